Context: an optimization exercise on an open-source flow, tuned for a short achievable clock period and few clock cycles per item. The choices shown serve that exercise and are no tape-out recipe.
The RTL was checked by simulation tests, not by an equivalence proof against the original design.
Runs are listed by start time; runs that overlapped did not see each other's results, and the first one shown may already differ from the original design.
Not every run is shown, and edits may drop behaviour that the tests do not exercise.
No driver is modelled on the clock port, so clock power and skew are understated where the tree is cut down; a real chip needs a root buffer or a tree.
Power and IR drop assume default switching activity.

[flow/run.sh]
#!/bin/bash
# synth_recipe.tcl (not shown) runs the flow's synth.tcl, then flattens the netlist and writes it again
# the make line also repeats each setting of config.mk as NAME=value (left out here)
make -C /OpenROAD-flow-scripts/flow DESIGN_CONFIG=/design/flow/config.mk WORK_HOME=/design/flow/orfs CLKGATE_MAP_FILE= SYNTH_SCRIPT=/design/flow/synth_recipe.tcl finish
[flow/config.mk]
export PLATFORM = sky130hd
export DESIGN_NAME = keyed_queue_move_to_front
export DESIGN_NICKNAME = keyed_queue_move_to_front
export VERILOG_FILES = /design/flow/design.v
export SDC_FILE = /design/flow/constraint.sdc
export NUM_CORES = 4
export LEC_CHECK = 0
export CAP_MARGIN = 20
export CORE_MARGIN = 2
export CORE_UTILIZATION = 40
export SLEW_MARGIN = 20
[flow/constraint.sdc]
create_clock -name core_clock -period 3.0 [get_ports {clk}]
set_input_delay 0.6000 -clock core_clock [delete_from_list [all_inputs] [get_ports {clk}]]
set_output_delay 0.6000 -clock core_clock [all_outputs]
set_load 0.01 [all_outputs]
[flow/design.v]
`default_nettype none
package kqm_pkg;
  localparam logic [1:0] MODE_ENQ = 2'd0;
  localparam logic [1:0] MODE_DEQ = 2'd1;
  localparam logic [1:0] MODE_PRO = 2'd2;
  localparam logic [1:0] ST_OK    = 2'd0;
  localparam logic [1:0] ST_EMPTY = 2'd1;
  localparam logic [1:0] ST_FULL  = 2'd2;
  localparam logic [1:0] ST_MISS  = 2'd3;
  typedef struct packed {
    logic enq;     
    logic deq;     
    logic pro;     
    logic found;   
  } cell_ctl_t;
endpackage
`default_nettype wire
`default_nettype none
module kqm_cell #(
  parameter int KEY_BITS = 16
) (
  input  wire logic                  clk,
  input  wire logic                  rst,
  input  wire kqm_pkg::cell_ctl_t    ctl,
  input  wire logic [KEY_BITS-1:0]   in_key,
  input  wire logic [KEY_BITS-1:0]   prev_key,
  input  wire logic                  prev_valid,
  input  wire logic [KEY_BITS-1:0]   next_key,
  input  wire logic                  next_valid,
  input  wire logic                  before_in,
  output logic                       before_out,
  output logic [KEY_BITS-1:0]        key_q,
  output logic                       valid_q
);
  logic match;
  logic is_tail_slot;
  logic shift_in;
  always_comb begin
    match        = valid_q && (key_q == in_key);
    before_out   = before_in | match;
    is_tail_slot = ~valid_q & prev_valid;
    shift_in     = ctl.pro & ctl.found & ~before_in;
  end
  always_ff @(posedge clk) begin
    if (rst) begin
      valid_q <= 1'b0;
    end else if (ctl.enq && is_tail_slot) begin
      valid_q <= 1'b1;
    end else if (ctl.deq) begin
      valid_q <= next_valid;
    end
  end
  always_ff @(posedge clk) begin
    if (ctl.enq && is_tail_slot) begin
      key_q <= in_key;
    end else if (ctl.deq) begin
      key_q <= next_key;
    end else if (shift_in) begin
      key_q <= prev_key;
    end
  end
endmodule
`default_nettype wire
`default_nettype none
module keyed_queue_move_to_front #(
  parameter int DEPTH    = 16,
  parameter int KEY_BITS = 16
) (
  input  wire logic                          clk,
  input  wire logic                          rst,
  input  wire logic                          in_valid,
  output logic                               in_stall,
  input  wire logic [1:0]                    mode,
  input  wire logic [KEY_BITS-1:0]           key,
  output logic                               out_valid,
  input  wire logic                          out_stall,
  output logic [KEY_BITS-1:0]                out_key,
  output logic [1:0]                         status,
  output logic [$clog2(DEPTH+1)-1:0]         occupancy
);
  localparam int CW = $clog2(DEPTH+1);
  logic [CW-1:0]       count;
  logic [CW-1:0]       count_next;
  logic                take;
  logic                full;
  logic                empty;
  logic                found;
  logic [1:0]          status_next;
  kqm_pkg::cell_ctl_t           ctl;
  logic [KEY_BITS-1:0] cell_key [DEPTH];
  logic [DEPTH-1:0]    cell_valid;
  logic [DEPTH:0]      hit_seen;
  assign in_stall = out_valid & out_stall;
  assign take     = in_valid & ~in_stall;
  assign full  = (count == CW'(DEPTH));
  assign empty = (count == '0);
  assign found = hit_seen[DEPTH];
  always_comb begin
    ctl.enq   = take && (mode == kqm_pkg::MODE_ENQ) && !full;
    ctl.deq   = take && (mode == kqm_pkg::MODE_DEQ) && !empty;
    ctl.pro   = take && (mode == kqm_pkg::MODE_PRO);
    ctl.found = found;
  end
  assign hit_seen[0] = 1'b0;
  for (genvar i = 0; i < DEPTH; i++) begin : g_cell
    logic [KEY_BITS-1:0] prev_key;
    logic                prev_valid;
    logic [KEY_BITS-1:0] next_key;
    logic                next_valid;
    if (i == 0) begin : g_head
      assign prev_key   = key;
      assign prev_valid = 1'b1;
    end else begin : g_body
      assign prev_key   = cell_key[i-1];
      assign prev_valid = cell_valid[i-1];
    end
    if (i == DEPTH-1) begin : g_last
      assign next_key   = cell_key[i];
      assign next_valid = 1'b0;
    end else begin : g_inner
      assign next_key   = cell_key[i+1];
      assign next_valid = cell_valid[i+1];
    end
    kqm_cell #(
      .KEY_BITS (KEY_BITS)
    ) u_cell (
      .clk        (clk),
      .rst        (rst),
      .ctl        (ctl),
      .in_key     (key),
      .prev_key   (prev_key),
      .prev_valid (prev_valid),
      .next_key   (next_key),
      .next_valid (next_valid),
      .before_in  (hit_seen[i]),
      .before_out (hit_seen[i+1]),
      .key_q      (cell_key[i]),
      .valid_q    (cell_valid[i])
    );
  end
  always_comb begin
    count_next  = count;
    status_next = kqm_pkg::ST_OK;
    case (mode)
      kqm_pkg::MODE_ENQ: begin
        if (full) begin
          status_next = kqm_pkg::ST_FULL;
        end else begin
          count_next = count + CW'(1);
        end
      end
      kqm_pkg::MODE_DEQ: begin
        if (empty) begin
          status_next = kqm_pkg::ST_EMPTY;
        end else begin
          count_next = count - CW'(1);
        end
      end
      kqm_pkg::MODE_PRO: begin
        if (!found) begin
          status_next = kqm_pkg::ST_MISS;
        end
      end
      default: begin
        status_next = kqm_pkg::ST_OK;
      end
    endcase
  end
  always_ff @(posedge clk) begin
    if (rst) begin
      count <= '0;
    end else if (take) begin
      count <= count_next;
    end
  end
  always_ff @(posedge clk) begin
    if (rst) begin
      out_valid <= 1'b0;
    end else if (take) begin
      out_valid <= 1'b1;
    end else if (!out_stall) begin
      out_valid <= 1'b0;
    end
  end
  always_ff @(posedge clk) begin
    if (take) begin
      out_key   <= ctl.deq ? cell_key[0] : '0;
      status    <= status_next;
      occupancy <= count_next;
    end
  end
endmodule
`default_nettype wire
==> results of run 1 <==
## cell usage after synthesis (9+ instances only)
library cell,count
nand3_1,14
and3_1,19
nor4_1,34
nor2_1,245
mux2_2,17
xor2_1,119
a31oi_1,238
nand2_1,544
o211ai_1,11
buf_2,60
dfxtp_1,22
clkbuf_1,61
xnor2_1,141
nor3_1,11
buf_8,9
buf_4,35
edfxtp_1,279
nand4_1,34
## area by class of cell
class                      instances  area (sq um)
clock inverter                    11          63.8
multi-input combinational       1489          8360
clock buffer                      56          1090
tap                              592           741
timing repair buffer             216          2320
fill                            4148         22900
sequential                       301          8820
inverter                           6          22.5
## worst max-delay path, cell delays in order, from the launching register on
cell	delay, ns
edfxtp_1	0.49
xor2_1	0.24
nor4_1	0.10
nand4_1	0.12
o22ai_1	0.12
or4_4	0.59
nand4b_1	0.30
o22ai_1	0.31
buf_4	0.26
## stage by stage
step | utilization | power [mW] | worst slack [ns]
6_report | 0.483 | 10.0 | 0.134
5_1_grt | 0.483 | 10.3 | 0.0241
4_1_cts | 0.483 | 10.1 | 0.0385
3_5_place_dp | 0.457 | 5.74 | -0.471
3_3_place_gp | 0.457 | 5.73 | -0.468
2_1_floorplan | - | 5.40 | -0.250
## cells in the final DEF (no fill, tap or decap), types with 11 or more instances in the layout
master / instances
clkbuf_1: 13
nand2_1: 543
xnor2_2: 13
xnor2_1: 128
nor3_1: 11
clkdlybuf4s50_1: 30
buf_4: 117
nand4_1: 34
buf_2: 16
xor2_1: 119
a31oi_1: 238
o211ai_1: 11
and3_1: 19
buf_12: 53
nor2_1: 244
clkbuf_16: 40
nand3_1: 13
edfxtp_1: 279
nor4_1: 30
dfxtp_1: 22
mux2_2: 17
## worst min-delay path by stage
stage | start | endpoint | slack (ns) | cells after the start
final | key[6] | g_cell[8].u_cell.key_q[6] | 0.52 | 3
after global routing | key[1] | g_cell[7].u_cell.key_q[1] | 0.52 | 3
after CTS | key[13] | g_cell[8].u_cell.key_q[13] | 0.49 | 3
after detailed placement | g_cell[1].u_cell.valid_q | g_cell[1].u_cell.valid_q | 0.52 | 2
after global placement | g_cell[1].u_cell.valid_q | g_cell[1].u_cell.valid_q | 0.52 | 2
after floorplan | g_cell[4].u_cell.valid_q | g_cell[3].u_cell.valid_q | 0.49 | 2
## state kept, by name (all words and copies together) (netlist names)
name	count
count	5
g_cell.u_cell.key_q	256
g_cell.u_cell.valid_q	16
occupancy	5
out_key	16
out_valid	1
status	2
## routing by layer
layer,GRT usage,share of wire
met4,0.0607,0.024
met2,0.345,0.44
met3,0.0380,0.083
met5,0,0
met1,0.335,0.45
## cells by family after synthesis
logic type / count (synthesis) / synth area share
AND/OR/NAND/NOR: 936 / 0.218
flip-flops: 301 / 0.489
AO/OA/AOI/OAI: 272 / 0.0956
XOR/XNOR: 260 / 0.126
buffers and inverters: 181 / 0.0581
multiplexers: 19 / 0.0117
adder cells (fa/ha/maj): 2 / 0.00139
## power groups by stage
stage	Clock, mW	Sequential [mW]	Combinational (mW)
detailed placement	0	4.81	0.934
global route	4.56	4.73	1.01
global placement	0	4.81	0.920
CTS	4.42	4.72	0.938
floorplan	0	4.79	0.602
finish	4.35	4.72	0.942
==> summary.txt, run 1 <==
Status
  • Status: complete, no violations

CTS
  • Hold-fix buffers at CTS: 0
  • CTS tree: done
  • Setup bufs post-CTS: 0
  • Num CTS Buffers: 38
  • Post-CTS resize count: 0
  • Clk root buf: clkbuf_16
  • Clk latency of the worst-skew pair: 0.56 ns
  • Worst-case clock buffer depth: 3
  • CTS clk-pin slew, worst paths: about 0.060 ns
  • H-tree levels: 2
  • Clock Sinks: roughly 300

Drt
  • Vias/cell: 5.56
  • ANT nets after route: 0
  • Vias: 14800
  • WL per Instance: roughly 20 microns
  • Final WL: 53.6 mm
  • Initial DRC Count: 1837
  • DRT Pass-1 Iters: 6
  • DRC: 0

Pwr
  • Combinational share of power: 0.094
  • Reg power frac: 0.472
  • Switching share of power: 0.242
  • PD cells: 467 mW/mm^2
  • Psw: 2.42 mW
  • Leak Pwr: 7.95 nW
  • Clock power share: 0.434
  • Max IR drop VDD: 0.385 mV
  • Pint: 7.59 mW

Floorplanning
  • FP Rows: 77
  • Io pins: 47
  • Die footprint: 0.0468 sq mm
  • DIE HEIGHT: about 220 microns
  • Initial Utilization: 0.407
  • Chip Width: between 200 and 250 microns
  • Core area: 0.0443 sq mm

Yosys
  • Yosys warnings: 3
  • Synth Flop Type: edfxtp_1
  • FFs w/ async S/R, synth: 0
  • Syn Area/Cell: around 9 sq um
  • Number of synthesized flops with an enable pin: 279
  • Synth top area cells: edfxtp_1 (46%), nand2_1 (11%), a31oi_1 (8.3%)
  • Seq/Total Area, Yosys: 0.489
  • Yosys reg bits: 301
  • Post-synthesis cell count: roughly 2000
  • Synth Net Count: 1995
  • Top-area cell type share of the netlist area: 0.464
  • Yosys top cell by area: edfxtp_1
  • Cell variety after synth: 48
  • Synth Cell Area: 0.0180 sq mm

Global route
  • Via count of the first global-routing pass: 14000
  • Pin count of the biggest net entering global routing: 56
  • Grt total ovfl: 0
  • Initial antenna violation count: 0
  • Global-route wire length before repair: approximately 83 mm
  • Total Routing Usage GR: 0.227

Setup path
  • Worst Setup SP: g_cell[8].u_cell.key_q[6]
  • Max FO, Critical Path: 9
  • Reg2reg end: g_cell[15].u_cell.key_q[5]
  • Worst R2R Path Depth: 8
  • Worst setup path end: g_cell[15].u_cell.key_q[5]
  • Setup crit start kind: flip-flop
  • Worst reg2reg startpoint: g_cell[8].u_cell.key_q[6]
  • Crit path kind: flip-flop to flip-flop
  • CP required: 3.23 ns
  • Reg2reg setup slack: 0.13 ns
  • Worst EP arrival: approximately 3.1 ns
  • Crit. End Element: flip-flop

Placement
  • Placed Cells: roughly 2600
  • # port buffers: 46
  • Routability Congestion: around 0.88
  • Post-Place Cell Area: between 0.02 and 0.025 sq mm
  • HPWL after detailed placement: 38.9 mm

Timing
  • Final Hold Vio Count: 0
  • RSZ-0062 raised after global routing: no
  • Period utilization: 0.955
  • Clock skew: 0.0392 ns
  • Setup_tns: 0 ns
  • Headroom to the max-slew limit: 0.306
  • Final Setup Violations: 0
  • Worst hold margin: 0.524 ns
  • Achievable frequency: 349 MHz
  • Worst-Margin Slew: 1.04 ns
  • Min cycle time layout: around 2.9 ns
  • Final max-slew violation count: 0

Job
  • Maxcap violations: 0

Final layout
  • Fin nets: between 2000 and 2500
  • Final instance area: about 0.021 sq mm
  • P&R area growth vs syn: 18.7%
  • Ant. Diodes: 0
  • Finished Layout Cells: 2671
  • Proportion of layout cells with a drive suffix above 1: 0.141

Worst hold path
  • Hold Path Class: primary input to flip-flop
Testbench counts, summed over its fixed seeds: cycles 24,008, items 24,000.
==> run 2: changes to the inputs <==
==> flow/design.v (replaced) <==
`default_nettype none
package kqm_pkg;
  localparam logic [1:0] MODE_ENQ = 2'd0;
  localparam logic [1:0] MODE_DEQ = 2'd1;
  localparam logic [1:0] MODE_PRO = 2'd2;
  localparam logic [1:0] ST_OK    = 2'd0;
  localparam logic [1:0] ST_EMPTY = 2'd1;
  localparam logic [1:0] ST_FULL  = 2'd2;
  localparam logic [1:0] ST_MISS  = 2'd3;
  typedef struct packed {
    logic enq;     
    logic deq;     
    logic pro;     
    logic found;   
  } cell_ctl_t;
endpackage
`default_nettype wire
`default_nettype none
module kqm_cell #(
  parameter int KEY_BITS = 16
) (
  input  wire logic                  clk,
  input  wire logic                  rst,
  input  wire logic                  shift_in,    
  input  wire logic                  deq,         
  input  wire logic                  load,        
  input  wire logic [KEY_BITS-1:0]   in_key,
  input  wire logic [KEY_BITS-1:0]   prev_key,
  input  wire logic [KEY_BITS-1:0]   next_key,
  input  wire logic                  next_valid,
  output logic [KEY_BITS-1:0]        key_q,
  output logic                       valid_q
);
  logic [KEY_BITS-1:0] other;
  always_comb begin
    if (deq)       other = next_key;
    else if (load) other = in_key;
    else           other = key_q;
  end
  always_ff @(posedge clk) begin
    if (rst) begin
      valid_q <= 1'b0;
    end else if (deq) begin
      valid_q <= next_valid;
    end else if (load) begin
      valid_q <= 1'b1;
    end
  end
  always_ff @(posedge clk) begin
    key_q <= shift_in ? prev_key : other;
  end
endmodule
`default_nettype wire
`default_nettype none
module keyed_queue_move_to_front #(
  parameter int DEPTH    = 16,
  parameter int KEY_BITS = 16
) (
  input  wire logic                          clk,
  input  wire logic                          rst,
  input  wire logic                          in_valid,
  output logic                               in_stall,
  input  wire logic [1:0]                    mode,
  input  wire logic [KEY_BITS-1:0]           key,
  output logic                               out_valid,
  input  wire logic                          out_stall,
  output logic [KEY_BITS-1:0]                out_key,
  output logic [1:0]                         status,
  output logic [$clog2(DEPTH+1)-1:0]         occupancy
);
  localparam int CW = $clog2(DEPTH+1);
  localparam int OQ = 4;                  
  localparam int NW = $clog2(OQ+1);
  localparam int RW = KEY_BITS + 2 + CW;  
  logic                a_v;
  logic [1:0]          a_mode;
  logic [KEY_BITS-1:0] a_key;
  logic                take;
  assign take = in_valid & ~in_stall;
  always_ff @(posedge clk) begin
    if (rst) a_v <= 1'b0;
    else     a_v <= take;
  end
  always_ff @(posedge clk) begin
    a_mode <= mode;
    a_key  <= key;
  end
  logic                x_v;       
  logic                x_deq;     
  logic                x_enq;     
  logic                x_pro;     
  logic [1:0]          x_st;      
  logic [KEY_BITS-1:0] x_key;
  logic [DEPTH-1:0]    x_m;       
  logic [KEY_BITS-1:0] cell_key [DEPTH];
  logic [DEPTH-1:0]    cell_valid;
  logic [CW-1:0]       count;
  logic [DEPTH-1:0]    hit_ahead;    
  logic [DEPTH-1:0]    hit_behind;     
  logic [DEPTH-1:0]    shift_in;  
  logic [DEPTH-1:0]    tail;      
  logic [DEPTH-1:0]    load;
  logic                found;
  always_comb begin
    for (int i = 0; i < DEPTH; i++) begin
      hit_ahead[i] = |(x_m & ((DEPTH)'((1 << i) - 1)));
      hit_behind[i]  = |(x_m >> i);
      shift_in[i] = x_pro & ~hit_ahead[i] & hit_behind[i];
      tail[i]   = ~cell_valid[i] & ((i == 0) ? 1'b1 : cell_valid[(i == 0) ? 0 : i-1]);
      load[i]   = x_enq & tail[i];
    end
    found = hit_behind[0];
  end
  for (genvar i = 0; i < DEPTH; i++) begin : g_cell
    logic [KEY_BITS-1:0] prev_key;
    logic [KEY_BITS-1:0] next_key;
    logic                next_valid;
    if (i == 0) begin : g_head
      assign prev_key = x_key;
    end else begin : g_body
      assign prev_key = cell_key[i-1];
    end
    if (i == DEPTH-1) begin : g_last
      assign next_key   = cell_key[i];
      assign next_valid = 1'b0;
    end else begin : g_inner
      assign next_key   = cell_key[i+1];
      assign next_valid = cell_valid[i+1];
    end
    kqm_cell #(
      .KEY_BITS (KEY_BITS)
    ) u_cell (
      .clk        (clk),
      .rst        (rst),
      .shift_in   (shift_in[i]),
      .deq        (x_deq),
      .load       (load[i]),
      .in_key     (x_key),
      .prev_key   (prev_key),
      .next_key   (next_key),
      .next_valid (next_valid),
      .key_q      (cell_key[i]),
      .valid_q    (cell_valid[i])
    );
  end
  always_ff @(posedge clk) begin
    if (rst) count <= '0;
    else     count <= count + CW'(x_enq) - CW'(x_deq);
  end
  logic [DEPTH-1:0]    eq;        
  logic                e_ax;      
  logic [DEPTH-1:0]    m_next;
  logic [DEPTH-1:0]    v_next;
  always_comb begin
    for (int i = 0; i < DEPTH; i++) begin
      eq[i] = cell_valid[i] & (cell_key[i] == a_key);
    end
    e_ax = (a_key == x_key);
    for (int i = 0; i < DEPTH; i++) begin
      logic other;
      if (x_deq)        other = (i == DEPTH-1) ? 1'b0 : eq[(i == DEPTH-1) ? i : i+1];
      else              other = eq[i] | (load[i] & e_ax);
      if (shift_in[i])  m_next[i] = (i == 0) ? e_ax : eq[(i == 0) ? 0 : i-1];
      else              m_next[i] = other;
    end
    for (int i = 0; i < DEPTH; i++) begin
      if (x_deq) v_next[i] = (i == DEPTH-1) ? 1'b0 : cell_valid[(i == DEPTH-1) ? i : i+1];
      else       v_next[i] = cell_valid[i] | load[i];
    end
  end
  always_ff @(posedge clk) begin
    if (rst) begin
      x_v   <= 1'b0;
      x_deq <= 1'b0;
      x_enq <= 1'b0;
      x_pro <= 1'b0;
    end else begin
      x_v   <= a_v;
      x_deq <= a_v && (a_mode == kqm_pkg::MODE_DEQ) && v_next[0];
      x_enq <= a_v && (a_mode == kqm_pkg::MODE_ENQ) && !v_next[DEPTH-1];
      x_pro <= a_v && (a_mode == kqm_pkg::MODE_PRO);
    end
  end
  always_ff @(posedge clk) begin
    x_key <= a_key;
    x_m   <= m_next;
    case (a_mode)
      kqm_pkg::MODE_ENQ: x_st <= v_next[DEPTH-1] ? kqm_pkg::ST_FULL : kqm_pkg::ST_OK;
      kqm_pkg::MODE_DEQ: x_st <= v_next[0] ? kqm_pkg::ST_OK : kqm_pkg::ST_EMPTY;
      default:           x_st <= kqm_pkg::ST_OK;
    endcase
  end
  logic [RW-1:0] res;
  logic [1:0]    res_st;
  always_comb begin
    res_st = x_pro ? (found ? kqm_pkg::ST_OK : kqm_pkg::ST_MISS) : x_st;
    res    = {(x_deq ? cell_key[0] : {KEY_BITS{1'b0}}), res_st,
              CW'(count + CW'(x_enq) - CW'(x_deq))};
  end
  logic [OQ-1:0] o_v;
  logic [RW-1:0] o_d [OQ];
  logic [NW-1:0] owed;      
  logic [NW-1:0] owed_next;
  logic          pop;
  assign pop = o_v[0] & ~out_stall;
  always_ff @(posedge clk) begin
    if (rst) begin
      o_v <= '0;
    end else begin
      for (int i = 0; i < OQ; i++) begin
        logic nv, pv;
        nv = (i == OQ-1) ? 1'b0 : o_v[(i == OQ-1) ? i : i+1];
        pv = (i == 0) ? 1'b1 : o_v[(i == 0) ? 0 : i-1];
        if (pop) o_v[i] <= nv | (x_v & o_v[i]  & ~nv);
        else     o_v[i] <= o_v[i] | (x_v & pv);
      end
    end
  end
  always_ff @(posedge clk) begin
    for (int i = 0; i < OQ; i++) begin
      if (pop) begin
        if (i < OQ-1 && o_v[(i == OQ-1) ? i : i+1]) o_d[i] <= o_d[(i == OQ-1) ? i : i+1];
        else                                       o_d[i] <= res;
      end else begin
        if (!o_v[i]) o_d[i] <= res;
      end
    end
  end
  assign owed_next = owed + NW'(take) - NW'(pop);
  always_ff @(posedge clk) begin
    if (rst) begin
      owed     <= '0;
      in_stall <= 1'b0;
    end else begin
      owed     <= owed_next;
      in_stall <= (owed_next >= NW'(OQ));
    end
  end
  assign out_valid = o_v[0];
  assign {out_key, status, occupancy} = o_d[0];
endmodule
`default_nettype wire
--- a/flow/config.mk
+++ b/flow/config.mk
@@ -7,2 +7,3 @@
 export LEC_CHECK = 0
+export ABC_CLOCK_PERIOD_IN_PS = 1500
 export CAP_MARGIN = 20
@@ -10,2 +11,3 @@
 export CORE_UTILIZATION = 40
+export SETUP_SLACK_MARGIN = 1.5
 export SLEW_MARGIN = 20
==> run 2 against run 1 <==
Effect of this change:
- still clean
- clock power increased by 36%
- sequential cell count up 132
- first-iteration DRC count up 50%
- worst hold slack lost 0.11 ns
- register-to-register slack improved by 0.57 ns
- non-clock buffer count is 149 higher
- sequential power rose by 39%
- design area up 49%
- global-route usage up 6.8 points
- synthesized cell count increased by 15%
- critical endpoint is now g_cell[2].u_cell.key_q[6]
- largest power group unchanged
- highest routed layer unchanged
==> summary.txt, run 2 <==
Drt
  • DRT Pass-1 Iters: 6 (unchanged)
  • ANT nets after route: 0 (unchanged)
  • Final WL: 92.9 mm (+73%)
  • WL per Instance: 28.3 microns (+41%)
  • DRC: 0 (unchanged)
  • Wire length on met3: 11.0 mm (+150%)
  • Vias: 20900 (+41%)
  • Initial DRC Count: 2757 (+50%)
  • Met2 WL post-DR: 41.4 mm (+75%)
  • DR top layer: met4
  • M1 wire length: 33.9 mm (+40%)
  • Vias/cell: 6.38 (+15%)

Pwr
  • Max IR drop VDD: 0.446 mV (+16%)
  • PD cells: 435 mW/mm^2 (-6.9%)
  • Leak Pwr: 11.4 nW (+43%)

Global route
  • Total Routing Usage GR: 0.295 (+0.0678)
  • Global-route wire length before repair: 126 mm (+51%)
  • Initial antenna violation count: 0 (unchanged)
  • Via count of the first global-routing pass: 19400 (+39%)
  • Grt total ovfl: 0 (unchanged)
  • Pin count of the biggest net entering global routing: 76 (+36%)

Yosys
  • Synth top area cells: edfxtp_1 (38%), dfxtp_1 (14%), xnor2_1 (11%)
  • Number of synthesized flops with an enable pin: 279 (unchanged)
  • Post-synthesis cell count: 2267 (+15%)
  • FFs w/ async S/R, synth: 0 (unchanged)
  • Top-area cell type share of the netlist area: 0.380 (-0.0843)
  • Synth Flop Type: edfxtp_1
  • Syn Area/Cell: 9.72 sq um (+6.2%)
  • Seq/Total Area, Yosys: 0.520 (+0.0312)
  • Synth Cell Area: 0.0220 sq mm (+22%)
  • Yosys reg bits: 433 (+44%)
  • Cell variety after synth: 65 (+35%)
  • Synth Net Count: 2298 (+15%)
  • Yosys warnings: 5 (+2)
  • Most frequent cell after synthesis: a21oi_1
  • Post-synth top cells: a21oi_1 (398), edfxtp_1 (279), xnor2_1 (268), nand2_1 (222), nor2_1 (209)
  • Yosys top cell by area: edfxtp_1

Timing
  • PnR worst setup slack: 0.709 ns (+0.575 ns)
  • Achievable frequency: 436 MHz (+25%)
  • Final Setup Violations: 0 (unchanged)
  • Final max-slew violation count: 0 (unchanged)
  • Worst-Margin Slew: 0.566 ns (-0.471 ns)
  • Period utilization: 0.764 (-0.192)
  • Setup_tns: 0 ns (unchanged)
  • RSZ-0062 raised after global routing: yes
  • Headroom to the max-slew limit: 0.622 (+0.315)
  • Final Hold Vio Count: 0 (unchanged)
  • Min cycle time layout: 2.29 ns (-0.575 ns)
  • Clock skew: 0.0301 ns (-0.00915 ns)

Setup path
  • Worst EP arrival: 2.62 ns (-0.47 ns)
  • Crit. path cell count: 4 (-4)
  • CP required: 3.33 ns (+0.10 ns)
  • Crit path kind: flip-flop to flip-flop
  • Crit. End Element: flip-flop
  • CP Cell Sequence: or4_4 -> nor3_4 -> a21oi_2 -> or3_4
  • Setup crit start kind: flip-flop
  • CP Buf/Inv Count: 0 (-1)
  • Max FO, Critical Path: 8 (-1)
  • Worst path top cell family by delay: simple AND/OR/NAND/NOR gates
  • Worst R2R Path Depth: 4 (-4)
  • Slowest cell on crit path: or4_4
  • CP peak stage delay: 0.65 ns (+0.06 ns)

CTS
  • Clk root buf: clkbuf_16
  • Clock Sinks: 433 (+44%)
  • Num CTS Buffers: 47 (+24%)
  • CTS tree: done
  • Clk latency of the worst-skew pair: 0.62 ns (+0.06 ns)
  • H-tree levels: 2 (unchanged)
  • Hold-fix buffers at CTS: 0 (unchanged)
  • CTS clk-pin slew, worst paths: 0.06 ns (about the same)
  • Worst-case clock buffer depth: 3 (unchanged)

Worst hold path
  • Hold Path Class: flip-flop to flip-flop
  • Hold depth: 0 (-3)

Floorplanning
  • FP Rows: 86 (+12%)
  • Chip Width: 239 microns (+10%)
  • Initial Utilization: 0.402 (-0.00464)
  • Core area: 0.0548 sq mm (+24%)
  • Io pins: 47 (unchanged)
  • DIE HEIGHT: 239 microns (+10%)
  • Die footprint: 0.0570 sq mm (+22%)

Final layout
  • Fin nets: 2571 (+24%)
  • Filler instances: 4315 (+4.0%)
  • Max reg flops: 256 (unchanged)
  • Most frequent cells in the layout: a21oi_1 (305), edfxtp_1 (279), xnor2_1 (229)
  • P&R area growth vs syn: 44.7%
  • Top Registers: g_cell.u_cell.key_q: 256 flops, o_d: 92 flops
  • Proportion of layout cells with a drive suffix above 1: 0.384 (+0.243)
  • Commonest non-fill, non-tap cell in the layout: a21oi_1
  • Largest register by flop count: g_cell.u_cell.key_q

Placement
  • Placement Setup Slack: 0.223 ns (+0.694 ns)
  • HPWL after detailed placement: 50.6 mm (+30%)
  • # port buffers: 46 (unchanged)
  • Routability Congestion: 0.892 (+1.5%)

Status
  • Status: complete, no violations

Job
  • Maxcap violations: 0 (unchanged)
-- run 2: cell count changes in the layout (fill, tap and decap cells not counted), sizes merged, moves of 36 or more --
cell,before,now
a21oi,6,399
xnor2,141,268
nor2,246,210
buf,186,312
dfxtp,22,154
o21ai,5,180
a31oi,238,1
clkbuf,56,101
xor2,119,11
nand2,544,234
-- run 2: final timing paths --
check,start,to,slack [ns]
hold reg to reg,a_key[8],x_key[8],0.41
setup / recovery,x_m[15],g_cell[2].u_cell.key_q[6],0.71
hold / removal,a_key[8],x_key[8],0.41
setup reg to reg,x_m[15],g_cell[2].u_cell.key_q[6],0.71
-- run 2: kinds of logic (layout without fill, tap and decap cells) --
family,Yosys count,in the layout,synth area share
AOI/OAI and AO/OA,683,686,0.170
xor gates and xnor gates,279,279,0.111
adders and majority gates,9,9,0.00579
buffers and inverters,202,485,0.0386
DFF,433,433,0.520
muxes,43,43,0.0233
other,0,1,0
and+or+nand+nor,618,644,0.131
-- run 2: final cells by class --
class	instances	area (sq um)	share of cell area
sequential	433	11600	0.364
inverter	32	143	0.00447
antenna	1	2.50	0.0000785
multi-input combinational	1661	12900	0.404
clock inverter	14	78.8	0.00247
clock buffer	74	1460	0.0458
tap	704	881	0.0276
timing repair buffer	365	4830	0.152
-- run 2: report_power, final --
group	switching (mW)	internal, mW
Sequential	0.121	6.45
Combinational	0.737	0.662
Clock	2.57	3.34
-- run 2: per-layer routing --
| metal | up-vias | global-route usage |
|---|---|---|
| met3 | 463 | 0.0517 |
| met4 | 0 | 0.170 |
| met2 | 1648 | 0.462 |
| met1 | 10100 | 0.385 |
| li1 | 8747 | - |
| met5 | - | 0 |
-- run 2: timing repair --
action	CTS	global route
setup endpoints to repair	657	641
endpoints found under the hold margin	0	0
gates resized for setup	414	444
setup buffers	95	80
pin swaps	69	81
cloned	44	40
-- run 2: stage by stage --
step	power (mW)	hold slack, ns	instance area [sq um]	instances	util
finish	13.9	0.411	31900	3284	0.582
floorplan	7.41	0.332	23600	2267	-
global route	14.2	0.419	31900	3283	0.582
CTS	13.7	0.403	28700	3163	0.525
detailed placement	7.76	0.443	24300	2936	0.443
global placement	7.74	0.436	24300	2936	0.443
Testbench counts for the RTL of run 2, summed over its fixed seeds: cycles 24,024, items 24,000.
==> run 3: changes to the inputs <==
--- a/flow/config.mk
+++ b/flow/config.mk
@@ -7,3 +7,2 @@
 export LEC_CHECK = 0
-export ABC_CLOCK_PERIOD_IN_PS = 1500
 export CAP_MARGIN = 20
@@ -11,3 +10,2 @@
 export CORE_UTILIZATION = 40
-export SETUP_SLACK_MARGIN = 1.5
 export SLEW_MARGIN = 20
==> run 3 against run 2 <==
Effect of this change:
- sequential share of layout area rose by 9.5 points
- count of clock-buffer cells in the layout rose by 3
- die area did not move
- via count fell by 15%
- critical path depth did not move
- register-to-register slack got worse by 0.33 ns
- clock skew fell by 0.0074 ns
- global-route usage fell by 5.2 points
- clock power fell by 1%
- worst hold slack improved by 0.036 ns
- setup slack got worse by 0.33 ns
- final cell count fell by 7.6%
- critical path type unchanged
- largest cell class is now flip-flops and latches
- largest power group unchanged
- highest routed layer unchanged
==> summary.txt, run 3 <==
Global route
  • Pin count of the biggest net entering global routing: 181 (+140%)
  • Via count of the first global-routing pass: 17100 (-12%)
  • Global-route wire length before repair: 105 mm (-16%)
  • Total Routing Usage GR: 0.243 (-0.0523)
  • Grt total ovfl: 0 (unchanged)
  • Initial antenna violation count: 0 (unchanged)

Final layout
  • Final instance area: 0.0250 sq mm (-22%)
  • Max reg flops: 256 (unchanged)
  • Commonest non-fill, non-tap cell in the layout: a21oi_1
  • Fin nets: 2322 (-9.7%)
  • Proportion of layout cells with a drive suffix above 1: 0.100 (-0.284)
  • Most frequent cells in the layout: a21oi_1 (398), edfxtp_1 (279), xnor2_1 (268)
  • Ant. Diodes: 0 (-1)
  • P&R area growth vs syn: 13.5%
  • Largest register by flop count: g_cell.u_cell.key_q
  • Top Registers: g_cell.u_cell.key_q: 256 flops, o_d: 92 flops

Yosys
  • Synth Cell Area: 0.0220 sq mm (unchanged)
  • Top-area cell type share of the netlist area: 0.380 (unchanged)
  • Post-synthesis cell count: 2267 (unchanged)
  • Number of synthesized flops with an enable pin: 279 (unchanged)
  • Syn Area/Cell: 9.72 sq um (unchanged)
  • FFs w/ async S/R, synth: 0 (unchanged)
  • Synth Net Count: 2298 (unchanged)
  • Synth Flop Type: edfxtp_1
  • Most frequent cell after synthesis: a21oi_1
  • Cell variety after synth: 65 (unchanged)
  • Synth top area cells: edfxtp_1 (38%), dfxtp_1 (14%), xnor2_1 (11%)
  • Post-synth top cells: a21oi_1 (398), edfxtp_1 (279), xnor2_1 (268), nand2_1 (222), nor2_1 (209)
  • Yosys top cell by area: edfxtp_1
  • Yosys reg bits: 433 (unchanged)
  • Seq/Total Area, Yosys: 0.520 (unchanged)
  • Yosys warnings: 5 (unchanged)

Floorplanning
  • Core area: 0.0548 sq mm (unchanged)
  • Initial Utilization: 0.402 (unchanged)
  • Io pins: 47 (unchanged)
  • FP Rows: 86 (unchanged)
  • DIE HEIGHT: 239 microns (unchanged)
  • Chip Width: 239 microns (unchanged)
  • Die footprint: 0.0570 sq mm (unchanged)

Pwr
  • Max IR drop VDD: 0.341 mV (-23%)
  • Pint: 10.3 mW (-1.8%)
  • Leak Pwr: 8.43 nW (-26%)
  • PD cells: 536 mW/mm^2 (+23%)
  • Clock power share: 0.435 (+0.009)
  • Reg power frac: 0.488 (+0.014)
  • Combinational share of power: 0.077 (-0.024)
  • Psw: 3.14 mW (-8.1%)
  • Switching share of power: 0.234 (-0.0122)

CTS
  • Num CTS Buffers: 47 (unchanged)
  • Worst-case clock buffer depth: 3 (unchanged)
  • Clk root buf: clkbuf_16
  • Clock Sinks: 433 (unchanged)
  • CTS tree: done
  • Hold-fix buffers at CTS: 0 (unchanged)
  • CTS clk-pin slew, worst paths: 0.06 ns (about the same)
  • Post-CTS resize count: 0 (-100%)
  • Setup bufs post-CTS: 0 (-100%)
  • H-tree levels: 2 (unchanged)
  • Clk latency of the worst-skew pair: 0.61 ns (about the same)

Placement
  • # port buffers: 46 (unchanged)
  • Post-Place Cell Area: 0.0235 sq mm (-3.2%)
  • HPWL after detailed placement: 47.6 mm (-6.0%)
  • Routability Congestion: 0.886 (-0.68%)

Setup path
  • Worst reg2reg startpoint: x_m[12]
  • Reg2reg setup slack: 0.38 ns (-0.33 ns)
  • Setup crit start kind: flip-flop
  • Worst path top cell family by delay: simple AND/OR/NAND/NOR gates
  • Worst EP arrival: 2.85 ns (+0.23 ns)
  • CP Cell Sequence: or4_1 -> nor2_1 -> a211oi_4 -> or3_1
  • Crit path kind: flip-flop to flip-flop
  • Slowest cell on crit path: or3_1
  • CP required: 3.22 ns (-0.11 ns)
  • Max FO, Critical Path: 16 (+8)
  • Crit. End Element: flip-flop
  • CP peak stage delay: 0.68 ns (+0.03 ns)
  • CP Buf/Inv Count: 0 (unchanged)
  • Worst Setup SP: x_m[12]

Timing
  • Min cycle time layout: 2.62 ns (+0.332 ns)
  • RSZ-0062 raised after global routing: no
  • Period utilization: 0.874 (+0.111)
  • Clock skew: 0.0227 ns (-0.00737 ns)
  • Final max-slew violation count: 0 (unchanged)
  • Final Setup Violations: 0 (unchanged)
  • Achievable frequency: 381 MHz (-13%)
  • Final Hold Vio Count: 0 (unchanged)
  • Headroom to the max-slew limit: 0.336 (-0.285)
  • Setup_tns: 0 ns (unchanged)
  • Worst-Margin Slew: 0.994 ns (+0.428 ns)

Job
  • Maxcap violations: 0 (unchanged)

Worst hold path
  • Hold path startpoint: key[5]
  • Hold Path Class: primary input to flip-flop

Drt
  • DRT Pass-1 Iters: 5 (-1)
  • Vias/cell: 5.85 (-8.2%)
  • WL per Instance: 23.0 microns (-19%)
  • DRC: 0 (unchanged)
  • Vias: 17700 (-15%)
  • ANT nets after route: 0 (unchanged)
  • Final WL: 69.7 mm (-25%)
  • Initial DRC Count: 2081 (-25%)

Status
  • Status: complete, no violations
## run 3: cell types whose count changed in the layout (fill, tap and decap cells not counted), sizes merged
cell | previous run | this run
clkbuf | 101 | 77
o21a | 7 | 4
clkinv | 15 | 10
bufinv | 0 | 2
nand2 | 234 | 223
clkdlybuf4s15 | 1 | 0
bufbuf | 5 | 0
or3 | 31 | 16
buf | 312 | 99
diode | 1 | 0
clkdlybuf4s50 | 20 | 46
## run 3: kinds of logic (layout without fill, tap and decap cells)
logic type               count (synthesis)  in the layout  synth area share
flip-flops                             433            433             0.520
XOR/XNOR                               279            279             0.111
AO/OA/AOI/OAI                          683            683             0.170
AND/OR/NAND/NOR                        618            618             0.131
adder cells (fa/ha/maj)                  9              9           0.00579
multiplexers                            43             43            0.0233
buffers and inverters                  202            265            0.0386
## run 3: through the flow
stage                     utilization  hold WS, ns  worst slack [ns]  std cells  total power [mW]
after floorplan                     -        0.326             0.349       2267              7.29
after global placement          0.429        0.434             0.236       2946              7.67
after detailed placement        0.429        0.443             0.300       2946              7.69
after CTS                       0.457        0.426             0.396       3034              13.5
after global routing            0.457        0.434             0.308       3034              13.8
final                           0.457        0.447             0.377       3034              13.4
## run 3: cell type report
class,instances,area [sq um]
inverters,32,120
multi-input cells,1632,9770
clock inverters,11,120
well taps,704,881
flip-flops and latches,433,11500
repair buffers,145,1250
fillers,5129,29800
clock buffers,77,1410
## run 3: worst reg2reg max path, cell delays in order (launching register included)
cell and delay [ns]:
dfxtp_1 0.38, or4_1 0.66, nor2_1 0.39, a211oi_4 0.12
or3_1 0.68
## run 3: worst paths after layout
kind / end / depth (start not counted)
max: g_cell[5].u_cell.key_q[4] / 4
min: a_key[5] / 1
max reg2reg: g_cell[5].u_cell.key_q[4] / 4
min reg2reg: o_d[3][12] / 2
## run 3: power groups by stage
stage / Clock, mW / Sequential, mW / Combinational, mW
2_1_floorplan: 0 / 6.66 / 0.628
3_3_place_gp: 0 / 6.67 / 1.00
3_5_place_dp: 0 / 6.67 / 1.02
4_1_cts: 5.92 / 6.54 / 1.02
5_1_grt: 6.15 / 6.55 / 1.11
6_report: 5.84 / 6.54 / 1.03
## run 3: metal layers
layer / GRT usage / part of all wire / vias to the layer above
met2: 0.375 / 0.44 / 873
met4: 0.105 / 0.047 / 0
li1: - / - / 8151
met3: 0.0475 / 0.091 / 183
met1: 0.332 / 0.42 / 8541
met5: 0 / 0 / -
==> run 4: changes to the inputs <==
==> flow/design.v (replaced) <==
`default_nettype none
package kqm_pkg;
  localparam logic [1:0] MODE_ENQ = 2'd0;
  localparam logic [1:0] MODE_DEQ = 2'd1;
  localparam logic [1:0] MODE_PRO = 2'd2;
  localparam logic [1:0] ST_OK    = 2'd0;
  localparam logic [1:0] ST_EMPTY = 2'd1;
  localparam logic [1:0] ST_FULL  = 2'd2;
  localparam logic [1:0] ST_MISS  = 2'd3;
  typedef struct packed {
    logic enq;     
    logic deq;     
    logic pro;     
    logic found;   
  } cell_ctl_t;
endpackage
`default_nettype wire
`default_nettype none
module kqm_cell #(
  parameter int KEY_BITS = 16
) (
  input  wire logic                  clk,
  input  wire logic                  rst,
  input  wire logic                  shift_in,    
  input  wire logic                  deq,         
  input  wire logic                  load,        
  input  wire logic [KEY_BITS-1:0]   in_key,
  input  wire logic [KEY_BITS-1:0]   prev_key,
  input  wire logic [KEY_BITS-1:0]   next_key,
  input  wire logic                  next_valid,
  output logic [KEY_BITS-1:0]        key_q,
  output logic                       valid_q
);
  logic                hold;
  logic [KEY_BITS-1:0] key_d;
  assign hold  = ~(shift_in | deq | load);
  assign key_d = ({KEY_BITS{shift_in}} & prev_key)
               | ({KEY_BITS{deq}}      & next_key)
               | ({KEY_BITS{load}}     & in_key)
               | ({KEY_BITS{hold}}     & key_q);
  always_ff @(posedge clk) begin
    if (rst) valid_q <= 1'b0;
    else     valid_q <= (deq & next_valid) | (~deq & (valid_q | load));
  end
  always_ff @(posedge clk) begin
    key_q <= key_d;
  end
endmodule
`default_nettype wire
`default_nettype none
module keyed_queue_move_to_front #(
  parameter int DEPTH    = 16,
  parameter int KEY_BITS = 16
) (
  input  wire logic                          clk,
  input  wire logic                          rst,
  input  wire logic                          in_valid,
  output logic                               in_stall,
  input  wire logic [1:0]                    mode,
  input  wire logic [KEY_BITS-1:0]           key,
  output logic                               out_valid,
  input  wire logic                          out_stall,
  output logic [KEY_BITS-1:0]                out_key,
  output logic [1:0]                         status,
  output logic [$clog2(DEPTH+1)-1:0]         occupancy
);
  localparam int CW = $clog2(DEPTH+1);
  localparam int OQ = 5;                  
  localparam int RW = KEY_BITS + 2 + CW;  
  logic [KEY_BITS-1:0] cell_key [DEPTH];
  logic [DEPTH-1:0]    cell_valid;
  logic [DEPTH-1:0]    tail;       
  logic                x_v;        
  logic [KEY_BITS-1:0] x_key;
  logic [DEPTH-1:0]    x_s;        
  logic                x_pf;       
  logic                x_deq;      
  logic                x_enq;      
  logic [1:0]          x_st;
  logic [CW-1:0]       x_occ;      
  always_comb begin
    for (int i = 0; i < DEPTH; i++) begin
      tail[i] = ~cell_valid[i] & ((i == 0) ? 1'b1 : cell_valid[(i == 0) ? 0 : i-1]);
    end
  end
  logic                a_v;
  logic [1:0]          a_mode;
  logic [KEY_BITS-1:0] a_key;
  logic                take;
  assign take = in_valid & ~in_stall;
  always_ff @(posedge clk) begin
    if (rst) a_v <= 1'b0;
    else     a_v <= take;
  end
  always_ff @(posedge clk) begin
    a_mode <= mode;
    a_key  <= key;
  end
  logic [DEPTH-1:0] eq;        
  logic             e_ax;      
  logic             e_ac;      
  logic [DEPTH-1:0] m_a;       
  logic                c_v;
  logic [1:0]          c_mode;
  logic [KEY_BITS-1:0] c_key;
  logic [DEPTH-1:0]    c_m;        
  logic                c_e;        
  always_comb begin
    for (int i = 0; i < DEPTH; i++) begin
      eq[i] = cell_valid[i] & (cell_key[i] == a_key);
    end
    e_ax = (a_key == x_key);
    e_ac = (a_key == c_key);
    for (int i = 0; i < DEPTH; i++) begin
      if (x_s[i])     m_a[i] = (i == 0) ? e_ax : eq[(i == 0) ? 0 : i-1];
      else if (x_deq) m_a[i] = (i == DEPTH-1) ? 1'b0 : eq[(i == DEPTH-1) ? i : i+1];
      else            m_a[i] = eq[i] | (x_enq & tail[i] & e_ax);
    end
  end
  always_ff @(posedge clk) begin
    if (rst) c_v <= 1'b0;
    else     c_v <= a_v;
  end
  always_ff @(posedge clk) begin
    c_mode <= a_mode;
    c_key  <= a_key;
    c_m    <= m_a;
    c_e    <= e_ac;
  end
  logic [DEPTH:0]   um;        
  logic [DEPTH-1:0] um1;       
  logic [DEPTH-1:0] u;         
  logic             found;
  logic             vn_head;   
  logic             vn_last;   
  logic             c_deq, c_enq, c_pf;
  logic [DEPTH-1:0] c_s;
  logic [1:0]       c_st;
  logic [CW-1:0]    c_occ;
  always_comb begin
    um[0] = 1'b1;
    for (int i = 0; i < DEPTH; i++) um[i+1] = um[i] & ~c_m[i];
    um1[0] = 1'b1;
    for (int i = 1; i < DEPTH; i++) um1[i] = um1[i-1] & ~c_m[i];
    for (int i = 0; i < DEPTH; i++) begin
      if (i == 0)     u[i] = 1'b1;
      else if (x_pf)  u[i] = ~c_e & (x_s[(i == 0) ? 0 : i-1] ? um[(i == 0) ? 0 : i-1] : um[i]);
      else if (x_deq) u[i] = um1[i];
      else if (x_enq) u[i] = um[i] & ~(c_e & ~cell_valid[(i == 0) ? 0 : i-1]);
      else            u[i] = um[i];
    end
    if (x_deq) found = |c_m[DEPTH-1:1];
    else       found = (|c_m) | (x_enq & c_e);
    vn_head = x_deq ? cell_valid[1] : (cell_valid[0] | x_enq);
    vn_last = x_deq ? 1'b0 : (cell_valid[DEPTH-1] | (x_enq & cell_valid[DEPTH-2]));
    c_deq = c_v && (c_mode == kqm_pkg::MODE_DEQ) && vn_head;
    c_enq = c_v && (c_mode == kqm_pkg::MODE_ENQ) && !vn_last;
    c_pf  = c_v && (c_mode == kqm_pkg::MODE_PRO) && found;
    c_s   = {DEPTH{c_pf}} & u;
    case (c_mode)
      kqm_pkg::MODE_ENQ: c_st = vn_last ? kqm_pkg::ST_FULL : kqm_pkg::ST_OK;
      kqm_pkg::MODE_DEQ: c_st = vn_head ? kqm_pkg::ST_OK : kqm_pkg::ST_EMPTY;
      kqm_pkg::MODE_PRO: c_st = found ? kqm_pkg::ST_OK : kqm_pkg::ST_MISS;
      default:           c_st = kqm_pkg::ST_OK;
    endcase
    if (c_enq)      c_occ = x_occ + CW'(1);
    else if (c_deq) c_occ = x_occ - CW'(1);
    else            c_occ = x_occ;
  end
  always_ff @(posedge clk) begin
    if (rst) begin
      x_v   <= 1'b0;
      x_s   <= '0;
      x_pf  <= 1'b0;
      x_deq <= 1'b0;
      x_enq <= 1'b0;
      x_occ <= '0;
    end else begin
      x_v   <= c_v;
      x_s   <= c_s;
      x_pf  <= c_pf;
      x_deq <= c_deq;
      x_enq <= c_enq;
      x_occ <= c_occ;
    end
  end
  always_ff @(posedge clk) begin
    x_key <= c_key;
    x_st  <= c_st;
  end
  for (genvar i = 0; i < DEPTH; i++) begin : g_cell
    logic [KEY_BITS-1:0] prev_key;
    logic [KEY_BITS-1:0] next_key;
    logic                next_valid;
    if (i == 0) begin : g_head
      assign prev_key = x_key;
    end else begin : g_body
      assign prev_key = cell_key[i-1];
    end
    if (i == DEPTH-1) begin : g_last
      assign next_key   = cell_key[i];
      assign next_valid = 1'b0;
    end else begin : g_inner
      assign next_key   = cell_key[i+1];
      assign next_valid = cell_valid[i+1];
    end
    kqm_cell #(
      .KEY_BITS (KEY_BITS)
    ) u_cell (
      .clk        (clk),
      .rst        (rst),
      .shift_in   (x_s[i]),
      .deq        (x_deq),
      .load       (x_enq & tail[i]),
      .in_key     (x_key),
      .prev_key   (prev_key),
      .next_key   (next_key),
      .next_valid (next_valid),
      .key_q      (cell_key[i]),
      .valid_q    (cell_valid[i])
    );
  end
  logic [RW-1:0] res;
  assign res = {({KEY_BITS{x_deq}} & cell_key[0]), x_st, x_occ};
  logic [OQ-1:0] o_v;
  logic [RW-1:0] o_d [OQ];
  logic [OQ-1:0] owed;      
  logic          pop;
  assign pop = o_v[0] & ~out_stall;
  always_ff @(posedge clk) begin
    if (rst) begin
      o_v <= '0;
    end else begin
      for (int i = 0; i < OQ; i++) begin
        logic nv, pv;
        nv = (i == OQ-1) ? 1'b0 : o_v[(i == OQ-1) ? i : i+1];
        pv = (i == 0) ? 1'b1 : o_v[(i == 0) ? 0 : i-1];
        o_v[i] <= pop ? (nv | (x_v & o_v[i])) : (o_v[i] | (x_v & pv));
      end
    end
  end
  for (genvar i = 0; i < OQ; i++) begin : g_oq
    logic          sel_next, sel_hold, sel_res;
    logic [RW-1:0] nd;
    if (i == OQ-1) begin : g_end
      assign sel_next = 1'b0;
      assign nd       = '0;
    end else begin : g_mid
      assign sel_next = pop & o_v[i+1];
      assign nd       = o_d[i+1];
    end
    assign sel_hold = ~pop & o_v[i];
    assign sel_res  = ~sel_next & ~sel_hold;
    always_ff @(posedge clk) begin
      o_d[i] <= ({RW{sel_next}} & nd) | ({RW{sel_hold}} & o_d[i]) | ({RW{sel_res}} & res);
    end
  end
  always_ff @(posedge clk) begin
    if (rst) begin
      owed     <= '0;
      in_stall <= 1'b0;
    end else begin
      for (int j = 0; j < OQ; j++) begin
        logic up_v, dn_v;
        up_v = (j == 0) ? 1'b1 : owed[(j == 0) ? 0 : j-1];
        dn_v = (j == OQ-1) ? 1'b0 : owed[(j == OQ-1) ? j : j+1];
        if (take & ~pop)      owed[j] <= up_v;
        else if (pop & ~take) owed[j] <= dn_v;
      end
      if (take & ~pop)      in_stall <= owed[OQ-2];
      else if (pop & ~take) in_stall <= 1'b0;
      else                  in_stall <= owed[OQ-1];
    end
  end
  assign out_valid = o_v[0];
  assign {out_key, status, occupancy} = o_d[0];
endmodule
`default_nettype wire
--- a/flow/config.mk
+++ b/flow/config.mk
@@ -7,2 +7,3 @@
 export LEC_CHECK = 0
+export ABC_CLOCK_PERIOD_IN_PS = 1500
 export CAP_MARGIN = 20
@@ -10,2 +11,3 @@
 export CORE_UTILIZATION = 40
+export SETUP_SLACK_MARGIN = 1.5
 export SLEW_MARGIN = 20
==> run 4 against run 3 <==
Effect of this change:
- still clean
- power is 9.6% higher
- clock power is 16% higher
- design area is 28% higher
- via count is 28% higher
- synthesized cell count up 11%
- final cell count grew 18%
- first-iteration DRC count increased by 85%
- worst hold slack got worse by 0.12 ns
- register-to-register slack improved by 0.64 ns
- largest power group unchanged
==> summary.txt, run 4 <==
Yosys
  • Yosys top cell by area: dfxtp_1
  • Cell variety after synth: 70 (+7.7%)
  • Top-area cell type share of the netlist area: 0.414 (+0.0341)
  • Number of synthesized flops with an enable pin: 23 (-92%)
  • Yosys warnings: 5 (unchanged)
  • Synth top area cells: dfxtp_1 (41%), xnor2_1 (11%), a222oi_1 (9.9%)
  • Synth Net Count: 2536 (+10%)
  • Most frequent cell after synthesis: nand2_1
  • Post-synthesis cell count: 2509 (+11%)
  • Seq/Total Area, Yosys: 0.445 (-0.0754)
  • Syn Area/Cell: 9.07 sq um (-6.7%)
  • Synth Cell Area: 0.0228 sq mm (+3.3%)
  • FFs w/ async S/R, synth: 0 (unchanged)
  • Synth Flop Type: dfxtp_1
  • Post-synth top cells: nand2_1 (555), dfxtp_1 (471), xnor2_1 (289), a222oi_1 (224), clkbuf_1 (156)
  • Yosys reg bits: 494 (+14%)

Pwr
  • PD cells: 460 mW/mm^2 (-14%)
  • Leak Pwr: 12.7 nW (+51%)
  • Max IR drop VDD: 0.495 mV (+45%)
  • Design Power: 14.7 mW (+9.6%)

Timing
  • Worst-Margin Slew: 0.995 ns (+0.00136 ns)
  • Setup_tns: 0 ns (unchanged)
  • Final Setup Violations: 0 (unchanged)
  • Clock skew: 0.0214 ns (-0.00136 ns)
  • Period utilization: 0.660 (-0.214)
  • Final Hold Vio Count: 0 (unchanged)
  • Min cycle time layout: 1.98 ns (-0.642 ns)
  • RSZ-0062 raised after global routing: yes
  • Headroom to the max-slew limit: 0.336 (-0.000453)
  • Achievable frequency: 505 MHz (+32%)
  • Final max-slew violation count: 0 (unchanged)

Floorplanning
  • Initial Utilization: 0.404 (+0.00205)
  • Core area: 0.0563 sq mm (+2.8%)
  • Chip Width: 243 microns (+1.6%)
  • DIE HEIGHT: 243 microns (+1.6%)
  • Io pins: 47 (unchanged)
  • FP Rows: 87 (+1.2%)
  • Die footprint: 0.0588 sq mm (+3.2%)

Drt
  • Initial DRC Count: 3852 (+85%)
  • ANT nets after route: 0 (unchanged)
  • WL per Instance: 25.2 microns (+9.6%)
  • Final WL: 90.2 mm (+29%)
  • DRC: 0 (unchanged)
  • Vias/cell: 6.35 (+8.6%)
  • DRT Pass-1 Iters: 13 (+8)
  • Vias: 22800 (+28%)

Worst hold path
  • Hold Path Class: flip-flop to flip-flop

Final layout
  • Proportion of layout cells with a drive suffix above 1: 0.325 (+0.225)
  • Final instance area: 0.0320 sq mm (+28%)
  • Top Registers: g_cell.u_cell.key_q: 256 flops, o_d: 92 flops
  • Max reg flops: 256 (unchanged)
  • Filler instances: 4649 (-9.4%)
  • Most frequent cells in the layout: nand2_1 (473), dfxtp_1 (417), xnor2_1 (269)
  • P&R area growth vs syn: 40.5%
  • Fin util: 0.568 (+0.112)
  • Finished Layout Cells: 3583 (+18%)
  • Fin nets: 2815 (+21%)
  • Commonest non-fill, non-tap cell in the layout: nand2_1
  • Largest register by flop count: g_cell.u_cell.key_q

CTS
  • Clk latency of the worst-skew pair: 0.62 ns (about the same)
  • Worst-case clock buffer depth: 3 (unchanged)
  • Clk root buf: clkbuf_16
  • Num CTS Buffers: 53 (+13%)
  • CTS tree: done
  • CTS clk-pin slew, worst paths: 0.07 ns (about the same)
  • H-tree levels: 2 (unchanged)
  • Hold-fix buffers at CTS: 0 (unchanged)
  • Clock Sinks: 494 (+14%)

Status
  • Status: complete, no violations

Placement
  • Placed Cells: 3185 (+8.1%)
  • # port buffers: 46 (unchanged)
  • Routability Congestion: 0.871 (-1.7%)
  • HPWL after detailed placement: 51.1 mm (+7.3%)
  • Post-Place Cell Area: 0.0242 sq mm (+2.9%)

Setup path
  • Crit path kind: flip-flop to flip-flop
  • Max FO, Critical Path: 6 (-10)
  • CP required: 3.47 ns (+0.25 ns)
  • Reg2reg setup slack: 1.02 ns (+0.64 ns)
  • Crit. End Element: flip-flop
  • Setup crit start kind: flip-flop
  • Worst EP arrival: 2.45 ns (-0.40 ns)

Global route
  • Pin count of the biggest net entering global routing: 72 (-60%)
  • Initial antenna violation count: 1 (+1)
  • Total Routing Usage GR: 0.274 (+0.0308)
  • Grt total ovfl: 0 (unchanged)
  • Global-route wire length before repair: 128 mm (+22%)
  • Via count of the first global-routing pass: 21000 (+23%)

Job
  • Maxcap violations: 0 (unchanged)
run 4: cell count changes after synthesis, moves of 32 or more:
cell      before  now
a21oi_1      398   30
a222oi_1       0  224
a22oi_1        0   86
dfxtp_1      154  471
clkbuf_1     104  156
nor2_1       209   73
nand2_1      222  555
edfxtp_1     279   23
a221o_1        0   32
o21ai_0      150   86
run 4: per-layer routing:
layer  wire, microns  GRT usage
met2           41800      0.442
met4            5580      0.141
met3            9320     0.0464
met1           33400      0.352
met5               0          0
run 4: layout make-up:
class	instances	area [sq um]	area share
multi-input combinational	1747	13300	0.416
sequential	494	10200	0.320
timing repair buffer	434	5480	0.171
clock buffer	76	1560	0.0489
tap	756	946	0.0296
inverter	58	243	0.00759
clock inverter	17	199	0.00622
antenna	1	2.50	0.0000782
run 4: logic make-up (layout without fill, tap and decap cells):
family,after synthesis,after routing,share of synthesized area
xor gates and xnor gates,292,292,0.113
muxes,7,7,0.00308
AOI/OAI and AO/OA,595,595,0.217
DFF,494,494,0.445
other,0,1,0
buffers and inverters,278,585,0.0545
and+or+nand+nor,838,848,0.165
adders and majority gates,5,5,0.00308
run 4: report_power, final:
group	total [mW]	internal [mW]	switching, mW
Clock	6.75	3.87	2.88
Combinational	1.05	0.524	0.526
Sequential	6.91	6.72	0.197
Total	14.7	11.1	3.60
run 4: final timing paths:
kind              depth (start not counted)       from                   endpoint
setup reg to reg                          9      x_deq  g_cell[2].u_cell.key_q[9]
hold / removal                            0  a_mode[0]                  c_mode[0]
hold reg to reg                           0  a_mode[0]                  c_mode[0]
setup / recovery                          9      x_deq  g_cell[2].u_cell.key_q[9]
run 4: repair_timing:
action | 4_1_cts | 5_1_grt
pin swaps | 112 | 153
gates cloned | 30 | 35
setup endpoints to repair | 453 | 451
gates resized for setup | 462 | 367
setup buffers | 160 | 79
run 4: per-stage QoR:
stage / setup WS (ns) / hold slack [ns]
final: 1.02 / 0.324
after global routing: 0.949 / 0.330
after CTS: 1.07 / 0.326
after detailed placement: 0.520 / 0.315
after global placement: 0.492 / 0.312
after floorplan: 1.06 / 0.310
run 4: worst max-delay path, cell delays in order (launching register included):
cell and delay, ns:
dfxtp_4 0.39, buf_6 0.12, buf_6 0.10, buf_6 0.11
buf_8 0.11, buf_12 0.13, buf_6 0.12, buf_16 0.12
a222oi_1 0.43, nand2_1 0.18
Testbench counts for the RTL of run 4, summed over its fixed seeds: cycles 24,032, items 24,000.
==> run 5: changes to the inputs <==
--- a/flow/design.v
+++ b/flow/design.v
@@ -74,4 +74,5 @@
   logic [KEY_BITS-1:0] x_key;
+  logic [DEPTH-1:0]    x_u;        
+  logic                x_pf;       
   logic [DEPTH-1:0]    x_s;        
-  logic                x_pf;       
   logic                x_deq;      
@@ -80,2 +81,3 @@
   logic [CW-1:0]       x_occ;      
+  assign x_s = x_u & {DEPTH{x_pf}};
   always_comb begin
@@ -85,2 +87,7 @@
   end
+  logic                c_v;
+  logic [1:0]          c_mode;
+  logic [KEY_BITS-1:0] c_key;
+  logic [DEPTH-1:0]    c_m;        
+  logic                c_e;        
   logic                a_v;
@@ -94,2 +101,3 @@
   end
+  logic a_ex;
   always_ff @(posedge clk) begin
@@ -97,2 +105,3 @@
     a_key  <= key;
+    a_ex   <= (key == c_key);
   end
@@ -102,7 +111,2 @@
   logic [DEPTH-1:0] m_a;       
-  logic                c_v;
-  logic [1:0]          c_mode;
-  logic [KEY_BITS-1:0] c_key;
-  logic [DEPTH-1:0]    c_m;        
-  logic                c_e;        
   always_comb begin
@@ -111,3 +115,3 @@
     end
-    e_ax = (a_key == x_key);
+    e_ax = a_ex;
     e_ac = (a_key == c_key);
@@ -136,5 +140,17 @@
   logic             c_deq, c_enq, c_pf;
-  logic [DEPTH-1:0] c_s;
+  logic [DEPTH-1:0] c_u;
   logic [1:0]       c_st;
   logic [CW-1:0]    c_occ;
+  logic [CW-1:0]    occ_inc, occ_dec;
+  always_comb begin
+    logic all1, all0;
+    all1 = 1'b1;
+    all0 = 1'b1;
+    for (int k = 0; k < CW; k++) begin
+      occ_inc[k] = x_occ[k] ^ all1;
+      occ_dec[k] = x_occ[k] ^ all0;
+      all1 = all1 & x_occ[k];
+      all0 = all0 & ~x_occ[k];
+    end
+  end
   always_comb begin
@@ -146,3 +162,3 @@
       if (i == 0)     u[i] = 1'b1;
-      else if (x_pf)  u[i] = ~c_e & (x_s[(i == 0) ? 0 : i-1] ? um[(i == 0) ? 0 : i-1] : um[i]);
+      else if (x_pf)  u[i] = ~c_e & (x_u[(i == 0) ? 0 : i-1] ? um[(i == 0) ? 0 : i-1] : um[i]);
       else if (x_deq) u[i] = um1[i];
@@ -158,3 +174,3 @@
     c_pf  = c_v && (c_mode == kqm_pkg::MODE_PRO) && found;
-    c_s   = {DEPTH{c_pf}} & u;
+    c_u   = {DEPTH{c_v && (c_mode == kqm_pkg::MODE_PRO)}} & u;
     case (c_mode)
@@ -165,4 +181,4 @@
     endcase
-    if (c_enq)      c_occ = x_occ + CW'(1);
-    else if (c_deq) c_occ = x_occ - CW'(1);
+    if (c_enq)      c_occ = occ_inc;
+    else if (c_deq) c_occ = occ_dec;
     else            c_occ = x_occ;
@@ -172,3 +188,3 @@
       x_v   <= 1'b0;
-      x_s   <= '0;
+      x_u   <= '0;
       x_pf  <= 1'b0;
@@ -179,3 +195,3 @@
       x_v   <= c_v;
-      x_s   <= c_s;
+      x_u   <= c_u;
       x_pf  <= c_pf;
==> run 5 against run 4 <==
Effect of this change:
- combinational power shrank 24%
- core utilization shrank 1.5 points
- clock power shrank 0.9%
- sequential cell count up 2
- worst hold slack better by 0.0050 ns
- critical endpoint is now c_m[6]
- power fell by 1.6%
- non-clock buffer count down 75
- synthesized cell count is 2.2% lower
- largest cell class unchanged
- synthesized area is 2.2% lower
- sequential power increased by 1%
==> summary.txt, run 5 <==
Final layout
  • Ant. Diodes: 0 (-1)
  • Largest register by flop count: g_cell.u_cell.key_q
  • Final instance area: 0.0305 sq mm (-4.7%)
  • Max reg flops: 256 (unchanged)
  • Most frequent cells in the layout: nand2_1 (437), dfxtp_1 (421), a222oi_1 (240)
  • Proportion of layout cells with a drive suffix above 1: 0.282 (-0.0433)
  • Commonest non-fill, non-tap cell in the layout: nand2_1
  • P&R area growth vs syn: 36.9%
  • Fin nets: 2687 (-4.5%)
  • Top Registers: g_cell.u_cell.key_q: 256 flops, o_d: 92 flops

Placement
  • Post-Place Cell Area: 0.0236 sq mm (-2.3%)
  • # port buffers: 46 (unchanged)
  • HPWL after detailed placement: 49.6 mm (-2.9%)
  • Routability Congestion: 0.899 (+3.2%)

Floorplanning
  • Chip Width: 240 microns (-1.1%)
  • Die footprint: 0.0576 sq mm (-2.2%)
  • Core area: 0.0551 sq mm (-2.1%)
  • Io pins: 47 (unchanged)
  • DIE HEIGHT: 240 microns (-1.1%)
  • FP Rows: 86 (-1.1%)
  • Initial Utilization: 0.404 (about the same)

Yosys
  • Top-area cell type share of the netlist area: 0.425 (+0.0111)
  • Seq/Total Area, Yosys: 0.456 (+0.0118)
  • Post-synth top cells: nand2_1 (536), dfxtp_1 (473), a222oi_1 (240), xor2_1 (192), clkbuf_1 (147)
  • Synth top area cells: dfxtp_1 (43%), a222oi_1 (11%), nand2_1 (9.0%)
  • Syn Area/Cell: 9.07 sq um (about the same)
  • Yosys reg bits: 496 (+0.40%)
  • XOR/XNOR Fraction of Synth Area: 0.115 (+0.00219)
  • Yosys top cell by area: dfxtp_1
  • Yosys warnings: 5 (unchanged)
  • Most frequent cell after synthesis: nand2_1
  • Cell variety after synth: 57 (-19%)
  • Multiplexer share of the synthesized area: 0.0137 (+0.0106)
  • Compound-Gate Fraction of Synth Area: 0.204 (-0.0133)
  • Adder-Cell Fraction of Synth Area: 0.000562 (-0.00252)
  • Synth Cell Area: 0.0223 sq mm (-2.2%)
  • Simple-gate portion of the synthesized area: 0.160 (-0.00518)
  • Number of synthesized flops with an enable pin: 23 (unchanged)
  • FFs w/ async S/R, synth: 0 (unchanged)
  • Combinational family with the most area after synthesis: compound AO/OA/AOI/OAI gates
  • Post-synthesis cell count: 2454 (-2.2%)
  • Synth Flop Type: dfxtp_1
  • Synth Net Count: 2477 (-2.3%)

CTS
  • Num CTS Buffers: 52 (-1.9%)
  • Clk root buf: clkbuf_16
  • CTS tree: done
  • Clock Sinks: 496 (+0.40%)
  • CTS clk-pin slew, worst paths: 0.07 ns (about the same)
  • Clk latency of the worst-skew pair: 0.62 ns (about the same)
  • H-tree levels: 2 (unchanged)
  • Worst-case clock buffer depth: 3 (unchanged)

Drt
  • DRT Pass-1 Iters: 13 (unchanged)
  • Vias: 22200 (-2.4%)
  • Final WL: 88.3 mm (-2.1%)
  • DRC: 0 (unchanged)
  • WL per Instance: 25.6 microns (+1.6%)
  • Vias/cell: 6.43 (+1.2%)
  • Initial DRC Count: 4033 (+4.7%)
  • ANT nets after route: 0 (unchanged)

Pwr
  • Max IR drop VDD: 0.398 mV (-20%)
  • Design Power: 14.5 mW (-1.6%)
  • PD cells: 475 mW/mm^2 (+3.3%)
  • Leak Pwr: 12.9 nW (+1.1%)

Setup path
  • CP Buf/Inv Count: 2 (-5)
  • Worst reg2reg startpoint: a_key[2]
  • Max FO, Critical Path: 6 (unchanged)
  • CP peak stage delay: 0.39 ns (-0.04 ns)
  • Crit. path cell count: 8 (-1)
  • Worst path top cell family by delay: simple AND/OR/NAND/NOR gates
  • CP required: 3.53 ns (+0.06 ns)
  • Crit path kind: flip-flop to flip-flop
  • Setup crit start kind: flip-flop
  • Worst R2R Path Depth: 8 (-1)
  • CP Cell Sequence: clkbuf_16 -> buf_4 -> xor2_1 -> nor3_1 -> nand4_1 -> nor3_2 -> mux2i_1 -> o21ai_1
  • Worst Setup SP: a_key[2]
  • Slowest cell on crit path: dfxtp_4
  • Crit. End Element: flip-flop
  • Worst EP arrival: 2.50 ns (+0.05 ns)

Timing
  • Headroom to the max-slew limit: 0.214 (-0.121)
  • Final max-slew violation count: 0 (unchanged)
  • RSZ-0062 raised after global routing: yes
  • Clock skew: 0.0193 ns (-0.00211 ns)
  • Worst-Margin Slew: 1.18 ns (+0.182 ns)
  • Setup_tns: 0 ns (unchanged)
  • Period utilization: 0.655 (-0.00570)
  • Final Hold Vio Count: 0 (unchanged)
  • Achievable frequency: 509 MHz (+0.87%)
  • Final Setup Violations: 0 (unchanged)
  • Min cycle time layout: 1.96 ns (-0.0171 ns)

Global route
  • Initial antenna violation count: 0 (-1)
  • Total Routing Usage GR: 0.275 (+0.00119)
  • Via count of the first global-routing pass: 20400 (-2.8%)
  • Global-route wire length before repair: 123 mm (-3.7%)
  • Grt total ovfl: 0 (unchanged)
  • Pin count of the biggest net entering global routing: 56 (-22%)

Worst hold path
  • Hold Path Class: flip-flop to flip-flop
  • Hold depth: 0 (unchanged)
  • Hold path startpoint: a_mode[0]

Job
  • Maxcap violations: 0 (unchanged)

Status
  • Status: complete, no violations
[run 5: cell types whose count changed after synthesis, sizes merged, moves of 19 or more]
| cell | previous run | this run |
|---|---|---|
| xnor2 | 290 | 100 |
| nor3 | 33 | 58 |
| nand2 | 555 | 536 |
| a211oi | 42 | 2 |
| xor2 | 2 | 192 |
| nor4 | 21 | 48 |
| mux2i | 7 | 27 |
| nand4 | 59 | 30 |
[run 5: cells by family after synthesis]
kind of cell	Yosys count
and+or+nand+nor	808
AOI/OAI and AO/OA	553
DFF	496
xor gates and xnor gates	292
buffers and inverters	274
muxes	30
adders and majority gates	1
[run 5: report_power, final]
part           internal [mW]  switching, mW
clock                   3.90           2.79
sequential              6.73          0.251
combinational          0.420          0.378
total                   11.1           3.42
[run 5: final cells by class]
cell class / count / area [sq um]
Timing Repair Buffer: 359 / 4740
Fill cell: 4558 / 24600
Clock inverter: 21 / 209
Clock buffer: 76 / 1540
Sequential cell: 496 / 10300
Multi-Input combinational cell: 1698 / 12500
Inverter: 57 / 238
Tap cell: 748 / 936
[run 5: repair_timing]
| action | CTS | global route |
|---|---|---|
| cloned | 27 | 37 |
| pin swaps | 93 | 168 |
| endpoints found under the setup margin | 453 | 369 |
| setup buffers | 116 | 63 |
| hold buffers | 0 | 0 |
| resized for setup | 375 | 340 |
[run 5: through the flow]
step | hold WS [ns] | setup WS (ns) | util | cells
after detailed placement | 0.313 | 0.539 | 0.428 | 3115
final | 0.329 | 1.04 | 0.553 | 3455
after CTS | 0.336 | 1.11 | 0.509 | 3355
after global routing | 0.334 | 0.978 | 0.553 | 3455
after floorplan | 0.310 | 1.28 | - | 2454
after global placement | 0.319 | 0.558 | 0.428 | 3115
[run 5: routing by layer]
layer / routed length, microns / up-vias / GRT usage / share of wire
met5: 0 / - / 0 / 0
met4: 5200 / 0 / 0.120 / 0.059
met1: 33300 / 10700 / 0.367 / 0.38
li1: - / 9528 / - / -
met2: 39100 / 1636 / 0.432 / 0.44
met3: 10700 / 364 / 0.0537 / 0.12
[run 5: path summary, 6_finish.rpt]
| check | endpoint | slack, ns |
|---|---|---|
| setup / recovery | c_m[6] | 1.04 |
| hold / removal | c_mode[0] | 0.33 |
| setup reg to reg | c_m[6] | 1.04 |
| hold reg to reg | c_mode[0] | 0.33 |
Testbench counts for the RTL of run 5, summed over its fixed seeds: cycles 24,032, items 24,000.
==> run 6: changes to the inputs <==
--- a/flow/design.v
+++ b/flow/design.v
@@ -71,3 +71,2 @@
   logic [DEPTH-1:0]    cell_valid;
-  logic [DEPTH-1:0]    tail;       
   logic                x_v;        
@@ -78,3 +77,5 @@
   logic                x_deq;      
+  logic [DEPTH-1:0]    x_dq;       
   logic                x_enq;      
+  logic [DEPTH-1:0]    x_ld;       
   logic [1:0]          x_st;
@@ -82,7 +83,2 @@
   assign x_s = x_u & {DEPTH{x_pf}};
-  always_comb begin
-    for (int i = 0; i < DEPTH; i++) begin
-      tail[i] = ~cell_valid[i] & ((i == 0) ? 1'b1 : cell_valid[(i == 0) ? 0 : i-1]);
-    end
-  end
   logic                c_v;
@@ -95,4 +91,15 @@
   logic [KEY_BITS-1:0] a_key;
-  logic                take;
+  logic [DEPTH-1:0]    a_r;        
+  logic                a_e1;       
+  logic                a_e2;       
+  logic                a_ec;       
+  logic [DEPTH-1:0]    p_s, p_dq, p_ld;   
+  logic             take;
+  logic [DEPTH-1:0] r_raw;
   assign take = in_valid & ~in_stall;
+  always_comb begin
+    for (int i = 0; i < DEPTH; i++) begin
+      r_raw[i] = cell_valid[i] & (cell_key[i] == key);
+    end
+  end
   always_ff @(posedge clk) begin
@@ -101,3 +108,2 @@
   end
-  logic a_ex;
   always_ff @(posedge clk) begin
@@ -105,7 +111,11 @@
     a_key  <= key;
-    a_ex   <= (key == c_key);
+    a_r    <= r_raw;
+    a_e1   <= (key == x_key);
+    a_e2   <= (key == c_key);
+    a_ec   <= (key == a_key);
+    p_s    <= x_s;
+    p_dq   <= x_dq;
+    p_ld   <= x_ld;
   end
-  logic [DEPTH-1:0] eq;        
-  logic             e_ax;      
-  logic             e_ac;      
+  logic [DEPTH-1:0] m1;        
   logic [DEPTH-1:0] m_a;       
@@ -113,10 +123,10 @@
     for (int i = 0; i < DEPTH; i++) begin
-      eq[i] = cell_valid[i] & (cell_key[i] == a_key);
+      if (p_s[i])       m1[i] = (i == 0) ? a_e1 : a_r[(i == 0) ? 0 : i-1];
+      else if (p_dq[i]) m1[i] = (i == DEPTH-1) ? 1'b0 : a_r[(i == DEPTH-1) ? i : i+1];
+      else              m1[i] = a_r[i] | (p_ld[i] & a_e1);
     end
-    e_ax = a_ex;
-    e_ac = (a_key == c_key);
     for (int i = 0; i < DEPTH; i++) begin
-      if (x_s[i])     m_a[i] = (i == 0) ? e_ax : eq[(i == 0) ? 0 : i-1];
-      else if (x_deq) m_a[i] = (i == DEPTH-1) ? 1'b0 : eq[(i == DEPTH-1) ? i : i+1];
-      else            m_a[i] = eq[i] | (x_enq & tail[i] & e_ax);
+      if (x_s[i])       m_a[i] = (i == 0) ? a_e2 : m1[(i == 0) ? 0 : i-1];
+      else if (x_dq[i]) m_a[i] = (i == DEPTH-1) ? 1'b0 : m1[(i == DEPTH-1) ? i : i+1];
+      else              m_a[i] = m1[i] | (x_ld[i] & a_e2);
     end
@@ -131,3 +141,3 @@
     c_m    <= m_a;
-    c_e    <= e_ac;
+    c_e    <= a_ec;
   end
@@ -137,6 +147,6 @@
   logic             found;
-  logic             vn_head;   
-  logic             vn_last;   
+  logic [DEPTH-1:0] vn;        
   logic             c_deq, c_enq, c_pf;
   logic [DEPTH-1:0] c_u;
+  logic [DEPTH-1:0] c_dq, c_ld;
   logic [1:0]       c_st;
@@ -169,11 +179,17 @@
     else       found = (|c_m) | (x_enq & c_e);
-    vn_head = x_deq ? cell_valid[1] : (cell_valid[0] | x_enq);
-    vn_last = x_deq ? 1'b0 : (cell_valid[DEPTH-1] | (x_enq & cell_valid[DEPTH-2]));
-    c_deq = c_v && (c_mode == kqm_pkg::MODE_DEQ) && vn_head;
-    c_enq = c_v && (c_mode == kqm_pkg::MODE_ENQ) && !vn_last;
+    for (int i = 0; i < DEPTH; i++) begin
+      if (x_dq[i]) vn[i] = (i == DEPTH-1) ? 1'b0 : cell_valid[(i == DEPTH-1) ? i : i+1];
+      else         vn[i] = cell_valid[i] | x_ld[i];
+    end
+    c_deq = c_v && (c_mode == kqm_pkg::MODE_DEQ) && vn[0];
+    c_enq = c_v && (c_mode == kqm_pkg::MODE_ENQ) && !vn[DEPTH-1];
     c_pf  = c_v && (c_mode == kqm_pkg::MODE_PRO) && found;
     c_u   = {DEPTH{c_v && (c_mode == kqm_pkg::MODE_PRO)}} & u;
+    for (int i = 0; i < DEPTH; i++) begin
+      c_dq[i] = c_deq & vn[i];
+      c_ld[i] = c_enq & ~vn[i] & ((i == 0) ? 1'b1 : vn[(i == 0) ? 0 : i-1]);
+    end
     case (c_mode)
-      kqm_pkg::MODE_ENQ: c_st = vn_last ? kqm_pkg::ST_FULL : kqm_pkg::ST_OK;
-      kqm_pkg::MODE_DEQ: c_st = vn_head ? kqm_pkg::ST_OK : kqm_pkg::ST_EMPTY;
+      kqm_pkg::MODE_ENQ: c_st = vn[DEPTH-1] ? kqm_pkg::ST_FULL : kqm_pkg::ST_OK;
+      kqm_pkg::MODE_DEQ: c_st = vn[0] ? kqm_pkg::ST_OK : kqm_pkg::ST_EMPTY;
       kqm_pkg::MODE_PRO: c_st = found ? kqm_pkg::ST_OK : kqm_pkg::ST_MISS;
@@ -191,3 +207,5 @@
       x_deq <= 1'b0;
+      x_dq  <= '0;
       x_enq <= 1'b0;
+      x_ld  <= '0;
       x_occ <= '0;
@@ -198,3 +216,5 @@
       x_deq <= c_deq;
+      x_dq  <= c_dq;
       x_enq <= c_enq;
+      x_ld  <= c_ld;
       x_occ <= c_occ;
@@ -228,4 +248,4 @@
       .shift_in   (x_s[i]),
-      .deq        (x_deq),
-      .load       (x_enq & tail[i]),
+      .deq        (x_dq[i]),
+      .load       (x_ld[i]),
       .in_key     (x_key),
@@ -264,6 +284,6 @@
     end else begin : g_mid
-      assign sel_next = pop & o_v[i+1];
+      assign sel_next = ~out_stall & o_v[i+1];
       assign nd       = o_d[i+1];
     end
-    assign sel_hold = ~pop & o_v[i];
+    assign sel_hold = out_stall & o_v[i];
     assign sel_res  = ~sel_next & ~sel_hold;
==> run 6 against run 5 <==
Effect of this change:
- first-iteration DRC count is 6.5% lower
- power rose by 23%
- still clean
- design area is essentially flat
- core utilization fell by 5.7 points
- synthesized area grew 11%
- die area is 11% higher
- non-clock buffer count decreased by 146
- combinational power increased by 7.4%
- register-to-register slack improved by 0.27 ns
==> summary.txt, run 6 <==
Global route
  • Via count of the first global-routing pass: 21000 (+2.9%)
  • Grt total ovfl: 0 (unchanged)
  • Initial antenna violation count: 0 (unchanged)
  • Pin count of the biggest net entering global routing: 40 (-29%)
  • Global-route wire length before repair: 130 mm (+5.7%)
  • Total Routing Usage GR: 0.263 (-0.0117)

Yosys
  • Cell variety after synth: 69 (+21%)
  • Synth Cell Area: 0.0248 sq mm (+11%)
  • Seq/Total Area, Yosys: 0.488 (+0.0319)
  • Most frequent cell after synthesis: nand2_1
  • Yosys top cell by area: dfxtp_1
  • Synth top area cells: dfxtp_1 (46%), a222oi_1 (9.7%), nand2_1 (9.0%)
  • Yosys reg bits: 593 (+20%)
  • Synth Flop Type: dfxtp_1
  • FFs w/ async S/R, synth: 0 (unchanged)
  • Post-synthesis cell count: 2702 (+10%)
  • Post-synth top cells: nand2_1 (595), dfxtp_1 (570), a222oi_1 (240), xnor2_1 (240), clkbuf_1 (183)
  • Top-area cell type share of the netlist area: 0.460 (+0.0350)
  • Synth Net Count: 2725 (+10%)
  • Number of synthesized flops with an enable pin: 23 (unchanged)
  • Yosys warnings: 5 (unchanged)
  • Syn Area/Cell: 9.17 sq um (+1.1%)

Final layout
  • Ant. Diodes: 0 (unchanged)
  • Filler instances: 5549 (+22%)
  • Fin nets: 2773 (+3.2%)
  • Top Registers: g_cell.u_cell.key_q: 256 flops, o_d: 92 flops
  • Fin util: 0.496 (-0.0575)
  • Max reg flops: 256 (unchanged)
  • Final instance area: 0.0305 sq mm (about the same)
  • Commonest non-fill, non-tap cell in the layout: nand2_1
  • Proportion of layout cells with a drive suffix above 1: 0.183 (-0.0988)
  • Most frequent cells in the layout: nand2_1 (592), dfxtp_1 (499), a222oi_1 (240), xnor2_1 (240), buf_4 (117)
  • P&R area growth vs syn: 23.0%
  • Largest register by flop count: g_cell.u_cell.key_q

Placement
  • # port buffers: 46 (unchanged)
  • HPWL after detailed placement: 55.1 mm (+11%)
  • Routability Congestion: 0.881 (-2.0%)
  • Post-Place Cell Area: 0.0263 sq mm (+11%)

Setup path
  • Crit path kind: flip-flop to output port
  • CP Cell Sequence: buf_6
  • CP peak stage delay: 0.36 ns (-0.03 ns)
  • Worst path top cell family by delay: flip-flops
  • Worst EP arrival: 1.13 ns (-1.37 ns)
  • Max FO, Critical Path: 2 (-4)
  • Worst reg2reg startpoint: c_m[7]
  • Reg2reg end: x_st[0]
  • Crit. End Element: output port
  • Worst R2R Path Depth: 4 (-4)
  • Reg2reg setup slack: 1.31 ns (+0.27 ns)
  • Slowest cell on crit path: dfxtp_2
  • CP Buf/Inv Count: 1 (-1)
  • CP required: 2.40 ns (-1.13 ns)
  • Crit. path cell count: 1 (-7)
  • Setup crit start kind: flip-flop

Pwr
  • Max IR drop VDD: 0.519 mV (+31%)
  • PD cells: 584 mW/mm^2 (+23%)
  • Leak Pwr: 12.4 nW (-3.7%)
  • Design Power: 17.8 mW (+23%)

Drt
  • Vias/cell: 6.23 (-3.1%)
  • ANT nets after route: 0 (unchanged)
  • DRT Pass-1 Iters: 12 (-1)
  • Final WL: 88.4 mm (about the same)
  • Vias: 22400 (+0.77%)
  • WL per Instance: 24.6 microns (-3.8%)
  • DRC: 0 (unchanged)
  • Initial DRC Count: 3771 (-6.5%)

Worst hold path
  • Hold Path Class: flip-flop to flip-flop
  • Hold endpoint: c_mode[1]
  • Hold depth: 0 (unchanged)
  • Hold path startpoint: a_mode[1]

CTS
  • CTS tree: done
  • Clk root buf: clkbuf_16
  • Num CTS Buffers: 61 (+17%)
  • H-tree levels: 2 (unchanged)
  • Clk latency of the worst-skew pair: 0.67 ns (+0.05 ns)
  • Clock Sinks: 593 (+20%)
  • Hold-fix buffers at CTS: 0 (unchanged)
  • CTS clk-pin slew, worst paths: 0.06 ns (about the same)
  • Worst-case clock buffer depth: 3 (unchanged)

Timing
  • Min cycle time layout: 1.73 ns (-0.236 ns)
  • Period utilization: 0.576 (-0.0787)
  • Achievable frequency: 579 MHz (+14%)
  • Headroom to the max-slew limit: 0.582 (+0.368)
  • Final Hold Vio Count: 0 (unchanged)
  • Final max-slew violation count: 0 (unchanged)
  • RSZ-0062 raised after global routing: yes
  • Worst-Margin Slew: 0.626 ns (-0.551 ns)
  • Clock skew: 0.0895 ns (+0.0702 ns)
  • Setup_tns: 0 ns (unchanged)
  • Final Setup Violations: 0 (unchanged)

Job
  • Maxcap violations: 0 (unchanged)

Floorplanning
  • DIE HEIGHT: 253 microns (+5.4%)
  • Core area: 0.0615 sq mm (+12%)
  • FP Rows: 91 (+5.8%)
  • Io pins: 47 (unchanged)
  • Chip Width: 253 microns (+5.4%)
  • Die footprint: 0.0640 sq mm (+11%)
  • Initial Utilization: 0.403 (-0.000954)

Status
  • Status: complete, no violations
-- run 6: cell count changes in the layout (fill, tap and decap cells not counted), sizes merged, moves of 28 or more --
cell,before,now
dfxtp,473,570
a211oi,2,30
nor3,59,27
nand2,536,595
xnor2,100,240
buf,317,176
nor2,62,93
xor2,192,64
nand4,30,60
-- run 6: through the flow --
step / hold WS (ns) / setup slack, ns / instances
2_1_floorplan: 0.310 / 1.34 / 2702
3_3_place_gp: 0.324 / 0.580 / 3393
3_5_place_dp: 0.324 / 0.450 / 3393
4_1_cts: 0.333 / 1.23 / 3560
5_1_grt: 0.346 / 1.22 / 3593
6_report: 0.327 / 1.27 / 3593
-- run 6: kinds of logic (layout without fill, tap and decap cells) --
| kind of cell | count (synthesis) | in the layout | share of synthesized area |
|---|---|---|---|
| and+or+nand+nor | 931 | 932 | 0.167 |
| DFF | 593 | 593 | 0.488 |
| AOI/OAI and AO/OA | 576 | 576 | 0.187 |
| xor gates and xnor gates | 304 | 304 | 0.107 |
| buffers and inverters | 288 | 388 | 0.0459 |
| muxes | 9 | 9 | 0.00389 |
| adders and majority gates | 1 | 1 | 0.000505 |
-- run 6: layout make-up --
cell class              instances  area, sq um  area share
clock inverters                39          676      0.0222
flip-flops and latches        593        12200       0.401
repair buffers                213         2410      0.0792
inverters                      59          229     0.00751
clock buffers                  77         1700      0.0557
multi-input cells            1822        12300       0.402
well taps                     790          988      0.0324
-- run 6: worst reg2reg max path, delay by kind of cell (launching register included) --
kind,cells,cell delay (ns)
AO/OA/AOI/OAI,1,0.08
AND/OR/NAND/NOR,3,1.23
flip-flops,1,0.32
-- run 6: worst max-delay path by stage --
stage | slack (ns) | end | start
2_1_floorplan | 1.34 | o_d[1][21] | out_stall
3_3_place_gp | 0.58 | o_d[3][7] | out_stall
3_5_place_dp | 0.45 | o_d[3][3] | out_stall
4_1_cts | 1.23 | occupancy[3] | o_d[0][3]
5_1_grt | 1.22 | out_key[4] | o_d[0][11]
6_report | 1.27 | out_key[8] | o_d[0][15]
-- run 6: power breakdown --
group          internal [mW]  switching (mW)
logic                  0.390           0.468
clock network           5.34            3.41
registers               8.02           0.176
total                   13.8            4.05
-- run 6: routing by layer --
layer | vias to the layer above | track usage | wire, microns
met5 | - | 0 | 0
met4 | 0 | 0.141 | 5640
li1 | 9900 | - | -
met1 | 10800 | 0.348 | 35300
met2 | 1388 | 0.401 | 38000
met3 | 349 | 0.0556 | 9380
-- run 6: what timing repair did --
action	CTS	global route
setup buffers	37	28
resized for setup	264	126
endpoints found under the setup margin	319	223
pin swaps	16	47
gates cloned	14	5
Testbench counts for the RTL of run 6, summed over its fixed seeds: cycles 24,032, items 24,000.
==> run 7: changes to the inputs <==
--- a/flow/design.v
+++ b/flow/design.v
@@ -80,3 +80,4 @@
   logic [DEPTH-1:0]    x_ld;       
-  logic [1:0]          x_st;
+  logic [1:0]          x_st;       
+  logic                x_pro;      
   logic [CW-1:0]       x_occ;      
@@ -86,3 +87,6 @@
   logic [KEY_BITS-1:0] c_key;
-  logic [DEPTH-1:0]    c_m;        
+  logic                c_isdeq;    
+  logic                c_isenq;    
+  logic                c_ispro;    
+  logic [DEPTH-1:0]    c_mn;       
   logic                c_e;        
@@ -134,4 +138,13 @@
   always_ff @(posedge clk) begin
-    if (rst) c_v <= 1'b0;
-    else     c_v <= a_v;
+    if (rst) begin
+      c_v     <= 1'b0;
+      c_isdeq <= 1'b0;
+      c_isenq <= 1'b0;
+      c_ispro <= 1'b0;
+    end else begin
+      c_v     <= a_v;
+      c_isdeq <= a_v && (a_mode == kqm_pkg::MODE_DEQ);
+      c_isenq <= a_v && (a_mode == kqm_pkg::MODE_ENQ);
+      c_ispro <= a_v && (a_mode == kqm_pkg::MODE_PRO);
+    end
   end
@@ -140,3 +153,3 @@
     c_key  <= a_key;
-    c_m    <= m_a;
+    c_mn   <= ~m_a;
     c_e    <= a_ec;
@@ -167,5 +180,5 @@
     um[0] = 1'b1;
-    for (int i = 0; i < DEPTH; i++) um[i+1] = um[i] & ~c_m[i];
+    for (int i = 0; i < DEPTH; i++) um[i+1] = um[i] & c_mn[i];
     um1[0] = 1'b1;
-    for (int i = 1; i < DEPTH; i++) um1[i] = um1[i-1] & ~c_m[i];
+    for (int i = 1; i < DEPTH; i++) um1[i] = um1[i-1] & c_mn[i];
     for (int i = 0; i < DEPTH; i++) begin
@@ -177,4 +190,4 @@
     end
-    if (x_deq) found = |c_m[DEPTH-1:1];
-    else       found = (|c_m) | (x_enq & c_e);
+    if (x_deq) found = ~&c_mn[DEPTH-1:1];
+    else       found = ~&c_mn | (x_enq & c_e);
     for (int i = 0; i < DEPTH; i++) begin
@@ -183,9 +196,9 @@
     end
-    c_deq = c_v && (c_mode == kqm_pkg::MODE_DEQ) && vn[0];
-    c_enq = c_v && (c_mode == kqm_pkg::MODE_ENQ) && !vn[DEPTH-1];
-    c_pf  = c_v && (c_mode == kqm_pkg::MODE_PRO) && found;
-    c_u   = {DEPTH{c_v && (c_mode == kqm_pkg::MODE_PRO)}} & u;
+    c_deq = c_isdeq & vn[0];
+    c_enq = c_isenq & ~vn[DEPTH-1];
+    c_pf  = c_ispro & found;
+    c_u   = {DEPTH{c_ispro}} & u;
     for (int i = 0; i < DEPTH; i++) begin
-      c_dq[i] = c_deq & vn[i];
-      c_ld[i] = c_enq & ~vn[i] & ((i == 0) ? 1'b1 : vn[(i == 0) ? 0 : i-1]);
+      c_dq[i] = c_isdeq & vn[i];
+      c_ld[i] = c_isenq & ~vn[i] & ((i == 0) ? 1'b1 : vn[(i == 0) ? 0 : i-1]);
     end
@@ -194,3 +207,2 @@
       kqm_pkg::MODE_DEQ: c_st = vn[0] ? kqm_pkg::ST_OK : kqm_pkg::ST_EMPTY;
-      kqm_pkg::MODE_PRO: c_st = found ? kqm_pkg::ST_OK : kqm_pkg::ST_MISS;
       default:           c_st = kqm_pkg::ST_OK;
@@ -225,2 +237,3 @@
     x_st  <= c_st;
+    x_pro <= c_ispro;
   end
@@ -259,3 +272,4 @@
   logic [RW-1:0] res;
-  assign res = {({KEY_BITS{x_deq}} & cell_key[0]), x_st, x_occ};
+  assign res = {({KEY_BITS{x_deq}} & cell_key[0]),
+                (x_pro ? (x_pf ? kqm_pkg::ST_OK : kqm_pkg::ST_MISS) : x_st), x_occ};
   logic [OQ-1:0] o_v;
==> flow/flow/run.sh (new file) <==
#!/bin/bash
set -euo pipefail
here=$(pwd)
bash standard.sh PRE_CTS_TCL="$here/flow/pre_cts.tcl" finish > "$here/standard_flow.log" 2>&1
==> flow/flow/pre_cts.tcl (new file) <==
rename clock_tree_synthesis my_flow_orig_cts

proc my_flow_is_tree_buf {inst} {
  return [string match "sky130_fd_sc_hd__clkbuf_*" [[$inst getMaster] getName]]
}

proc my_flow_rebuild_top {} {
  set db [ord::get_db]
  set block [ord::get_db_block]
  set clk_net [[$block findBTerm clk] getNet]
  set buf_master [$db findMaster sky130_fd_sc_hd__clkbuf_16]

  # Walk the tree from the port: buffers, their output nets and levels.
  set upper {}
  set leaves {}
  set frontier [list $clk_net]
  set seen [dict create]
  while {[llength $frontier]} {
    set next {}
    foreach net $frontier {
      foreach it [$net getITerms] {
        if {![$it isInputSignal]} { continue }
        set inst [$it getInst]
        if {![my_flow_is_tree_buf $inst]} { continue }
        set name [$inst getName]
        if {[dict exists $seen $name]} { continue }
        dict set seen $name 1
        set onet [[$inst findITerm X] getNet]
        if {$onet eq "NULL"} { lappend upper $inst; continue }
        set drives_sinks 0
        foreach jt [$onet getITerms] {
          if {[$jt isInputSignal] && [[[$jt getInst] getMaster] isSequential]} { set drives_sinks 1 }
        }
        if {$drives_sinks} { lappend leaves $inst } else { lappend upper $inst; lappend next $onet }
      }
    }
    set frontier $next
  }
  # Cluster buffers fed by an upper buffer or the port.
  set upper_nets [dict create [$clk_net getName] 1]
  foreach inst $upper {
    set onet [[$inst findITerm X] getNet]
    if {$onet ne "NULL"} { dict set upper_nets [$onet getName] 1 }
  }
  set tops {}
  foreach inst $leaves {
    if {[dict exists $upper_nets [[[$inst findITerm A] getNet] getName]]} { lappend tops $inst }
  }
  if {[llength $tops] <= 4} {
    puts "bench flow: [llength $tops] cluster buffers at the top, tree left as it is"
    return
  }
  # Quadrants around the median cluster buffer position.
  set xs {}; set ys {}
  foreach inst $tops {
    lassign [$inst getLocation] x y
    lappend xs $x; lappend ys $y
  }
  set n [llength $tops]
  set mx [lindex [lsort -integer $xs] [expr {$n / 2}]]
  set my [lindex [lsort -integer $ys] [expr {$n / 2}]]
  set groups [dict create]
  foreach inst $tops x $xs y $ys {
    set q [expr {($x >= $mx ? 1 : 0) + ($y >= $my ? 2 : 0)}]
    dict lappend groups $q $inst
  }
  # Take out the upper levels, with the dummy loads TritonCTS hung on them.
  set dummies {}
  foreach name [dict keys $upper_nets] {
    set net [$block findNet $name]
    foreach it [$net getITerms] {
      if {![$it isInputSignal]} { continue }
      set inst [$it getInst]
      if {[my_flow_is_tree_buf $inst] || [[$inst getMaster] isSequential]} { continue }
      set used 0
      foreach jt [$inst getITerms] {
        if {[$jt isOutputSignal] && [$jt getNet] ne "NULL"} { set used 1 }
      }
      if {!$used} { lappend dummies $inst }
    }
  }
  foreach inst $dummies {
    foreach it [$inst getITerms] { if {[$it getNet] ne "NULL"} { $it disconnect } }
    odb::dbInst_destroy $inst
  }
  foreach inst $upper {
    set onet [[$inst findITerm X] getNet]
    foreach it [$inst getITerms] { if {[$it getNet] ne "NULL"} { $it disconnect } }
    odb::dbInst_destroy $inst
    if {$onet ne "NULL" && [$onet getName] ne [$clk_net getName]} { odb::dbNet_destroy $onet }
  }
  # One buffer per quadrant, at the centre of its cluster buffers.
  set k 0
  dict for {q members} $groups {
    set sx 0; set sy 0
    foreach inst $members {
      lassign [$inst getLocation] x y
      incr sx $x; incr sy $y
    }
    set cnt [llength $members]
    set bx [expr {$sx / $cnt}]; set by [expr {$sy / $cnt}]
    set b [odb::dbInst_create $block $buf_master "clkbuf_top_${k}_clk"]
    $b setLocation $bx $by
    $b setPlacementStatus PLACED
    set net [odb::dbNet_create $block "clknet_top_${k}_clk"]
    $net setSigType CLOCK
    [$b findITerm A] connect $clk_net
    [$b findITerm X] connect $net
    foreach inst $members {
      set a [$inst findITerm A]
      $a disconnect
      $a connect $net
    }
    puts "bench flow: top buffer [$b getName] drives $cnt cluster buffers"
    incr k
  }
  puts "bench flow: removed [llength $upper] upper tree buffers and [llength $dummies] dummy loads, added $k"
}

proc clock_tree_synthesis {args} {
  my_flow_orig_cts {*}$args
  my_flow_rebuild_top
}
==> flow/standard.sh (new file) <==
#!/bin/bash
# synth_recipe.tcl (not shown) runs the flow's synth.tcl, then flattens the netlist and writes it again
# the make line also repeats each setting of config.mk as NAME=value (left out here)
make -C /OpenROAD-flow-scripts/flow DESIGN_CONFIG=/design/flow/config.mk WORK_HOME=/design/flow/orfs CLKGATE_MAP_FILE= SYNTH_SCRIPT=/design/flow/synth_recipe.tcl "${@:-finish}"
removed: flow/run.sh
==> run 7 against run 6 <==
Effect of this change:
- clock skew fell by 0.0024 ns
- sequential cell count rose by 4
- critical path depth grew 5
- clock power is 11% lower
- setup slack gained 0.18 ns
- register-to-register slack improved by 0.18 ns
- worst hold slack better by 0.025 ns
- design area shrank 1.8%
- sequential power increased by 0.6%
- wire length decreased by 0.68%
- first-iteration DRC count rose by 5.9%
==> summary.txt, run 7 <==
Timing
  • Achievable frequency: 647 MHz (+12%)
  • Setup_tns: 0 ns (unchanged)
  • Period utilization: 0.515 (-0.0605)
  • Clock skew: 0.0870 ns (-0.00245 ns)
  • Min cycle time layout: 1.55 ns (-0.182 ns)
  • Final Setup Violations: 0 (unchanged)
  • Headroom to the max-slew limit: 0.423 (-0.159)
  • Final Hold Vio Count: 0 (unchanged)
  • Final max-slew violation count: 0 (unchanged)
  • Worst-Margin Slew: 0.864 ns (+0.238 ns)
  • RSZ-0062 raised after global routing: yes

Worst hold path
  • Hold depth: 0 (unchanged)
  • Hold endpoint: c_key[15]
  • Hold path startpoint: a_key[15]
  • Hold Path Class: flip-flop to flip-flop

Yosys
  • Cell variety after synth: 52 (-25%)
  • Synth Cell Area: 0.0248 sq mm (about the same)
  • Top-area cell type share of the netlist area: 0.463 (+0.00290)
  • Most frequent cell after synthesis: nand2_1
  • Synth Flop Type: dfxtp_1
  • Syn Area/Cell: 9.18 sq um (about the same)
  • Seq/Total Area, Yosys: 0.491 (+0.00288)
  • Yosys top cell by area: dfxtp_1
  • Post-synth top cells: nand2_1 (585), dfxtp_1 (574), xnor2_1 (244), a222oi_1 (240), clkbuf_1 (133)
  • Synth top area cells: dfxtp_1 (46%), a222oi_1 (9.7%), nand2_1 (8.9%)
  • Yosys reg bits: 597 (+0.67%)
  • Yosys warnings: 5 (unchanged)
  • Number of synthesized flops with an enable pin: 23 (unchanged)
  • Post-synthesis cell count: 2702 (unchanged)
  • FFs w/ async S/R, synth: 0 (unchanged)
  • Synth Net Count: 2725 (unchanged)

Pwr
  • Max IR drop VDD: 0.539 mV (+3.7%)
  • PD cells: 565 mW/mm^2 (-3.2%)
  • Leak Pwr: 12.2 nW (-1.9%)
  • Design Power: 16.9 mW (-5.0%)

Final layout
  • Largest register by flop count: g_cell.u_cell.key_q
  • Footprint of the multi-input gates: 0.0118 sq mm (-3.4%)
  • Sequential cell area: 0.0123 sq mm (+0.60%)
  • Proportion of layout cells with a drive suffix above 1: 0.168 (-0.0147)
  • Commonest non-fill, non-tap cell in the layout: nand2_1
  • Fin util: 0.487 (-0.00891)
  • Filler instances: 5620 (+1.3%)
  • Final instance area: 0.0299 sq mm (-1.8%)
  • P&R area growth vs syn: 20.7%
  • Max reg flops: 256 (unchanged)
  • Fin nets: 2780 (+0.25%)
  • Top Registers: g_cell.u_cell.key_q: 256 flops, o_d: 92 flops
  • Most frequent cells in the layout: nand2_1 (583), dfxtp_1 (506), xnor2_1 (244)

Setup path
  • Crit path kind: primary input to flip-flop
  • Worst R2R Path Depth: 4 (unchanged)
  • Worst EP arrival: 1.93 ns (+0.80 ns)
  • CP Cell Sequence: clkdlybuf4s15_2 -> bufbuf_16 -> xor2_1 -> nor4_1 -> nand4_1 -> nor4_2
  • Max FO, Critical Path: 10 (+8)
  • CP required: 3.38 ns (+0.98 ns)
  • CP peak stage delay: 0.34 ns (-0.02 ns)
  • Reg2reg setup slack: 1.49 ns (+0.18 ns)
  • Worst reg2reg startpoint: c_mn[8]
  • Reg2reg end: x_u[13]
  • CP Buf/Inv Count: 2 (+1)
  • Worst path top cell family by delay: buffers and inverters
  • Slowest cell on crit path: bufbuf_16
  • Setup crit start kind: primary input
  • Crit. End Element: flip-flop

Drt
  • Initial DRC Count: 3992 (+5.9%)
  • Vias: 22200 (-0.90%)
  • ANT nets after route: 0 (unchanged)
  • DRT Pass-1 Iters: 13 (+1)
  • Vias/cell: 6.17 (-0.96%)
  • WL per Instance: 24.4 microns (-0.74%)
  • DRC: 0 (unchanged)
  • Final WL: 87.8 mm (-0.68%)

Floorplanning
  • Chip Width: 253 microns (about the same)
  • Die footprint: 0.0640 sq mm (about the same)
  • FP Rows: 91 (unchanged)
  • Io pins: 47 (unchanged)
  • DIE HEIGHT: 253 microns (about the same)
  • Core area: 0.0615 sq mm (unchanged)
  • Initial Utilization: 0.403 (about the same)

Placement
  • HPWL after detailed placement: 55.2 mm (+0.15%)
  • Routability Congestion: 0.905 (+2.7%)
  • # port buffers: 46 (unchanged)
  • Post-Place Cell Area: 0.0261 sq mm (-0.44%)

Job
  • Maxcap violations: 0 (unchanged)

CTS
  • Clk latency of the worst-skew pair: 0.48 ns (-0.19 ns)
  • Hold-fix buffers at CTS: 0 (unchanged)
  • Clock Sinks: 597 (+0.67%)
  • CTS tree: done
  • Num CTS Buffers: 67 (+9.8%)
  • CTS clk-pin slew, worst paths: 0.06 ns (about the same)

Global route
  • Via count of the first global-routing pass: 21000 (-0.10%)
  • Grt total ovfl: 0 (unchanged)
  • Global-route wire length before repair: 131 mm (+0.29%)
  • Pin count of the biggest net entering global routing: 37 (-7.5%)
  • Initial antenna violation count: 4 (+4)
  • Total Routing Usage GR: 0.264 (+0.00135)

Status
  • Status: complete, no violations
-- run 7: cell types whose count changed in the layout (fill, tap and decap cells not counted), sizes merged, moves of 7 or more --
| cell | delta |
|---|---|
| bufinv | -11 |
| o31ai | -23 |
| clkbuf | +9 |
| a211oi | -9 |
| a22oi | +11 |
| inv | -16 |
| a21oi | +39 |
| buf | +24 |
| o21ai | +15 |
| or3 | -7 |
| nand2 | -10 |
| nor3 | +8 |
-- run 7: worst register-to-register path, delay by kind of cell, from the launching register on --
| family | cells | cell delay (ns) |
|---|---|---|
| AOI/OAI and AO/OA | 2 | 0.46 |
| DFF | 1 | 0.44 |
| and+or+nand+nor | 2 | 0.52 |
-- run 7: cell families (layout without fill, tap and decap cells) --
family | Yosys count | in the layout | share of synthesized area
multiplexers | 4 | 4 | 0.00161
AND/OR/NAND/NOR | 916 | 916 | 0.165
AO/OA/AOI/OAI | 598 | 598 | 0.187
buffers and inverters | 277 | 379 | 0.0462
flip-flops | 597 | 597 | 0.491
adder cells (fa/ha/maj) | 1 | 1 | 0.000504
XOR/XNOR | 309 | 309 | 0.109
other | 0 | 1 | 0
-- run 7: report_power, final --
group          internal [mW]  leakage, nW  switching (mW)  total [mW]
sequential              8.07         4.96           0.175        8.25
combinational          0.416         6.18           0.475       0.890
clock                   4.59         1.03            3.19        7.78
-- run 7: worst max path at each step --
stage	from	end	slack, ns	depth (start not counted)
floorplan	out_stall	owed[2]	1.37	9
global placement	key[11]	a_r[14]	0.51	5
detailed placement	out_stall	o_d[1][22]	0.52	4
CTS	o_d[0][3]	occupancy[3]	1.43	1
global route	key[13]	a_r[11]	1.32	6
finish	key[13]	a_r[11]	1.45	6
-- run 7: through the flow --
stage                     setup WS (ns)  std cells  hold slack (ns)
after floorplan                    1.37       2702            0.310
after global placement            0.511       3392            0.339
after detailed placement          0.521       3392            0.340
after CTS                          1.43       3554            0.356
after global routing               1.32       3594            0.357
final                              1.45       3595            0.353
-- run 7: metal layers --
| metal | track usage | vias up | share of wire |
|---|---|---|---|
| met1 | 0.353 | 10600 | 0.39 |
| met2 | 0.398 | 1408 | 0.43 |
| met4 | 0.140 | 6 | 0.060 |
| li1 | - | 9904 | - |
| met5 | 0 | - | 0.0013 |
| met3 | 0.0585 | 308 | 0.12 |
-- run 7: timing repair --
action,4_1_cts,5_1_grt
endpoints found under the setup margin,483,225
pin swaps,25,54
gates cloned,13,3
gates resized for setup,301,97
setup buffers,38,37
-- run 7: layout make-up, without the clock buffers --
cell class	instances	share of cell area
clock inverter	20	0.00753
timing repair buffer	223	0.0857
inverter	45	0.00573
buffer	4	0.00334
antenna	1	0.0000836
multi-input combinational	1828	0.395
tap	790	0.0330
sequential	597	0.411
Testbench counts for the RTL of run 7, summed over its fixed seeds: cycles 24,032, items 24,000.
==> run 8: changes to the inputs <==
--- a/flow/design.v
+++ b/flow/design.v
@@ -67,3 +67,3 @@
   localparam int CW = $clog2(DEPTH+1);
-  localparam int OQ = 5;                  
+  localparam int OQ = 6;                  
   localparam int RW = KEY_BITS + 2 + CW;  
@@ -95,15 +95,13 @@
   logic [KEY_BITS-1:0] a_key;
-  logic [DEPTH-1:0]    a_r;        
+  logic                a_e0;       
   logic                a_e1;       
   logic                a_e2;       
-  logic                a_ec;       
+  logic                b_v;
+  logic [1:0]          b_mode;
+  logic [KEY_BITS-1:0] b_key;
+  logic [DEPTH-1:0]    b_r;        
+  logic                b_e0, b_e1, b_e2;
   logic [DEPTH-1:0]    p_s, p_dq, p_ld;   
-  logic             take;
-  logic [DEPTH-1:0] r_raw;
+  logic take;
   assign take = in_valid & ~in_stall;
-  always_comb begin
-    for (int i = 0; i < DEPTH; i++) begin
-      r_raw[i] = cell_valid[i] & (cell_key[i] == key);
-    end
-  end
   always_ff @(posedge clk) begin
@@ -115,6 +113,23 @@
     a_key  <= key;
-    a_r    <= r_raw;
-    a_e1   <= (key == x_key);
-    a_e2   <= (key == c_key);
-    a_ec   <= (key == a_key);
+    a_e0   <= (key == c_key);
+    a_e1   <= (key == b_key);
+    a_e2   <= (key == a_key);
+  end
+  logic [DEPTH-1:0] r_raw;
+  always_comb begin
+    for (int i = 0; i < DEPTH; i++) begin
+      r_raw[i] = cell_valid[i] & (cell_key[i] == a_key);
+    end
+  end
+  always_ff @(posedge clk) begin
+    if (rst) b_v <= 1'b0;
+    else     b_v <= a_v;
+  end
+  always_ff @(posedge clk) begin
+    b_mode <= a_mode;
+    b_key  <= a_key;
+    b_r    <= r_raw;
+    b_e0   <= a_e0;
+    b_e1   <= a_e1;
+    b_e2   <= a_e2;
     p_s    <= x_s;
@@ -124,13 +139,13 @@
   logic [DEPTH-1:0] m1;        
-  logic [DEPTH-1:0] m_a;       
+  logic [DEPTH-1:0] m_b;       
   always_comb begin
     for (int i = 0; i < DEPTH; i++) begin
-      if (p_s[i])       m1[i] = (i == 0) ? a_e1 : a_r[(i == 0) ? 0 : i-1];
-      else if (p_dq[i]) m1[i] = (i == DEPTH-1) ? 1'b0 : a_r[(i == DEPTH-1) ? i : i+1];
-      else              m1[i] = a_r[i] | (p_ld[i] & a_e1);
+      if (p_s[i])       m1[i] = (i == 0) ? b_e0 : b_r[(i == 0) ? 0 : i-1];
+      else if (p_dq[i]) m1[i] = (i == DEPTH-1) ? 1'b0 : b_r[(i == DEPTH-1) ? i : i+1];
+      else              m1[i] = b_r[i] | (p_ld[i] & b_e0);
     end
     for (int i = 0; i < DEPTH; i++) begin
-      if (x_s[i])       m_a[i] = (i == 0) ? a_e2 : m1[(i == 0) ? 0 : i-1];
-      else if (x_dq[i]) m_a[i] = (i == DEPTH-1) ? 1'b0 : m1[(i == DEPTH-1) ? i : i+1];
-      else              m_a[i] = m1[i] | (x_ld[i] & a_e2);
+      if (x_s[i])       m_b[i] = (i == 0) ? b_e1 : m1[(i == 0) ? 0 : i-1];
+      else if (x_dq[i]) m_b[i] = (i == DEPTH-1) ? 1'b0 : m1[(i == DEPTH-1) ? i : i+1];
+      else              m_b[i] = m1[i] | (x_ld[i] & b_e1);
     end
@@ -144,6 +159,6 @@
     end else begin
-      c_v     <= a_v;
-      c_isdeq <= a_v && (a_mode == kqm_pkg::MODE_DEQ);
-      c_isenq <= a_v && (a_mode == kqm_pkg::MODE_ENQ);
-      c_ispro <= a_v && (a_mode == kqm_pkg::MODE_PRO);
+      c_v     <= b_v;
+      c_isdeq <= b_v && (b_mode == kqm_pkg::MODE_DEQ);
+      c_isenq <= b_v && (b_mode == kqm_pkg::MODE_ENQ);
+      c_ispro <= b_v && (b_mode == kqm_pkg::MODE_PRO);
     end
@@ -151,6 +166,6 @@
   always_ff @(posedge clk) begin
-    c_mode <= a_mode;
-    c_key  <= a_key;
-    c_mn   <= ~m_a;
-    c_e    <= a_ec;
+    c_mode <= b_mode;
+    c_key  <= b_key;
+    c_mn   <= ~m_b;
+    c_e    <= b_e2;
   end
--- a/flow/config.mk
+++ b/flow/config.mk
@@ -11,2 +11,4 @@
 export CORE_UTILIZATION = 40
+export CTS_CLUSTER_DIAMETER = 100
+export CTS_CLUSTER_SIZE = 30
 export SETUP_SLACK_MARGIN = 1.5
==> run 8 against run 7 <==
Effect of this change:
- still clean on timing, DRC and antenna
- maximum frequency decreased by 3.0%
- via count increased by 1.3%
- synthesized area rose by 5.8%
- clock power down 43%
- clock skew rose by 0.0035 ns
- sequential share of layout area rose by 2.6 points
- critical path depth is 2 lower
- core utilization shrank 1.7 points
- sequential cell count up 47
- power decreased by 18%
==> summary.txt, run 8 <==
Yosys
  • Seq/Total Area, Yosys: 0.500 (+0.00890)
  • Syn Area/Cell: 9.30 sq um (+1.3%)
  • Most frequent cell after synthesis: dfxtp_1
  • Yosys top cell by area: dfxtp_1
  • Cell variety after synth: 59 (+13%)
  • Synth Cell Area: 0.0262 sq mm (+5.8%)
  • Yosys reg bits: 644 (+7.9%)
  • Synth top area cells: dfxtp_1 (47%), a222oi_1 (9.3%), nand2_1 (8.7%)
  • Post-synthesis cell count: 2821 (+4.4%)
  • Synth Net Count: 2844 (+4.4%)
  • Post-synth top cells: dfxtp_1 (621), nand2_1 (606), a222oi_1 (243), xnor2_1 (240), clkbuf_1 (158)
  • Yosys warnings: 5 (unchanged)
  • Top-area cell type share of the netlist area: 0.474 (+0.0104)
  • FFs w/ async S/R, synth: 0 (unchanged)
  • Synth Flop Type: dfxtp_1
  • Number of synthesized flops with an enable pin: 23 (unchanged)

Timing
  • Min cycle time layout: 1.60 ns (+0.0486 ns)
  • PnR worst setup slack: 1.40 ns (-0.0486 ns)
  • Period utilization: 0.532 (+0.0162)
  • RSZ-0062 raised after global routing: yes
  • Headroom to the max-slew limit: 0.354 (-0.0691)
  • Achievable frequency: 627 MHz (-3.0%)
  • Setup_tns: 0 ns (unchanged)
  • Clock skew: 0.0906 ns (+0.00354 ns)
  • Worst-Margin Slew: 0.968 ns (+0.103 ns)
  • Worst hold margin: 0.328 ns (-0.0244 ns)
  • Final Hold Vio Count: 0 (unchanged)
  • Final Setup Violations: 0 (unchanged)
  • Final max-slew violation count: 0 (unchanged)

Global route
  • Initial antenna violation count: 0 (-4)
  • Grt total ovfl: 0 (unchanged)
  • Via count of the first global-routing pass: 21800 (+3.7%)
  • Total Routing Usage GR: 0.237 (-0.0273)
  • Global-route wire length before repair: 127 mm (-2.7%)
  • Pin count of the biggest net entering global routing: 32 (-14%)

Worst hold path
  • Hold path startpoint: a_e0
  • Hold endpoint: b_e0
  • Hold depth: 0 (unchanged)
  • Hold Path Class: flip-flop to flip-flop

Setup path
  • CP required: 3.24 ns (-0.14 ns)
  • Worst R2R Path Depth: 4 (unchanged)
  • Worst reg2reg startpoint: a_key[11]
  • Reg2reg end: b_r[15]
  • CP peak stage delay: 0.46 ns (+0.12 ns)
  • Crit. End Element: flip-flop
  • CP Cell Sequence: buf_4 -> xnor2_1 -> nand4_1 -> nor4_4
  • Max FO, Critical Path: 6 (-4)
  • Setup crit start kind: flip-flop
  • Reg2reg setup slack: 1.40 ns (-0.09 ns)
  • Crit path kind: flip-flop to flip-flop
  • Worst EP arrival: 1.84 ns (-0.09 ns)
  • Slowest cell on crit path: dfxtp_4

Final layout
  • Most frequent cells in the layout: nand2_1 (603), dfxtp_1 (546), a222oi_1 (243)
  • P&R area growth vs syn: 15.9%
  • Fin util: 0.470 (-0.0166)
  • Footprint of the multi-input gates: 0.0127 sq mm (+7.5%)
  • Fin nets: 2887 (+3.8%)
  • Proportion of layout cells with a drive suffix above 1: 0.163 (-0.00514)
  • Sequential cell area: 0.0133 sq mm (+8.0%)
  • Filler instances: 6100 (+8.5%)
  • Commonest non-fill, non-tap cell in the layout: nand2_1
  • Top Registers: g_cell.u_cell.key_q: 256 flops, o_d: 115 flops
  • Finished Layout Cells: 3729 (+3.7%)
  • Ant. Diodes: 0 (-1)
  • Largest register by flop count: g_cell.u_cell.key_q
  • Max reg flops: 256 (unchanged)

Floorplanning
  • Die footprint: 0.0677 sq mm (+5.7%)
  • Chip Width: 260 microns (+2.8%)
  • Core area: 0.0647 sq mm (+5.2%)
  • FP Rows: 93 (+2.2%)
  • DIE HEIGHT: 260 microns (+2.8%)
  • Initial Utilization: 0.406 (+0.00223)
  • Io pins: 47 (unchanged)

CTS
  • CTS clk-pin slew, worst paths: 0.12 ns (+0.06 ns)
  • Clock Sinks: 644 (+7.9%)
  • Num CTS Buffers: 26 (-61%)
  • CTS tree: done
  • Hold-fix buffers at CTS: 0 (unchanged)
  • Clk latency of the worst-skew pair: 0.41 ns (-0.07 ns)

Status
  • Status: complete, no violations

Placement
  • # port buffers: 46 (unchanged)
  • Routability Congestion: 0.906 (+0.15%)
  • Placed Cells: 3571 (+5.3%)
  • HPWL after detailed placement: 58.5 mm (+6.0%)
  • Placement Setup Slack: 0.442 ns (-0.0792 ns)

Drt
  • WL per Instance: 22.2 microns (-9.3%)
  • Initial DRC Count: 3374 (-15%)
  • Vias: 22500 (+1.3%)
  • DRC: 0 (unchanged)
  • DRT Pass-1 Iters: 9 (-4)
  • Vias/cell: 6.03 (-2.3%)
  • ANT nets after route: 0 (unchanged)
  • Final WL: 82.6 mm (-5.9%)

Pwr
  • Leak Pwr: 12.3 nW (+1.2%)
  • PD cells: 459 mW/mm^2 (-19%)
  • Max IR drop VDD: 0.428 mV (-21%)

Job
  • Maxcap violations: 0 (unchanged)
[run 8: changes by cell type in the layout (fill, tap and decap cells not counted), sizes merged, moves of 11 or more]
cell / delta
a21oi: -14
a22oi: +23
buf: +29
clkbuf: -60
dfxtp: +47
dlygate4sd2: +14
nand2: +21
o21ai: +11
o31a: +14
[run 8: critical path, delay by kind of cell (launching register included)]
kind | cells | cell delay (ns)
AND/OR/NAND/NOR | 2 | 0.59
flip-flops | 1 | 0.46
XOR/XNOR | 1 | 0.17
buffers and inverters | 1 | 0.21
[run 8: metrics by stage]
| step | cell area, sq um | total power [mW] |
|---|---|---|
| floorplan | 26500 | 9.36 |
| global placement | 27500 | 9.59 |
| detailed placement | 27500 | 9.59 |
| CTS | 29500 | 14.0 |
| global route | 30400 | 14.4 |
| finish | 30400 | 14.0 |
[run 8: cell families (layout without fill, tap and decap cells)]
family,after synthesis,after routing,synth area share
AOI/OAI and AO/OA,639,639,0.190
buffers and inverters,283,336,0.0441
DFF,644,644,0.500
adders and majority gates,1,1,0.000477
and+or+nand+nor,942,942,0.160
muxes,7,7,0.00277
xor gates and xnor gates,305,305,0.102
[run 8: timing repair]
item                                    in CTS  in global routing
setup buffers                               74                 42
endpoints found under the setup margin     520                247
pin swaps                                   55                 58
gates cloned                                 1                  2
gates resized for setup                    323                114
[run 8: layout make-up, without the clock buffers]
class                   count  area share
well taps                 855      0.0352
multi-input cells        1894       0.418
repair buffers            252      0.0792
flip-flops and latches    644       0.436
inverters                  45     0.00568
plain buffers               4     0.00329
clock inverters             5     0.00193
[run 8: per-layer routing]
layer  part of all wire  global-route usage  vias to the layer above
met5                  0                   0                        -
met4              0.032              0.0840                        0
met3              0.084              0.0319                      182
met2               0.46               0.384                     1167
met1               0.42               0.324                    10800
li1                   -                   -                    10300
[run 8: how the worst max path moves through the flow]
stage,endpoint,startpoint,slack (ns)
2_1_floorplan,owed[1],out_stall,1.35
3_3_place_gp,o_d[0][7],out_stall,0.59
3_5_place_dp,o_d[1][8],out_stall,0.44
4_1_cts,b_r[15],a_key[8],1.40
5_1_grt,b_r[13],a_key[5],1.37
6_report,b_r[15],a_key[11],1.40
[run 8: report_power, final]
group          internal (mW)  switching (mW)
combinational          0.339           0.338
sequential              8.67           0.189
clock                   1.74            2.68
total                   10.8            3.21
Testbench counts for the RTL of run 8, summed over its fixed seeds: cycles 24,040, items 24,000.
==> run 9: changes to the inputs <==
--- a/flow/design.v
+++ b/flow/design.v
@@ -34,8 +34,9 @@
   logic                hold;
+  logic [KEY_BITS-1:0] other;
   logic [KEY_BITS-1:0] key_d;
-  assign hold  = ~(shift_in | deq | load);
-  assign key_d = ({KEY_BITS{shift_in}} & prev_key)
-               | ({KEY_BITS{deq}}      & next_key)
-               | ({KEY_BITS{load}}     & in_key)
-               | ({KEY_BITS{hold}}     & key_q);
+  assign hold  = ~(deq | load);
+  assign other = ({KEY_BITS{deq}}  & next_key)
+               | ({KEY_BITS{load}} & in_key)
+               | ({KEY_BITS{hold}} & key_q);
+  assign key_d = ({KEY_BITS{shift_in}} & prev_key) | ({KEY_BITS{~shift_in}} & other);
   always_ff @(posedge clk) begin
@@ -67,3 +68,3 @@
   localparam int CW = $clog2(DEPTH+1);
-  localparam int OQ = 6;                  
+  localparam int OQ = 7;                  
   localparam int RW = KEY_BITS + 2 + CW;  
@@ -82,3 +83,3 @@
   logic                x_pro;      
-  logic [CW-1:0]       x_occ;      
+  logic [DEPTH:0]      x_occ;      
   assign x_s = x_u & {DEPTH{x_pf}};
@@ -98,2 +99,3 @@
   logic                a_e2;       
+  logic                a_e3;       
   logic                b_v;
@@ -101,5 +103,11 @@
   logic [KEY_BITS-1:0] b_key;
-  logic [DEPTH-1:0]    b_r;        
-  logic                b_e0, b_e1, b_e2;
-  logic [DEPTH-1:0]    p_s, p_dq, p_ld;   
+  logic [DEPTH-1:0]    b_lo, b_hi;  
+  logic                b_e0, b_e1, b_e2, b_e3;
+  logic [DEPTH-1:0]    pa_s, pa_dq, pa_ld;   
+  logic                d_v;
+  logic [1:0]          d_mode;
+  logic [KEY_BITS-1:0] d_key;
+  logic [DEPTH-1:0]    d_m;        
+  logic                d_e1, d_e2, d_e3;
+  logic [DEPTH-1:0]    pb_s, pb_dq, pb_ld;   
   logic take;
@@ -114,9 +122,12 @@
     a_e0   <= (key == c_key);
-    a_e1   <= (key == b_key);
-    a_e2   <= (key == a_key);
+    a_e1   <= (key == d_key);
+    a_e2   <= (key == b_key);
+    a_e3   <= (key == a_key);
   end
-  logic [DEPTH-1:0] r_raw;
+  localparam int LB = KEY_BITS / 2;
+  logic [DEPTH-1:0] r_lo, r_hi;
   always_comb begin
     for (int i = 0; i < DEPTH; i++) begin
-      r_raw[i] = cell_valid[i] & (cell_key[i] == a_key);
+      r_lo[i] = cell_valid[i] & (cell_key[i][LB-1:0] == a_key[LB-1:0]);
+      r_hi[i] = (cell_key[i][KEY_BITS-1:LB] == a_key[KEY_BITS-1:LB]);
     end
@@ -130,3 +141,4 @@
     b_key  <= a_key;
-    b_r    <= r_raw;
+    b_lo   <= r_lo;
+    b_hi   <= r_hi;
     b_e0   <= a_e0;
@@ -134,18 +146,44 @@
     b_e2   <= a_e2;
-    p_s    <= x_s;
-    p_dq   <= x_dq;
-    p_ld   <= x_ld;
+    b_e3   <= a_e3;
+    pa_s   <= x_s;
+    pa_dq  <= x_dq;
+    pa_ld  <= x_ld;
   end
-  logic [DEPTH-1:0] m1;        
+  logic [DEPTH-1:0] r_b;       
   logic [DEPTH-1:0] m_b;       
   always_comb begin
+    r_b = b_lo & b_hi;
+    for (int i = 0; i < DEPTH; i++) begin
+      if (pa_s[i])       m_b[i] = (i == 0) ? b_e0 : r_b[(i == 0) ? 0 : i-1];
+      else if (pa_dq[i]) m_b[i] = (i == DEPTH-1) ? 1'b0 : r_b[(i == DEPTH-1) ? i : i+1];
+      else               m_b[i] = r_b[i] | (pa_ld[i] & b_e0);
+    end
+  end
+  always_ff @(posedge clk) begin
+    if (rst) d_v <= 1'b0;
+    else     d_v <= b_v;
+  end
+  always_ff @(posedge clk) begin
+    d_mode <= b_mode;
+    d_key  <= b_key;
+    d_m    <= m_b;
+    d_e1   <= b_e1;
+    d_e2   <= b_e2;
+    d_e3   <= b_e3;
+    pb_s   <= x_s;
+    pb_dq  <= x_dq;
+    pb_ld  <= x_ld;
+  end
+  logic [DEPTH-1:0] m1;        
+  logic [DEPTH-1:0] m_d;       
+  always_comb begin
     for (int i = 0; i < DEPTH; i++) begin
-      if (p_s[i])       m1[i] = (i == 0) ? b_e0 : b_r[(i == 0) ? 0 : i-1];
-      else if (p_dq[i]) m1[i] = (i == DEPTH-1) ? 1'b0 : b_r[(i == DEPTH-1) ? i : i+1];
-      else              m1[i] = b_r[i] | (p_ld[i] & b_e0);
+      if (pb_s[i])       m1[i] = (i == 0) ? d_e1 : d_m[(i == 0) ? 0 : i-1];
+      else if (pb_dq[i]) m1[i] = (i == DEPTH-1) ? 1'b0 : d_m[(i == DEPTH-1) ? i : i+1];
+      else               m1[i] = d_m[i] | (pb_ld[i] & d_e1);
     end
     for (int i = 0; i < DEPTH; i++) begin
-      if (x_s[i])       m_b[i] = (i == 0) ? b_e1 : m1[(i == 0) ? 0 : i-1];
-      else if (x_dq[i]) m_b[i] = (i == DEPTH-1) ? 1'b0 : m1[(i == DEPTH-1) ? i : i+1];
-      else              m_b[i] = m1[i] | (x_ld[i] & b_e1);
+      if (x_s[i])        m_d[i] = (i == 0) ? d_e2 : m1[(i == 0) ? 0 : i-1];
+      else if (x_dq[i])  m_d[i] = (i == DEPTH-1) ? 1'b0 : m1[(i == DEPTH-1) ? i : i+1];
+      else               m_d[i] = m1[i] | (x_ld[i] & d_e2);
     end
@@ -159,6 +197,6 @@
     end else begin
-      c_v     <= b_v;
-      c_isdeq <= b_v && (b_mode == kqm_pkg::MODE_DEQ);
-      c_isenq <= b_v && (b_mode == kqm_pkg::MODE_ENQ);
-      c_ispro <= b_v && (b_mode == kqm_pkg::MODE_PRO);
+      c_v     <= d_v;
+      c_isdeq <= d_v && (d_mode == kqm_pkg::MODE_DEQ);
+      c_isenq <= d_v && (d_mode == kqm_pkg::MODE_ENQ);
+      c_ispro <= d_v && (d_mode == kqm_pkg::MODE_PRO);
     end
@@ -166,6 +204,6 @@
   always_ff @(posedge clk) begin
-    c_mode <= b_mode;
-    c_key  <= b_key;
-    c_mn   <= ~m_b;
-    c_e    <= b_e2;
+    c_mode <= d_mode;
+    c_key  <= d_key;
+    c_mn   <= ~m_d;
+    c_e    <= d_e3;
   end
@@ -180,15 +218,3 @@
   logic [1:0]       c_st;
-  logic [CW-1:0]    c_occ;
-  logic [CW-1:0]    occ_inc, occ_dec;
-  always_comb begin
-    logic all1, all0;
-    all1 = 1'b1;
-    all0 = 1'b1;
-    for (int k = 0; k < CW; k++) begin
-      occ_inc[k] = x_occ[k] ^ all1;
-      occ_dec[k] = x_occ[k] ^ all0;
-      all1 = all1 & x_occ[k];
-      all0 = all0 & ~x_occ[k];
-    end
-  end
+  logic [DEPTH:0]   c_occ;
   always_comb begin
@@ -224,4 +250,4 @@
     endcase
-    if (c_enq)      c_occ = occ_inc;
-    else if (c_deq) c_occ = occ_dec;
+    if (c_enq)      c_occ = {x_occ[DEPTH-1:0], 1'b0};
+    else if (c_deq) c_occ = {1'b0, x_occ[DEPTH:1]};
     else            c_occ = x_occ;
@@ -237,3 +263,3 @@
       x_ld  <= '0;
-      x_occ <= '0;
+      x_occ <= {{DEPTH{1'b0}}, 1'b1};
     end else begin
@@ -287,4 +313,11 @@
   logic [RW-1:0] res;
+  logic [CW-1:0] occ_bin;
+  always_comb begin
+    occ_bin = '0;
+    for (int j = 0; j <= DEPTH; j++) begin
+      occ_bin = occ_bin | ({CW{x_occ[j]}} & CW'(j));
+    end
+  end
   assign res = {({KEY_BITS{x_deq}} & cell_key[0]),
-                (x_pro ? (x_pf ? kqm_pkg::ST_OK : kqm_pkg::ST_MISS) : x_st), x_occ};
+                (x_pro ? (x_pf ? kqm_pkg::ST_OK : kqm_pkg::ST_MISS) : x_st), occ_bin};
   logic [OQ-1:0] o_v;
@@ -322,6 +355,9 @@
   end
+  logic inc, dec;
+  assign in_stall = owed[OQ-1];
+  assign inc      = take & ~pop;
+  assign dec      = pop & ~take;
   always_ff @(posedge clk) begin
     if (rst) begin
-      owed     <= '0;
-      in_stall <= 1'b0;
+      owed <= '0;
     end else begin
@@ -331,8 +367,4 @@
         dn_v = (j == OQ-1) ? 1'b0 : owed[(j == OQ-1) ? j : j+1];
-        if (take & ~pop)      owed[j] <= up_v;
-        else if (pop & ~take) owed[j] <= dn_v;
+        owed[j] <= (inc & up_v) | (dec & dn_v) | (~inc & ~dec & owed[j]);
       end
-      if (take & ~pop)      in_stall <= owed[OQ-2];
-      else if (pop & ~take) in_stall <= 1'b0;
-      else                  in_stall <= owed[OQ-1];
     end
==> run 9 against run 8 <==
Effect of this change:
- still clean
- sequential cell count rose by 93
- sequential share of layout area rose by 1.1 points
- register-to-register slack improved by 0.03 ns
- clock skew fell by 0.049 ns
- wire length rose by 3.1%
- global-route usage fell by 2.4 points
- clock power rose by 17%
- critical path type is now flip-flop to output port
- critical endpoint is now out_valid
==> summary.txt, run 9 <==
Setup path
  • Max FO, Critical Path: 2 (-4)
  • Worst EP arrival: 0.98 ns (-0.86 ns)
  • Setup crit start kind: flip-flop
  • Crit path kind: flip-flop to output port
  • CP required: 2.40 ns (-0.84 ns)
  • Crit. End Element: output port

Final layout
  • Commonest non-fill, non-tap cell in the layout: dfxtp_1
  • Fin util: 0.451 (-0.0190)
  • Top Registers: g_cell.u_cell.key_q: 256 flops, o_d: 138 flops, x_occ: 17 flops
  • Filler instances: 7227 (+18%)
  • Finished Layout Cells: 4297 (+15%)
  • Most frequent cells in the layout: dfxtp_1 (665), a22oi_1 (414), nand2_1 (367)
  • P&R area growth vs syn: 11.4%
  • Final instance area: 0.0337 sq mm (+11%)
  • Largest register by flop count: g_cell.u_cell.key_q
  • Fin nets: 3341 (+16%)
  • Ant. Diodes: 0 (unchanged)
  • Proportion of layout cells with a drive suffix above 1: 0.110 (-0.0532)
  • Max reg flops: 256 (unchanged)

Timing
  • PnR worst setup slack: 1.42 ns (+0.0183 ns)
  • Final Setup Violations: 0 (unchanged)
  • Clock skew: 0.0413 ns (-0.0492 ns)
  • Final Hold Vio Count: 0 (unchanged)
  • Worst-Margin Slew: 0.990 ns (+0.0228 ns)
  • Period utilization: 0.526 (-0.00609)
  • Achievable frequency: 634 MHz (+1.2%)
  • Headroom to the max-slew limit: 0.339 (-0.0152)
  • Setup_tns: 0 ns (unchanged)
  • Final max-slew violation count: 0 (unchanged)
  • Min cycle time layout: 1.58 ns (-0.0183 ns)
  • Worst hold margin: 0.334 ns (+0.00564 ns)
  • RSZ-0062 raised after global routing: yes

Yosys
  • Most frequent cell after synthesis: dfxtp_1
  • Synth Cell Area: 0.0302 sq mm (+15%)
  • Top-area cell type share of the netlist area: 0.473 (-0.00118)
  • Yosys warnings: 5 (unchanged)
  • Yosys reg bits: 737 (+14%)
  • Number of synthesized flops with an enable pin: 23 (unchanged)
  • Synth Net Count: 3394 (+19%)
  • Synth Flop Type: dfxtp_1
  • Post-synth top cells: dfxtp_1 (714), a22oi_1 (414), nand2_1 (379), nor2_1 (366), xnor2_1 (240)
  • Synth top area cells: dfxtp_1 (47%), a22oi_1 (10%), xnor2_1 (6.9%)
  • Seq/Total Area, Yosys: 0.495 (-0.00466)
  • Yosys top cell by area: dfxtp_1
  • Cell variety after synth: 65 (+10%)
  • Syn Area/Cell: 8.98 sq um (-3.5%)
  • FFs w/ async S/R, synth: 0 (unchanged)
  • Post-synthesis cell count: 3370 (+19%)

Floorplanning
  • Die footprint: 0.0778 sq mm (+15%)
  • FP Rows: 100 (+7.5%)
  • DIE HEIGHT: 279 microns (+7.2%)
  • Io pins: 47 (unchanged)
  • Chip Width: 279 microns (+7.2%)
  • Initial Utilization: 0.405 (-0.000680)
  • Core area: 0.0747 sq mm (+15%)

Drt
  • ANT nets after route: 0 (unchanged)
  • Final WL: 85.2 mm (+3.1%)
  • DRC: 0 (unchanged)
  • Initial DRC Count: 2075 (-39%)
  • DRT Pass-1 Iters: 5 (-4)
  • WL per Instance: 19.8 microns (-11%)
  • Vias: 24400 (+8.7%)
  • Vias/cell: 5.69 (-5.6%)

Placement
  • Placed Cells: 4208 (+18%)
  • HPWL after detailed placement: 60.7 mm (+3.8%)
  • # port buffers: 46 (unchanged)
  • Placement Setup Slack: 0.505 ns (+0.0635 ns)
  • Post-Place Cell Area: 0.0315 sq mm (+14%)
  • Routability Congestion: 0.814 (-10%)

Status
  • Status: complete, no violations

Job
  • Maxcap violations: 0 (unchanged)

CTS
  • CTS clk-pin slew, worst paths: 0.11 ns (about the same)
  • Clock Sinks: 737 (+14%)
  • Num CTS Buffers: 30 (+15%)
  • CTS tree: done
  • Clk latency of the worst-skew pair: 0.40 ns (about the same)

Global route
  • Grt total ovfl: 0 (unchanged)
  • Global-route wire length before repair: 136 mm (+6.8%)
  • Total Routing Usage GR: 0.213 (-0.0243)
  • Via count of the first global-routing pass: 23500 (+7.7%)
  • Pin count of the biggest net entering global routing: 39 (+22%)
  • Initial antenna violation count: 1 (+1)

Pwr
  • Leak Pwr: 12.7 nW (+2.8%)
  • Max IR drop VDD: 0.457 mV (+6.9%)
  • PD cells: 472 mW/mm^2 (+2.8%)
  • Design Power: 15.9 mW (+14%)

Worst hold path
  • Hold Path Class: flip-flop to flip-flop
run 9: metal layers:
metal | up-vias | global-route usage | routed length [microns]
met2 | 607 | 0.350 | 39400
met1 | 11800 | 0.300 | 40300
li1 | 11900 | - | -
met4 | 2 | 0.0459 | 1680
met3 | 112 | 0.0244 | 3740
met5 | - | 0 | 9
run 9: area by class of cell, without the clock buffers:
cell class	count	area [sq um]	area share
Buffer	4	100	0.00297
Timing Repair Buffer	200	2010	0.0597
Multi-Input combinational cell	2303	14300	0.425
Clock inverter	8	119	0.00353
Tap cell	969	1210	0.0360
Sequential cell	737	15100	0.447
Inverter	44	168	0.00498
run 9: timing repair:
action / in CTS / in global routing
setup buffers: 17 / 18
pin swaps: 11 / 24
setup endpoints to repair: 386 / 205
resized for setup: 248 / 121
cloned: 5 / 5
hold buffers: 0 / 0
run 9: cell families after synthesis:
kind of cell / count (synthesis) / synth area share
AO/OA/AOI/OAI: 1002 / 0.222
multiplexers: 1 / 0.000331
AND/OR/NAND/NOR: 977 / 0.141
adder cells (fa/ha/maj): 2 / 0.000827
XOR/XNOR: 320 / 0.0927
flip-flops: 737 / 0.495
buffers and inverters: 331 / 0.0470
run 9: final timing paths:
| kind | slack [ns] | end | cells past startpoint | startpoint |
|---|---|---|---|---|
| max | 1.42 | out_valid | 2 | o_v[0] |
| min | 0.33 | b_e0 | 0 | a_e0 |
| max reg2reg | 1.43 | c_mn[1] | 6 | x_pf |
| min reg2reg | 0.33 | b_e0 | 0 | a_e0 |
run 9: where the power goes:
group,switching [mW],internal (mW)
logic,0.326,0.270
registers,0.170,9.94
clock network,3.13,2.06
total,3.63,12.3
run 9: worst max-delay path, cell delays in order, from the launching register on:
cell and delay [ns]:
dfxtp_4 0.36, buf_6 0.11, buf_6 0.11
Testbench counts for the RTL of run 9, summed over its fixed seeds: cycles 24,048, items 24,000.
==> run 10: changes to the inputs <==
--- a/flow/design.v
+++ b/flow/design.v
@@ -371,3 +371,6 @@
   end
-  assign out_valid = o_v[0];
+  always_ff @(posedge clk) begin
+    if (rst) out_valid <= 1'b0;
+    else     out_valid <= o_v[1] | x_v | (o_v[0] & out_stall);
+  end
   assign {out_key, status, occupancy} = o_d[0];
--- a/flow/config.mk
+++ b/flow/config.mk
@@ -12,3 +12,3 @@
 export CTS_CLUSTER_DIAMETER = 100
-export CTS_CLUSTER_SIZE = 30
+export CTS_CLUSTER_SIZE = 24
 export SETUP_SLACK_MARGIN = 1.5
==> run 10 against run 9 <==
Effect of this change:
- worst hold slack worse by 0.086 ns
- combinational power is 13% higher
- core utilization is 0.12 points lower
- clock skew is 0.041 ns higher
- via count is 2.9% higher
- setup slack better by 0.030 ns
- global-route usage is 1.3 points higher
- die area is 0.45% higher
- register-to-register slack better by 0.02 ns
- maximum frequency is 1.9% higher
- highest routed layer unchanged
- sequential share of layout area is 0.26 points lower
==> summary.txt, run 10 <==
Timing
  • PnR worst setup slack: 1.45 ns (+0.0296 ns)
  • Final Hold Vio Count: 0 (unchanged)
  • Period utilization: 0.516 (-0.00987)
  • RSZ-0062 raised after global routing: yes
  • Clock skew: 0.0825 ns (+0.0412 ns)
  • Final Setup Violations: 0 (unchanged)
  • Final max-slew violation count: 0 (unchanged)
  • Setup_tns: 0 ns (unchanged)
  • Min cycle time layout: 1.55 ns (-0.0296 ns)
  • Achievable frequency: 646 MHz (+1.9%)
  • Worst hold margin: 0.248 ns (-0.0861 ns)
  • Worst-Margin Slew: 0.661 ns (-0.329 ns)
  • Headroom to the max-slew limit: 0.559 (+0.220)

Final layout
  • Fin nets: 3397 (+1.7%)
  • Finished Layout Cells: 4359 (+1.4%)
  • Commonest non-fill, non-tap cell in the layout: dfxtp_1
  • Top Registers: g_cell.u_cell.key_q: 256 flops, o_d: 138 flops, x_occ: 17 flops
  • Proportion of layout cells with a drive suffix above 1: 0.122 (+0.0122)
  • P&R area growth vs syn: 11.9%
  • Most frequent cells in the layout: dfxtp_1 (662), a22oi_1 (414), nor2_1 (370)
  • Max reg flops: 256 (unchanged)
  • Largest register by flop count: g_cell.u_cell.key_q
  • Fin util: 0.450 (-0.00121)

Yosys
  • Syn Area/Cell: 9.00 sq um (+0.28%)
  • Synth Cell Area: 0.0304 sq mm (+0.46%)
  • Number of synthesized flops with an enable pin: 23 (unchanged)
  • Cell variety after synth: 65 (unchanged)
  • Most frequent cell after synthesis: dfxtp_1
  • Yosys top cell by area: dfxtp_1
  • Top-area cell type share of the netlist area: 0.471 (-0.00150)
  • Seq/Total Area, Yosys: 0.494 (-0.00161)
  • Yosys reg bits: 738 (+0.14%)
  • Synth top area cells: dfxtp_1 (47%), a22oi_1 (10%), xnor2_1 (6.9%)
  • Post-synth top cells: dfxtp_1 (715), a22oi_1 (423), nor2_1 (379), nand2_1 (351), a31oi_1 (241)
  • Yosys warnings: 5 (unchanged)
  • Synth Net Count: 3400 (+0.18%)
  • FFs w/ async S/R, synth: 0 (unchanged)
  • Synth Flop Type: dfxtp_1
  • Post-synthesis cell count: 3376 (+0.18%)

Drt
  • WL per Instance: 20.9 microns (+5.6%)
  • ANT nets after route: 0 (unchanged)
  • Initial DRC Count: 2410 (+16%)
  • DRT Pass-1 Iters: 6 (+1)
  • Vias: 25200 (+2.9%)
  • Vias/cell: 5.77 (+1.5%)
  • Final WL: 91.2 mm (+7.1%)
  • DRC: 0 (unchanged)

Placement
  • Placement Setup Slack: 0.461 ns (-0.0443 ns)
  • Routability Congestion: 0.828 (+1.7%)
  • # port buffers: 46 (unchanged)
  • Placed Cells: 4222 (+0.33%)
  • HPWL after detailed placement: 62.3 mm (+2.6%)

Setup path
  • CP required: 3.29 ns (+0.89 ns)
  • Worst reg2reg startpoint: d_e1
  • Worst EP arrival: 1.84 ns (+0.86 ns)
  • Crit. End Element: flip-flop
  • Worst Setup SP: d_e1
  • Setup crit start kind: flip-flop
  • Max FO, Critical Path: 6 (+4)
  • Crit path kind: flip-flop to flip-flop

CTS
  • Num CTS Buffers: 38 (+27%)
  • CTS tree: done
  • Clk latency of the worst-skew pair: 0.43 ns (+0.03 ns)
  • Hold-fix buffers at CTS: 0 (unchanged)
  • CTS clk-pin slew, worst paths: 0.10 ns (about the same)
  • Clock Sinks: 738 (+0.14%)

Global route
  • Total Routing Usage GR: 0.226 (+0.0131)
  • Via count of the first global-routing pass: 23400 (-0.34%)
  • Grt total ovfl: 0 (unchanged)
  • Pin count of the biggest net entering global routing: 38 (-2.6%)
  • Global-route wire length before repair: 141 mm (+3.9%)
  • Initial antenna violation count: 2 (+1)

Pwr
  • Leak Pwr: 12.6 nW (-0.23%)
  • PD cells: 479 mW/mm^2 (+1.5%)
  • Max IR drop VDD: 0.450 mV (-1.6%)

Job
  • Maxcap violations: 0 (unchanged)

Floorplanning
  • Die footprint: 0.0782 sq mm (+0.45%)
  • Initial Utilization: 0.402 (-0.00284)
  • FP Rows: 101 (+1.0%)
  • Core area: 0.0756 sq mm (+1.2%)
  • DIE HEIGHT: 280 microns (+0.23%)
  • Io pins: 47 (unchanged)
  • Chip Width: 280 microns (+0.23%)

Status
  • Status: complete, no violations

Worst hold path
  • Hold Path Class: flip-flop to flip-flop
  • Hold path startpoint: a_mode[0]
-- run 10: changes by cell type in the layout (fill, tap and decap cells not counted), sizes merged, moves of 5 or more --
cell / delta
nor2: +13
nand2: -30
a22o: +6
nand3: +5
a22oi: +9
a21bo: -5
a21oi: +17
o32a: -7
inv: -5
buf: +50
o31ai: -12
o31a: +12
-- run 10: timing repair --
action | in CTS | in global routing
setup endpoints to repair | 539 | 178
hold endpoints to repair | 0 | 0
pin swaps | 19 | 36
resized for setup | 265 | 72
setup buffers | 23 | 64
cloned | 2 | 1
-- run 10: area by class of cell, without the clock buffers --
| cell class | count | area (sq um) |
|---|---|---|
| Antenna cell | 1 | 2.50 |
| Inverter | 42 | 158 |
| Sequential cell | 738 | 15100 |
| Tap cell | 978 | 1220 |
| Fill cell | 7316 | 41600 |
| Clock inverter | 3 | 76.3 |
| Multi-Input combinational cell | 2314 | 14400 |
| Timing Repair Buffer | 240 | 2080 |
| Buffer | 4 | 100 |
-- run 10: per-layer routing --
layer	GRT usage	vias to the layer above	wire length, microns
li1	-	12000	-
met1	0.315	12200	41400
met2	0.366	797	42300
met3	0.0321	144	5250
met4	0.0588	2	2180
met5	0	-	11
-- run 10: logic make-up after synthesis --
logic type               Yosys count  share of synthesized area
XOR/XNOR                         320                     0.0922
buffers and inverters            327                     0.0468
multiplexers                       1                   0.000329
AO/OA/AOI/OAI                   1018                      0.226
flip-flops                       738                      0.494
adder cells (fa/ha/maj)            2                   0.000823
AND/OR/NAND/NOR                  970                      0.140
-- run 10: critical path, stage by stage, from the launching register on --
cell and delay, ns:
dfxtp_4 0.43, buf_6 0.15, a211oi_2 0.17, o31a_1 0.23, nor3b_1 0.08, nor3_2 0.33
-- run 10: final timing paths --
path,endpoint,slack [ns],cells after the start
worst min-delay path,b_mode[0],0.25,0
worst max register to register,c_mn[0],1.45,5
worst max-delay path,c_mn[0],1.45,5
worst min register to register,b_mode[0],0.25,0
-- run 10: report_power, final --
part	switching (mW)	total [mW]	internal, mW
clock	3.22	5.52	2.30
combinational	0.372	0.675	0.303
sequential	0.156	10.1	9.94
total	3.74	16.3	12.5
-- run 10: metrics by stage --
| stage | power (mW) | cell area [sq um] |
|---|---|---|
| 2_1_floorplan | 10.7 | 30400 |
| 3_3_place_gp | 10.9 | 31600 |
| 3_5_place_dp | 10.9 | 31600 |
| 4_1_cts | 16.3 | 33200 |
| 5_1_grt | 16.8 | 34000 |
| 6_report | 16.3 | 34000 |
Testbench counts for the RTL of run 10, summed over its fixed seeds: cycles 24,048, items 24,000.
==> run 11: changes to the inputs <==
--- a/flow/config.mk
+++ b/flow/config.mk
@@ -10,5 +10,6 @@
 export CORE_MARGIN = 2
-export CORE_UTILIZATION = 40
+export CORE_UTILIZATION = 50
 export CTS_CLUSTER_DIAMETER = 100
 export CTS_CLUSTER_SIZE = 24
+export PLACE_DENSITY = 0.72
 export SETUP_SLACK_MARGIN = 1.5
==> run 11 against run 10 <==
Effect of this change:
- worst hold slack better by 0.070 ns
- global-route usage up 4.1 points
- sequential power about the same
- wire length down 3.1%
- final cell count down 5.7%
- combinational power down 4.0%
- via count up 1.5%
- first-iteration DRC count up 14%
- sequential share of layout area up 1.1 points
- clock skew down 0.038 ns
- power down 2.6%
- die area down 20%
- critical path type unchanged
- largest power group unchanged
==> summary.txt, run 11 <==
Drt
  • ANT nets after route: 0 (unchanged)
  • DRC: 0 (unchanged)
  • Vias: 25500 (+1.5%)
  • DRT Pass-1 Iters: 6 (unchanged)
  • Vias/cell: 6.21 (+7.6%)
  • Initial DRC Count: 2758 (+14%)
  • WL per Instance: 21.5 microns (+2.8%)
  • Final WL: 88.4 mm (-3.1%)

Yosys
  • Synth Net Count: 3400 (unchanged)
  • Top-area cell type share of the netlist area: 0.471 (unchanged)
  • Yosys top cell by area: dfxtp_1
  • Seq/Total Area, Yosys: 0.494 (unchanged)
  • FFs w/ async S/R, synth: 0 (unchanged)
  • Post-synth top cells: dfxtp_1 (715), a22oi_1 (423), nor2_1 (379), nand2_1 (351), a31oi_1 (241)
  • Synth Flop Type: dfxtp_1
  • Number of synthesized flops with an enable pin: 23 (unchanged)
  • Yosys warnings: 5 (unchanged)
  • Cell variety after synth: 65 (unchanged)
  • Synth top area cells: dfxtp_1 (47%), a22oi_1 (10%), xnor2_1 (6.9%)
  • Syn Area/Cell: 9.00 sq um (unchanged)
  • Yosys reg bits: 738 (unchanged)
  • Post-synthesis cell count: 3376 (unchanged)
  • Most frequent cell after synthesis: dfxtp_1
  • Synth Cell Area: 0.0304 sq mm (unchanged)

Timing
  • Achievable frequency: 628 MHz (-2.8%)
  • Clock skew: 0.0444 ns (-0.0381 ns)
  • Min cycle time layout: 1.59 ns (+0.0443 ns)
  • Worst-Margin Slew: 0.691 ns (+0.0298 ns)
  • RSZ-0062 raised after global routing: yes
  • Final Setup Violations: 0 (unchanged)
  • Final max-slew violation count: 0 (unchanged)
  • Worst hold margin: 0.318 ns (+0.0704 ns)
  • Headroom to the max-slew limit: 0.539 (-0.0199)
  • Period utilization: 0.531 (+0.0148)
  • Setup_tns: 0 ns (unchanged)
  • Final Hold Vio Count: 0 (unchanged)

Global route
  • Grt total ovfl: 0 (unchanged)
  • Global-route wire length before repair: 135 mm (-4.6%)
  • Initial antenna violation count: 2 (unchanged)
  • Via count of the first global-routing pass: 23500 (+0.71%)
  • Pin count of the biggest net entering global routing: 38 (unchanged)
  • Total Routing Usage GR: 0.267 (+0.0410)

Setup path
  • Max FO, Critical Path: 8 (+2)
  • Worst EP arrival: 1.88 ns (+0.04 ns)
  • Worst path top cell family by delay: compound AO/OA/AOI/OAI gates
  • CP peak stage delay: 0.38 ns (-0.05 ns)
  • Setup crit start kind: flip-flop
  • CP Buf/Inv Count: 1 (unchanged)
  • Crit path kind: flip-flop to flip-flop
  • Crit. End Element: flip-flop
  • CP Cell Sequence: or2_4 -> o211ai_4 -> clkbuf_16 -> nand2_1 -> a311oi_2
  • Slowest cell on crit path: dfxtp_4
  • CP required: 3.29 ns (about the same)

Floorplanning
  • Chip Width: 251 microns (-10%)
  • Io pins: 47 (unchanged)
  • Initial Utilization: 0.504 (+0.102)
  • Core area: 0.0602 sq mm (-20%)
  • FP Rows: 90 (-11%)
  • Die footprint: 0.0628 sq mm (-20%)
  • DIE HEIGHT: 251 microns (-10%)

Placement
  • Routability Congestion: 0.867 (+4.6%)
  • HPWL after detailed placement: 59.9 mm (-3.8%)
  • Post-Place Cell Area: 0.0314 sq mm (-0.70%)
  • # port buffers: 46 (unchanged)

Final layout
  • Proportion of layout cells with a drive suffix above 1: 0.110 (-0.0119)
  • Largest register by flop count: g_cell.u_cell.key_q
  • Footprint of the multi-input gates: 0.0144 sq mm (-0.34%)
  • Filler instances: 5337 (-27%)
  • Ant. Diodes: 0 (-1)
  • P&R area growth vs syn: 9.12%
  • Fin nets: 3349 (-1.4%)
  • Top Registers: g_cell.u_cell.key_q: 256 flops, o_d: 138 flops, x_occ: 17 flops
  • Sequential cell area: 0.0151 sq mm (about the same)
  • Most frequent cells in the layout: dfxtp_1 (660), a22oi_1 (420), nor2_1 (371)
  • Commonest non-fill, non-tap cell in the layout: dfxtp_1
  • Max reg flops: 256 (unchanged)
  • Final instance area: 0.0332 sq mm (-2.5%)

CTS
  • Hold-fix buffers at CTS: 0 (unchanged)
  • Clock Sinks: 738 (unchanged)
  • Clk latency of the worst-skew pair: 0.40 ns (-0.03 ns)
  • CTS clk-pin slew, worst paths: 0.10 ns (about the same)

Pwr
  • Psw: 3.52 mW (-6.0%)
  • Design Power: 15.9 mW (-2.6%)
  • Reg power frac: 0.637 (+0.017)
  • Max IR drop VDD: 0.592 mV (+31%)
  • Switching share of power: 0.222 (-0.00800)
  • Combinational share of power: 0.041 (about the same)
  • Clock power share: 0.322 (-0.017)
  • Leak Pwr: 12.4 nW (-2.0%)
  • Pint: 12.3 mW (-1.6%)
  • PD cells: 479 mW/mm^2 (-0.15%)

Status
  • Status: complete, no violations

Job
  • Maxcap violations: 0 (unchanged)

Worst hold path
  • Hold Path Class: flip-flop to flip-flop
run 11: cell counts after synthesis:
No cell type changed its count.
run 11: stage by stage:
step           instances  utilization  setup WS [ns]
2_1_floorplan       3376            -           1.45
3_3_place_gp        4024        0.522          0.429
3_5_place_dp        4024        0.522          0.371
4_1_cts             4078        0.540           1.45
5_1_grt             4109        0.550           1.39
6_report            4109        0.550           1.41
run 11: worst reg2reg max path, stage by stage (launching register included):
cell and delay [ns]:
dfxtp_4 0.38, or2_4 0.26, o211ai_4 0.30, clkbuf_16 0.22, nand2_1 0.07, a311oi_2 0.26
run 11: power groups by stage:
stage               clock network (mW)  registers (mW)  logic (mW)
floorplan                            0            10.2       0.447
global placement                     0            10.3       0.591
detailed placement                   0            10.3       0.599
CTS                               5.16            10.1       0.598
global route                      5.50            10.1       0.682
finish                            5.11            10.1       0.648
run 11: cell families (layout without fill, tap and decap cells):
| family | Yosys count | count (layout) | share of synthesized area |
|---|---|---|---|
| compound gates | 1018 | 1019 | 0.226 |
| buf+inv | 327 | 277 | 0.0468 |
| flops | 738 | 738 | 0.494 |
| mux | 1 | 1 | 0.000329 |
| fa+ha+maj | 2 | 2 | 0.000823 |
| simple gates | 970 | 970 | 0.140 |
| xor+xnor | 320 | 320 | 0.0922 |
run 11: cell type report, without the clock buffers:
cell class / count / share of cell area
well taps: 782 / 0.0295
plain buffers: 4 / 0.00302
repair buffers: 196 / 0.0506
clock inverters: 1 / 0.000264
inverters: 42 / 0.00475
multi-input cells: 2312 / 0.433
flip-flops and latches: 738 / 0.455
run 11: routing by layer:
metal  vias up  global-route usage  routed length, microns
met5         -                   0                       0
met4         0              0.0907                    3080
met3       213              0.0324                    6780
met2      1080               0.434                   40900
met1     12300               0.368                   37600
li1      11900                   -                       -
run 11: path summary, 6_finish.rpt:
kind              startpoint   endpoint  slack, ns  cells after the start
setup / recovery     x_dq[0]  x_occ[11]       1.41                      5
hold / removal     a_mode[1]  b_mode[1]       0.32                      0
setup reg to reg     x_dq[0]  x_occ[11]       1.41                      5
hold reg to reg    a_mode[1]  b_mode[1]       0.32                      0
run 11: what timing repair did:
item	4_1_cts	5_1_grt
pin swaps	8	22
gates resized for setup	217	87
gates cloned	0	4
setup buffers	15	27
endpoints found under the setup margin	601	214
==> run 12: changes to the inputs <==
--- a/flow/design.v
+++ b/flow/design.v
@@ -103,3 +103,4 @@
   logic [KEY_BITS-1:0] b_key;
-  logic [DEPTH-1:0]    b_lo, b_hi;  
+  logic [3:0][DEPTH-1:0] b_q;      
+  logic [DEPTH-1:0]    b_vq;       
   logic                b_e0, b_e1, b_e2, b_e3;
@@ -126,8 +127,9 @@
   end
-  localparam int LB = KEY_BITS / 2;
-  logic [DEPTH-1:0] r_lo, r_hi;
+  localparam int QB = KEY_BITS / 4;
+  logic [3:0][DEPTH-1:0] r_q;
   always_comb begin
-    for (int i = 0; i < DEPTH; i++) begin
-      r_lo[i] = cell_valid[i] & (cell_key[i][LB-1:0] == a_key[LB-1:0]);
-      r_hi[i] = (cell_key[i][KEY_BITS-1:LB] == a_key[KEY_BITS-1:LB]);
+    for (int j = 0; j < 4; j++) begin
+      for (int i = 0; i < DEPTH; i++) begin
+        r_q[j][i] = (cell_key[i][j*QB +: QB] == a_key[j*QB +: QB]);
+      end
     end
@@ -141,4 +143,4 @@
     b_key  <= a_key;
-    b_lo   <= r_lo;
-    b_hi   <= r_hi;
+    b_q    <= r_q;
+    b_vq   <= cell_valid;
     b_e0   <= a_e0;
@@ -154,3 +156,3 @@
   always_comb begin
-    r_b = b_lo & b_hi;
+    r_b = b_vq & b_q[0] & b_q[1] & b_q[2] & b_q[3];
     for (int i = 0; i < DEPTH; i++) begin
@@ -185,3 +187,3 @@
     for (int i = 0; i < DEPTH; i++) begin
-      if (x_s[i])        m_d[i] = (i == 0) ? d_e2 : m1[(i == 0) ? 0 : i-1];
+      if (x_pf)          m_d[i] = x_u[i] ? ((i == 0) ? d_e2 : m1[(i == 0) ? 0 : i-1]) : m1[i];
       else if (x_dq[i])  m_d[i] = (i == DEPTH-1) ? 1'b0 : m1[(i == DEPTH-1) ? i : i+1];
@@ -237,4 +239,4 @@
     end
-    c_deq = c_isdeq & vn[0];
-    c_enq = c_isenq & ~vn[DEPTH-1];
+    c_deq = c_isdeq & ~x_occ[0];
+    c_enq = c_isenq & ~x_occ[DEPTH];
     c_pf  = c_ispro & found;
@@ -246,4 +248,4 @@
     case (c_mode)
-      kqm_pkg::MODE_ENQ: c_st = vn[DEPTH-1] ? kqm_pkg::ST_FULL : kqm_pkg::ST_OK;
-      kqm_pkg::MODE_DEQ: c_st = vn[0] ? kqm_pkg::ST_OK : kqm_pkg::ST_EMPTY;
+      kqm_pkg::MODE_ENQ: c_st = x_occ[DEPTH] ? kqm_pkg::ST_FULL : kqm_pkg::ST_OK;
+      kqm_pkg::MODE_DEQ: c_st = x_occ[0] ? kqm_pkg::ST_EMPTY : kqm_pkg::ST_OK;
       default:           c_st = kqm_pkg::ST_OK;
--- a/flow/config.mk
+++ b/flow/config.mk
@@ -10,6 +10,5 @@
 export CORE_MARGIN = 2
-export CORE_UTILIZATION = 50
+export CORE_UTILIZATION = 40
 export CTS_CLUSTER_DIAMETER = 100
 export CTS_CLUSTER_SIZE = 24
-export PLACE_DENSITY = 0.72
 export SETUP_SLACK_MARGIN = 1.5
==> run 12 against run 11 <==
Effect of this change:
- highest routed layer unchanged
- first-iteration DRC count decreased by 3.8%
- still clean
- sequential power grew 7%
- design area rose by 3.7%
- sequential share of layout area grew 1.3 points
- die area rose by 29%
- synthesized cell count rose by 1.1%
- critical path depth decreased by 4
- critical endpoint is now status[0]
- power increased by 7.4%
- worst hold slack got worse by 0.0099 ns
==> summary.txt, run 12 <==
Floorplanning
  • FP Rows: 102 (+13%)
  • Initial Utilization: 0.405 (-0.0992)
  • Io pins: 47 (unchanged)
  • Core area: 0.0776 sq mm (+29%)
  • DIE HEIGHT: 284 microns (+14%)
  • Die footprint: 0.0809 sq mm (+29%)
  • Chip Width: 284 microns (+14%)

Pwr
  • Clock power share: 0.333 (+0.011)
  • Leak Pwr: 13.6 nW (+9.8%)
  • Pint: 13.2 mW (+7.2%)
  • Switching share of power: 0.223 (+0.00153)
  • Reg power frac: 0.636 (about the same)
  • Design Power: 17.0 mW (+7.4%)
  • Max IR drop VDD: 0.332 mV (-44%)
  • Psw: 3.80 mW (+8.1%)
  • Combinational share of power: 0.031 (-0.010)
  • PD cells: 496 mW/mm^2 (+3.6%)

Setup path
  • Worst reg2reg startpoint: a_key[9]
  • CP Buf/Inv Count: 1 (unchanged)
  • Reg2reg setup slack: 1.51 ns (+0.10 ns)
  • CP Cell Sequence: buf_6
  • Max FO, Critical Path: 2 (-6)
  • Worst path top cell family by delay: flip-flops
  • Slowest cell on crit path: dfxtp_4
  • CP required: 2.40 ns (-0.89 ns)
  • Worst EP arrival: 0.90 ns (-0.98 ns)
  • Crit. End Element: output port
  • Crit path kind: flip-flop to output port
  • Reg2reg end: b_q[33]
  • CP peak stage delay: 0.37 ns (about the same)
  • Setup crit start kind: flip-flop
  • Worst R2R Path Depth: 3 (-2)

Drt
  • WL per Instance: 20.6 microns (-4.3%)
  • Initial DRC Count: 2654 (-3.8%)
  • Final WL: 90.3 mm (+2.1%)
  • Vias: 25000 (-2.0%)
  • DRC: 0 (unchanged)
  • ANT nets after route: 0 (unchanged)
  • Vias/cell: 5.70 (-8.2%)
  • DRT Pass-1 Iters: 6 (unchanged)

Yosys
  • Synth Cell Area: 0.0314 sq mm (+3.5%)
  • Syn Area/Cell: 9.21 sq um (+2.4%)
  • Seq/Total Area, Yosys: 0.508 (+0.0147)
  • Yosys top cell by area: dfxtp_1
  • Cell variety after synth: 70 (+7.7%)
  • FFs w/ async S/R, synth: 0 (unchanged)
  • Yosys reg bits: 787 (+6.6%)
  • Most frequent cell after synthesis: dfxtp_1
  • Synth Flop Type: dfxtp_1
  • Synth Net Count: 3436 (+1.1%)
  • Yosys warnings: 5 (unchanged)
  • Top-area cell type share of the netlist area: 0.486 (+0.0154)
  • Post-synthesis cell count: 3412 (+1.1%)
  • Synth top area cells: dfxtp_1 (49%), a22oi_1 (9.6%), xor2_1 (7.1%)
  • Post-synth top cells: dfxtp_1 (764), a22oi_1 (402), nor2_1 (344), nand2_1 (332), xor2_1 (256)
  • Number of synthesized flops with an enable pin: 23 (unchanged)

Global route
  • Grt total ovfl: 0 (unchanged)
  • Global-route wire length before repair: 141 mm (+4.8%)
  • Total Routing Usage GR: 0.216 (-0.0506)
  • Initial antenna violation count: 1 (-1)
  • Via count of the first global-routing pass: 23400 (-0.61%)
  • Pin count of the biggest net entering global routing: 36 (-5.3%)

Final layout
  • Most frequent cells in the layout: dfxtp_1 (703), a22oi_1 (400), nor2_1 (334)
  • P&R area growth vs syn: 9.36%
  • Proportion of layout cells with a drive suffix above 1: 0.0989 (-0.0114)
  • Largest register by flop count: g_cell.u_cell.key_q
  • Top Registers: g_cell.u_cell.key_q: 256 flops, o_d: 138 flops, b_q: 64 flops
  • Fin nets: 3361 (+0.36%)
  • Commonest non-fill, non-tap cell in the layout: dfxtp_1
  • Max reg flops: 256 (unchanged)
  • Filler instances: 7578 (+42%)
  • Final instance area: 0.0344 sq mm (+3.7%)
  • Footprint of the multi-input gates: 0.0142 sq mm (-0.83%)
  • Sequential cell area: 0.0161 sq mm (+6.6%)

Timing
  • Worst hold margin: 0.308 ns (-0.00989 ns)
  • PnR worst setup slack: 1.50 ns (+0.0938 ns)
  • Setup_tns: 0 ns (unchanged)
  • Period utilization: 0.499 (-0.0313)
  • Min cycle time layout: 1.50 ns (-0.0938 ns)
  • Clock skew: 0.0381 ns (-0.00629 ns)
  • Final Hold Vio Count: 0 (unchanged)
  • RSZ-0062 raised after global routing: yes
  • Headroom to the max-slew limit: 0.383 (-0.156)
  • Final Setup Violations: 0 (unchanged)
  • Final max-slew violation count: 0 (unchanged)
  • Worst-Margin Slew: 0.924 ns (+0.233 ns)
  • Achievable frequency: 668 MHz (+6.3%)

Worst hold path
  • Hold Path Class: flip-flop to flip-flop
  • Hold depth: 0 (unchanged)
  • Hold path startpoint: b_mode[0]
  • Hold endpoint: d_mode[0]

Placement
  • # port buffers: 46 (unchanged)
  • HPWL after detailed placement: 64.9 mm (+8.4%)
  • Placement Setup Slack: 0.553 ns (+0.183 ns)
  • Post-Place Cell Area: 0.0327 sq mm (+4.2%)
  • Routability Congestion: 0.813 (-6.2%)

CTS
  • Num CTS Buffers: 39
  • CTS tree: done
  • Hold-fix buffers at CTS: 0 (unchanged)
  • Clock Sinks: 787 (+6.6%)
  • CTS clk-pin slew, worst paths: 0.09 ns (about the same)
  • Clk latency of the worst-skew pair: 0.40 ns (about the same)

Status
  • Status: complete, no violations

Job
  • Maxcap violations: 0 (unchanged)
run 12: changes by cell type in the layout (fill, tap and decap cells not counted), moves of 22 or more:
cell	change
xor2_1	+176
xnor2_1	-177
dfxtp_1	+43
nor2_1	-37
nor4_1	+41
buf_2	-22
nand4_1	-41
buf_6	+28
run 12: power by group through the flow:
stage / registers (mW) / clock network, mW / logic (mW)
4_1_cts: 10.8 / 5.80 / 0.517
3_3_place_gp: 11.1 / 0 / 0.505
3_5_place_dp: 11.1 / 0 / 0.511
5_1_grt: 10.9 / 6.16 / 0.580
2_1_floorplan: 10.9 / 0 / 0.421
6_report: 10.8 / 5.67 / 0.533
run 12: worst max-delay path by stage:
stage	start	end	slack, ns	depth (start not counted)
CTS	o_d[0][15]	out_key[8]	1.49	1
finish	o_d[0][5]	status[0]	1.50	1
floorplan	out_stall	o_d[5][10]	1.46	6
global route	o_d[0][15]	out_key[8]	1.47	1
global placement	out_stall	owed[1]	0.55	6
detailed placement	out_stall	owed[4]	0.55	6
run 12: cells by family after synthesis:
kind of cell	after synthesis	share of synthesized area
compound gates	1017	0.216
xor+xnor	320	0.0891
fa+ha+maj	2	0.000796
buf+inv	351	0.0486
flops	787	0.508
mux	21	0.00692
simple gates	914	0.131
run 12: repair_timing:
item / 4_1_cts / 5_1_grt
endpoints found under the hold margin: 0 / 0
pin swaps: 4 / 5
resized for setup: 230 / 65
cloned: 1 / 1
setup buffers: 11 / 11
setup endpoints to repair: 609 / 163
run 12: through the flow:
| stage | utilization | cells |
|---|---|---|
| floorplan | - | 3412 |
| global placement | 0.422 | 4313 |
| detailed placement | 0.422 | 4313 |
| CTS | 0.439 | 4374 |
| global route | 0.443 | 4386 |
| finish | 0.443 | 4387 |
run 12: metal layers:
metal / global-route usage / wire length [microns] / vias up / part of all wire
met3: 0.0313 / 6080 / 66 / 0.067
met1: 0.342 / 45300 / 12200 / 0.50
met5: 0 / 0 / - / 0
met4: 0.0416 / 1250 / 0 / 0.014
li1: - / - / 12000 / -
met2: 0.309 / 37700 / 763 / 0.42
run 12: layout make-up, without the clock buffers:
type	count	area share
Sequential cell	787	0.468
Multi-Input combinational cell	2276	0.414
Timing Repair Buffer	170	0.0431
Tap cell	1040	0.0378
Inverter	64	0.00713
Buffer	4	0.00291
Clock inverter	2	0.000801
Antenna cell	1	0.0000728
Testbench counts for the RTL of run 12, summed over its fixed seeds: cycles 24,048, items 24,000.
==> run 13: changes to the inputs <==
--- a/flow/config.mk
+++ b/flow/config.mk
@@ -13,3 +13,3 @@
 export CTS_CLUSTER_SIZE = 24
-export SETUP_SLACK_MARGIN = 1.5
+export SETUP_SLACK_MARGIN = 2.2
 export SLEW_MARGIN = 20
==> run 13 against run 12 <==
Effect of this change:
- still clean on timing, DRC and antenna
- power up 4.8%
- maximum frequency down 3.4%
- critical path depth unchanged
- largest power group unchanged
- critical endpoint is now occupancy[3]
- worst hold slack better by 0.015 ns
==> summary.txt, run 13 <==
Status
  • Status: complete, no violations

Final layout
  • Filler instances: 5955 (-21%)
  • Commonest non-fill, non-tap cell in the layout: dfxtp_1
  • Fin util: 0.607 (+0.164)
  • Top Registers: g_cell.u_cell.key_q: 256 flops, o_d: 138 flops, b_q: 64 flops
  • Fin nets: 3865 (+15%)
  • Max reg flops: 256 (unchanged)
  • Largest register by flop count: g_cell.u_cell.key_q
  • Proportion of layout cells with a drive suffix above 1: 0.444 (+0.345)
  • P&R area growth vs syn: 49.8%
  • Most frequent cells in the layout: dfxtp_1 (603), a22oi_1 (340), nand2_1 (271)

Setup path
  • Worst path top cell family by delay: flip-flops
  • CP Cell Sequence: buf_6
  • Slowest cell on crit path: dfxtp_4
  • Setup crit start kind: flip-flop
  • CP peak stage delay: 0.40 ns (+0.03 ns)
  • Worst R2R Path Depth: 9 (+6)
  • Crit. path cell count: 1 (unchanged)
  • CP required: 2.40 ns (about the same)
  • Reg2reg setup slack: 1.46 ns (-0.05 ns)
  • Worst Setup SP: o_d[0][3]
  • Worst reg2reg startpoint: x_pf
  • Crit path kind: flip-flop to output port
  • Max FO, Critical Path: 2 (unchanged)
  • Worst EP arrival: 0.95 ns (+0.05 ns)
  • CP Buf/Inv Count: 1 (unchanged)
  • Worst setup path end: occupancy[3]
  • Reg2reg end: g_cell[1].u_cell.key_q[2]
  • Crit. End Element: output port

Floorplanning
  • Initial Utilization: 0.405 (unchanged)
  • DIE HEIGHT: 284 microns (unchanged)
  • Io pins: 47 (unchanged)
  • Core area: 0.0776 sq mm (unchanged)
  • Chip Width: 284 microns (unchanged)
  • Die footprint: 0.0809 sq mm (unchanged)
  • FP Rows: 102 (unchanged)

Timing
  • Period utilization: 0.517 (+0.0175)
  • Final max-slew violation count: 0 (unchanged)
  • Worst-Margin Slew: 0.775 ns (-0.150 ns)
  • Min cycle time layout: 1.55 ns (+0.0524 ns)
  • Headroom to the max-slew limit: 0.483 (+0.101)
  • Clock skew: 0.0954 ns (+0.0573 ns)
  • Final Setup Violations: 0 (unchanged)
  • Achievable frequency: 645 MHz (-3.4%)
  • Final Hold Vio Count: 0 (unchanged)
  • Setup_tns: 0 ns (unchanged)
  • RSZ-0062 raised after global routing: yes

Yosys
  • Top-area cell type share of the netlist area: 0.486 (unchanged)
  • Post-synth top cells: dfxtp_1 (764), a22oi_1 (402), nor2_1 (344), nand2_1 (332), xor2_1 (256)
  • Cell variety after synth: 70 (unchanged)
  • Yosys warnings: 5 (unchanged)
  • Synth top area cells: dfxtp_1 (49%), a22oi_1 (9.6%), xor2_1 (7.1%)
  • Seq/Total Area, Yosys: 0.508 (unchanged)
  • Synth Net Count: 3436 (unchanged)
  • Syn Area/Cell: 9.21 sq um (unchanged)
  • Number of synthesized flops with an enable pin: 23 (unchanged)
  • Most frequent cell after synthesis: dfxtp_1
  • Synth Flop Type: dfxtp_1
  • Yosys top cell by area: dfxtp_1
  • FFs w/ async S/R, synth: 0 (unchanged)
  • Post-synthesis cell count: 3412 (unchanged)
  • Yosys reg bits: 787 (unchanged)
  • Synth Cell Area: 0.0314 sq mm (unchanged)

CTS
  • Clock Sinks: 787 (unchanged)
  • Num CTS Buffers: 39 (unchanged)
  • CTS clk-pin slew, worst paths: 0.10 ns (about the same)
  • Clk latency of the worst-skew pair: 0.45 ns (+0.05 ns)
  • CTS tree: done
  • Hold-fix buffers at CTS: 0 (unchanged)

Placement
  • Routability Congestion: 0.813 (about the same)
  • # port buffers: 46 (unchanged)
  • HPWL after detailed placement: 65.7 mm (+1.2%)

Drt
  • DRT Pass-1 Iters: 6 (unchanged)
  • Final WL: 129 mm (+43%)
  • ANT nets after route: 0 (unchanged)
  • Vias/cell: 6.23 (+9.2%)
  • WL per Instance: 26.3 microns (+28%)
  • DRC: 0 (unchanged)
  • Initial DRC Count: 3954 (+49%)
  • Vias: 30500 (+22%)

Worst hold path
  • Hold Path Class: flip-flop to flip-flop
  • Hold depth: 1 (+1)

Global route
  • Global-route wire length before repair: 180 mm (+27%)
  • Pin count of the biggest net entering global routing: 27 (-25%)
  • Grt total ovfl: 0 (unchanged)
  • Via count of the first global-routing pass: 27600 (+18%)
  • Initial antenna violation count: 1 (unchanged)
  • Total Routing Usage GR: 0.287 (+0.0706)

Pwr
  • Leak Pwr: 17.7 nW (+30%)
  • PD cells: 379 mW/mm^2 (-24%)
  • Max IR drop VDD: 0.427 mV (+29%)

Job
  • Maxcap violations: 0 (unchanged)
## run 13: stage by stage
stage	setup WS (ns)	total power, mW	cell area, sq um	cells	hold WS (ns)
3_5_place_dp	0.861	11.7	33900	4289	0.313
6_report	1.45	17.8	47100	4892	0.324
3_3_place_gp	0.863	11.7	33900	4289	0.311
2_1_floorplan	1.47	11.5	34300	3412	0.310
4_1_cts	1.45	17.6	42700	4735	0.330
5_1_grt	1.43	18.2	47100	4891	0.335
## run 13: kinds of logic after synthesis
logic type	Yosys count	share of synthesized area
compound gates	1017	0.216
simple gates	914	0.131
flops	787	0.508
buf+inv	351	0.0486
xor+xnor	320	0.0891
mux	21	0.00692
fa+ha+maj	2	0.000796
## run 13: power breakdown
part	switching (mW)	internal [mW]	total [mW]	leakage [nW]
Sequential	0.204	10.6	10.8	6.57
Combinational	0.598	0.573	1.17	10.7
Clock	3.47	2.43	5.89	0.507
## run 13: layer usage
metal	up-vias	track usage	routed length, microns
met2	1826	0.418	54300
met5	-	0	21
met4	4	0.0707	5150
met3	337	0.0555	14900
li1	13200	-	-
met1	15100	0.432	54500
## run 13: worst min-delay path by stage
stage / to / slack [ns] / from
after floorplan: d_e1 / 0.31 / b_e1
after global placement: b_e0 / 0.31 / a_e0
after detailed placement: b_e0 / 0.31 / a_e0
after CTS: b_e0 / 0.33 / a_e0
after global routing: b_e0 / 0.33 / a_e0
final: x_st[0] / 0.32 / c_mode[1]
## run 13: layout make-up, without the clock buffers
| class | instances | area, sq um | area share |
|---|---|---|---|
| Antenna cell | 1 | 2.50 | 0.0000531 |
| Buffer | 4 | 100 | 0.00213 |
| Clock inverter | 6 | 65.1 | 0.00138 |
| Inverter | 64 | 284 | 0.00603 |
| Multi-Input combinational cell | 2353 | 20300 | 0.432 |
| Sequential cell | 787 | 16400 | 0.348 |
| Tap cell | 1040 | 1300 | 0.0276 |
| Timing Repair Buffer | 595 | 7740 | 0.164 |
| Timing Repair inverter | 2 | 25.0 | 0.000531 |
## run 13: timing repair
action,in CTS,in global routing
setup endpoints to repair,738,689
gates resized for setup,1103,616
pin swaps,338,195
setup buffers,284,143
gates cloned,112,13
==> run 14: changes to the inputs <==
--- a/flow/design.v
+++ b/flow/design.v
@@ -96,2 +96,3 @@
   logic [KEY_BITS-1:0] a_key;
+  logic [KEY_BITS-1:0] a_kc;       
   logic                a_e0;       
@@ -122,2 +123,3 @@
     a_key  <= key;
+    a_kc   <= key & {KEY_BITS{in_valid}};
     a_e0   <= (key == c_key);
@@ -132,3 +134,3 @@
       for (int i = 0; i < DEPTH; i++) begin
-        r_q[j][i] = (cell_key[i][j*QB +: QB] == a_key[j*QB +: QB]);
+        r_q[j][i] = (cell_key[i][j*QB +: QB] == a_kc[j*QB +: QB]);
       end
--- a/flow/config.mk
+++ b/flow/config.mk
@@ -13,3 +13,3 @@
 export CTS_CLUSTER_SIZE = 24
-export SETUP_SLACK_MARGIN = 2.2
+export SETUP_SLACK_MARGIN = 1.5
 export SLEW_MARGIN = 20
==> run 14 against run 13 <==
Effect of this change:
- critical path depth rose by 5
- core utilization shrank 16 points
- global-route usage down 6.5 points
- first-iteration DRC count fell by 41%
- final cell count shrank 9.2%
- critical endpoint is now c_mn[0]
==> summary.txt, run 14 <==
Yosys
  • Synth top area cells: dfxtp_1 (49%), a22oi_1 (9.5%), xor2_1 (7.1%)
  • Seq/Total Area, Yosys: 0.514 (+0.00538)
  • Most frequent cell after synthesis: dfxtp_1
  • Number of synthesized flops with an enable pin: 23 (unchanged)
  • Yosys warnings: 5 (unchanged)
  • Post-synth top cells: dfxtp_1 (780), a22oi_1 (400), nor2_1 (338), nand2_1 (329), xor2_1 (256)
  • Top-area cell type share of the netlist area: 0.492 (+0.00559)
  • Post-synthesis cell count: 3454 (+1.2%)
  • Yosys reg bits: 803 (+2.0%)
  • Yosys top cell by area: dfxtp_1
  • Cell variety after synth: 69 (-1.4%)
  • Synth Net Count: 3478 (+1.2%)
  • Synth Cell Area: 0.0317 sq mm (+0.94%)
  • FFs w/ async S/R, synth: 0 (unchanged)
  • Synth Flop Type: dfxtp_1
  • Syn Area/Cell: 9.19 sq um (-0.29%)

Drt
  • DRC: 0 (unchanged)
  • Final WL: 93.2 mm (-28%)
  • Initial DRC Count: 2352 (-41%)
  • Vias: 25200 (-17%)
  • DRT Pass-1 Iters: 6 (unchanged)
  • Vias/cell: 5.68 (-8.8%)
  • ANT nets after route: 0 (unchanged)
  • WL per Instance: 21.0 microns (-20%)

Floorplanning
  • Io pins: 47 (unchanged)
  • Die footprint: 0.0816 sq mm (+0.92%)
  • Core area: 0.0787 sq mm (+1.5%)
  • DIE HEIGHT: 286 microns (+0.46%)
  • FP Rows: 103 (+0.98%)
  • Chip Width: 286 microns (+0.46%)
  • Initial Utilization: 0.403 (-0.00217)

Setup path
  • Reg2reg end: c_mn[0]
  • Setup crit start kind: flip-flop
  • Crit path kind: flip-flop to flip-flop
  • Worst reg2reg startpoint: d_e1
  • Worst Setup SP: d_e1
  • Worst setup path end: c_mn[0]
  • Reg2reg setup slack: 1.46 ns (about the same)
  • Worst EP arrival: 1.85 ns (+0.90 ns)
  • CP required: 3.32 ns (+0.92 ns)
  • Worst R2R Path Depth: 6 (-3)
  • Max FO, Critical Path: 9 (+7)
  • Crit. End Element: flip-flop

Pwr
  • Max IR drop VDD: 0.548 mV (+28%)
  • Combinational share of power: 0.037 (-0.029)
  • Clock power share: 0.329 (about the same)
  • Design Power: 17.5 mW (-2.1%)
  • PD cells: 498 mW/mm^2 (+31%)
  • Pint: 13.6 mW (+0.11%)
  • Switching share of power: 0.222 (-0.0173)
  • Psw: 3.88 mW (-9.2%)
  • Leak Pwr: 14.5 nW (-18%)
  • Reg power frac: 0.634 (+0.030)

CTS
  • Clock Sinks: 803 (+2.0%)
  • Clk latency of the worst-skew pair: 0.45 ns (about the same)
  • Num CTS Buffers: 39 (unchanged)
  • CTS tree: done
  • CTS clk-pin slew, worst paths: 0.10 ns (about the same)

Placement
  • Placed Cells: 4370 (+1.9%)
  • # port buffers: 46 (unchanged)
  • Routability Congestion: 0.867 (+6.6%)
  • Post-Place Cell Area: 0.0333 sq mm (-2.0%)
  • HPWL after detailed placement: 64.9 mm (-1.2%)
  • Placement Setup Slack: 0.671 ns (-0.190 ns)

Timing
  • Headroom to the max-slew limit: 0.584 (+0.100)
  • Final Hold Vio Count: 0 (unchanged)
  • Clock skew: 0.0965 ns (+0.00110 ns)
  • Worst hold margin: 0.314 ns (-0.00924 ns)
  • PnR worst setup slack: 1.46 ns (+0.0145 ns)
  • Setup_tns: 0 ns (unchanged)
  • RSZ-0062 raised after global routing: yes
  • Period utilization: 0.512 (-0.00482)
  • Final Setup Violations: 0 (unchanged)
  • Min cycle time layout: 1.54 ns (-0.0145 ns)
  • Final max-slew violation count: 0 (unchanged)
  • Worst-Margin Slew: 0.625 ns (-0.150 ns)
  • Achievable frequency: 651 MHz (+0.94%)

Final layout
  • P&R area growth vs syn: 10.4%
  • Finished Layout Cells: 4443 (-9.2%)
  • Top Registers: g_cell.u_cell.key_q: 256 flops, o_d: 138 flops, b_q: 64 flops
  • Max reg flops: 256 (unchanged)
  • Proportion of layout cells with a drive suffix above 1: 0.103 (-0.340)
  • Largest register by flop count: g_cell.u_cell.key_q
  • Fin util: 0.445 (-0.162)
  • Commonest non-fill, non-tap cell in the layout: dfxtp_1
  • Ant. Diodes: 0 (-1)
  • Fin nets: 3411 (-12%)
  • Most frequent cells in the layout: dfxtp_1 (725), a22oi_1 (399), nor2_1 (333)
  • Final instance area: 0.0350 sq mm (-26%)

Global route
  • Initial antenna violation count: 0 (-1)
  • Grt total ovfl: 0 (unchanged)
  • Via count of the first global-routing pass: 24300 (-12%)
  • Pin count of the biggest net entering global routing: 46 (+70%)
  • Total Routing Usage GR: 0.222 (-0.0651)
  • Global-route wire length before repair: 144 mm (-20%)

Worst hold path
  • Hold path startpoint: d_e3
  • Hold Path Class: flip-flop to flip-flop

Job
  • Maxcap violations: 0 (unchanged)

Status
  • Status: complete, no violations
-- run 14: layer usage --
layer  track usage  wire (microns)  vias to the layer above
met5             0               0                        -
met3        0.0265            4570                      196
li1              -               -                    12100
met4        0.0829            3770                        0
met1         0.287           40400                    12200
met2         0.379           44400                      751
-- run 14: cell type report, without the clock buffers --
type,instances,area [sq um]
tap,1050,1310
timing repair buffer,187,1640
buffer,4,100
inverter,69,265
sequential,803,16400
clock inverter,2,38.8
fill,7619,43700
multi-input combinational,2288,14400
-- run 14: worst min path at each step --
stage                end  slack [ns]  depth (start not counted)
finish               c_e        0.31                          0
global route         c_e        0.32                          0
CTS                  c_e        0.32                          0
detailed placement   c_e        0.31                          0
global placement    b_e0        0.31                          0
floorplan           b_e0        0.31                          0
-- run 14: power by group through the flow --
stage	Combinational (mW)	Clock [mW]	Sequential, mW
finish	0.646	5.74	11.1
floorplan	0.451	0	11.2
detailed placement	0.633	0	11.3
CTS	0.640	5.85	11.1
global route	0.689	6.23	11.1
global placement	0.628	0	11.3
-- run 14: worst max-delay path, stage by stage, from the launching register on --
cell and delay [ns]:
dfxtp_2 0.36, buf_12 0.16, buf_6 0.13, a211oi_2 0.05, o31a_1 0.39, a32oi_2 0.21, mux2i_1 0.10
-- run 14: kinds of logic (layout without fill, tap and decap cells) --
group,Yosys count,after routing,synth area share
adder cells (fa/ha/maj),2,2,0.000788
XOR/XNOR,320,320,0.0883
AO/OA/AOI/OAI,1023,1023,0.215
flip-flops,803,803,0.514
AND/OR/NAND/NOR,922,922,0.130
buffers and inverters,363,302,0.0448
multiplexers,21,21,0.00686
-- run 14: what timing repair did --
action	in CTS	in global routing
gates resized for setup	235	96
setup endpoints to repair	469	181
pin swaps	9	20
setup buffers	21	6
hold buffers	0	0
Testbench counts for the RTL of run 14, summed over its fixed seeds: cycles 24,048, items 24,000.
==> run 15: changes to the inputs <==
--- a/flow/config.mk
+++ b/flow/config.mk
@@ -11,4 +11,4 @@
 export CORE_UTILIZATION = 40
-export CTS_CLUSTER_DIAMETER = 100
-export CTS_CLUSTER_SIZE = 24
+export CTS_CLUSTER_DIAMETER = 80
+export CTS_CLUSTER_SIZE = 18
 export SETUP_SLACK_MARGIN = 1.5
==> run 15 against run 14 <==
Effect of this change:
- design area up 1.1%
- clock power is 14% higher
- worst hold slack improved by 0.0014 ns
- critical path depth fell by 1
- maximum frequency down 7.1%
- largest cell class unchanged
- synthesized area stayed put
- sequential power about the same
- synthesized cell count did not move
- sequential share of layout area decreased by 0.50 points
- core utilization increased by 0.47 points
- sequential cell count stayed put
- highest routed layer unchanged
==> summary.txt, run 15 <==
Yosys
  • Synth Net Count: 3478 (unchanged)
  • Most frequent cell after synthesis: dfxtp_1
  • Number of synthesized flops with an enable pin: 23 (unchanged)
  • Yosys top cell by area: dfxtp_1
  • Yosys warnings: 5 (unchanged)
  • Cell variety after synth: 69 (unchanged)
  • Top-area cell type share of the netlist area: 0.492 (unchanged)
  • Synth Flop Type: dfxtp_1
  • Seq/Total Area, Yosys: 0.514 (unchanged)
  • Synth Cell Area: 0.0317 sq mm (unchanged)
  • Syn Area/Cell: 9.19 sq um (unchanged)
  • Yosys reg bits: 803 (unchanged)
  • Post-synth top cells: dfxtp_1 (780), a22oi_1 (400), nor2_1 (338), nand2_1 (329), xor2_1 (256)
  • FFs w/ async S/R, synth: 0 (unchanged)
  • Post-synthesis cell count: 3454 (unchanged)
  • Synth top area cells: dfxtp_1 (49%), a22oi_1 (9.5%), xor2_1 (7.1%)

Final layout
  • Commonest non-fill, non-tap cell in the layout: dfxtp_1
  • Most frequent cells in the layout: dfxtp_1 (725), a22oi_1 (400), nor2_1 (333)
  • Max reg flops: 256 (unchanged)
  • Largest register by flop count: g_cell.u_cell.key_q
  • Top Registers: g_cell.u_cell.key_q: 256 flops, o_d: 138 flops, b_q: 64 flops
  • P&R area growth vs syn: 11.6%
  • Ant. Diodes: 0 (unchanged)
  • Fin util: 0.450 (+0.00472)
  • Proportion of layout cells with a drive suffix above 1: 0.108 (+0.00470)
  • Fin nets: 3429 (+0.53%)

Worst hold path
  • Hold depth: 0 (unchanged)
  • Hold endpoint: pb_ld[11]
  • Hold Path Class: flip-flop to flip-flop
  • Hold path startpoint: x_ld[11]

Timing
  • Min cycle time layout: 1.65 ns (+0.117 ns)
  • Final Setup Violations: 0 (unchanged)
  • Achievable frequency: 605 MHz (-7.1%)
  • Headroom to the max-slew limit: 0.573 (-0.0104)
  • Worst-Margin Slew: 0.640 ns (+0.0155 ns)
  • Setup_tns: 0 ns (unchanged)
  • Final Hold Vio Count: 0 (unchanged)
  • Clock skew: 0.108 ns (+0.0114 ns)
  • RSZ-0062 raised after global routing: yes
  • Final max-slew violation count: 0 (unchanged)
  • Period utilization: 0.551 (+0.0389)
  • PnR worst setup slack: 1.35 ns (-0.117 ns)

Drt
  • DRT Pass-1 Iters: 6 (unchanged)
  • DRC: 0 (unchanged)
  • Vias: 25400 (+0.82%)
  • Vias/cell: 5.70 (+0.39%)
  • WL per Instance: 21.1 microns (+0.76%)
  • ANT nets after route: 0 (unchanged)
  • Initial DRC Count: 2272 (-3.4%)
  • Final WL: 94.3 mm (+1.2%)

Pwr
  • Clock power share: 0.357 (+0.028)
  • Combinational share of power: 0.035 (-0.002)
  • Psw: 4.09 mW (+5.4%)
  • Pint: 14.2 mW (+4.2%)
  • PD cells: 515 mW/mm^2 (+3.3%)
  • Design Power: 18.2 mW (+4.4%)
  • Max IR drop VDD: 0.515 mV (-6.0%)
  • Switching share of power: 0.224 (+0.00213)
  • Leak Pwr: 14.7 nW (+1.5%)
  • Reg power frac: 0.607 (-0.027)

Global route
  • Initial antenna violation count: 0 (unchanged)
  • Pin count of the biggest net entering global routing: 46 (unchanged)
  • Met1 usage: 0.289 (+0.00205)
  • Via count of the first global-routing pass: 24500 (+0.69%)
  • Global-route wire length before repair: 145 mm (+0.76%)
  • Total Routing Usage GR: 0.224 (+0.00262)
  • GRT Max-Usage Layer: met2
  • Grt total ovfl: 0 (unchanged)
  • Met3 Track Usage GR: 0.0272 (+0.000718)
  • Met2 Resource Use GR: 0.383 (+0.00328)

Setup path
  • Crit. End Element: flip-flop
  • Reg2reg setup slack: 1.35 ns (-0.12 ns)
  • Worst EP arrival: 1.90 ns (+0.05 ns)
  • Max FO, Critical Path: 6 (-3)
  • Worst Setup SP: d_e1
  • Reg2reg end: c_mn[1]
  • CP required: 3.25 ns (-0.07 ns)
  • Worst reg2reg startpoint: d_e1
  • Setup crit start kind: flip-flop
  • Worst R2R Path Depth: 5 (-1)
  • Crit path kind: flip-flop to flip-flop

CTS
  • Clock Sinks: 803 (unchanged)
  • Clk latency of the worst-skew pair: 0.47 ns (+0.02 ns)
  • CTS clk-pin slew, worst paths: 0.08 ns (-0.02 ns)
  • CTS tree: done
  • Hold-fix buffers at CTS: 0 (unchanged)
  • Num CTS Buffers: 51 (+31%)

Floorplanning
  • Chip Width: 286 microns (unchanged)
  • Io pins: 47 (unchanged)
  • Die footprint: 0.0816 sq mm (unchanged)
  • FP Rows: 103 (unchanged)
  • Core area: 0.0787 sq mm (unchanged)
  • DIE HEIGHT: 286 microns (unchanged)
  • Initial Utilization: 0.403 (unchanged)

Placement
  • Placement Setup Slack: 0.671 ns (unchanged)
  • HPWL after detailed placement: 64.9 mm (unchanged)
  • # port buffers: 46 (unchanged)
  • Routability Congestion: 0.867 (unchanged)

Job
  • Maxcap violations: 0 (unchanged)

Status
  • Status: complete, no violations
## run 15: layout make-up, without the clock buffers
class / instances / area [sq um]
clock inverters: 4 / 35.0
flip-flops and latches: 803 / 16400
plain buffers: 4 / 100
well taps: 1050 / 1310
fillers: 7577 / 43300
inverters: 69 / 265
multi-input cells: 2288 / 14400
repair buffers: 193 / 1750
## run 15: layer usage
layer  part of all wire  wire length (microns)  vias to the layer above
met1               0.43                  40200                    12300
met2               0.48                  45200                      796
met5                  0                      0                        -
met3              0.052                   4900                      226
li1                   -                      -                    12200
met4              0.043                   4050                        0
## run 15: logic make-up (layout without fill, tap and decap cells)
logic type,Yosys count,in the layout,share of synthesized area
buffers and inverters,363,321,0.0448
DFF,803,803,0.514
and+or+nand+nor,922,922,0.130
xor gates and xnor gates,320,320,0.0883
muxes,21,21,0.00686
adders and majority gates,2,2,0.000788
AOI/OAI and AO/OA,1023,1023,0.215
## run 15: worst max-delay path by stage
| stage | end | slack, ns |
|---|---|---|
| after floorplan | x_u[6] | 1.42 |
| after global placement | o_v[3] | 0.63 |
| after detailed placement | o_v[5] | 0.67 |
| after CTS | c_mn[1] | 1.41 |
| after global routing | c_mn[1] | 1.35 |
| final | c_mn[1] | 1.35 |
## run 15: worst max-delay path, cell delays in order (launching register included)
cell	delay [ns]
dfxtp_4	0.43
buf_12	0.17
a211oi_2	0.08
o31a_1	0.38
o21ai_1	0.20
o311ai_4	0.15
## run 15: what timing repair did
| item | in CTS | in global routing |
|---|---|---|
| endpoints found under the setup margin | 446 | 177 |
| gates cloned | 1 | 0 |
| pin swaps | 11 | 26 |
| gates resized for setup | 247 | 85 |
| setup buffers | 21 | 11 |
## run 15: per-stage QoR
stage	std cells	area, sq um	hold slack (ns)
floorplan	3454	31900	0.310
global placement	4370	33300	0.311
detailed placement	4370	33300	0.312
CTS	4451	35100	0.307
global route	4462	35400	0.333
finish	4462	35400	0.316
## run 15: power groups by stage
stage | Combinational, mW | Clock, mW | Sequential (mW)
after floorplan | 0.451 | 0 | 11.2
after global placement | 0.628 | 0 | 11.3
after detailed placement | 0.633 | 0 | 11.3
after CTS | 0.638 | 6.64 | 11.1
after global routing | 0.691 | 7.02 | 11.1
final | 0.647 | 6.52 | 11.1

afterwards: timing with drivers on the ports:
In the flow no input, the clock included, has a driving cell. The finished layouts below were timed again as built, in two steps.
Step 1 sets driving cells, clkbuf_16 on the clock port and buf_2 on the other inputs (assumed; they add their load-dependent delay and slew).
Step 2 moves the port delays by t, midway between the first and last clock arrival at a register: inputs arrive t later, outputs are due t later. That takes back most of the time a late clock gives input paths.
Three values: no drivers, after step 1, after step 2; two values: the first two.
| run | t (ns) | setup WS [ns] | worst setup path at the end | latest minus earliest clock arrival (ns) | worst slew at a driven data input, ns |
|---|---|---|---|---|---|
| run 1 | 0.599 | 0.134 / 0.134 / -0.417 | input to register | 0.040 / 0.039 | 0.03 |
| run 2 | 0.663 | 0.709 / 0.709 / 0.533 | input to register | 0.030 / 0.031 | 0.03 |
| run 3 | 0.651 | 0.377 / 0.377 / 0.282 | input to register | 0.025 / 0.025 | 0.05 |
| run 4 | 0.672 | 1.019 / 1.019 / 0.604 | input to register | 0.021 / 0.022 | 0.05 |
| run 5 | 0.673 | 1.036 / 1.036 / 0.864 | input to register | 0.021 / 0.021 | 0.04 |
| run 6 | 0.682 | 1.272 / 1.212 / 0.855 | input to register | 0.090 / 0.091 | 0.04 |
| run 7 | 0.561 | 1.454 / 1.340 / 0.997 | input to register | 0.089 / 0.089 | 0.05 |
| run 8 | 0.502 | 1.405 / 1.379 / 1.170 | input to register | 0.091 / 0.090 | 0.05 |
| run 9 | 0.516 | 1.423 / 1.288 / 1.132 | input to register | 0.048 / 0.047 | 0.03 |
| run 10 | 0.517 | 1.453 / 1.364 / 1.087 | input to register | 0.096 / 0.096 | 0.10 |
| run 11 | 0.496 | 1.408 / 1.408 / 1.142 | input to register | 0.047 / 0.047 | 0.06 |
| run 12 | 0.533 | 1.502 / 1.357 / 1.162 | input to register | 0.044 / 0.044 | 0.03 |
| run 13 | 0.542 | 1.450 / 1.311 / 1.207 | input to register | 0.098 / 0.097 | 0.07 |
| run 14 | 0.530 | 1.464 / 1.354 / 1.125 | input to register | 0.099 / 0.098 | 0.05 |
| run 15 | 0.549 | 1.348 / 1.317 / 1.085 | input to register | 0.111 / 0.110 | 0.05 |
Met with ideal ports but missed after step 2: setup timing in run 1. The setup slack of run 1, which loses most, moves by 0.000 ns with the drivers and by -0.551 ns with both steps.
